Context: an optimization exercise on an open-source flow, tuned for small area, a short achievable clock period and few clock cycles per item. The choices shown serve that exercise and are no tape-out recipe. In this exercise RTL edits were held to simulation tests only and were not proved equivalent to the original. The runs stand in the order in which they began. Some may have run side by side, so a run need not build on the results above it, and the first need not be the original design. Not every run is shown, and edits may drop behaviour that the tests do not exercise.

**flow/run.sh**
```bash
#!/bin/bash
# synth_recipe.tcl (not shown) runs the flow's synth.tcl, then flattens the netlist and writes it again
# the make line also repeats each setting of config.mk as NAME=value (left out here)
make -C /OpenROAD-flow-scripts/flow DESIGN_CONFIG=/design/flow/config.mk WORK_HOME=/design/flow/orfs CLKGATE_MAP_FILE= SYNTH_SCRIPT=/design/flow/synth_recipe.tcl finish
```
**flow/config.mk**
```make
export PLATFORM = sky130hd
export DESIGN_NAME = divider_top
export DESIGN_NICKNAME = divider_top
export VERILOG_FILES = /design/flow/design.v
export SDC_FILE = /design/flow/constraint.sdc
export NUM_CORES = 4
export LEC_CHECK = 0
export CAP_MARGIN = 20
export CORE_MARGIN = 2
export CORE_UTILIZATION = 40
export SLEW_MARGIN = 20
```
**flow/constraint.sdc**
```tcl
create_clock -name core_clock -period 27.0 [get_ports {clk}]
set_input_delay 5.4000 -clock core_clock [delete_from_list [all_inputs] [get_ports {clk}]]
set_output_delay 5.4000 -clock core_clock [all_outputs]
set_load 0.01 [all_outputs]
```
**flow/design.v**
```verilog
`timescale 1ns/1ps
module divider_top (
    input  logic        clk,
    input  logic        rst_n,
    input  logic [31:0] op1,
    input  logic [31:0] op2,
    input  logic [2:0]  funct3,
    input  logic        start,
    input  logic        ack,
    output logic [31:0] result,
    output logic        done
);
    localparam logic [1:0] S_IDLE = 2'd0;
    localparam logic [1:0] S_PREP = 2'd1;
    localparam logic [1:0] S_ITER = 2'd2;
    localparam logic [1:0] S_FIX  = 2'd3;
    logic [1:0]  st_q;
    logic [31:0] r_q;       
    logic [31:0] t_q;       
    logic [31:0] q_q;       
    logic [3:0]  cnt_q;     
    logic        rem_q;     
    logic        sgn_q;     
    logic        neg_q;     
    assign result = q_q;
    logic        sa, sb;
    logic [31:0] abs_a, abs_b;
    logic [5:0]  lz_a, lz_b;
    logic [5:0]  dlz;
    logic        b_zero, a_short;
    logic [31:0] t_init;
    logic [31:0] fast_val;
    assign sa    = sgn_q & r_q[31];
    assign sb    = sgn_q & t_q[31];
    assign abs_a = sa ? -r_q : r_q;
    assign abs_b = sb ? -t_q : t_q;
    always_comb begin
        lz_a = 6'd32;
        for (int i = 0; i < 32; i++)
            if (abs_a[i]) lz_a = 6'(31 - i);
    end
    always_comb begin
        lz_b = 6'd32;
        for (int i = 0; i < 32; i++)
            if (abs_b[i]) lz_b = 6'(31 - i);
    end
    assign b_zero = (t_q == 32'd0);
    assign dlz    = lz_b - lz_a;
    assign a_short  = lz_a > lz_b;
    assign t_init = abs_b << {dlz[4:1], 1'b0};
    assign fast_val = rem_q ? r_q : {32{b_zero}};
    logic [32:0] d1;
    logic [32:0] s1;
    logic [31:0] r1;
    logic        q1;
    logic [32:0] s2;
    logic [31:0] r2;
    logic        q0;
    assign d1 = {t_q, 1'b0};
    assign s1 = {1'b0, r_q} - d1;
    assign q1 = ~s1[32] & ~t_q[31];
    assign r1 = q1 ? s1[31:0] : r_q;
    assign s2 = {1'b0, r1} - {1'b0, t_q};
    assign q0 = ~s2[32];
    assign r2 = q0 ? s2[31:0] : r1;
    logic [31:0] q_shift;
    assign q_shift = {q_q[29:0], q1, q0};
    logic last;
    assign last = (cnt_q == 4'd0);
    logic accept;
    assign accept = (st_q == S_IDLE) && start;
    always_ff @(posedge clk or negedge rst_n) begin
        if (!rst_n) begin
            st_q <= S_IDLE;
            done <= 1'b0;
        end else begin
            case (st_q)
                S_IDLE: begin
                    if (start) st_q <= S_PREP;
                    done <= done & ~ack;
                end
                S_PREP: begin
                    if (b_zero || a_short) begin
                        st_q <= S_IDLE;
                        done <= 1'b1;
                    end else begin
                        st_q <= S_ITER;
                    end
                end
                S_ITER: begin
                    if (last) begin
                        if (neg_q) begin
                            st_q <= S_FIX;
                        end else begin
                            st_q <= S_IDLE;
                            done <= 1'b1;
                        end
                    end
                end
                default: begin
                    st_q <= S_IDLE;
                    done <= 1'b1;
                end
            endcase
        end
    end
    always_ff @(posedge clk) begin
        case (st_q)
            S_IDLE: begin
                if (start) begin
                    r_q   <= op1;
                    t_q   <= op2;
                    rem_q <= funct3[1];
                    sgn_q <= ~funct3[0];
                end
            end
            S_PREP: begin
                r_q   <= abs_a;
                t_q   <= t_init;
                cnt_q <= dlz[4:1];
                neg_q <= rem_q ? sa : (sa ^ sb);
                q_q   <= fast_val & {32{b_zero | a_short}};
            end
            S_ITER: begin
                r_q   <= r2;
                t_q   <= {2'b00, t_q[31:2]};
                cnt_q <= cnt_q - 4'd1;
                q_q   <= (last && rem_q) ? r2 : q_shift;
            end
            default: begin
                q_q <= -q_q;
            end
        endcase
    end
endmodule
```
==> results_dict.tcl, run 1 <==
set metrics [dict create \
    vias 14500 \
    drive_gt1_frac 0.0587 \
    first_iter_violations 1646 \
    hold_buffers 0 \
    path_clk_slew_ns 0.09 \
    yosysMostFrequentCell "nor2_1" \
    yosys-top-cells-area "edfxtp_1 22%, ha_1 7.6%, xnor2_1 6.6%" \
    critPathLaunchType "flip-flop" \
    cp.required_ns 27.12 \
    gp_congestion 0.939 \
    post_cts_resize_count 0 \
    fin_ws_ns 19.30 \
    start_util 0.404 \
    min_period_ns 7.70 \
    synth_top_area_frac 0.223 \
    syn_nets 1961 \
    final_antenna_net_count 0 \
    grt_pass1_wl_um 79400 \
    async_flop_share 0.0283 \
    synth_sequential_area_ratio 0.228 \
    synth_edf_count 103 \
    overflow 0 \
    tightest_slew_ns 1.07 \
    place_hpwl_um 40300 \
    dieArea_sq_um 36200 \
    status "timing/DRC/antenna clean" \
    first_pass_iters 6 \
    fin_skew_ns 0.0164 \
    pre_cts_ws_ns 19.42 \
    clkSinkCount 106 \
    syn_inst 1803 \
    crit_fanout 38 \
    hp-class "reg -> reg" \
    io_pins 104 \
    multi_input_area_sq_um 10100 \
    rsz0062_at_grt "false" \
    clock_latency_ns 0.40 \
    grt_pass1_vias 13600 \
    diodes 0 \
    drc 0 \
    maxSlewHeadroom 0.279 \
    drv_cap 0 \
    drv_slew 0 \
    ys_ff_latch 106 \
    avgSynthCellArea_sq_um 7.69 \
    syn_area_sq_um 13900 \
    endpoint_kind "flip-flop" \
    fin_tns_setup_ns 0 \
    clk_path_buf_depth 2 \
    grt_max_degree 65 \
    ys_types 87 \
    grt_usage 0.285 \
    fp.dieW_um 190 \
    routed_wl_um 52000 \
    cts_buffers 9 \
    antenna_found_initial 0 \
    clock-root-buffer "clkbuf_16" \
    die_h_um 190 \
    yosysWarnings 1 \
    report.final.hold_viol_count 0 \
    yosys.area.top_type "edfxtp_1" \
    synth_flop_cell "edfxtp_1" \
    cts_tree "done" \
    fillers 3533 \
    cp.arrival_ns 7.82 \
    num_rows 68 \
    portBuffers 102 \
    synthToLayoutAreaGrowth_pct 12.9 \
    finalCritPeriodShare 0.285 \
    postCtsSetupBuffers 0 \
    seqCellArea_sq_um 3170 \
    max_freq_ghz 0.130 \
    path_class "reg -> reg" \
    setup_viol 0 \
    core_area_sq_um 34400 \
    htreeDepth 3 \
    synthTopCellsByCount "220 x nor2_1, 159 x a21oi_1, 148 x nand2_1" \
    nNetsFinal 2011 \
    wire_per_inst_um 22.5 \
    viasPerCell 6.25 \
]
registers in the layout (all words and copies together) (netlist names), named ones only:
name   cells
done       1
rem_q      1
sgn_q      1
r_q       32
q_q       31
cnt_q      4
st_q       2
t_q       32
neg_q      1
worst max-delay path, cell delays in order, from the launching register on:
cell,delay (ns)
edfxtp_1,0.55
inv_1,0.31
ha_1,0.29
nor2b_1,0.14
o31a_1,0.30
o2111a_1,0.32
o21bai_2,0.34
o211ai_1,0.22
a31o_2,0.34
nand2_1,0.42
mux2_2,0.41
ha_1,0.33
nor2b_1,0.17
o31a_1,0.28
o21ai_0,0.65
a211oi_1,0.26
o22ai_1,0.57
o21a_1,0.18
buf_4,0.35
nor2_1,0.10
a311oi_1,0.51
o22a_1,0.25
a21oi_1,0.07
path summary, 6_finish.rpt:
kind	from	end	cells past startpoint	slack, ns
worst max-delay path	t_q[1]	r_q[20]	22	19.30
worst min-delay path	done	done	1	0.49
worst max register to register	t_q[1]	r_q[20]	22	19.30
worst min register to register	done	done	1	0.49
max in group asynchronous	rst_n	st_q[1]	1	21.67
min in group asynchronous	rst_n	done	1	5.19
cells in the final DEF (no fill, tap or decap), types with 10 or more instances in the layout:
cell,netlist,routed
nor3_1,64,64
nor2b_1,17,17
nand4_1,13,13
a21o_1,27,27
nand2b_1,20,20
mux2_2,28,28
clkdlybuf4s50_1,0,102
o21ai_0,136,136
xnor2_1,104,102
a221oi_1,15,15
buf_4,1,27
nand3_1,44,44
o21a_1,21,21
o31ai_1,15,15
o211ai_1,36,36
xor2_1,47,46
a21oi_1,159,159
nor2_1,220,218
and3_1,12,12
a31oi_1,39,39
ha_1,84,82
edfxtp_1,103,103
o221ai_1,15,15
a311oi_1,10,10
nand2_1,148,148
nor4_1,14,14
mux2i_1,23,23
inv_1,79,78
a22oi_1,18,18
or3_1,20,20
a211oi_1,17,17
area by class of cell:
class,count,area share
inverter,80,0.0192
sequential,106,0.202
tap,455,0.0364
timing repair buffer,129,0.0781
clock buffer,11,0.0149
multi-input combinational,1527,0.645
clock inverter,5,0.00399
layer usage:
metal,vias up,GRT usage,share of wire
li1,6864,-,-
met1,6887,0.393,0.45
met2,612,0.467,0.45
met3,89,0.0274,0.068
met4,0,0.0990,0.033
met5,-,0,0
per-stage QoR:
step	cell area [sq um]	util	hold WS [ns]	instances
floorplan	13900	-	0.532	1803
global placement	15400	0.447	0.478	2297
detailed placement	15400	0.447	0.481	2297
CTS	15700	0.456	0.499	2313
finish	15700	0.456	0.492	2313
global route	15700	0.456	0.538	2313
logic make-up (layout without fill, tap and decap cells):
family                     Yosys count  count (layout)  share of synthesized area
DFF                                106             106                      0.228
and+or+nand+nor                    617             617                      0.212
muxes                               55              55                     0.0458
xor gates and xnor gates           151             151                     0.0954
adders and majority gates           87              87                     0.0801
AOI/OAI and AO/OA                  617             617                      0.292
buffers and inverters              170             225                     0.0467
Testbench counts, summed over its fixed seeds: cycles 156,157, items 32,000.
Power of run 1 is not shown: default switching activity piles up to over one toggle a cycle in this logic, so the estimate is an artifact.
==> inputs of run 2 (changes only) <==
--- a/flow/design.v
+++ b/flow/design.v
@@ -19,5 +19,5 @@
     logic [31:0] t_q;       
     logic [31:0] q_q;       
-    logic [3:0]  cnt_q;     
+    logic [4:0]  cnt_q;     
     logic        rem_q;     
     logic        sgn_q;     
@@ -48,24 +48,16 @@
     assign dlz    = lz_b - lz_a;
     assign a_short  = lz_a > lz_b;
-    assign t_init = abs_b << {dlz[4:1], 1'b0};
+    assign t_init = abs_b << dlz[4:0];
     assign fast_val = rem_q ? r_q : {32{b_zero}};
-    logic [32:0] d1;
     logic [32:0] s1;
-    logic [31:0] r1;
-    logic        q1;
-    logic [32:0] s2;
+    logic        q0;
     logic [31:0] r2;
-    logic        q0;
-    assign d1 = {t_q, 1'b0};
-    assign s1 = {1'b0, r_q} - d1;
-    assign q1 = ~s1[32] & ~t_q[31];
-    assign r1 = q1 ? s1[31:0] : r_q;
-    assign s2 = {1'b0, r1} - {1'b0, t_q};
-    assign q0 = ~s2[32];
-    assign r2 = q0 ? s2[31:0] : r1;
+    assign s1 = {1'b0, r_q} - {1'b0, t_q};
+    assign q0 = ~s1[32];
+    assign r2 = q0 ? s1[31:0] : r_q;
     logic [31:0] q_shift;
-    assign q_shift = {q_q[29:0], q1, q0};
+    assign q_shift = {q_q[30:0], q0};
     logic last;
-    assign last = (cnt_q == 4'd0);
+    assign last = (cnt_q == 5'd0);
     logic accept;
     assign accept = (st_q == S_IDLE) && start;
@@ -118,5 +110,5 @@
                 r_q   <= abs_a;
                 t_q   <= t_init;
-                cnt_q <= dlz[4:1];
+                cnt_q <= dlz[4:0];
                 neg_q <= rem_q ? sa : (sa ^ sb);
                 q_q   <= fast_val & {32{b_zero | a_short}};
@@ -124,6 +116,6 @@
             S_ITER: begin
                 r_q   <= r2;
-                t_q   <= {2'b00, t_q[31:2]};
-                cnt_q <= cnt_q - 4'd1;
+                t_q   <= {1'b0, t_q[31:1]};
+                cnt_q <= cnt_q - 5'd1;
                 q_q   <= (last && rem_q) ? r2 : q_shift;
             end
==> results_dict.tcl, run 2 <==
set metrics [dict create \
    viasPerCell 6.35 \
    num_rows 65 \
    portBuffers 102 \
    drv_cap 0 \
    min_period_ns 7.96 \
    overflow 0 \
    gp_congestion 0.963 \
    fp.dieW_um 184 \
    r2r_slack_ns 19.04 \
    final_antenna_net_count 0 \
    grt_usage 0.278 \
    fillers 3251 \
    crit_slowest_cell "nor4_1" \
    syn_inst 1702 \
    dpl_cell_area_sq_um 14200 \
    final_common_cell "nor2_1" \
    start_util 0.408 \
    vias 13600 \
    hold_buffers 0 \
    cts_buffers 9 \
    grt_pass1_wl_um 72500 \
    cp_top_family "compound AO/OA/AOI/OAI gates" \
    worstRegToRegCells 23 \
    avgSynthCellArea_sq_um 7.58 \
    ys_types 83 \
    yosysMostFrequentCell "nor2_1" \
    path_class "reg -> reg" \
    yosysWarnings 1 \
    holdPathEnd "done" \
    drv_slew 0 \
    ys_ff_latch 107 \
    synth_top_area_frac 0.242 \
    tightest_slew_ns 1.04 \
    routed_wl_um 47700 \
    synth_flop_cell "edfxtp_1" \
    r2r-start "t_q[0]" \
    cp.arrival_ns 8.21 \
    status "timing/DRC/antenna clean" \
    cp.required_ns 27.25 \
    finalCritPeriodShare 0.295 \
    final_cells 2139 \
    first_iter_violations 1597 \
    multi_input_area_sq_um 9040 \
    htreeDepth 3 \
    yosys.area.top_type "edfxtp_1" \
    core_area_sq_um 31600 \
    drc 0 \
    final_area_sq_um 14600 \
    place_hpwl_um 36000 \
    dieArea_sq_um 33700 \
    setup_viol 0 \
    die_h_um 184 \
    postCtsSetupBuffers 0 \
    first_pass_iters 6 \
    reg.largest.list "r_q: 32 flops, t_q: 32 flops, q_q: 31 flops" \
    clk_path_buf_depth 2 \
    diodes 0 \
    path_clk_slew_ns 0.08 \
    crit_chain "inv_1, ha_1, nand4_2, nor4_1, a31oi_1, xnor2_1, o211a_1, o2111ai_1, a21oi_1, or3_1, ha_1, fa_1, buf_4, inv_1, o22ai_1, a22o_1, a21oi_1, mux4_2, nand2_1, nand2_1, nor2_1, a211oi_1, a221o_1" \
    clock-root-buffer "clkbuf_16" \
    max_freq_ghz 0.126 \
    yosys-top-cells-area "edfxtp_1 24%, o21ai_0 6.8%, a21oi_1 6.1%" \
    min_path_cells 1 \
    grt_max_degree 71 \
    nNetsFinal 1858 \
    grt_pass1_vias 12300 \
    clkSinkCount 107 \
    endpoint_kind "flip-flop" \
    fin_skew_ns 0.0166 \
    post_cts_resize_count 0 \
    min-delay-start "done" \
    clock_latency_ns 0.38 \
    drive_gt1_frac 0.0576 \
    io_pins 104 \
    fin_tns_setup_ns 0 \
    synthTopCellsByCount "182 x nor2_1, 175 x o21ai_0, 157 x nand2_1" \
    pre_cts_ws_ns 19.22 \
    synthToLayoutAreaGrowth_pct 12.9 \
    critPathMaxStageDelay_ns 0.84 \
    cts_tree "done" \
    layout_common_cells "180 x nor2_1, 175 x o21ai_0, 157 x nand2_1, 155 x a21oi_1, 104 x edfxtp_1" \
    wire_per_inst_um 22.3 \
    path_buf_inv 3 \
    antenna_found_initial 0 \
    rsz0062_at_grt "false" \
    async_flop_share 0.0280 \
    seqCellArea_sq_um 3200 \
    synth_edf_count 104 \
    crit_fanout 41 \
    syn_area_sq_um 12900 \
    syn_nets 1828 \
    place_inst 2122 \
    hp-class "reg -> reg" \
    synth_sequential_area_ratio 0.248 \
    critPathLaunchType "flip-flop" \
    fin_ws_ns 19.04 \
    report.final.hold_viol_count 0 \
    maxSlewHeadroom 0.305 \
    crit-reg2reg-capture "t_q[25]" \
]
run 2: cell count changes after synthesis, sizes merged, moves of 29 or more:
cell	delta
o21ai	+39
xnor2	-36
ha	-31
nor2	-38
mux2i	+29
run 2: layout make-up:
| type | instances | area share |
|---|---|---|
| clock buffer | 11 | 0.0167 |
| tap | 402 | 0.0345 |
| inverter | 77 | 0.0198 |
| multi-input combinational | 1410 | 0.621 |
| clock inverter | 5 | 0.00584 |
| timing repair buffer | 127 | 0.0830 |
| sequential | 107 | 0.220 |
run 2: worst max path at each step:
stage | to | cells past startpoint | startpoint | slack, ns
after global placement | r_q[25] | 4 | start | 19.24
after floorplan | r_q[0] | 2 | start | 18.35
after global routing | t_q[25] | 23 | t_q[1] | 18.76
final | t_q[25] | 23 | t_q[0] | 19.04
after CTS | t_q[21] | 23 | t_q[1] | 19.39
after detailed placement | r_q[25] | 4 | start | 19.22
run 2: metal layers:
metal  vias to the layer above  GRT usage  wire length [um]
li1                       6401          -                 -
met1                      6456      0.394             21300
met2                       659      0.434             21200
met3                        73     0.0559              4340
met4                         0     0.0678               972
met5                         -          0                 0
run 2: cell families (layout without fill, tap and decap cells):
group,Yosys count,after routing,share of synthesized area
AOI/OAI and AO/OA,596,596,0.292
xor gates and xnor gates,118,118,0.0801
adders and majority gates,55,55,0.0545
buffers and inverters,185,220,0.0549
DFF,107,107,0.248
muxes,81,81,0.0686
and+or+nand+nor,560,560,0.203
run 2: stage by stage:
step	util	hold slack [ns]
after CTS	0.460	0.508
after global routing	0.461	0.550
after detailed placement	0.450	0.487
final	0.461	0.504
after floorplan	-	0.532
after global placement	0.450	0.483
run 2: worst register-to-register path, cell delays in order, from the launching register on:
cell and delay, ns:
edfxtp_1 0.56, inv_1 0.16, ha_1 0.55, nand4_2 0.36
nor4_1 0.85, a31oi_1 0.23, xnor2_1 0.53, o211a_1 0.27
o2111ai_1 0.11, a21oi_1 0.24, or3_1 0.16, ha_1 0.19
fa_1 0.42, buf_4 0.28, inv_1 0.77, o22ai_1 0.16
a22o_1 0.26, a21oi_1 0.36, mux4_2 0.35, nand2_1 0.06
nand2_1 0.14, nor2_1 0.07, a211oi_1 0.54, a221o_1 0.24
Testbench counts for the RTL of run 2, summed over its fixed seeds: cycles 236,622, items 32,000.
Power of run 2 is left out for the same reason.
==> inputs of run 3 (changes only) <==
--- a/flow/design.v
+++ b/flow/design.v
@@ -19,5 +19,5 @@
     logic [31:0] t_q;       
     logic [31:0] q_q;       
-    logic [4:0]  cnt_q;     
+    logic [3:0]  cnt_q;     
     logic        rem_q;     
     logic        sgn_q;     
@@ -48,16 +48,24 @@
     assign dlz    = lz_b - lz_a;
     assign a_short  = lz_a > lz_b;
-    assign t_init = abs_b << dlz[4:0];
+    assign t_init = abs_b << {dlz[4:1], 1'b0};
     assign fast_val = rem_q ? r_q : {32{b_zero}};
+    logic [32:0] d1;
     logic [32:0] s1;
+    logic [31:0] r1;
+    logic        q1;
+    logic [32:0] s2;
+    logic [31:0] r2;
     logic        q0;
-    logic [31:0] r2;
-    assign s1 = {1'b0, r_q} - {1'b0, t_q};
-    assign q0 = ~s1[32];
-    assign r2 = q0 ? s1[31:0] : r_q;
+    assign d1 = {t_q, 1'b0};
+    assign s1 = {1'b0, r_q} - d1;
+    assign q1 = ~s1[32] & ~t_q[31];
+    assign r1 = q1 ? s1[31:0] : r_q;
+    assign s2 = {1'b0, r1} - {1'b0, t_q};
+    assign q0 = ~s2[32];
+    assign r2 = q0 ? s2[31:0] : r1;
     logic [31:0] q_shift;
-    assign q_shift = {q_q[30:0], q0};
+    assign q_shift = {q_q[29:0], q1, q0};
     logic last;
-    assign last = (cnt_q == 5'd0);
+    assign last = (cnt_q == 4'd0);
     logic accept;
     assign accept = (st_q == S_IDLE) && start;
@@ -110,5 +118,5 @@
                 r_q   <= abs_a;
                 t_q   <= t_init;
-                cnt_q <= dlz[4:0];
+                cnt_q <= dlz[4:1];
                 neg_q <= rem_q ? sa : (sa ^ sb);
                 q_q   <= fast_val & {32{b_zero | a_short}};
@@ -116,6 +124,6 @@
             S_ITER: begin
                 r_q   <= r2;
-                t_q   <= {1'b0, t_q[31:1]};
-                cnt_q <= cnt_q - 5'd1;
+                t_q   <= {2'b00, t_q[31:2]};
+                cnt_q <= cnt_q - 4'd1;
                 q_q   <= (last && rem_q) ? r2 : q_shift;
             end
--- a/flow/config.mk
+++ b/flow/config.mk
@@ -6,4 +6,5 @@
 export NUM_CORES = 4
 export LEC_CHECK = 0
+export ABC_AREA = 1
 export CAP_MARGIN = 20
 export CORE_MARGIN = 2
==> results_dict.tcl, run 3 <==
set metrics [dict create \
    path_clk_slew_ns 0.08 \
    endpoint_kind "flip-flop" \
    nNetsFinal 2363 \
    final_antenna_net_count 0 \
    grt_pass1_wl_um 73900 \
    portBuffers 102 \
    fin_tns_setup_ns 0 \
    tightest_slew_ns 1.08 \
    hold_buffers 0 \
    yosysWarnings 1 \
    report.final.hold_viol_count 0 \
    rsz0062_at_grt "false" \
    clkSinkCount 106 \
    postCtsSetupBuffers 0 \
    cp_common_cell "o21ai_2" \
    die_h_um 191 \
    htreeDepth 3 \
    hp-class "reg -> reg" \
    avgSynthCellArea_sq_um 6.48 \
    drv_slew 0 \
    crit_cells 34 \
    cts_buffers 9 \
    ys_types 63 \
    cts_tree "done" \
    synth_top_area_frac 0.221 \
    antenna_found_initial 0 \
    yosys.area.top_type "edfxtp_1" \
    layout_common_cells "542 x nand2_1, 277 x inv_1, 206 x a21oi_1, 167 x nor2_1, 159 x o21ai_0" \
    syn_inst 2158 \
    whs_ns 0.500 \
    crit_fanout 46 \
    routed_wl_um 47300 \
    first_pass_iters 5 \
    grt_max_degree 96 \
    wire_per_inst_um 17.8 \
    async_flop_share 0.0283 \
    drive_gt1_frac 0.0520 \
    yosysMostFrequentCell "nand2_1" \
    fillers 3628 \
    start_util 0.406 \
    num_rows 68 \
    seqCellArea_sq_um 3170 \
    gp_congestion 0.918 \
    min_path_cells 1 \
    worstRegToRegCells 34 \
    post_cts_resize_count 0 \
    ys_ff_latch 106 \
    max_freq_ghz 0.136 \
    status "timing/DRC/antenna clean" \
    core_area_sq_um 34500 \
    clk_path_buf_depth 2 \
    cp_top_family "compound AO/OA/AOI/OAI gates" \
    fp.dieW_um 191 \
    final_common_cell "nand2_1" \
    synth_flop_cell "edfxtp_1" \
    path_buf_inv 4 \
    cp.arrival_ns 7.59 \
    min_period_ns 7.37 \
    crit_slowest_cell "o21ai_4" \
    dieArea_sq_um 36500 \
    synthTopCellsByCount "542 x nand2_1, 278 x inv_1, 207 x a21oi_1" \
    io_pins 104 \
    setup_viol 0 \
    maxSlewHeadroom 0.280 \
    drc 0 \
    syn_area_sq_um 14000 \
    reg.largest.list "r_q: 32 flops, t_q: 32 flops, q_q: 31 flops" \
    diodes 0 \
    viasPerCell 5.53 \
    first_iter_violations 1274 \
    clock-root-buffer "clkbuf_16" \
    r2r_slack_ns 19.63 \
    syn_nets 2316 \
    vias 14700 \
    drv_cap 0 \
    place_hpwl_um 37200 \
    critPathLaunchType "flip-flop" \
    overflow 0 \
    grt_usage 0.259 \
    path_class "reg -> reg" \
    grt_pass1_vias 14000 \
    synth_sequential_area_ratio 0.226 \
    cp.required_ns 27.22 \
    multi_input_area_sq_um 9420 \
    synth_edf_count 103 \
    clock_latency_ns 0.39 \
    synthToLayoutAreaGrowth_pct 12.8 \
    critPathMaxStageDelay_ns 0.74 \
    yosys-top-cells-area "edfxtp_1 22%, nand2_1 15%, ha_1 7.5%" \
    fin_skew_ns 0.0124 \
    finalCritPeriodShare 0.273 \
]
run 3: cell types whose count changed after synthesis, sizes merged, moves of 17 or more:
cell | previous run | this run
ha | 53 | 84
o21ai | 177 | 225
nor2b | 18 | 0
xnor2 | 68 | 31
nand3 | 43 | 86
xor2 | 50 | 86
clkbuf | 95 | 63
mux2 | 26 | 0
nand2b | 18 | 1
a21oi | 156 | 210
mux2i | 52 | 5
nand2 | 158 | 547
inv | 75 | 283
or3 | 19 | 1
run 3: stage by stage:
step	worst slack, ns	cell area (sq um)	instances	util
after floorplan	17.96	14000	2158	-
after global placement	19.17	15400	2647	0.446
after detailed placement	19.15	15400	2647	0.446
after CTS	19.56	15700	2663	0.456
after global routing	18.91	15800	2665	0.458
final	19.63	15800	2665	0.458
run 3: worst paths after layout:
check	end	from
min in group asynchronous	done	rst_n
min	done	done
max reg2reg	q_q[13]	t_q[1]
max	q_q[13]	t_q[1]
min reg2reg	done	done
max in group asynchronous	st_q[0]	rst_n
run 3: final cells by class:
cell class                      instances  area share
Sequential cell                       106       0.201
Timing Repair Buffer                  120      0.0757
Tap cell                              455      0.0361
Multi-Input combinational cell       1680       0.597
Clock buffer                            9      0.0143
Inverter                              288      0.0686
Clock inverter                          7     0.00738
run 3: cells by family after synthesis:
group	Yosys count	share of synthesized area
AO/OA/AOI/OAI	586	0.249
XOR/XNOR	117	0.0733
adder cells (fa/ha/maj)	87	0.0794
buffers and inverters	372	0.103
flip-flops	106	0.226
multiplexers	5	0.00358
AND/OR/NAND/NOR	885	0.265
run 3: routing by layer:
metal,share of wire,track usage,vias to the layer above
met5,0,0,-
met4,0.035,0.106,0
met3,0.070,0.0391,78
li1,-,-,7337
met2,0.44,0.406,512
met1,0.46,0.355,6811
Testbench counts for the RTL of run 3, summed over its fixed seeds: cycles 156,157, items 32,000.
Power of run 3 is left out for the same reason.
==> inputs of run 4 (changes only) <==
==> flow/design.v (replaced) <==
`timescale 1ns/1ps
module divider_top (
    input  logic        clk,
    input  logic        rst_n,
    input  logic [31:0] op1,
    input  logic [31:0] op2,
    input  logic [2:0]  funct3,
    input  logic        start,
    input  logic        ack,
    output logic [31:0] result,
    output logic        done
);
    localparam logic [1:0] S_IDLE = 2'd0;
    localparam logic [1:0] S_PREP = 2'd1;
    localparam logic [1:0] S_ITER = 2'd2;
    localparam logic [1:0] S_FIX  = 2'd3;
    logic [1:0]  st_q;
    logic [31:0] r_q;       
    logic [32:0] t_q;       
    logic [31:0] q_q;       
    logic [4:0]  sh_q;      
    logic [3:0]  cnt_q;     
    logic        rem_q;     
    logic        neg_q;     
    assign result = q_q;
    logic        sgn, sa, sb;
    logic [31:0] a1, b1;
    logic [5:0]  la1, lb1;
    logic [5:0]  la_hi, lb_lo;
    logic [5:0]  dl;
    logic        b_zero, fast;
    logic [31:0] fast_val;
    assign sgn = ~funct3[0];
    assign sa  = sgn & op1[31];
    assign sb  = sgn & op2[31];
    assign a1  = op1 ^ {32{sa}};
    assign b1  = op2 ^ {32{sb}};
    always_comb begin
        la1 = 6'd0;
        for (int i = 0; i < 32; i++)
            if (a1[i]) la1 = 6'(i + 1);
    end
    always_comb begin
        lb1 = 6'd0;
        for (int i = 0; i < 32; i++)
            if (b1[i]) lb1 = 6'(i + 1);
    end
    assign la_hi  = la1 + 6'(sa);
    assign lb_lo  = (lb1 == 6'd0) ? 6'd1 : lb1;
    assign dl     = la_hi - lb_lo;
    assign b_zero = (op2 == 32'd0);
    assign fast   = b_zero || (la_hi < lb_lo);
    assign fast_val = funct3[1] ? op1 : {32{b_zero}};
    logic [32:0] s1;
    logic [31:0] r1;
    logic        q1;
    logic [32:0] s2;
    logic [31:0] r2;
    logic        q0;
    assign s1 = {1'b0, r_q} - {1'b0, t_q[30:0], 1'b0};
    assign q1 = ~s1[32] & ~t_q[32] & ~t_q[31];
    assign r1 = q1 ? s1[31:0] : r_q;
    assign s2 = {1'b0, r1} - {1'b0, t_q[31:0]};
    assign q0 = ~s2[32] & ~t_q[32];
    assign r2 = q0 ? s2[31:0] : r1;
    logic [31:0] q_shift;
    assign q_shift = {q_q[29:0], q1, q0};
    logic last;
    assign last = (cnt_q == 4'd0);
    always_ff @(posedge clk or negedge rst_n) begin
        if (!rst_n) begin
            st_q <= S_IDLE;
            done <= 1'b0;
        end else begin
            case (st_q)
                S_IDLE: begin
                    if (start) begin
                        st_q <= fast ? S_IDLE : S_PREP;
                        done <= fast;
                    end else begin
                        done <= done & ~ack;
                    end
                end
                S_PREP: begin
                    st_q <= S_ITER;
                end
                S_ITER: begin
                    if (last) begin
                        if (neg_q) begin
                            st_q <= S_FIX;
                        end else begin
                            st_q <= S_IDLE;
                            done <= 1'b1;
                        end
                    end
                end
                default: begin
                    st_q <= S_IDLE;
                    done <= 1'b1;
                end
            endcase
        end
    end
    always_ff @(posedge clk) begin
        case (st_q)
            S_IDLE: begin
                if (start) begin
                    r_q   <= a1 + 32'(sa);
                    t_q   <= {1'b0, b1 + 32'(sb)};
                    sh_q  <= dl[4:0];
                    rem_q <= funct3[1];
                    neg_q <= funct3[1] ? sa : (sa ^ sb);
                    q_q   <= fast ? fast_val : 32'd0;
                end
            end
            S_PREP: begin
                t_q   <= t_q << {sh_q[4:1], 1'b0};
                cnt_q <= sh_q[4:1];
            end
            S_ITER: begin
                r_q   <= r2;
                t_q   <= {2'b00, t_q[32:2]};
                cnt_q <= cnt_q - 4'd1;
                q_q   <= (last && rem_q) ? r2 : q_shift;
            end
            default: begin
                q_q <= -q_q;
            end
        endcase
    end
endmodule
==> results_dict.tcl, run 4 <==
set metrics [dict create \
    portBuffers 102 \
    fillers 3405 \
    avgSynthCellArea_sq_um 6.71 \
    viasPerCell 5.47 \
    rsz0062_at_grt "false" \
    num_rows 66 \
    crit_cells 50 \
    cp_top_family "simple AND/OR/NAND/NOR gates" \
    cp.required_ns 27.23 \
    first_iter_violations 1247 \
    crit_slowest_cell "nor2_2" \
    clock-root-buffer "clkbuf_16" \
    tightest_slew_ns 1.10 \
    grt_usage 0.254 \
    cts_buffers 9 \
    post_cts_resize_count 0 \
    min_path_cells 2 \
    gp_congestion 0.963 \
    syn_inst 1984 \
    path_buf_inv 4 \
    report.final.hold_viol_count 0 \
    synthTopCellsByCount "491 x nand2_1, 234 x inv_1, 229 x o21ai_0" \
    clock_latency_ns 0.37 \
    place_hpwl_um 35600 \
    dieArea_sq_um 34800 \
    yosysMostFrequentCell "nand2_1" \
    htreeDepth 3 \
    cp_common_cell "nand2_1" \
    critPathMaxStageDelay_ns 0.86 \
    ys_types 60 \
    first_pass_iters 6 \
    cp.arrival_ns 12.38 \
    diodes 0 \
    worstRegToRegCells 46 \
    grt.busiest_layer "met1" \
    path_clk_slew_ns 0.09 \
    grt_max_degree 78 \
    postCtsSetupBuffers 0 \
    drive_gt1_frac 0.0483 \
    synth_top_area_frac 0.241 \
    max_freq_ghz 0.0823 \
    overflow 0 \
    vias 13600 \
    nNetsFinal 2196 \
    final_antenna_net_count 0 \
    wire_per_inst_um 18.1 \
    path_class "in -> reg" \
    finalCritPeriodShare 0.450 \
    regMostFlops "t_q" \
    use_met2 0.368 \
    use_met1 0.384 \
    grt_pass1_vias 12500 \
    yosys.area.top_type "edfxtp_1" \
    crit_fanout 33 \
    clkSinkCount 110 \
    die_h_um 186 \
    synthToLayoutAreaGrowth_pct 13.0 \
    setup_viol 0 \
    grt_pass1_wl_um 69900 \
    io_pins 104 \
    antenna_found_initial 0 \
    ys_ff_latch 110 \
    fin_tns_setup_ns 0 \
    use_met3 0.0384 \
    hold_buffers 0 \
    synth_edf_count 107 \
    reg.largest.list "t_q: 33 flops, r_q: 32 flops, q_q: 31 flops" \
    clk_path_buf_depth 2 \
    endpoint_kind "flip-flop" \
    synth_flop_cell "edfxtp_1" \
    fin_skew_ns 0.0165 \
    async_flop_share 0.0273 \
    largest_register_ffs 33 \
    routed_wl_um 45000 \
    min_period_ns 12.15 \
    hp-class "reg -> reg" \
    core_area_sq_um 32700 \
    synth_sequential_area_ratio 0.247 \
    final_common_cell "nand2_1" \
    maxSlewHeadroom 0.268 \
    drv_cap 0 \
    drc 0 \
    status "timing/DRC/antenna clean" \
    yosys-top-cells-area "edfxtp_1 24%, nand2_1 14%, o21ai_0 8.6%" \
    start_util 0.407 \
    cts_tree "done" \
    syn_nets 2137 \
    layout_common_cells "491 x nand2_1, 234 x inv_1, 229 x o21ai_0, 135 x nor2_1, 133 x a21oi_1" \
    yosysWarnings 1 \
    critPathLaunchType "input port" \
    fp.dieW_um 186 \
    drv_slew 0 \
    syn_area_sq_um 13300 \
]
-- run 4: layout make-up --
class / instances / area, sq um / area share
inverters: 244 / 916 / 0.0609
multi-input cells: 1559 / 8830 / 0.587
clock inverters: 6 / 75.1 / 0.00499
repair buffers: 119 / 1150 / 0.0763
flip-flops and latches: 110 / 3290 / 0.219
clock buffers: 10 / 239 / 0.0159
well taps: 442 / 553 / 0.0368
-- run 4: path summary, 6_finish.rpt --
check	startpoint	end	slack, ns
max in group asynchronous	rst_n	st_q[1]	21.66
setup / recovery	funct3[0]	q_q[9]	14.85
setup reg to reg	t_q[1]	q_q[17]	18.32
hold / removal	done	done	0.53
min in group asynchronous	rst_n	done	5.20
hold reg to reg	done	done	0.53
-- run 4: kinds of logic (layout without fill, tap and decap cells) --
| kind of cell | after synthesis | after routing | synth area share |
|---|---|---|---|
| xor+xnor | 137 | 137 | 0.0907 |
| fa+ha+maj | 82 | 82 | 0.0787 |
| simple gates | 826 | 826 | 0.275 |
| mux | 5 | 5 | 0.00376 |
| compound gates | 509 | 509 | 0.213 |
| buf+inv | 315 | 379 | 0.0917 |
| flops | 110 | 110 | 0.247 |
-- run 4: per-layer routing --
metal | vias up | wire [um]
met2 | 519 | 18300
met1 | 6220 | 21900
li1 | 6833 | -
met3 | 44 | 3500
met5 | - | 0
met4 | 0 | 1320
-- run 4: worst register-to-register path: cells and delay by family (launching register included) --
| kind | cells | cell delay, ns |
|---|---|---|
| AOI/OAI and AO/OA | 15 | 3.54 |
| and+or+nand+nor | 26 | 2.60 |
| buffers and inverters | 3 | 1.15 |
| adders and majority gates | 2 | 0.68 |
| DFF | 1 | 0.45 |
-- run 4: stage by stage --
step | hold slack [ns] | instances | instance area [sq um] | setup slack [ns] | utilization
2_1_floorplan | 0.532 | 1984 | 13300 | 16.93 | -
3_3_place_gp | 0.503 | 2474 | 14700 | 14.53 | 0.451
3_5_place_dp | 0.510 | 2474 | 14700 | 14.50 | 0.451
4_1_cts | 0.531 | 2490 | 15000 | 14.85 | 0.460
5_1_grt | 0.550 | 2490 | 15000 | 14.18 | 0.460
6_report | 0.532 | 2490 | 15000 | 14.85 | 0.460
Testbench counts for the RTL of run 4, summed over its fixed seeds: cycles 142,140, items 32,000.
Power of run 4 is not shown: the default activity estimate is doubtful for this run.
==> inputs of run 5 (changes only) <==
--- a/flow/config.mk
+++ b/flow/config.mk
@@ -6,5 +6,4 @@
 export NUM_CORES = 4
 export LEC_CHECK = 0
-export ABC_AREA = 1
 export CAP_MARGIN = 20
 export CORE_MARGIN = 2
==> results_dict.tcl, run 5 <==
set metrics [dict create \
    status "timing/DRC/antenna clean" \
    post_cts_resize_count 0 \
    cp_common_cell "a21oi_1" \
    synth_sequential_area_ratio 0.223 \
    layout_common_cells "208 x nand2_1, 175 x nor2_1, 172 x o21ai_0, 150 x a21oi_1, 128 x xnor2_1" \
    place_hpwl_um 39000 \
    wire_per_inst_um 20.7 \
    num_rows 70 \
    critPathLaunchType "input port" \
    final_common_cell "nand2_1" \
    grt.busiest_layer "met1" \
    htreeDepth 3 \
    ys_types 79 \
    grt_usage 0.256 \
    crit_slowest_cell "clkdlybuf4s50_1" \
    regMostFlops "t_q" \
    path_clk_slew_ns 0.08 \
    crit_fanout 43 \
    use_met2 0.364 \
    clock-root-buffer "clkbuf_16" \
    antenna_found_initial 0 \
    clk_path_buf_depth 2 \
    use_met3 0.0404 \
    max_freq_ghz 0.0876 \
    syn_area_sq_um 14700 \
    io_pins 104 \
    fp.dieW_um 196 \
    rsz0062_at_grt "false" \
    yosys-top-cells-area "edfxtp_1 22%, xnor2_1 7.6%, ha_1 6.7%" \
    clkSinkCount 110 \
    synth_top_area_frac 0.218 \
    synth_flop_cell "edfxtp_1" \
    clock_latency_ns 0.37 \
    grt_pass1_wl_um 77200 \
    critPathMaxStageDelay_ns 0.72 \
    setup_viol 0 \
    overflow 0 \
    async_flop_share 0.0273 \
    drv_slew 0 \
    diodes 0 \
    maxSlewHeadroom 0.377 \
    drv_cap 0 \
    first_pass_iters 6 \
    avgSynthCellArea_sq_um 7.54 \
    synthTopCellsByCount "208 x nand2_1, 179 x nor2_1, 173 x o21ai_0" \
    start_util 0.404 \
    largest_register_ffs 33 \
    syn_inst 1951 \
    fin_skew_ns 0.00753 \
    cp.arrival_ns 11.65 \
    finalCritPeriodShare 0.423 \
    tightest_slew_ns 0.933 \
    die_h_um 196 \
    vias 14800 \
    dieArea_sq_um 38300 \
    post-route-util 0.448 \
    yosysMostFrequentCell "nand2_1" \
    drc 0 \
    drive_gt1_frac 0.0521 \
    ys_ff_latch 110 \
    pre_cts_ws_ns 15.12 \
    nNetsFinal 2107 \
    grt_max_degree 61 \
    syn_nets 2104 \
    path_class "in -> reg" \
    fin_ws_ns 15.59 \
    yosys.area.top_type "edfxtp_1" \
    hold_buffers 0 \
    portBuffers 102 \
    postCtsSetupBuffers 0 \
    routed_wl_um 50200 \
    core_area_sq_um 36400 \
    fin_tns_setup_ns 0 \
    final_antenna_net_count 0 \
    viasPerCell 6.09 \
    reg.largest.list "t_q: 33 flops, r_q: 32 flops, q_q: 31 flops" \
    yosysWarnings 1 \
    synth_edf_count 107 \
    cts_buffers 9 \
    endpoint_kind "flip-flop" \
    cp.required_ns 27.23 \
    hp-class "reg -> reg" \
    report.final.hold_viol_count 0 \
    synthToLayoutAreaGrowth_pct 10.9 \
    cts_tree "done" \
    first_iter_violations 1550 \
    grt_pass1_vias 13200 \
    gp_congestion 0.946 \
    min_period_ns 11.41 \
    use_met1 0.389 \
]
==> run 5: cell type report <==
type,instances,area (sq um)
Fill cell,3690,20100
Multi-Input combinational cell,1617,10600
Sequential cell,110,3290
Timing Repair Buffer,126,1200
Tap cell,468,586
Inverter,90,338
Clock buffer,11,253
Clock inverter,5,40.0
==> run 5: logic make-up after synthesis <==
logic type / synth area share
muxes: 0.0666
AOI/OAI and AO/OA: 0.268
xor gates and xnor gates: 0.103
buffers and inverters: 0.0572
and+or+nand+nor: 0.211
DFF: 0.223
adders and majority gates: 0.0713
==> run 5: worst max-delay path, delay by kind of cell <==
kind | cells | cell delay (ns)
buffers and inverters | 4 | 1.53
AND/OR/NAND/NOR | 6 | 0.66
AO/OA/AOI/OAI | 13 | 2.87
adder cells (fa/ha/maj) | 3 | 1.17
==> run 5: layer usage <==
layer | share of wire | up-vias
met2 | 0.41 | 621
li1 | - | 7205
met5 | 0 | -
met3 | 0.083 | 48
met1 | 0.48 | 6904
met4 | 0.032 | 0
==> run 5: worst paths after layout <==
kind                         start      end  slack, ns  cells past startpoint
setup / recovery           op1[31]  q_q[29]      15.59                     26
hold / removal                done     done       0.51                      1
setup reg to reg            t_q[2]   r_q[7]      19.90                     21
hold reg to reg               done     done       0.51                      1
max in group asynchronous    rst_n  st_q[0]      21.59                      1
min in group asynchronous    rst_n     done       5.23                      1
==> run 5: metrics by stage <==
| step | std cells | instance area [sq um] | hold slack (ns) |
|---|---|---|---|
| finish | 2427 | 16300 | 0.509 |
| global route | 2427 | 16300 | 0.527 |
| CTS | 2427 | 16300 | 0.514 |
| detailed placement | 2411 | 16000 | 0.486 |
| global placement | 2411 | 16000 | 0.498 |
| floorplan | 1951 | 14700 | 0.533 |
Power of run 5 is not shown: the default activity estimate is doubtful for this run.
==> inputs of run 6 (changes only) <==
--- a/flow/design.v
+++ b/flow/design.v
@@ -19,21 +19,24 @@
     logic [32:0] t_q;       
     logic [31:0] q_q;       
-    logic [4:0]  sh_q;      
     logic [3:0]  cnt_q;     
     logic        rem_q;     
+    logic        sgn_q;     
     logic        neg_q;     
     assign result = q_q;
-    logic        sgn, sa, sb;
+    logic        sa, sb;
     logic [31:0] a1, b1;
+    logic [31:0] abs_a, abs_b;
     logic [5:0]  la1, lb1;
     logic [5:0]  la_hi, lb_lo;
     logic [5:0]  dl;
-    logic        b_zero, fast;
+    logic        b_zero, a_short;
+    logic [32:0] t_init;
     logic [31:0] fast_val;
-    assign sgn = ~funct3[0];
-    assign sa  = sgn & op1[31];
-    assign sb  = sgn & op2[31];
-    assign a1  = op1 ^ {32{sa}};
-    assign b1  = op2 ^ {32{sb}};
+    assign sa    = sgn_q & r_q[31];
+    assign sb    = sgn_q & t_q[31];
+    assign a1    = r_q ^ {32{sa}};
+    assign b1    = t_q[31:0] ^ {32{sb}};
+    assign abs_a = a1 + 32'(sa);
+    assign abs_b = b1 + 32'(sb);
     always_comb begin
         la1 = 6'd0;
@@ -46,10 +49,11 @@
             if (b1[i]) lb1 = 6'(i + 1);
     end
-    assign la_hi  = la1 + 6'(sa);
-    assign lb_lo  = (lb1 == 6'd0) ? 6'd1 : lb1;
-    assign dl     = la_hi - lb_lo;
-    assign b_zero = (op2 == 32'd0);
-    assign fast   = b_zero || (la_hi < lb_lo);
-    assign fast_val = funct3[1] ? op1 : {32{b_zero}};
+    assign la_hi   = la1 + 6'(sa);
+    assign lb_lo   = (lb1 == 6'd0) ? 6'd1 : lb1;
+    assign dl      = la_hi - lb_lo;
+    assign b_zero  = (t_q[31:0] == 32'd0);
+    assign a_short = la_hi < lb_lo;
+    assign t_init = {1'b0, abs_b} << {dl[4:1], 1'b0};
+    assign fast_val = rem_q ? r_q : {32{b_zero}};
     logic [32:0] s1;
     logic [31:0] r1;
@@ -75,13 +79,14 @@
             case (st_q)
                 S_IDLE: begin
-                    if (start) begin
-                        st_q <= fast ? S_IDLE : S_PREP;
-                        done <= fast;
-                    end else begin
-                        done <= done & ~ack;
-                    end
+                    if (start) st_q <= S_PREP;
+                    done <= done & ~ack;
                 end
                 S_PREP: begin
-                    st_q <= S_ITER;
+                    if (b_zero || a_short) begin
+                        st_q <= S_IDLE;
+                        done <= 1'b1;
+                    end else begin
+                        st_q <= S_ITER;
+                    end
                 end
                 S_ITER: begin
@@ -106,15 +111,16 @@
             S_IDLE: begin
                 if (start) begin
-                    r_q   <= a1 + 32'(sa);
-                    t_q   <= {1'b0, b1 + 32'(sb)};
-                    sh_q  <= dl[4:0];
+                    r_q   <= op1;
+                    t_q   <= {1'b0, op2};
                     rem_q <= funct3[1];
-                    neg_q <= funct3[1] ? sa : (sa ^ sb);
-                    q_q   <= fast ? fast_val : 32'd0;
+                    sgn_q <= ~funct3[0];
                 end
             end
             S_PREP: begin
-                t_q   <= t_q << {sh_q[4:1], 1'b0};
-                cnt_q <= sh_q[4:1];
+                r_q   <= abs_a;
+                t_q   <= t_init;
+                cnt_q <= dl[4:1];
+                neg_q <= rem_q ? sa : (sa ^ sb);
+                q_q   <= fast_val & {32{b_zero | a_short}};
             end
             S_ITER: begin
--- a/flow/config.mk
+++ b/flow/config.mk
@@ -6,4 +6,5 @@
 export NUM_CORES = 4
 export LEC_CHECK = 0
+export ABC_AREA = 1
 export CAP_MARGIN = 20
 export CORE_MARGIN = 2
==> results_dict.tcl, run 6 <==
set metrics [dict create \
    syn_inst 2156 \
    io_pins 104 \
    grt_usage 0.262 \
    synthTopCellsByCount "488 x nand2_1, 261 x inv_1, 235 x nor2_1" \
    tightest_slew_ns 1.06 \
    fin_tns_setup_ns 0 \
    first_iter_violations 1326 \
    final_antenna_net_count 0 \
    clock-root-buffer "clkbuf_16" \
    grt_max_degree 74 \
    syn_area_sq_um 13900 \
    postCtsSetupBuffers 0 \
    synth_sequential_area_ratio 0.229 \
    cp.arrival_ns 9.36 \
    place_hpwl_um 36200 \
    layout_common_cells "488 x nand2_1, 260 x inv_1, 233 x nor2_1, 181 x o21ai_0, 179 x a21oi_1" \
    maxSlewHeadroom 0.287 \
    path_clk_slew_ns 0.08 \
    path_class "reg -> reg" \
    antenna_found_initial 0 \
    synth_compound_area_frac 0.191 \
    portBuffers 102 \
    drv_cap 0 \
    drv_slew 0 \
    cts_tree "done" \
    gp_congestion 0.923 \
    synth_mux_area_frac 0.00727 \
    clk_path_buf_depth 2 \
    wire_per_inst_um 17.9 \
    fin_skew_ns 0.0155 \
    yosys-top-cells-area "edfxtp_1 22%, nand2_1 13%, xor2_1 7.3%" \
    hold_buffers 0 \
    crit_slowest_cell "a21boi_0" \
    fin_ws_ns 17.77 \
    setup_viol 0 \
    vias 14400 \
    synth_flop_cell "edfxtp_1" \
    dieArea_sq_um 36400 \
    grt_pass1_vias 13700 \
    final_cells 2661 \
    cp.required_ns 27.13 \
    diodes 0 \
    largest_register_ffs 33 \
    pre_cts_ws_ns 17.92 \
    syn_nets 2310 \
    htreeDepth 3 \
    crit_fanout 45 \
    clkSinkCount 107 \
    endpoint_kind "flip-flop" \
    avgSynthCellArea_sq_um 6.47 \
    die_h_um 191 \
    synth-simple-area-share 0.294 \
    final_common_cell "nand2_1" \
    core_area_sq_um 34500 \
    overflow 0 \
    cp_common_cell "nand2_1" \
    drc 0 \
    nNetsFinal 2355 \
    first_pass_iters 6 \
    synthToLayoutAreaGrowth_pct 12.3 \
    synth_top_area_frac 0.224 \
    min_period_ns 9.23 \
    start_util 0.405 \
    place_inst 2644 \
    dpl_cell_area_sq_um 15300 \
    post_cts_resize_count 0 \
    fp.dieW_um 191 \
    async_flop_share 0.0280 \
    synthXorXnorAreaFrac 0.103 \
    clock_latency_ns 0.38 \
    yosysWarnings 1 \
    status "timing/DRC/antenna clean" \
    routed_wl_um 47500 \
    synth_adder_area_share 0.0761 \
    grt_pass1_wl_um 74100 \
    synth_comb_area_leader "simple AND/OR/NAND/NOR gates" \
    ys_types 61 \
    finalCritPeriodShare 0.342 \
    viasPerCell 5.41 \
    synth_edf_count 104 \
    critPathMaxStageDelay_ns 0.54 \
    report.final.hold_viol_count 0 \
    yosysMostFrequentCell "nand2_1" \
    regMostFlops "t_q" \
    rsz0062_at_grt "false" \
    critPathLaunchType "flip-flop" \
    max_freq_ghz 0.108 \
    final_area_sq_um 15700 \
    num_rows 68 \
    drive_gt1_frac 0.0462 \
    cts_buffers 9 \
    yosys.area.top_type "edfxtp_1" \
    reg.largest.list "t_q: 33 flops, r_q: 32 flops, q_q: 31 flops" \
    hp-class "reg -> reg" \
    ys_ff_latch 107 \
]
[run 6: cell types whose count changed after synthesis, moves of 22 or more]
cell / change
nor2_1: +56
clkbuf_1: -54
nand3_1: +76
mux2i_1: -45
a21o_1: -28
nand2_1: +280
inv_1: +173
xor2_1: +71
mux2_2: -22
nand2b_1: -22
a21oi_1: +30
nor3_1: -35
xnor2_1: -90
[run 6: cells by family (layout without fill, tap and decap cells)]
family	after synthesis	after routing
adder cells (fa/ha/maj)	83	83
XOR/XNOR	159	159
buffers and inverters	356	406
multiplexers	10	10
AND/OR/NAND/NOR	957	957
flip-flops	107	107
AO/OA/AOI/OAI	484	484
[run 6: cell type report]
type	count	area [sq um]
inverters	271	1020
flip-flops and latches	107	3200
clock inverters	2	35.0
fillers	3660	18800
clock buffers	14	274
multi-input cells	1693	9390
repair buffers	119	1170
well taps	455	569
[run 6: stage by stage]
stage / hold slack (ns) / util
floorplan: 0.532 / -
global placement: 0.479 / 0.444
detailed placement: 0.481 / 0.444
CTS: 0.497 / 0.453
global route: 0.522 / 0.454
finish: 0.491 / 0.454
[run 6: worst paths after layout]
| check | from | end | slack, ns | depth (start not counted) |
|---|---|---|---|---|
| worst max-delay path | t_q[2] | q_q[30] | 17.77 | 58 |
| max in group asynchronous | rst_n | st_q[0] | 21.65 | 1 |
| worst min-delay path | done | done | 0.49 | 1 |
| min in group asynchronous | rst_n | done | 5.20 | 1 |
| worst min register to register | done | done | 0.49 | 1 |
| worst max register to register | t_q[2] | q_q[30] | 17.77 | 58 |
[run 6: routing by layer]
layer	vias up	part of all wire	global-route usage
met2	426	0.46	0.434
met3	55	0.057	0.0252
li1	7248	-	-
met1	6662	0.46	0.359
met5	-	0	0
met4	0	0.023	0.0829
[run 6: critical path, delay by kind of cell (launching register included)]
| kind | cells | cell delay (ns) |
|---|---|---|
| buffers and inverters | 7 | 1.63 |
| AOI/OAI and AO/OA | 16 | 3.27 |
| DFF | 1 | 0.48 |
| adders and majority gates | 2 | 0.66 |
| and+or+nand+nor | 33 | 2.87 |
Testbench counts for the RTL of run 6, summed over its fixed seeds: cycles 158,528, items 32,000.
Power of run 6 is left out: the tool's default activity adds up to more than one toggle a clock period on the data nets, which glitch-free logic cannot reach.
==> inputs of run 7 (changes only) <==
--- a/flow/design.v
+++ b/flow/design.v
@@ -30,7 +30,5 @@
     logic [5:0]  la_hi, lb_lo;
     logic [5:0]  dl;
-    logic        b_zero, a_short;
     logic [32:0] t_init;
-    logic [31:0] fast_val;
     assign sa    = sgn_q & r_q[31];
     assign sb    = sgn_q & t_q[31];
@@ -52,8 +50,25 @@
     assign lb_lo   = (lb1 == 6'd0) ? 6'd1 : lb1;
     assign dl      = la_hi - lb_lo;
-    assign b_zero  = (t_q[31:0] == 32'd0);
-    assign a_short = la_hi < lb_lo;
     assign t_init = {1'b0, abs_b} << {dl[4:1], 1'b0};
-    assign fast_val = rem_q ? r_q : {32{b_zero}};
+    logic        sa_i, sb_i;
+    logic [31:0] a1_i, b1_i;
+    logic [31:0] hi_a;      
+    logic [31:0] hi_a_sh;   
+    logic        bz_i, short_i, fast_i;
+    assign sa_i = ~funct3[0] & op1[31];
+    assign sb_i = ~funct3[0] & op2[31];
+    assign a1_i = op1 ^ {32{sa_i}};
+    assign b1_i = op2 ^ {32{sb_i}};
+    always_comb begin
+        logic [31:0] x;
+        x = a1_i;
+        for (int k = 1; k < 32; k = k * 2)
+            x = x | (x >> k);
+        hi_a = x;
+    end
+    assign hi_a_sh = sa_i ? {hi_a[30:0], 1'b1} : hi_a;
+    assign short_i = |(b1_i & ~hi_a_sh);
+    assign bz_i    = (op2 == 32'd0);
+    assign fast_i  = bz_i | short_i;
     logic [32:0] s1;
     logic [31:0] r1;
@@ -79,14 +94,13 @@
             case (st_q)
                 S_IDLE: begin
-                    if (start) st_q <= S_PREP;
-                    done <= done & ~ack;
+                    if (start) begin
+                        st_q <= fast_i ? S_IDLE : S_PREP;
+                        done <= fast_i;
+                    end else begin
+                        done <= done & ~ack;
+                    end
                 end
                 S_PREP: begin
-                    if (b_zero || a_short) begin
-                        st_q <= S_IDLE;
-                        done <= 1'b1;
-                    end else begin
-                        st_q <= S_ITER;
-                    end
+                    st_q <= S_ITER;
                 end
                 S_ITER: begin
@@ -115,4 +129,5 @@
                     rem_q <= funct3[1];
                     sgn_q <= ~funct3[0];
+                    q_q   <= funct3[1] ? op1 : {32{bz_i}};
                 end
             end
@@ -122,5 +137,5 @@
                 cnt_q <= dl[4:1];
                 neg_q <= rem_q ? sa : (sa ^ sb);
-                q_q   <= fast_val & {32{b_zero | a_short}};
+                q_q   <= 32'd0;
             end
             S_ITER: begin
==> results_dict.tcl, run 7 <==
set metrics [dict create \
    grt_pass1_wl_um 94200 \
    wire_per_inst_um 19.9 \
    postCtsSetupBuffers 0 \
    drc 0 \
    htreeDepth 3 \
    finalCritPeriodShare 0.334 \
    synth_adder_area_share 0.0667 \
    fp.dieW_um 203 \
    final_antenna_net_count 0 \
    num_rows 73 \
    die_h_um 203 \
    crit_slowest_cell "clkdlybuf4s50_1" \
    yosys.area.top_type "edfxtp_1" \
    drv_slew 0 \
    largest_register_ffs 33 \
    antenna_found_initial 0 \
    ys_ff_latch 107 \
    avgSynthCellArea_sq_um 6.29 \
    cp_common_cell "nand2_1" \
    yosysMostFrequentCell "nand2_1" \
    synth_sequential_area_ratio 0.201 \
    hold_buffers 0 \
    synthToLayoutAreaGrowth_pct 10.7 \
    routed_wl_um 61800 \
    min_path_cells 2 \
    fin_skew_ns 0.00847 \
    crit_chain "clkdlybuf4s50_1, nand2_2, buf_4, xor2_1, nor2_1, nand3b_1, inv_1, nand3_1, nor2_2, nand3_1, inv_1, nand4_1, nor2_2, nand4_1, nand2_1, o221ai_1, nand2_1, nor2_1, nand2_1, nor2_1, nand3_1, o21ai_1, nand2_1, nand2_1" \
    synth_edf_count 104 \
    clk_path_buf_depth 2 \
    diodes 0 \
    tightest_slew_ns 1.12 \
    grt_pass1_vias 16100 \
    cts_buffers 9 \
    path_class "in -> reg" \
    synth_flop_cell "edfxtp_1" \
    rsz0062_at_grt "false" \
    drive_gt1_frac 0.0458 \
    yosys-top-cells-area "edfxtp_1 20%, nand2_1 14%, xor2_1 9.3%" \
    synth-simple-area-share 0.300 \
    cts_tree "done" \
    grt_usage 0.296 \
    regMostFlops "t_q" \
    holdPathEnd "done" \
    endpoint_kind "flip-flop" \
    status "timing/DRC/antenna clean" \
    reg.largest.list "t_q: 33 flops, r_q: 32 flops, q_q: 31 flops" \
    synth_mux_area_frac 0.00378 \
    r2r-start "t_q[2]" \
    grt_max_degree 66 \
    fin_tns_setup_ns 0 \
    viasPerCell 5.58 \
    clock_latency_ns 0.38 \
    final_common_cell "nand2_1" \
    critPathLaunchType "input port" \
    crit_fanout 59 \
    path_clk_slew_ns 0.08 \
    syn_area_sq_um 15900 \
    post_cts_resize_count 0 \
    hp-class "reg -> reg" \
    vias 17300 \
    core_area_sq_um 39500 \
    synthXorXnorAreaFrac 0.113 \
    max_freq_ghz 0.111 \
    synthTopCellsByCount "605 x nand2_1, 329 x inv_1, 260 x nor2_1" \
    first_iter_violations 1712 \
    r2r_slack_ns 18.21 \
    syn_nets 2683 \
    fillers 4251 \
    async_flop_share 0.0280 \
    gp_congestion 0.956 \
    min-delay-start "done" \
    place_hpwl_um 49600 \
    layout_common_cells "604 x nand2_1, 328 x inv_1, 258 x nor2_1, 217 x a21oi_1, 190 x o21ai_0" \
    cp.required_ns 27.28 \
    yosysWarnings 1 \
    critPathMaxStageDelay_ns 0.59 \
    crit-reg2reg-capture "r_q[19]" \
    overflow 0 \
    syn_inst 2529 \
    maxSlewHeadroom 0.253 \
    io_pins 104 \
    min_period_ns 9.02 \
    clkSinkCount 107 \
    synth_compound_area_frac 0.208 \
    worstRegToRegCells 36 \
    clock-root-buffer "clkbuf_16" \
    ys_types 65 \
    report.final.hold_viol_count 0 \
    start_util 0.403 \
    drv_cap 0 \
    synth_top_area_frac 0.196 \
    setup_viol 0 \
    portBuffers 102 \
    synth_comb_area_leader "simple AND/OR/NAND/NOR gates" \
    first_pass_iters 6 \
    dieArea_sq_um 41400 \
    cp.arrival_ns 9.30 \
    nNetsFinal 2725 \
]
==> run 7: changes by cell type after synthesis, sizes merged, moves of 10 or more <==
| cell | before | now |
|---|---|---|
| nand2 | 503 | 616 |
| nor2 | 239 | 276 |
| inv | 265 | 338 |
| a31oi | 39 | 26 |
| a21oi | 180 | 220 |
| nand4 | 16 | 40 |
| a22oi | 3 | 31 |
| buf | 22 | 34 |
| xor2 | 121 | 171 |
| o221ai | 4 | 16 |
| o21ai | 195 | 221 |
| nor3 | 34 | 19 |
| nor4 | 9 | 19 |
==> run 7: critical path, delay by kind of cell <==
family                 cells  cell delay [ns]
AO/OA/AOI/OAI              2             0.20
buffers and inverters      4             1.41
XOR/XNOR                   1             0.14
AND/OR/NAND/NOR           17             2.14
==> run 7: how the worst max path moves through the flow <==
| stage | start | to | slack, ns |
|---|---|---|---|
| finish | op1[31] | st_q[0] | 17.98 |
| global route | funct3[0] | st_q[0] | 17.52 |
| CTS | op1[31] | st_q[0] | 18.01 |
| detailed placement | op1[31] | st_q[0] | 17.62 |
| global placement | op1[31] | st_q[0] | 17.66 |
| floorplan | start | r_q[0] | 17.89 |
==> run 7: logic make-up after synthesis <==
kind of cell,count (synthesis)
XOR/XNOR,202
AND/OR/NAND/NOR,1117
adder cells (fa/ha/maj),83
AO/OA/AOI/OAI,582
multiplexers,6
flip-flops,107
buffers and inverters,432
==> run 7: final cells by class <==
class | instances | area, sq um | area share
Timing Repair Buffer | 122 | 1170 | 0.0666
Inverter | 341 | 1280 | 0.0727
Multi-Input combinational cell | 1990 | 11000 | 0.626
Sequential cell | 107 | 3200 | 0.182
Clock inverter | 7 | 52.6 | 0.00299
Clock buffer | 9 | 225 | 0.0128
Tap cell | 525 | 657 | 0.0373
==> run 7: per-layer routing <==
layer	vias up	GRT usage	routed length, um
met5	-	0	0
met4	0	0.0897	1970
met3	95	0.0395	4340
met2	663	0.481	27900
met1	8060	0.409	27700
li1	8477	-	-
==> run 7: per-stage QoR <==
stage / util / std cells / cell area [sq um] / hold slack [ns] / setup WS [ns]
final: 0.446 / 3101 / 17600 / 0.551 / 17.98
after global routing: 0.446 / 3101 / 17600 / 0.590 / 17.52
after CTS: 0.446 / 3101 / 17600 / 0.539 / 18.01
after detailed placement: 0.439 / 3085 / 17300 / 0.518 / 17.62
after global placement: 0.439 / 3085 / 17300 / 0.499 / 17.66
after floorplan: - / 2529 / 15900 / 0.531 / 17.89
Testbench counts for the RTL of run 7, summed over its fixed seeds: cycles 142,263, items 32,000.
Power of run 7 is left out for the same reason.
==> inputs of run 8 (changes only) <==
==> flow/design.v: back to that of run 6 <==
--- a/flow/config.mk
+++ b/flow/config.mk
@@ -6,5 +6,4 @@
 export NUM_CORES = 4
 export LEC_CHECK = 0
-export ABC_AREA = 1
 export CAP_MARGIN = 20
 export CORE_MARGIN = 2
==> results_dict.tcl, run 8 <==
set metrics [dict create \
    hold_buffers 0 \
    diodes 0 \
    wire_per_inst_um 23.1 \
    final_area_sq_um 17200 \
    cp-startpoint "t_q[8]" \
    crit_fanout 57 \
    cts_buffers 9 \
    yosys.area.top_type "edfxtp_1" \
    grt_usage 0.286 \
    tightest_slew_ns 0.988 \
    vias 16400 \
    grt_pass1_vias 15000 \
    critPathLaunchType "flip-flop" \
    synthToLayoutAreaGrowth_pct 9.90 \
    synthTopCellsByCount "187 x nand2_1, 186 x o21ai_0, 171 x nor2_1" \
    avgSynthCellArea_sq_um 7.52 \
    maxSlewHeadroom 0.339 \
    synth_flop_cell "edfxtp_1" \
    finalCritPeriodShare 0.324 \
    clkSinkCount 107 \
    synth_sequential_area_ratio 0.204 \
    ys_types 99 \
    antenna_found_initial 0 \
    clock-root-buffer "clkbuf_16" \
    max_freq_ghz 0.114 \
    path_clk_slew_ns 0.08 \
    final_common_cell "nand2_1" \
    fin_skew_ns 0.0133 \
    start_util 0.405 \
    fin_tns_setup_ns 0 \
    worstSetupEndpoint "q_q[11]" \
    regMostFlops "t_q" \
    io_pins 104 \
    final_antenna_net_count 0 \
    endpoint_kind "flip-flop" \
    synth_top_area_frac 0.200 \
    grt_max_degree 66 \
    async_flop_share 0.0280 \
    yosysWarnings 1 \
    drive_gt1_frac 0.0590 \
    syn_area_sq_um 15600 \
    dpl_cell_area_sq_um 16900 \
    num_rows 72 \
    ys_ff_latch 107 \
    routed_wl_um 59800 \
    nNetsFinal 2218 \
    die_h_um 202 \
    reg.largest.list "t_q: 33 flops, r_q: 32 flops, q_q: 31 flops" \
    multi_input_area_sq_um 11500 \
    largest_register_ffs 33 \
    fillers 3873 \
    drv_cap 0 \
    clk_path_buf_depth 2 \
    first_pass_iters 6 \
    status "timing/DRC/antenna clean" \
    hp-class "reg -> reg" \
    drc 0 \
    crit-reg2reg-capture "q_q[11]" \
    yosys-top-cells-area "edfxtp_1 20%, ha_1 6.4%, xnor2_1 6.3%" \
    seqCellArea_sq_um 3200 \
    synth_edf_count 104 \
    clock_latency_ns 0.38 \
    worstRegToRegCells 23 \
    r2r-start "t_q[8]" \
    place_hpwl_um 45900 \
    overflow 0 \
    cp.required_ns 27.14 \
    cts_tree "done" \
    yosysMostFrequentCell "nand2_1" \
    syn_nets 2235 \
    syn_inst 2081 \
    first_iter_violations 1930 \
    min_period_ns 8.74 \
    portBuffers 102 \
    gp_congestion 0.949 \
    path_class "reg -> reg" \
    dieArea_sq_um 40700 \
    report.final.hold_viol_count 0 \
    core_area_sq_um 38600 \
    setup_viol 0 \
    post_cts_resize_count 0 \
    htreeDepth 3 \
    cp.arrival_ns 8.87 \
    postCtsSetupBuffers 0 \
    rsz0062_at_grt "false" \
    layout_common_cells "187 x nand2_1, 186 x o21ai_0, 170 x nor2_1, 158 x a21oi_1, 113 x xnor2_1" \
    grt_pass1_wl_um 90600 \
    viasPerCell 6.34 \
    r2r_slack_ns 18.26 \
    fp.dieW_um 202 \
    drv_slew 0 \
]
[run 8: cell type report]
class / count / share of cell area
clock buffer: 10 / 0.0133
clock inverter: 6 / 0.00502
inverter: 93 / 0.0203
multi-input combinational: 1724 / 0.666
sequential: 107 / 0.186
tap: 518 / 0.0377
timing repair buffer: 129 / 0.0712
[run 8: kinds of logic after synthesis]
group           share of synthesized area
flops                               0.204
simple gates                        0.211
compound gates                      0.301
xor+xnor                           0.0868
fa+ha+maj                          0.0678
buf+inv                            0.0662
mux                                0.0626
[run 8: stage by stage]
step                std cells  hold slack (ns)  setup slack, ns   util
finish                   2587            0.509            18.26  0.445
global route             2587            0.520            17.69  0.445
CTS                      2587            0.505            18.38  0.445
detailed placement       2571            0.484            18.45  0.437
global placement         2571            0.484            18.55  0.437
floorplan                2081            0.523            17.87      -
[run 8: worst max-delay path: stages (launching register included)]
cell	delay, ns
edfxtp_1	0.67
clkinv_1	0.47
ha_1	0.57
a211oi_1	0.12
o21ai_0	0.40
o211ai_2	0.23
a2111oi_4	0.55
o41ai_4	0.13
buf_4	0.32
o21ai_0	0.67
inv_1	0.14
fa_1	0.47
nor2b_1	0.18
o31a_1	0.16
o21ai_1	0.11
a211oi_1	0.42
o211ai_1	0.25
a21boi_1	0.36
o211ai_1	0.22
a211oi_4	0.37
buf_4	0.53
mux2i_1	0.65
a21oi_1	0.15
a211o_1	0.24
[run 8: how the worst min path moves through the flow]
stage          startpoint  endpoint  slack [ns]  depth (start not counted)
6_report             done      done        0.51                          1
5_1_grt              done      done        0.52                          1
3_5_place_dp         done      done        0.48                          1
2_1_floorplan     st_q[1]   st_q[1]        0.52                          2
3_3_place_gp         done      done        0.48                          1
4_1_cts              done      done        0.50                          1
[run 8: metal layers]
metal | share of wire | GRT usage | up-vias
met5 | 0 | 0 | -
met4 | 0.033 | 0.0987 | 0
met3 | 0.10 | 0.0795 | 95
met2 | 0.40 | 0.408 | 804
met1 | 0.46 | 0.411 | 7797
li1 | - | - | 7715
Testbench counts for the RTL of run 8, summed over its fixed seeds: cycles 158,528, items 32,000.
Power of run 8 is left out for the same reason.
==> inputs of run 9 (changes only) <==
==> flow/design.v: back to that of run 7 <==
==> results_dict.tcl, run 9 <==
set metrics [dict create \
    worstRegToRegCells 23 \
    portBuffers 102 \
    setup_viol 0 \
    synthXorXnorAreaFrac 0.0997 \
    clock_latency_ns 0.39 \
    path_clk_slew_ns 0.08 \
    layout_common_cells "228 x nor2_1, 203 x a21oi_1, 200 x nand2_1, 177 x o21ai_0, 141 x xnor2_1" \
    place_hpwl_um 49700 \
    yosysMostFrequentCell "nor2_1" \
    reg.largest.list "t_q: 33 flops, r_q: 32 flops, q_q: 31 flops" \
    clkSinkCount 107 \
    status "timing/DRC/antenna clean" \
    vias 17900 \
    critPathLaunchType "input port" \
    final_antenna_net_count 0 \
    drc 0 \
    cts_buffers 9 \
    start_util 0.404 \
    wirelength_met1_um 27100 \
    yosys-top-cells-area "edfxtp_1 19%, xnor2_1 7.7%, a21oi_1 6.2%" \
    ys_types 99 \
    grt_pass1_wl_um 97900 \
    drv_cap 0 \
    max_freq_ghz 0.120 \
    synth_sequential_area_ratio 0.195 \
    first_pass_iters 7 \
    routed.top_layer "met4" \
    maxSlewHeadroom 0.291 \
    synth_adder_area_share 0.0646 \
    place_inst 2762 \
    syn_nets 2415 \
    wl_met3_um 6480 \
    path_class "in -> reg" \
    syn_inst 2261 \
    first_iter_violations 2069 \
    cp.arrival_ns 8.61 \
    fp.dieW_um 207 \
    endpoint_kind "flip-flop" \
    rsz0062_at_grt "false" \
    report.final.hold_viol_count 0 \
    wire_per_inst_um 23.3 \
    yosys.area.top_type "edfxtp_1" \
    crit_fanout 20 \
    gp_congestion 1.02 \
    dpl_cell_area_sq_um 17700 \
    final_area_sq_um 18000 \
    synth_top_area_frac 0.190 \
    synth_edf_count 104 \
    synth_comb_area_leader "compound AO/OA/AOI/OAI gates" \
    synthTopCellsByCount "228 x nor2_1, 205 x a21oi_1, 201 x nand2_1" \
    fillers 4145 \
    synth_compound_area_frac 0.299 \
    clock-root-buffer "clkbuf_16" \
    yosysWarnings 1 \
    grt_pass1_vias 16400 \
    drv_slew 0 \
    post_cts_resize_count 0 \
    avgSynthCellArea_sq_um 7.27 \
    num_rows 74 \
    fin_tns_setup_ns 0 \
    min_path_cells 3 \
    htreeDepth 3 \
    ys_ff_latch 107 \
    synth-simple-area-share 0.239 \
    fin_skew_ns 0.0175 \
    routed_wl_um 64700 \
    met2_length_um 27900 \
    hp-class "reg -> reg" \
    drive_gt1_frac 0.0516 \
    clk_path_buf_depth 2 \
    finalCritPeriodShare 0.309 \
    postCtsSetupBuffers 0 \
    die_h_um 207 \
    final_common_cell "nor2_1" \
    regMostFlops "t_q" \
    core_area_sq_um 40600 \
    cts_tree "done" \
    async_flop_share 0.0280 \
    diodes 0 \
    min_period_ns 8.33 \
    tightest_slew_ns 1.06 \
    nNetsFinal 2395 \
    final_cells 2778 \
    synthToLayoutAreaGrowth_pct 9.53 \
    grt_max_degree 66 \
    antenna_found_initial 0 \
    overflow 0 \
    largest_register_ffs 33 \
    grt_usage 0.300 \
    dieArea_sq_um 42700 \
    hold_buffers 0 \
    synth_mux_area_frac 0.0396 \
    syn_area_sq_um 16400 \
    synth_flop_cell "edfxtp_1" \
    viasPerCell 6.43 \
    cp.required_ns 27.28 \
    io_pins 104 \
]
==> run 9: kinds of logic after synthesis <==
kind of cell | count (synthesis)
AND/OR/NAND/NOR | 809
adder cells (fa/ha/maj) | 83
flip-flops | 107
multiplexers | 62
buffers and inverters | 250
AO/OA/AOI/OAI | 763
XOR/XNOR | 187
==> run 9: final timing paths <==
| path | start | endpoint | slack [ns] |
|---|---|---|---|
| hold reg to reg | done | done | 0.62 |
| setup / recovery | funct3[0] | st_q[0] | 18.67 |
| min in group asynchronous | rst_n | st_q[0] | 5.19 |
| max in group asynchronous | rst_n | done | 21.67 |
| hold / removal | done | done | 0.62 |
| setup reg to reg | t_q[15] | q_q[31] | 18.71 |
==> run 9: area by class of cell <==
type	count	area, sq um	area share
repair buffers	131	1240	0.0688
clock buffers	9	225	0.0125
well taps	532	666	0.0370
multi-input cells	1904	12200	0.681
inverters	88	330	0.0184
flip-flops and latches	107	3200	0.178
clock inverters	7	91.3	0.00508
==> run 9: per-stage QoR <==
stage	worst slack [ns]	hold WS (ns)	util
2_1_floorplan	17.84	0.554	-
3_3_place_gp	18.30	0.586	0.435
3_5_place_dp	18.39	0.588	0.435
4_1_cts	18.76	0.616	0.443
5_1_grt	18.34	0.655	0.443
6_report	18.67	0.615	0.443
==> run 9: per-layer routing <==
| layer | global-route usage | vias up |
|---|---|---|
| li1 | - | 8350 |
| met1 | 0.412 | 8420 |
| met2 | 0.455 | 986 |
| met3 | 0.0465 | 119 |
| met4 | 0.157 | 0 |
| met5 | 0 | - |
==> run 9: critical path: stages <==
cell and delay (ns):
clkdlybuf4s50_1 0.67, nand2b_1 0.67, nand2_1 0.12, o211ai_1 0.12, a21oi_1 0.10, o41ai_1 0.36
a22oi_1 0.17, o22ai_1 0.19, a2111oi_0 0.14, o21ai_0 0.16, o311ai_0 0.21, o41ai_1 0.29
Testbench counts for the RTL of run 9, summed over its fixed seeds: cycles 142,263, items 32,000.
Power of run 9 is left out for the same reason.
==> inputs of run 10 (changes only) <==
==> flow/design.v (replaced) <==
`timescale 1ns/1ps
module divider_top (
    input  logic        clk,
    input  logic        rst_n,
    input  logic [31:0] op1,
    input  logic [31:0] op2,
    input  logic [2:0]  funct3,
    input  logic        start,
    input  logic        ack,
    output logic [31:0] result,
    output logic        done
);
    localparam logic [1:0] S_IDLE = 2'd0;
    localparam logic [1:0] S_PREP = 2'd1;
    localparam logic [1:0] S_ITER = 2'd2;
    localparam logic [1:0] S_FIX  = 2'd3;
    logic [1:0]  st_q;
    logic [31:0] r_q;       
    logic [31:0] t_q;       
    logic [31:0] q_q;       
    logic [3:0]  cnt_q;     
    logic        rem_q;     
    logic        sgn_q;     
    logic        neg_q;     
    assign result = q_q;
    logic        sa, sb;
    logic [31:0] abs_a, abs_b;
    logic [5:0]  lz_a, lz_b;
    logic [5:0]  dlz;
    logic        b_zero, a_short;
    logic [31:0] t_init;
    logic [31:0] fast_val;
    assign sa    = sgn_q & r_q[31];
    assign sb    = sgn_q & t_q[31];
    assign abs_a = sa ? -r_q : r_q;
    assign abs_b = sb ? -t_q : t_q;
    always_comb begin
        lz_a = 6'd32;
        for (int i = 0; i < 32; i++)
            if (abs_a[i]) lz_a = 6'(31 - i);
    end
    always_comb begin
        lz_b = 6'd32;
        for (int i = 0; i < 32; i++)
            if (abs_b[i]) lz_b = 6'(31 - i);
    end
    assign b_zero = (t_q == 32'd0);
    assign dlz    = lz_b - lz_a;
    assign a_short  = lz_a > lz_b;
    assign t_init = abs_b << {dlz[4:1], 1'b0};
    assign fast_val = rem_q ? r_q : {32{b_zero}};
    logic [32:0] d1;
    logic [32:0] s1;
    logic [31:0] r1;
    logic        q1;
    logic [32:0] s2;
    logic [31:0] r2;
    logic        q0;
    assign d1 = {t_q, 1'b0};
    assign s1 = {1'b0, r_q} - d1;
    assign q1 = ~s1[32] & ~t_q[31];
    assign r1 = q1 ? s1[31:0] : r_q;
    assign s2 = {1'b0, r1} - {1'b0, t_q};
    assign q0 = ~s2[32];
    assign r2 = q0 ? s2[31:0] : r1;
    logic [31:0] q_shift;
    assign q_shift = {q_q[29:0], q1, q0};
    logic last;
    assign last = (cnt_q == 4'd0);
    logic accept;
    assign accept = (st_q == S_IDLE) && start;
    always_ff @(posedge clk or negedge rst_n) begin
        if (!rst_n) begin
            st_q <= S_IDLE;
            done <= 1'b0;
        end else begin
            case (st_q)
                S_IDLE: begin
                    if (start) st_q <= S_PREP;
                    done <= done & ~ack;
                end
                S_PREP: begin
                    if (b_zero || a_short) begin
                        st_q <= S_IDLE;
                        done <= 1'b1;
                    end else begin
                        st_q <= S_ITER;
                    end
                end
                S_ITER: begin
                    if (last) begin
                        if (neg_q) begin
                            st_q <= S_FIX;
                        end else begin
                            st_q <= S_IDLE;
                            done <= 1'b1;
                        end
                    end
                end
                default: begin
                    st_q <= S_IDLE;
                    done <= 1'b1;
                end
            endcase
        end
    end
    always_ff @(posedge clk) begin
        case (st_q)
            S_IDLE: begin
                r_q <= op1;
                t_q <= op2;
            end
            S_PREP: begin
                r_q <= abs_a;
                t_q <= t_init;
            end
            default: begin
                r_q <= r2;
                t_q <= {2'b00, t_q[31:2]};
            end
        endcase
        cnt_q <= (st_q == S_PREP) ? dlz[4:1] : cnt_q - 4'd1;
    end
    always_ff @(posedge clk) begin
        if (accept) begin
            rem_q <= funct3[1];
            sgn_q <= ~funct3[0];
        end
        if (st_q == S_PREP) neg_q <= rem_q ? sa : (sa ^ sb);
    end
    always_ff @(posedge clk) begin
        case (st_q)
            S_IDLE: ;
            S_PREP: q_q <= fast_val & {32{b_zero | a_short}};
            S_ITER: q_q <= (last && rem_q) ? r2 : q_shift;
            default: q_q <= -q_q;
        endcase
    end
endmodule
--- a/flow/config.mk
+++ b/flow/config.mk
@@ -6,4 +6,5 @@
 export NUM_CORES = 4
 export LEC_CHECK = 0
+export ABC_AREA = 1
 export CAP_MARGIN = 20
 export CORE_MARGIN = 2
==> results_dict.tcl, run 10 <==
set metrics [dict create \
    clkSinkCount 106 \
    wire_per_inst_um 18.1 \
    synth_sequential_area_ratio 0.189 \
    synth_flop_cell "dfxtp_1" \
    hold_buffers 0 \
    async_flop_share 0.0283 \
    worstSetupEndpoint "result[11]" \
    place_inst 2583 \
    synthToLayoutAreaGrowth_pct 12.8 \
    avgSynthCellArea_sq_um 6.26 \
    syn_area_sq_um 13200 \
    portBuffers 102 \
    final_cells 2600 \
    max_freq_ghz 0.145 \
    drv_cap 0 \
    crit_slowest_cell "clkdlybuf4s50_1" \
    fin_skew_ns 0.0118 \
    nNetsFinal 2310 \
    htreeDepth 3 \
    cp-startpoint "q_q[11]" \
    post-route-util 0.458 \
    syn_inst 2103 \
    endpoint_kind "primary output" \
    start_util 0.406 \
    maxSlewHeadroom 0.436 \
    critPathMaxStageDelay_ns 0.60 \
    diodes 0 \
    antenna_found_initial 0 \
    setup_viol 0 \
    report.final.hold_viol_count 0 \
    tightest_slew_ns 0.846 \
    pre_cts_ws_ns 20.26 \
    gp_congestion 0.916 \
    vias 14400 \
    hp-class "reg -> reg" \
    drive_gt1_frac 0.0551 \
    crit_fanout 6 \
    cts_tree "done" \
    path_clk_slew_ns 0.08 \
    crit-reg2reg-capture "t_q[29]" \
    syn_nets 2260 \
    yosysMostFrequentCell "nand2_1" \
    cts_buffers 9 \
    synth_edf_count 35 \
    clock_latency_ns 0.38 \
    drc 0 \
    viasPerCell 5.54 \
    worstRegToRegCells 41 \
    path_buf_inv 1 \
    path_class "reg -> out" \
    synthTopCellsByCount "483 x nand2_1, 252 x inv_1, 183 x nor2_1" \
    reg.largest.list "r_q: 32 flops, t_q: 32 flops, q_q: 31 flops" \
    drv_slew 0 \
    grt_usage 0.274 \
    finalCritPeriodShare 0.255 \
    status "timing/DRC/antenna clean" \
    clock-root-buffer "clkbuf_16" \
    overflow 0 \
    r2r-start "sgn_q" \
    final_common_cell "nand2_1" \
    layout_common_cells "483 x nand2_1, 252 x inv_1, 181 x nor2_1, 166 x o21ai_0, 154 x a21oi_1" \
    first_iter_violations 1135 \
    fp.dieW_um 185 \
    cp.arrival_ns 1.49 \
    core_area_sq_um 32500 \
    ys_types 67 \
    critPathLaunchType "flip-flop" \
    ys_ff_latch 106 \
    grt_pass1_wl_um 73100 \
    rsz0062_at_grt "false" \
    grt_max_degree 69 \
    min_period_ns 6.89 \
    die_h_um 185 \
    crit_chain "clkdlybuf4s50_1" \
    r2r_slack_ns 20.26 \
    place_hpwl_um 37300 \
    first_pass_iters 6 \
    yosys-top-cells-area "nand2_1 14%, dfxtp_1 10%, edfxtp_1 8.0%" \
    yosysWarnings 1 \
    postCtsSetupBuffers 0 \
    num_rows 66 \
    synth_top_area_frac 0.138 \
    fin_tns_setup_ns 0 \
    routed_wl_um 46900 \
    cp.required_ns 21.60 \
    fin_ws_ns 20.11 \
    dieArea_sq_um 34400 \
    crit_cells 1 \
    cp_top_family "buffers and inverters" \
    final_antenna_net_count 0 \
    grt_pass1_vias 13700 \
    post_cts_resize_count 0 \
    yosys.area.top_type "nand2_1" \
    clk_path_buf_depth 2 \
    io_pins 104 \
]
run 10: how the worst min path moves through the flow:
stage	cells after the start	endpoint	startpoint
2_1_floorplan	1	cnt_q[0]	cnt_q[0]
3_3_place_gp	1	done	done
3_5_place_dp	1	cnt_q[0]	cnt_q[0]
4_1_cts	1	cnt_q[0]	cnt_q[0]
5_1_grt	1	cnt_q[0]	cnt_q[0]
6_report	1	cnt_q[0]	cnt_q[0]
run 10: through the flow:
stage               hold slack, ns  area [sq um]
floorplan                    0.450         13200
global placement             0.477         14500
detailed placement           0.486         14500
CTS                          0.500         14900
global route                 0.521         14900
finish                       0.492         14900
run 10: area by class of cell:
class | instances | area (sq um)
Clock inverter | 6 | 87.6
Timing Repair Buffer | 121 | 1160
Clock buffer | 10 | 229
Multi-Input combinational cell | 1637 | 9300
Tap cell | 442 | 553
Sequential cell | 106 | 2490
Inverter | 278 | 1040
Fill cell | 3522 | 17600
run 10: routing by layer:
layer,track usage,routed length (um),share of wire
met1,0.373,21600,0.46
met2,0.452,21200,0.45
met3,0.0293,2870,0.061
met4,0.0889,1250,0.027
met5,0,0,0
run 10: logic make-up after synthesis:
group / after synthesis / synth area share
simple gates: 848 / 0.278
compound gates: 582 / 0.262
buf+inv: 360 / 0.107
xor+xnor: 119 / 0.0797
flops: 106 / 0.189
fa+ha+maj: 86 / 0.0834
mux: 2 / 0.00152
Testbench counts for the RTL of run 10, summed over its fixed seeds: cycles 156,157, items 32,000.
Power of run 10 is left out for the same reason.
==> inputs of run 11 (changes only) <==
--- a/flow/config.mk
+++ b/flow/config.mk
@@ -6,5 +6,4 @@
 export NUM_CORES = 4
 export LEC_CHECK = 0
-export ABC_AREA = 1
 export CAP_MARGIN = 20
 export CORE_MARGIN = 2
==> results_dict.tcl, run 11 <==
set metrics [dict create \
    min_period_ns 7.44 \
    grt_max_degree 56 \
    path_class "reg -> reg" \
    post-route-util 0.462 \
    first_iter_violations 1514 \
    post_cts_resize_count 0 \
    hold_buffers 0 \
    max_freq_ghz 0.134 \
    synth_top_area_frac 0.102 \
    syn_nets 1949 \
    worstSetupEndpoint "q_q[13]" \
    die_h_um 186 \
    crit_chain "inv_1, ha_1, o211ai_1, a21oi_1, o21a_1, a211o_1, nand3_1, a311oi_4, buf_4, mux2_2, ha_1, nand3_1, a211oi_1, o21ai_0, a2111oi_2, o21ai_0, and3b_2, a211oi_1, o21ai_0" \
    clock-root-buffer "clkbuf_16" \
    cp.required_ns 27.11 \
    yosysWarnings 1 \
    rsz0062_at_grt "false" \
    fin_skew_ns 0.0140 \
    crit-reg2reg-capture "q_q[13]" \
    seqCellArea_sq_um 2490 \
    crit_cells 19 \
    yosys.area.top_type "dfxtp_1" \
    cp_top_family "compound AO/OA/AOI/OAI gates" \
    r2r-start "t_q[3]" \
    layout_common_cells "146 x nand2_1, 145 x nor2_1, 136 x o21ai_0, 126 x a21oi_1, 102 x clkdlybuf4s50_1" \
    endpoint_kind "flip-flop" \
    fin_tns_setup_ns 0 \
    cp_common_cell "o21ai_0" \
    clkSinkCount 106 \
    finalCritPeriodShare 0.276 \
    cp-startpoint "t_q[3]" \
    drv_cap 0 \
    viasPerCell 6.42 \
    vias 14600 \
    path_clk_slew_ns 0.08 \
    crit_slowest_cell "a2111oi_2" \
    maxSlewHeadroom 0.280 \
    worstRegToRegCells 19 \
    critPathLaunchType "flip-flop" \
    htreeDepth 3 \
    yosysMostFrequentCell "nand2_1" \
    syn_area_sq_um 13300 \
    ys_ff_latch 106 \
    synthToLayoutAreaGrowth_pct 13.2 \
    cts_buffers 9 \
    drv_slew 0 \
    diodes 0 \
    avgSynthCellArea_sq_um 7.42 \
    async_flop_share 0.0283 \
    place_hpwl_um 42700 \
    grt_usage 0.305 \
    core_area_sq_um 32600 \
    grt_pass1_vias 13500 \
    cp.arrival_ns 7.55 \
    dieArea_sq_um 34700 \
    antenna_found_initial 0 \
    synth_sequential_area_ratio 0.187 \
    status "timing/DRC/antenna clean" \
    fillers 3339 \
    multi_input_area_sq_um 10200 \
    yosys-top-cells-area "dfxtp_1 10%, edfxtp_1 7.9%, ha_1 7.8%" \
    fp.dieW_um 186 \
    start_util 0.408 \
    drc 0 \
    reg.largest.list "r_q: 32 flops, t_q: 32 flops, q_q: 31 flops" \
    final_antenna_net_count 0 \
    clk_path_buf_depth 2 \
    overflow 0 \
    final_common_cell "nand2_1" \
    drive_gt1_frac 0.0571 \
    io_pins 104 \
    nNetsFinal 1990 \
    setup_viol 0 \
    synth_flop_cell "dfxtp_1" \
    hp-class "reg -> reg" \
    portBuffers 102 \
    first_pass_iters 7 \
    gp_congestion 0.983 \
    tightest_slew_ns 1.07 \
    syn_inst 1792 \
    clock_latency_ns 0.39 \
    ys_types 88 \
    num_rows 66 \
    critPathMaxStageDelay_ns 1.02 \
    crit_fanout 32 \
    synth_edf_count 35 \
    synthTopCellsByCount "146 x nand2_1, 145 x nor2_1, 136 x o21ai_0" \
    wire_per_inst_um 24.0 \
    routed_wl_um 54600 \
    report.final.hold_viol_count 0 \
    cts_tree "done" \
    postCtsSetupBuffers 0 \
    grt_pass1_wl_um 82100 \
    path_buf_inv 2 \
    r2r_slack_ns 19.56 \
]
-- run 11: final cells by class --
class                      count  area share
clock buffer                   9      0.0150
clock inverter                 7     0.00657
inverter                      85      0.0212
multi-input combinational   1505       0.676
sequential                   106       0.165
tap                          442      0.0367
timing repair buffer         126      0.0798
-- run 11: worst min path at each step --
| stage | from | to | slack [ns] | cells after the start |
|---|---|---|---|---|
| floorplan | cnt_q[0] | cnt_q[0] | 0.45 | 1 |
| global placement | done | done | 0.48 | 1 |
| detailed placement | done | done | 0.48 | 1 |
| CTS | done | done | 0.50 | 1 |
| global route | done | done | 0.54 | 1 |
| finish | cnt_q[0] | cnt_q[0] | 0.49 | 1 |
-- run 11: worst register-to-register path, stage by stage (launching register included) --
cell and delay [ns]:
dfxtp_1 0.44, inv_1 0.20, ha_1 0.44, o211ai_1 0.13
a21oi_1 0.26, o21a_1 0.29, a211o_1 0.28, nand3_1 0.20
a311oi_4 0.28, buf_4 0.46, mux2_2 0.45, ha_1 0.37
nand3_1 0.18, a211oi_1 0.23, o21ai_0 0.29, a2111oi_2 1.02
o21ai_0 0.22, and3b_2 0.41, a211oi_1 0.82, o21ai_0 0.20
-- run 11: cells by family (layout without fill, tap and decap cells) --
family,after synthesis,count (layout),synth area share
DFF,106,106,0.187
and+or+nand+nor,599,599,0.227
muxes,65,65,0.0514
AOI/OAI and AO/OA,621,621,0.311
xor gates and xnor gates,134,134,0.0882
buffers and inverters,181,227,0.0528
adders and majority gates,86,86,0.0826
-- run 11: per-layer routing --
| metal | wire (um) | vias up | track usage |
|---|---|---|---|
| met5 | 0 | - | 0 |
| met4 | 2360 | 0 | 0.131 |
| met3 | 4850 | 114 | 0.0476 |
| met2 | 23000 | 739 | 0.462 |
| met1 | 24400 | 7014 | 0.429 |
| li1 | - | 6777 | - |
-- run 11: per-stage QoR --
| step | hold slack [ns] | instance area [sq um] | setup WS (ns) | std cells |
|---|---|---|---|---|
| finish | 0.490 | 15100 | 19.56 | 2280 |
| detailed placement | 0.482 | 14700 | 19.79 | 2264 |
| CTS | 0.499 | 15100 | 19.75 | 2280 |
| global route | 0.537 | 15100 | 19.19 | 2280 |
| floorplan | 0.450 | 13300 | 20.92 | 1792 |
| global placement | 0.479 | 14700 | 19.81 | 2264 |
Power of run 11 is left out for the same reason.
==> inputs of run 12 (changes only) <==
--- a/flow/design.v
+++ b/flow/design.v
@@ -17,5 +17,5 @@
     logic [1:0]  st_q;
     logic [31:0] r_q;       
-    logic [31:0] t_q;       
+    logic [32:0] t_q;       
     logic [31:0] q_q;       
     logic [3:0]  cnt_q;     
@@ -25,30 +25,44 @@
     assign result = q_q;
     logic        sa, sb;
+    logic [31:0] a1, b1;
     logic [31:0] abs_a, abs_b;
-    logic [5:0]  lz_a, lz_b;
-    logic [5:0]  dlz;
+    logic [5:0]  la1, lb1;
+    logic [5:0]  la_hi, lb_lo;
+    logic [5:0]  dl;
     logic        b_zero, a_short;
-    logic [31:0] t_init;
+    logic [32:0] t_init;
     logic [31:0] fast_val;
-    assign sa    = sgn_q & r_q[31];
-    assign sb    = sgn_q & t_q[31];
-    assign abs_a = sa ? -r_q : r_q;
-    assign abs_b = sb ? -t_q : t_q;
+    assign sa = sgn_q & r_q[31];
+    assign sb = sgn_q & t_q[31];
+    assign a1 = r_q ^ {32{sa}};
+    assign b1 = t_q[31:0] ^ {32{sb}};
     always_comb begin
-        lz_a = 6'd32;
-        for (int i = 0; i < 32; i++)
-            if (abs_a[i]) lz_a = 6'(31 - i);
+        logic ca, cb;
+        ca = sa;
+        cb = sb;
+        for (int i = 0; i < 32; i++) begin
+            abs_a[i] = a1[i] ^ ca;
+            abs_b[i] = b1[i] ^ cb;
+            ca = ca & a1[i];
+            cb = cb & b1[i];
+        end
     end
     always_comb begin
-        lz_b = 6'd32;
+        la1 = 6'd0;
         for (int i = 0; i < 32; i++)
-            if (abs_b[i]) lz_b = 6'(31 - i);
+            if (a1[i]) la1 = 6'(i + 1);
     end
-    assign b_zero = (t_q == 32'd0);
-    assign dlz    = lz_b - lz_a;
-    assign a_short  = lz_a > lz_b;
-    assign t_init = abs_b << {dlz[4:1], 1'b0};
+    always_comb begin
+        lb1 = 6'd0;
+        for (int i = 0; i < 32; i++)
+            if (b1[i]) lb1 = 6'(i + 1);
+    end
+    assign la_hi   = la1 + 6'(sa);
+    assign lb_lo   = (lb1 == 6'd0) ? 6'd1 : lb1;
+    assign dl      = la_hi - lb_lo;
+    assign b_zero  = (t_q[31:0] == 32'd0);
+    assign a_short = la_hi < lb_lo;
+    assign t_init = {1'b0, abs_b} << {dl[4:1], 1'b0};
     assign fast_val = rem_q ? r_q : {32{b_zero}};
-    logic [32:0] d1;
     logic [32:0] s1;
     logic [31:0] r1;
@@ -57,10 +71,9 @@
     logic [31:0] r2;
     logic        q0;
-    assign d1 = {t_q, 1'b0};
-    assign s1 = {1'b0, r_q} - d1;
-    assign q1 = ~s1[32] & ~t_q[31];
+    assign s1 = {1'b0, r_q} - {1'b0, t_q[30:0], 1'b0};
+    assign q1 = ~s1[32] & ~t_q[32] & ~t_q[31];
     assign r1 = q1 ? s1[31:0] : r_q;
-    assign s2 = {1'b0, r1} - {1'b0, t_q};
-    assign q0 = ~s2[32];
+    assign s2 = {1'b0, r1} - {1'b0, t_q[31:0]};
+    assign q0 = ~s2[32] & ~t_q[32];
     assign r2 = q0 ? s2[31:0] : r1;
     logic [31:0] q_shift;
@@ -109,5 +122,5 @@
             S_IDLE: begin
                 r_q <= op1;
-                t_q <= op2;
+                t_q <= {1'b0, op2};
             end
             S_PREP: begin
@@ -117,8 +130,8 @@
             default: begin
                 r_q <= r2;
-                t_q <= {2'b00, t_q[31:2]};
+                t_q <= {2'b00, t_q[32:2]};
             end
         endcase
-        cnt_q <= (st_q == S_PREP) ? dlz[4:1] : cnt_q - 4'd1;
+        cnt_q <= (st_q == S_PREP) ? dl[4:1] : cnt_q - 4'd1;
     end
     always_ff @(posedge clk) begin
--- a/flow/config.mk
+++ b/flow/config.mk
@@ -6,4 +6,5 @@
 export NUM_CORES = 4
 export LEC_CHECK = 0
+export ABC_AREA = 1
 export CAP_MARGIN = 20
 export CORE_MARGIN = 2
==> results_dict.tcl, run 12 <==
set metrics [dict create \
    diodes 0 \
    path_class "reg -> reg" \
    first_iter_violations 1017 \
    report.final.hold_viol_count 0 \
    fp.dieW_um 183 \
    finalCritPeriodShare 0.340 \
    wire_per_inst_um 16.9 \
    start_util 0.406 \
    ys_types 56 \
    synth_adder_area_share 0.139 \
    synthXorXnorAreaFrac 0.0979 \
    fillers 3381 \
    rsz0062_at_grt "false" \
    htreeDepth 3 \
    async_flop_share 0.0280 \
    synth_sequential_area_ratio 0.196 \
    post_cts_resize_count 0 \
    avgSynthCellArea_sq_um 6.57 \
    synth_mux_area_frac 0.000782 \
    cp.arrival_ns 9.27 \
    final_common_cell "nand2_1" \
    io_pins 104 \
    portBuffers 102 \
    cts_tree "done" \
    yosysWarnings 1 \
    maxSlewHeadroom 0.301 \
    antenna_found_initial 0 \
    reg.largest.list "t_q: 33 flops, r_q: 32 flops, q_q: 31 flops" \
    syn_area_sq_um 12800 \
    synth_compound_area_frac 0.204 \
    layout_common_cells "546 x nand2_1, 225 x inv_1, 138 x o21ai_0, 135 x ha_1, 115 x nor2_1" \
    path_clk_slew_ns 0.09 \
    gp_congestion 0.922 \
    clock-root-buffer "clkbuf_16" \
    drc 0 \
    hp-class "reg -> reg" \
    tightest_slew_ns 1.05 \
    ys_ff_latch 107 \
    synth_top_area_frac 0.160 \
    first_pass_iters 5 \
    status "timing/DRC/antenna clean" \
    cp_common_cell "o21ai_2" \
    syn_nets 2159 \
    num_rows 65 \
    regMostFlops "t_q" \
    synth_comb_area_leader "simple AND/OR/NAND/NOR gates" \
    clkSinkCount 107 \
    crit_slowest_cell "o21ai_0" \
    yosysMostFrequentCell "nand2_1" \
    hold_buffers 0 \
    grt_pass1_vias 12300 \
    die_h_um 183 \
    synthTopCellsByCount "546 x nand2_1, 225 x inv_1, 138 x o21ai_0" \
    syn_inst 1948 \
    postCtsSetupBuffers 0 \
    cp.required_ns 27.10 \
    min_period_ns 9.18 \
    grt_max_degree 53 \
    clk_path_buf_depth 2 \
    core_area_sq_um 31600 \
    synth_flop_cell "dfxtp_1" \
    endpoint_kind "flip-flop" \
    setup_viol 0 \
    nNetsFinal 2202 \
    grt_usage 0.244 \
    drv_slew 0 \
    drive_gt1_frac 0.0321 \
    crit_fanout 52 \
    max_freq_ghz 0.109 \
    synth-simple-area-share 0.257 \
    cts_buffers 9 \
    dieArea_sq_um 33400 \
    synth_edf_count 35 \
    critPathLaunchType "flip-flop" \
    synthToLayoutAreaGrowth_pct 11.5 \
    largest_register_ffs 33 \
    viasPerCell 5.31 \
    routed_wl_um 40500 \
    clock_latency_ns 0.38 \
    yosys-top-cells-area "nand2_1 16%, ha_1 13%, dfxtp_1 11%" \
    yosys.area.top_type "nand2_1" \
    overflow 0 \
    final_antenna_net_count 0 \
    grt_pass1_wl_um 65000 \
    fin_tns_setup_ns 0 \
    fin_skew_ns 0.0147 \
    critPathMaxStageDelay_ns 0.60 \
    drv_cap 0 \
    place_hpwl_um 32000 \
    vias 12700 \
]
==> run 12: final timing paths <==
kind | start | to | slack [ns] | cells past startpoint
worst max-delay path | t_q[2] | q_q[10] | 17.82 | 41
worst min-delay path | cnt_q[0] | cnt_q[0] | 0.48 | 1
worst max register to register | t_q[2] | q_q[10] | 17.82 | 41
worst min register to register | cnt_q[0] | cnt_q[0] | 0.48 | 1
max in group asynchronous | rst_n | st_q[0] | 21.67 | 1
min in group asynchronous | rst_n | st_q[1] | 5.20 | 1
==> run 12: through the flow <==
stage	cell area [sq um]	std cells	worst slack (ns)	utilization	hold slack, ns
2_1_floorplan	12800	1948	20.12	-	0.435
3_3_place_gp	13900	2381	18.01	0.442	0.463
3_5_place_dp	13900	2381	17.87	0.442	0.465
4_1_cts	14200	2397	17.84	0.451	0.482
5_1_grt	14300	2398	17.05	0.452	0.504
6_report	14300	2398	17.82	0.452	0.484
==> run 12: logic make-up after synthesis <==
logic type	Yosys count
compound gates	436
xor+xnor	143
fa+ha+maj	140
buf+inv	315
flops	107
mux	1
simple gates	806
==> run 12: layer usage <==
layer / track usage / wire length, um / vias up
met4: 0.0560 / 661 / 0
met2: 0.397 / 18000 / 298
li1: - / - / 6581
met5: 0 / 0 / -
met3: 0.0274 / 1680 / 38
met1: 0.347 / 20200 / 5820
==> run 12: cell type report <==
type / count / area [sq um] / area share
well taps: 402 / 503 / 0.0353
repair buffers: 115 / 1140 / 0.0798
clock inverters: 7 / 66.3 / 0.00465
multi-input cells: 1526 / 8950 / 0.628
inverters: 232 / 872 / 0.0611
flip-flops and latches: 107 / 2510 / 0.176
clock buffers: 9 / 225 / 0.0158
==> run 12: worst max-delay path: cells and delay by family, from the launching register on <==
| family | cells | cell delay [ns] |
|---|---|---|
| AOI/OAI and AO/OA | 28 | 5.37 |
| adders and majority gates | 2 | 0.68 |
| buffers and inverters | 4 | 1.35 |
| DFF | 1 | 0.43 |
| and+or+nand+nor | 7 | 1.01 |
Testbench counts for the RTL of run 12, summed over its fixed seeds: cycles 158,528, items 32,000.
Power of run 12 is left out for the same reason.
==> inputs of run 13 (changes only) <==
==> flow/design.v: back to that of run 10 <==
==> flow/flow/run.sh (new file) <==
#!/bin/bash
# Standard layout, with one extra step after placement: the port buffers become
# plain buffers instead of delay buffers, and the resizer sizes the placed
# netlist for a shorter period than the clock asks for (same constraints, a
# larger slack target). Everything else is standard.sh.
set -euo pipefail
here=$(pwd)
res=$here/orfs/results/sky130hd/divider_top/base

bash standard.sh synth floorplan place > $here/log_1_standard_to_place.txt 2>&1

cp $res/3_place.odb $here/3_place_standard.odb
openroad -no_splash -exit $here/flow/resize.tcl > $here/log_2_resize.txt 2>&1
test -s $res/3_place.odb

bash standard.sh cts route finish > $here/log_3_standard_to_finish.txt 2>&1
test -s $here/out/final.def
==> flow/flow/resize.tcl (new file) <==
# size the placed design harder, under the design's own constraints
set P $::env(FLOW_HOME)/platforms/sky130hd
set res [pwd]/orfs/results/sky130hd/divider_top/base
read_liberty $P/lib/sky130_fd_sc_hd__tt_025C_1v80.lib
read_db [pwd]/3_place_standard.odb
read_sdc $res/3_place.sdc
source $P/setRC.tcl
set_dont_use {sky130_fd_sc_hd__probe_p_8 sky130_fd_sc_hd__probec_p_8 sky130_fd_sc_hd__lpflow_*
  sky130_fd_sc_hd__clkdlybuf4s* sky130_fd_sc_hd__dlygate* sky130_fd_sc_hd__dlymetal*}
estimate_parasitics -placement
report_worst_slack

# port buffers: plain buffers rather than delay buffers
foreach inst [[ord::get_db_block] getInsts] {
  set n [$inst getName]
  set m [[$inst getMaster] getName]
  if {([string match "input*" $n] || [string match "output*" $n]) && [string match "*clkdlybuf4s*" $m]} {
    replace_cell $n sky130_fd_sc_hd__buf_2
  }
}
estimate_parasitics -placement
report_worst_slack

# resize toward a 6 ns period; the constraints stay those of the design
repair_timing -setup -setup_margin 21.0 -skip_last_gasp
estimate_parasitics -placement
report_worst_slack
report_design_area

detailed_placement
check_placement -verbose
estimate_parasitics -placement
report_worst_slack
write_db $res/3_place.odb
==> flow/standard.sh (new file) <==
#!/bin/bash
# synth_recipe.tcl (not shown) runs the flow's synth.tcl, then flattens the netlist and writes it again
# the make line also repeats each setting of config.mk as NAME=value (left out here)
make -C /OpenROAD-flow-scripts/flow DESIGN_CONFIG=/design/flow/config.mk WORK_HOME=/design/flow/orfs CLKGATE_MAP_FILE= SYNTH_SCRIPT=/design/flow/synth_recipe.tcl "${@:-finish}"
removed: flow/run.sh
==> results_dict.tcl, run 13 <==
set metrics [dict create \
    gp_congestion 0.916 \
    multi_input_area_sq_um 9320 \
    cts_buffers 9 \
    cp.arrival_ns 1.01 \
    ys_ff_latch 106 \
    dieArea_sq_um 34400 \
    syn_nets 2260 \
    place_hpwl_um 37300 \
    final_antenna_net_count 0 \
    num_rows 66 \
    synth_top_area_frac 0.138 \
    fin_ws_ns 20.59 \
    nNetsFinal 2334 \
    pre_cts_ws_ns 20.26 \
    synth_sequential_area_ratio 0.189 \
    cp.required_ns 21.60 \
    min_path_cells 1 \
    hp-class "reg -> reg" \
    synthToLayoutAreaGrowth_pct 9.77 \
    wire_per_inst_um 18.1 \
    crit_chain "buf_2" \
    drive_gt1_frac 0.105 \
    drv_cap 0 \
    worstRegToRegCells 46 \
    fin_tns_setup_ns 0 \
    path_buf_inv 1 \
    yosysMostFrequentCell "nand2_1" \
    cp-startpoint "q_q[13]" \
    postCtsSetupBuffers 0 \
    cts_tree "done" \
    async_flop_share 0.0283 \
    fin_skew_ns 0.0151 \
    ys_types 67 \
    finalCritPeriodShare 0.237 \
    yosysWarnings 1 \
    start_util 0.406 \
    clock_latency_ns 0.39 \
    synth_edf_count 35 \
    path_class "reg -> out" \
    yosys-top-cells-area "nand2_1 14%, dfxtp_1 10%, edfxtp_1 8.0%" \
    portBuffers 102 \
    viasPerCell 5.53 \
    synth_flop_cell "dfxtp_1" \
    reg.largest.list "r_q: 32 flops, t_q: 32 flops, q_q: 31 flops" \
    grt_pass1_vias 13900 \
    fp.dieW_um 185 \
    endpoint_kind "primary output" \
    vias 14500 \
    report.final.hold_viol_count 0 \
    drv_slew 0 \
    first_iter_violations 1167 \
    status "timing/DRC/antenna clean" \
    synthTopCellsByCount "483 x nand2_1, 252 x inv_1, 183 x nor2_1" \
    yosys.area.top_type "nand2_1" \
    htreeDepth 3 \
    fillers 3600 \
    layout_common_cells "483 x nand2_1, 250 x inv_1, 180 x nor2_1, 166 x o21ai_0, 154 x a21oi_1" \
    first_pass_iters 6 \
    core_area_sq_um 32500 \
    setup_viol 0 \
    critPathLaunchType "flip-flop" \
    crit_slowest_cell "edfxtp_1" \
    grt_pass1_wl_um 73900 \
    seqCellArea_sq_um 2490 \
    critPathMaxStageDelay_ns 0.45 \
    post_cts_resize_count 0 \
    avgSynthCellArea_sq_um 6.26 \
    crit_fanout 4 \
    hold_buffers 0 \
    io_pins 104 \
    overflow 0 \
    syn_inst 2103 \
    r2r-start "sgn_q" \
    diodes 0 \
    syn_area_sq_um 13200 \
    whs_ns 0.491 \
    maxSlewHeadroom 0.446 \
    min_period_ns 6.41 \
    min-delay-start "cnt_q[0]" \
    clock-root-buffer "clkbuf_16" \
    routed_wl_um 47500 \
    cp_top_family "flip-flops" \
    path_clk_slew_ns 0.08 \
    crit_cells 1 \
    rsz0062_at_grt "false" \
    post-route-util 0.446 \
    clkSinkCount 106 \
    grt_max_degree 69 \
    antenna_found_initial 0 \
    tightest_slew_ns 0.831 \
    max_freq_ghz 0.156 \
    die_h_um 185 \
    final_common_cell "nand2_1" \
    drc 0 \
    grt_usage 0.278 \
    clk_path_buf_depth 2 \
]
-- run 13: changes by cell type in the layout (fill, tap and decap cells not counted), sizes merged, moves of 54 or more --
| cell | delta |
|---|---|
| nand2 | -58 |
| o21ai | +74 |
| clkdlybuf4s50 | -102 |
| nor2 | +76 |
| buf | +130 |
| ha | -54 |
-- run 13: per-stage QoR --
step,cell area (sq um),std cells
2_1_floorplan,13200,2103
3_3_place_gp,14500,2583
3_5_place_dp,14500,2583
4_1_cts,14500,2624
5_1_grt,14500,2624
6_report,14500,2624
-- run 13: worst paths after layout --
path | end | slack (ns)
setup / recovery | result[13] | 20.59
hold / removal | cnt_q[0] | 0.49
setup reg to reg | t_q[29] | 20.85
hold reg to reg | cnt_q[0] | 0.49
max in group asynchronous | done | 22.09
min in group asynchronous | st_q[1] | 4.79
-- run 13: per-layer routing --
layer / part of all wire / up-vias / global-route usage
li1: - / 7222 / -
met1: 0.46 / 6692 / 0.376
met4: 0.026 / 0 / 0.0873
met3: 0.064 / 67 / 0.0340
met5: 0 / - / 0
met2: 0.45 / 523 / 0.459
-- run 13: cell type report --
cell class                 instances  area share
clock buffer                      12      0.0164
clock inverter                     4     0.00190
inverter                         278      0.0733
multi-input combinational       1637       0.645
sequential                       106       0.172
tap                              442      0.0382
timing repair buffer             143      0.0529
timing repair inverter             2    0.000692
-- run 13: kinds of logic (layout without fill, tap and decap cells) --
group / Yosys count / count (layout) / synth area share
simple gates: 848 / 848 / 0.278
compound gates: 582 / 582 / 0.262
buf+inv: 360 / 439 / 0.107
xor+xnor: 119 / 119 / 0.0797
flops: 106 / 106 / 0.189
fa+ha+maj: 86 / 86 / 0.0834
mux: 2 / 2 / 0.00152
-- run 13: worst reg2reg max path, delay by kind of cell (launching register included) --
| kind | cells | cell delay, ns |
|---|---|---|
| buf+inv | 6 | 1.51 |
| flops | 1 | 0.51 |
| compound gates | 4 | 0.67 |
| simple gates | 32 | 2.36 |
| mux | 1 | 0.25 |
| xor+xnor | 1 | 0.19 |
| fa+ha+maj | 2 | 0.56 |
Testbench counts for the RTL of run 13, summed over its fixed seeds: cycles 156,157, items 32,000.
Power of run 13 is left out for the same reason.
==> inputs of run 14 (changes only) <==
--- a/flow/flow/resize.tcl
+++ b/flow/flow/resize.tcl
@@ -16,5 +16,9 @@
   set m [[$inst getMaster] getName]
   if {([string match "input*" $n] || [string match "output*" $n]) && [string match "*clkdlybuf4s*" $m]} {
-    replace_cell $n sky130_fd_sc_hd__buf_2
+    if {[string match "input*" $n]} {
+      replace_cell $n sky130_fd_sc_hd__buf_1
+    } else {
+      replace_cell $n sky130_fd_sc_hd__buf_2
+    }
   }
 }
@@ -22,6 +26,6 @@
 report_worst_slack
 
-# resize toward a 6 ns period; the constraints stay those of the design
-repair_timing -setup -setup_margin 21.0 -skip_last_gasp
+# resize toward a 6.4 ns period; the constraints stay those of the design
+repair_timing -setup -setup_margin 20.6 -skip_last_gasp
 estimate_parasitics -placement
 report_worst_slack
--- a/flow/config.mk
+++ b/flow/config.mk
@@ -9,4 +9,4 @@
 export CAP_MARGIN = 20
 export CORE_MARGIN = 2
-export CORE_UTILIZATION = 40
+export CORE_UTILIZATION = 70
 export SLEW_MARGIN = 20
==> results_dict.tcl, run 14 <==
set metrics [dict create \
    path_clk_slew_ns 0.08 \
    cp.required_ns 27.25 \
    ys_ff_latch 106 \
    grt_max_degree 68 \
    final_common_cell "nand2_1" \
    post-route-util 0.754 \
    io_pins 104 \
    grt_usage 0.449 \
    critPathLaunchType "flip-flop" \
    place_hpwl_um 35700 \
    core_area_sq_um 18600 \
    drv_cap 0 \
    path_class "reg -> reg" \
    hold_buffers 0 \
    syn_nets 2260 \
    setup_viol 0 \
    clock-root-buffer "clkbuf_16" \
    viasPerCell 6.40 \
    yosysMostFrequentCell "nand2_1" \
    drc 0 \
    die_h_um 141 \
    vias 15300 \
    reg.largest.list "r_q: 32 flops, t_q: 32 flops, q_q: 31 flops" \
    post_cts_resize_count 0 \
    async_flop_share 0.0283 \
    nNetsFinal 2308 \
    yosys.area.top_type "nand2_1" \
    tightest_slew_ns 1.08 \
    final_antenna_net_count 0 \
    htreeDepth 3 \
    fin_tns_setup_ns 0 \
    gp_congestion 1.05 \
    cts_buffers 9 \
    min_period_ns 6.72 \
    layout_common_cells "483 x nand2_1, 252 x inv_1, 181 x nor2_1, 166 x o21ai_0, 154 x a21oi_1" \
    cts_tree "done" \
    status "timing/DRC/antenna clean" \
    crit_fanout 27 \
    max_freq_ghz 0.149 \
    postCtsSetupBuffers 0 \
    antenna_found_initial 0 \
    syn_inst 2103 \
    cp.arrival_ns 6.98 \
    drive_gt1_frac 0.0710 \
    maxSlewHeadroom 0.279 \
    yosysWarnings 1 \
    crit_slowest_cell "edfxtp_1" \
    hp-class "reg -> reg" \
    cp_common_cell "nand2_1" \
    diodes 0 \
    clock_latency_ns 0.37 \
    grt_pass1_vias 13600 \
    report.final.hold_viol_count 0 \
    fp.dieW_um 141 \
    synthTopCellsByCount "483 x nand2_1, 252 x inv_1, 183 x nor2_1" \
    min-delay-start "cnt_q[0]" \
    r2r-start "sgn_q" \
    endpoint_kind "flip-flop" \
    routed_wl_um 45500 \
    num_rows 50 \
    synth_flop_cell "dfxtp_1" \
    wire_per_inst_um 19.0 \
    grt_pass1_wl_um 71100 \
    ys_types 67 \
    portBuffers 102 \
    syn_area_sq_um 13200 \
    critPathMaxStageDelay_ns 0.81 \
    overflow 0 \
    fillers 1586 \
    clk_path_buf_depth 2 \
    avgSynthCellArea_sq_um 6.26 \
    dieArea_sq_um 19900 \
    synth_edf_count 35 \
    first_iter_violations 2122 \
    clkSinkCount 106 \
    cp-startpoint "sgn_q" \
    whs_ns 0.507 \
    synth_top_area_frac 0.138 \
    first_pass_iters 6 \
    fin_skew_ns 0.0118 \
    finalCritPeriodShare 0.249 \
    start_util 0.709 \
    synth_sequential_area_ratio 0.189 \
    yosys-top-cells-area "nand2_1 14%, dfxtp_1 10%, edfxtp_1 8.0%" \
    drv_slew 0 \
    rsz0062_at_grt "false" \
    synthToLayoutAreaGrowth_pct 6.40 \
]
## run 14: final timing paths
kind                                  to  slack (ns)  cells past startpoint
worst max-delay path              t_q[5]       20.28                     41
worst min-delay path            cnt_q[0]        0.51                      1
worst max register to register    t_q[5]       20.28                     41
worst min register to register  cnt_q[0]        0.51                      1
max in group asynchronous           done       22.02                      1
min in group asynchronous        st_q[0]        4.82                      1
## run 14: metrics by stage
stage / area [sq um] / instances / worst slack [ns]
5_1_grt: 14000 / 2390 / 19.72
3_5_place_dp: 14300 / 2374 / 20.25
2_1_floorplan: 13200 / 2103 / 21.11
6_report: 14000 / 2390 / 20.28
4_1_cts: 14000 / 2390 / 20.50
3_3_place_gp: 14300 / 2374 / 20.34
## run 14: metal layers
layer	track usage	vias to the layer above	wire, um
met1	0.618	6867	17900
li1	-	7182	-
met3	0.117	159	6730
met4	0.178	2	1850
met5	0.0276	-	68
met2	0.669	1077	19000
## run 14: layout make-up
type                    instances  area, sq um  share of cell area
inverters                     278         1050              0.0746
clock buffers                  11          275              0.0196
repair buffers                119          556              0.0396
flip-flops and latches        106         2490               0.177
well taps                     234          293              0.0209
multi-input cells            1637         9310               0.664
clock inverters                 5         53.8             0.00384
## run 14: cell families (layout without fill, tap and decap cells)
logic type	after synthesis	after routing	share of synthesized area
DFF	106	106	0.189
xor gates and xnor gates	119	119	0.0797
and+or+nand+nor	848	848	0.278
buffers and inverters	360	413	0.107
muxes	2	2	0.00152
adders and majority gates	86	86	0.0834
AOI/OAI and AO/OA	582	582	0.262
## run 14: worst max-delay path: cells and delay by family (launching register included)
family	cells	cell delay (ns)
and+or+nand+nor	26	2.52
adders and majority gates	2	0.60
buffers and inverters	6	1.30
xor gates and xnor gates	2	0.41
DFF	1	0.81
AOI/OAI and AO/OA	5	0.97
Power of run 14 is left out for the same reason.
==> inputs of run 15 (changes only) <==
--- a/flow/flow/resize.tcl
+++ b/flow/flow/resize.tcl
@@ -16,9 +16,5 @@
   set m [[$inst getMaster] getName]
   if {([string match "input*" $n] || [string match "output*" $n]) && [string match "*clkdlybuf4s*" $m]} {
-    if {[string match "input*" $n]} {
-      replace_cell $n sky130_fd_sc_hd__buf_1
-    } else {
-      replace_cell $n sky130_fd_sc_hd__buf_2
-    }
+    if {[string match "input*" $n]} { replace_cell $n sky130_fd_sc_hd__buf_1 } else { replace_cell $n sky130_fd_sc_hd__buf_2 }
   }
 }
@@ -26,6 +22,6 @@
 report_worst_slack
 
-# resize toward a 6.4 ns period; the constraints stay those of the design
-repair_timing -setup -setup_margin 20.6 -skip_last_gasp
+# resize toward a 6 ns period; the constraints stay those of the design
+repair_timing -setup -setup_margin 21.0 -skip_last_gasp
 estimate_parasitics -placement
 report_worst_slack
--- a/flow/config.mk
+++ b/flow/config.mk
@@ -9,4 +9,4 @@
 export CAP_MARGIN = 20
 export CORE_MARGIN = 2
-export CORE_UTILIZATION = 70
+export CORE_UTILIZATION = 55
 export SLEW_MARGIN = 20
==> results_dict.tcl, run 15 <==
set metrics [dict create \
    postCtsSetupBuffers 0 \
    fin_tns_setup_ns 0 \
    hp-class "reg -> reg" \
    first_iter_violations 1895 \
    cp.arrival_ns 1.02 \
    clkSinkCount 106 \
    critPathMaxStageDelay_ns 0.46 \
    fillers 2322 \
    grt_usage 0.381 \
    ys_types 67 \
    critPathLaunchType "flip-flop" \
    start_util 0.561 \
    cts_buffers 9 \
    routed_wl_um 48900 \
    drive_gt1_frac 0.0864 \
    setup_viol 0 \
    async_flop_share 0.0283 \
    ys_ff_latch 106 \
    syn_area_sq_um 13200 \
    cp_top_family "flip-flops" \
    syn_inst 2103 \
    path_buf_inv 1 \
    yosysMostFrequentCell "nand2_1" \
    layout_common_cells "483 x nand2_1, 249 x inv_1, 180 x nor2_1, 161 x o21ai_0, 153 x a21oi_1" \
    core_area_sq_um 23500 \
    place_hpwl_um 38800 \
    fin_skew_ns 0.0180 \
    vias 15000 \
    synth_top_area_frac 0.138 \
    cp.required_ns 21.60 \
    grt_pass1_vias 13900 \
    drv_cap 0 \
    syn_nets 2260 \
    wire_per_inst_um 19.5 \
    die_h_um 159 \
    synthTopCellsByCount "483 x nand2_1, 252 x inv_1, 183 x nor2_1" \
    final_common_cell "nand2_1" \
    reg.largest.list "r_q: 32 flops, t_q: 32 flops, q_q: 31 flops" \
    num_rows 56 \
    viasPerCell 5.97 \
    avgSynthCellArea_sq_um 6.26 \
    drv_slew 0 \
    endpoint_kind "primary output" \
    synthToLayoutAreaGrowth_pct 9.56 \
    nNetsFinal 2339 \
    first_pass_iters 6 \
    maxSlewHeadroom 0.426 \
    hold_buffers 0 \
    clock-root-buffer "clkbuf_16" \
    post_cts_resize_count 0 \
    fp.dieW_um 159 \
    post-route-util 0.615 \
    tightest_slew_ns 0.856 \
    overflow 0 \
    yosys-top-cells-area "nand2_1 14%, dfxtp_1 10%, edfxtp_1 8.0%" \
    synth_edf_count 35 \
    yosysWarnings 1 \
    gp_congestion 0.996 \
    use_met3 0.0643 \
    use_met1 0.522 \
    yosys.area.top_type "nand2_1" \
    clock_latency_ns 0.38 \
    grt_max_degree 68 \
    crit_fanout 5 \
    grt_pass1_wl_um 76700 \
    synth_flop_cell "dfxtp_1" \
    path_class "reg -> out" \
    grt.busiest_layer "met2" \
    path_clk_slew_ns 0.09 \
    antenna_found_initial 0 \
    cts_tree "done" \
    crit_slowest_cell "edfxtp_1" \
    drc 0 \
    min_period_ns 6.42 \
    report.final.hold_viol_count 0 \
    status "timing/DRC/antenna clean" \
    final_antenna_net_count 0 \
    finalCritPeriodShare 0.238 \
    use_met2 0.602 \
    crit_chain "buf_2" \
    rsz0062_at_grt "false" \
    clk_path_buf_depth 2 \
    synth_sequential_area_ratio 0.189 \
    portBuffers 102 \
    htreeDepth 3 \
    dieArea_sq_um 25200 \
    max_freq_ghz 0.156 \
    io_pins 104 \
]
-- run 15: cell counts after synthesis --
No cell type changed its count.
-- run 15: cells by family after synthesis --
logic type,Yosys count,share of synthesized area
buffers and inverters,360,0.107
DFF,106,0.189
AOI/OAI and AO/OA,582,0.262
adders and majority gates,86,0.0834
xor gates and xnor gates,119,0.0797
and+or+nand+nor,848,0.278
muxes,2,0.00152
-- run 15: routing by layer --
metal  part of all wire  vias up
li1                   -     7246
met1               0.43     6880
met2               0.44      728
met3              0.097      102
met4              0.034        0
met5                  0        -
-- run 15: area by class of cell --
type	count	area [sq um]	area share
Multi-Input combinational cell	1637	9420	0.653
Timing Repair Buffer	148	746	0.0517
Clock inverter	6	72.6	0.00503
Sequential cell	106	2490	0.172
Antenna cell	1	2.50	0.000173
Tap cell	319	399	0.0277
Timing Repair inverter	2	10.0	0.000694
Clock buffer	10	229	0.0159
Inverter	278	1070	0.0740
-- run 15: per-stage QoR --
step	instance area, sq um	setup slack, ns	hold WS (ns)	instances
2_1_floorplan	13200	21.11	0.450	2103
5_1_grt	14400	20.20	0.516	2506
6_report	14400	20.58	0.501	2507
3_3_place_gp	14400	20.13	0.475	2460
4_1_cts	14400	20.60	0.505	2505
3_5_place_dp	14400	20.16	0.489	2460
-- run 15: path summary, 6_finish.rpt --
path	from	to	slack, ns	depth (start not counted)
worst min-delay path	cnt_q[0]	cnt_q[0]	0.50	1
min in group asynchronous	rst_n	done	4.82	1
worst min register to register	cnt_q[0]	cnt_q[0]	0.50	1
worst max register to register	r_q[31]	t_q[29]	20.72	43
max in group asynchronous	rst_n	st_q[1]	22.02	1
worst max-delay path	q_q[6]	result[6]	20.58	1
-- run 15: worst reg2reg max path, delay by kind of cell (launching register included) --
| family | cells | cell delay, ns |
|---|---|---|
| AOI/OAI and AO/OA | 7 | 1.15 |
| xor gates and xnor gates | 1 | 0.29 |
| adders and majority gates | 2 | 0.67 |
| buffers and inverters | 5 | 1.20 |
| DFF | 1 | 0.62 |
| muxes | 1 | 0.29 |
| and+or+nand+nor | 27 | 1.92 |
Power of run 15 is left out for the same reason.
==> inputs of run 16 (changes only) <==
--- a/flow/design.v
+++ b/flow/design.v
@@ -50,4 +50,24 @@
     assign t_init = abs_b << {dlz[4:1], 1'b0};
     assign fast_val = rem_q ? r_q : {32{b_zero}};
+    logic        sa_i, sb_i;
+    logic [31:0] a1_i, b1_i;
+    logic [31:0] hi_a;
+    logic [31:0] hi_a_sh;
+    logic        bz_i, short_i, fast_i;
+    assign sa_i = ~funct3[0] & op1[31];
+    assign sb_i = ~funct3[0] & op2[31];
+    assign a1_i = op1 ^ {32{sa_i}};
+    assign b1_i = op2 ^ {32{sb_i}};
+    always_comb begin
+        logic [31:0] x;
+        x = a1_i;
+        for (int k = 1; k < 32; k = k * 2)
+            x = x | (x >> k);
+        hi_a = x;
+    end
+    assign hi_a_sh = sa_i ? {hi_a[30:0], 1'b1} : hi_a;
+    assign short_i = |(b1_i & ~hi_a_sh);
+    assign bz_i    = (op2 == 32'd0);
+    assign fast_i  = bz_i | short_i;
     logic [32:0] d1;
     logic [32:0] s1;
@@ -77,6 +97,10 @@
             case (st_q)
                 S_IDLE: begin
-                    if (start) st_q <= S_PREP;
-                    done <= done & ~ack;
+                    if (start) begin
+                        st_q <= fast_i ? S_IDLE : S_PREP;
+                        done <= fast_i;
+                    end else begin
+                        done <= done & ~ack;
+                    end
                 end
                 S_PREP: begin
@@ -131,5 +155,5 @@
     always_ff @(posedge clk) begin
         case (st_q)
-            S_IDLE: ;
+            S_IDLE: if (start) q_q <= funct3[1] ? op1 : {32{bz_i}};
             S_PREP: q_q <= fast_val & {32{b_zero | a_short}};
             S_ITER: q_q <= (last && rem_q) ? r2 : q_shift;
--- a/flow/flow/resize.tcl
+++ b/flow/flow/resize.tcl
@@ -16,5 +16,5 @@
   set m [[$inst getMaster] getName]
   if {([string match "input*" $n] || [string match "output*" $n]) && [string match "*clkdlybuf4s*" $m]} {
-    if {[string match "input*" $n]} { replace_cell $n sky130_fd_sc_hd__buf_1 } else { replace_cell $n sky130_fd_sc_hd__buf_2 }
+    replace_cell $n sky130_fd_sc_hd__buf_2
   }
 }
--- a/flow/config.mk
+++ b/flow/config.mk
@@ -9,4 +9,4 @@
 export CAP_MARGIN = 20
 export CORE_MARGIN = 2
-export CORE_UTILIZATION = 55
+export CORE_UTILIZATION = 40
 export SLEW_MARGIN = 20
==> results_dict.tcl, run 16 <==
set metrics [dict create \
    status "timing/DRC/antenna clean" \
    grt_max_degree 49 \
    syn_nets 2565 \
    first_iter_violations 1640 \
    syn_inst 2413 \
    antenna_found_initial 0 \
    rsz0062_at_grt "false" \
    wire_per_inst_um 21.3 \
    grt_usage 0.329 \
    nNetsFinal 2678 \
    syn_area_sq_um 14800 \
    grt_pass1_wl_um 96900 \
    crit_fanout 6 \
    die_h_um 197 \
    place_hpwl_um 50300 \
    reg.largest.list "r_q: 32 flops, t_q: 32 flops, q_q: 31 flops" \
    final_antenna_net_count 0 \
    whs_ns 0.481 \
    clock_latency_ns 0.38 \
    yosys-top-cells-area "nand2_1 13%, dfxtp_1 9.2%, inv_1 8.0%" \
    path_clk_slew_ns 0.08 \
    htreeDepth 3 \
    fp.dieW_um 197 \
    min_period_ns 7.59 \
    final_common_cell "nand2_1" \
    synth_top_area_frac 0.134 \
    endpoint_kind "flip-flop" \
    synthTopCellsByCount "530 x nand2_1, 315 x inv_1, 229 x nor2_1" \
    fin_skew_ns 0.0136 \
    maxSlewHeadroom 0.298 \
    cts_buffers 9 \
    diodes 0 \
    report.final.hold_viol_count 0 \
    yosysWarnings 1 \
    setup_viol 0 \
    cts_tree "done" \
    ys_ff_latch 106 \
    ys_types 67 \
    fin_tns_setup_ns 0 \
    dieArea_sq_um 38600 \
    use_met1 0.408 \
    clkSinkCount 106 \
    synthToLayoutAreaGrowth_pct 13.3 \
    yosysMostFrequentCell "nand2_1" \
    synth_edf_count 35 \
    start_util 0.406 \
    drive_gt1_frac 0.135 \
    use_met2 0.538 \
    drv_slew 0 \
    avgSynthCellArea_sq_um 6.15 \
    finalCritPeriodShare 0.281 \
    min-delay-start "cnt_q[0]" \
    post_cts_resize_count 0 \
    grt.busiest_layer "met2" \
    first_pass_iters 6 \
    r2r-start "t_q[0]" \
    clk_path_buf_depth 2 \
    cp.required_ns 27.31 \
    num_rows 70 \
    postCtsSetupBuffers 0 \
    cp-startpoint "funct3[0]" \
    synth_flop_cell "dfxtp_1" \
    overflow 0 \
    yosys.area.top_type "nand2_1" \
    cp.arrival_ns 7.90 \
    clock-root-buffer "clkbuf_16" \
    viasPerCell 5.76 \
    io_pins 104 \
    portBuffers 102 \
    critPathLaunchType "input port" \
    path_class "in -> reg" \
    drv_cap 0 \
    gp_congestion 0.998 \
    hold_buffers 0 \
    core_area_sq_um 36500 \
    async_flop_share 0.0283 \
    grt_pass1_vias 16600 \
    hp-class "reg -> reg" \
    drc 0 \
    use_met3 0.0549 \
    tightest_slew_ns 1.05 \
    synth_sequential_area_ratio 0.168 \
    max_freq_ghz 0.132 \
    routed_wl_um 63800 \
    vias 17300 \
    layout_common_cells "525 x nand2_1, 304 x inv_1, 222 x nor2_1, 193 x o21ai_0, 141 x a21oi_1" \
]
-- run 16: changes by cell type in the layout (fill, tap and decap cells not counted), moves of 13 or more --
cell and delta:
nand3_1 +26, nand2_1 +42, buf_1 -61, nor2_1 +42, inv_1 +55, xor2_1 +28
buf_2 +75, o21ai_0 +32, nand4_1 +26, o221ai_1 +20, o211ai_1 -13
-- run 16: path summary, 6_finish.rpt --
check / end / slack, ns / cells after the start
worst max-delay path: done / 19.41 / 27
worst min-delay path: cnt_q[0] / 0.48 / 1
worst max register to register: q_q[6] / 20.14 / 29
worst min register to register: cnt_q[0] / 0.48 / 1
max in group asynchronous: st_q[0] / 22.07 / 1
min in group asynchronous: done / 4.81 / 1
-- run 16: final cells by class --
class / instances / area, sq um
fill: 3936 / 19700
multi-input combinational: 1880 / 10900
sequential: 106 / 2490
inverter: 340 / 1370
timing repair buffer: 180 / 1130
tap: 468 / 586
clock buffer: 9 / 225
timing repair inverter: 9 / 53.8
clock inverter: 7 / 51.3
-- run 16: metal layers --
layer | vias up | wire (um)
li1 | 8307 | -
met1 | 8007 | 26100
met2 | 792 | 28600
met3 | 182 | 4870
met4 | 0 | 4220
met5 | - | 0
-- run 16: cells by family (layout without fill, tap and decap cells) --
group                      after synthesis  count (layout)  share of synthesized area
AOI/OAI and AO/OA                      597             597                      0.239
xor gates and xnor gates               162             162                     0.0962
adders and majority gates               81              81                     0.0698
buffers and inverters                  429             545                      0.116
DFF                                    106             106                      0.168
muxes                                    6               6                    0.00405
and+or+nand+nor                       1032            1034                      0.307
-- run 16: through the flow --
step | setup slack [ns] | utilization | cells | cell area, sq um
after floorplan | 19.50 | - | 2413 | 14800
after global routing | 19.12 | 0.460 | 2999 | 16800
after global placement | 17.71 | 0.442 | 2911 | 16100
after CTS | 19.39 | 0.460 | 2999 | 16800
after detailed placement | 17.66 | 0.442 | 2911 | 16100
final | 19.41 | 0.460 | 2999 | 16800
-- run 16: worst max-delay path, stage by stage --
cell,delay (ns)
buf_12,0.11
inv_8,0.05
nand2_8,0.09
xor2_2,0.17
nor2_2,0.16
nand2_4,0.09
nor2_4,0.14
nand3b_4,0.09
nor2_4,0.12
nand2_2,0.08
nor2_4,0.12
nand2_2,0.07
inv_2,0.07
nand3_4,0.07
nor2_4,0.15
nand2_4,0.07
nor2_4,0.14
nand2_1,0.08
nand2_1,0.08
o221ai_2,0.08
nand2_1,0.07
nor2_1,0.04
nand2_1,0.06
nor2_2,0.06
nand4_1,0.11
nand2_1,0.07
nand2_1,0.06
Testbench counts for the RTL of run 16, summed over its fixed seeds: cycles 139,776, items 32,000.
Power of run 16 is left out for the same reason.
==> inputs of run 17 (changes only) <==
--- a/flow/design.v
+++ b/flow/design.v
@@ -52,6 +52,7 @@
     logic        sa_i, sb_i;
     logic [31:0] a1_i, b1_i;
-    logic [31:0] hi_a;
-    logic [31:0] hi_a_sh;
+    logic [7:0]  nz_a, nz_b;
+    logic [7:0]  hi_a;      
+    logic [7:0]  hi_a_sh;
     logic        bz_i, short_i, fast_i;
     assign sa_i = ~funct3[0] & op1[31];
@@ -60,12 +61,18 @@
     assign b1_i = op2 ^ {32{sb_i}};
     always_comb begin
-        logic [31:0] x;
-        x = a1_i;
-        for (int k = 1; k < 32; k = k * 2)
+        for (int g = 0; g < 8; g++) begin
+            nz_a[g] = |a1_i[4*g +: 4];
+            nz_b[g] = |b1_i[4*g +: 4];
+        end
+    end
+    always_comb begin
+        logic [7:0] x;
+        x = nz_a;
+        for (int k = 1; k < 8; k = k * 2)
             x = x | (x >> k);
         hi_a = x;
     end
-    assign hi_a_sh = sa_i ? {hi_a[30:0], 1'b1} : hi_a;
-    assign short_i = |(b1_i & ~hi_a_sh);
+    assign hi_a_sh = sa_i ? {hi_a[6:0], 1'b1} : hi_a;
+    assign short_i = |(nz_b & ~hi_a_sh);
     assign bz_i    = (op2 == 32'd0);
     assign fast_i  = bz_i | short_i;
==> results_dict.tcl, run 17 <==
set metrics [dict create \
    status "timing/DRC/antenna clean" \
    reg.largest.list "r_q: 32 flops, t_q: 32 flops, q_q: 31 flops" \
    grt_usage 0.297 \
    io_pins 104 \
    critPathMaxStageDelay_ns 0.34 \
    synth_edf_count 35 \
    viasPerCell 5.69 \
    place_inst 2709 \
    fp.dieW_um 187 \
    path_class "in -> reg" \
    synthToLayoutAreaGrowth_pct 14.0 \
    crit_slowest_cell "a311oi_1" \
    fin_skew_ns 0.0158 \
    cts_tree "done" \
    clkSinkCount 106 \
    cp.required_ns 27.26 \
    endpoint_kind "flip-flop" \
    yosysMostFrequentCell "nand2_1" \
    yosys-top-cells-area "nand2_1 16%, dfxtp_1 10%, o21ai_0 8.0%" \
    overflow 0 \
    gp_congestion 0.951 \
    clk_path_buf_depth 2 \
    die_h_um 187 \
    syn_nets 2372 \
    post-route-util 0.460 \
    critPathLaunchType "input port" \
    fillers 3698 \
    max_freq_ghz 0.139 \
    finalCritPeriodShare 0.266 \
    min-delay-start "cnt_q[0]" \
    ys_types 63 \
    layout_common_cells "558 x nand2_1, 266 x inv_1, 205 x o21ai_0, 157 x nor2_1, 135 x a21oi_1" \
    synth_flop_cell "dfxtp_1" \
    setup_viol 0 \
    grt_pass1_wl_um 81400 \
    report.final.hold_viol_count 0 \
    postCtsSetupBuffers 0 \
    hold_buffers 0 \
    r2r-start "t_q[1]" \
    fin_tns_setup_ns 0 \
    cts_buffers 9 \
    rsz0062_at_grt "false" \
    htreeDepth 3 \
    first_iter_violations 1459 \
    clock-root-buffer "clkbuf_16" \
    holdPathEnd "cnt_q[0]" \
    cp.arrival_ns 7.45 \
    path_clk_slew_ns 0.08 \
    place_hpwl_um 41900 \
    grt_max_degree 48 \
    start_util 0.404 \
    drive_gt1_frac 0.111 \
    min_period_ns 7.18 \
    portBuffers 102 \
    yosysWarnings 1 \
    drv_slew 0 \
    diodes 0 \
    crit_fanout 7 \
    final_antenna_net_count 0 \
    crit_chain "buf_8, inv_6, nor2_4, buf_6, clkinvlp_4, buf_2, nand2_1, o32ai_2, o211ai_1, nand2_1, a211oi_2, nor3_1, a311oi_1, nand2_1, nand2_1, o21ai_1" \
    syn_area_sq_um 13500 \
    async_flop_share 0.0283 \
    final_common_cell "nand2_1" \
    grt_pass1_vias 14900 \
    synth_sequential_area_ratio 0.185 \
    num_rows 67 \
    drv_cap 0 \
    pre_cts_ws_ns 18.09 \
    final_cells 2786 \
    hp-class "reg -> reg" \
    worstRegToRegCells 43 \
    syn_inst 2220 \
    min_path_cells 1 \
    crit-reg2reg-capture "q_q[4]" \
    core_area_sq_um 33400 \
    first_pass_iters 6 \
    dieArea_sq_um 35100 \
    fin_ws_ns 19.82 \
    yosys.area.top_type "nand2_1" \
    tightest_slew_ns 1.17 \
    nNetsFinal 2485 \
    r2r_slack_ns 20.72 \
    vias 15900 \
    synthTopCellsByCount "561 x nand2_1, 274 x inv_1, 214 x o21ai_0" \
    drc 0 \
    wire_per_inst_um 19.4 \
    maxSlewHeadroom 0.212 \
    avgSynthCellArea_sq_um 6.06 \
    routed_wl_um 54200 \
    ys_ff_latch 106 \
    clock_latency_ns 0.38 \
    post_cts_resize_count 0 \
    cp_common_cell "nand2_1" \
    synth_top_area_frac 0.156 \
    antenna_found_initial 0 \
]
-- run 17: cell count changes in the layout (fill, tap and decap cells not counted), moves of 14 or more --
cell / delta
nand2_1: +33
o21ai_2: -23
xor2_1: -23
nor2_1: -65
inv_1: -38
xnor2_1: -15
nand2_2: -14
-- run 17: layout make-up --
type | instances | area [sq um] | area share
clock buffer | 9 | 225 | 0.0147
timing repair inverter | 8 | 50.0 | 0.00326
sequential | 106 | 2490 | 0.162
timing repair buffer | 176 | 1070 | 0.0696
multi-input combinational | 1740 | 9770 | 0.636
tap | 448 | 561 | 0.0365
inverter | 292 | 1130 | 0.0740
clock inverter | 7 | 51.3 | 0.00334
-- run 17: cell families (layout without fill, tap and decap cells) --
logic type	count (synthesis)	count (layout)	synth area share
muxes	3	3	0.00223
DFF	106	106	0.185
AOI/OAI and AO/OA	572	572	0.245
xor gates and xnor gates	120	120	0.0781
adders and majority gates	81	81	0.0770
buffers and inverters	374	492	0.106
and+or+nand+nor	964	964	0.307
-- run 17: worst max-delay path by stage --
| stage | startpoint | to | slack (ns) |
|---|---|---|---|
| after floorplan | op1[31] | done | 19.74 |
| after detailed placement | op2[4] | q_q[31] | 18.09 |
| after CTS | op1[31] | done | 19.83 |
| after global placement | op2[4] | q_q[31] | 18.10 |
| final | op1[31] | done | 19.82 |
| after global routing | op2[17] | done | 19.58 |
-- run 17: per-layer routing --
metal  part of all wire  track usage  wire (um)  vias up
li1                   -            -          -     7725
met1               0.44        0.394      23700     7305
met2               0.45        0.494      24500      716
met3              0.075       0.0347       4060      108
met4              0.037        0.113       1980        0
met5                  0            0          0        -
-- run 17: metrics by stage --
stage	hold slack, ns	instance area (sq um)
after floorplan	0.427	13500
after global placement	0.444	14900
after detailed placement	0.449	14900
after CTS	0.464	15300
after global routing	0.477	15300
final	0.461	15300
-- run 17: worst max-delay path: cells and delay by family --
kind | cells | cell delay (ns)
AO/OA/AOI/OAI | 5 | 0.94
AND/OR/NAND/NOR | 6 | 0.50
buffers and inverters | 5 | 0.60
Testbench counts for the RTL of run 17, summed over its fixed seeds: cycles 141,731, items 32,000.
Power of run 17 is left out for the same reason.
==> inputs of run 18 (changes only) <==
--- a/flow/design.v
+++ b/flow/design.v
@@ -1,2 +1,38 @@
+`timescale 1ns/1ps
+module div_bk_add #(
+    parameter int W = 34
+) (
+    input  logic [W-1:0] a,
+    input  logic [W-1:0] b,
+    input  logic         cin,
+    output logic [W-1:0] sum
+);
+    logic [W-1:0] p0;
+    logic [W-1:0] g;
+    logic [W-1:0] p;
+    logic [W:0]   c;
+    assign p0 = a ^ b;
+    always_comb begin
+        g = a & b;
+        p = p0;
+        g[0] = g[0] | (p[0] & cin);
+        for (int l = 1; l < W; l = l * 2) begin
+            for (int i = 2 * l - 1; i < W; i = i + 2 * l) begin
+                g[i] = g[i] | (p[i] & g[i-l]);
+                p[i] = p[i] & p[i-l];
+            end
+        end
+        for (int l = (1 << ($clog2(W) - 1)); l >= 1; l = l / 2) begin
+            for (int i = 3 * l - 1; i < W; i = i + 2 * l) begin
+                g[i] = g[i] | (p[i] & g[i-l]);
+                p[i] = p[i] & p[i-l];
+            end
+        end
+        c[0] = cin;
+        for (int i = 0; i < W; i++)
+            c[i+1] = g[i];
+    end
+    assign sum = p0 ^ c[W-1:0];
+endmodule
 `timescale 1ns/1ps
 module divider_top (
@@ -50,31 +86,4 @@
     assign t_init = abs_b << {dlz[4:1], 1'b0};
     assign fast_val = rem_q ? r_q : {32{b_zero}};
-    logic        sa_i, sb_i;
-    logic [31:0] a1_i, b1_i;
-    logic [7:0]  nz_a, nz_b;
-    logic [7:0]  hi_a;      
-    logic [7:0]  hi_a_sh;
-    logic        bz_i, short_i, fast_i;
-    assign sa_i = ~funct3[0] & op1[31];
-    assign sb_i = ~funct3[0] & op2[31];
-    assign a1_i = op1 ^ {32{sa_i}};
-    assign b1_i = op2 ^ {32{sb_i}};
-    always_comb begin
-        for (int g = 0; g < 8; g++) begin
-            nz_a[g] = |a1_i[4*g +: 4];
-            nz_b[g] = |b1_i[4*g +: 4];
-        end
-    end
-    always_comb begin
-        logic [7:0] x;
-        x = nz_a;
-        for (int k = 1; k < 8; k = k * 2)
-            x = x | (x >> k);
-        hi_a = x;
-    end
-    assign hi_a_sh = sa_i ? {hi_a[6:0], 1'b1} : hi_a;
-    assign short_i = |(nz_b & ~hi_a_sh);
-    assign bz_i    = (op2 == 32'd0);
-    assign fast_i  = bz_i | short_i;
     logic [32:0] d1;
     logic [32:0] s1;
@@ -85,8 +94,8 @@
     logic        q0;
     assign d1 = {t_q, 1'b0};
-    assign s1 = {1'b0, r_q} - d1;
+    div_bk_add #(.W(33)) u_sub1 (.a({1'b0, r_q}), .b(~d1), .cin(1'b1), .sum(s1));
     assign q1 = ~s1[32] & ~t_q[31];
     assign r1 = q1 ? s1[31:0] : r_q;
-    assign s2 = {1'b0, r1} - {1'b0, t_q};
+    div_bk_add #(.W(33)) u_sub2 (.a({1'b0, r1}), .b(~{1'b0, t_q}), .cin(1'b1), .sum(s2));
     assign q0 = ~s2[32];
     assign r2 = q0 ? s2[31:0] : r1;
@@ -104,10 +113,6 @@
             case (st_q)
                 S_IDLE: begin
-                    if (start) begin
-                        st_q <= fast_i ? S_IDLE : S_PREP;
-                        done <= fast_i;
-                    end else begin
-                        done <= done & ~ack;
-                    end
+                    if (start) st_q <= S_PREP;
+                    done <= done & ~ack;
                 end
                 S_PREP: begin
@@ -162,5 +167,5 @@
     always_ff @(posedge clk) begin
         case (st_q)
-            S_IDLE: if (start) q_q <= funct3[1] ? op1 : {32{bz_i}};
+            S_IDLE: ;
             S_PREP: q_q <= fast_val & {32{b_zero | a_short}};
             S_ITER: q_q <= (last && rem_q) ? r2 : q_shift;
==> results_dict.tcl, run 18 <==
set metrics [dict create \
    wire_per_inst_um 17.6 \
    gp_congestion 0.937 \
    crit_chain "buf_2" \
    overflow 0 \
    cp.required_ns 21.60 \
    postCtsSetupBuffers 0 \
    tightest_slew_ns 1.12 \
    clkSinkCount 106 \
    hp-class "reg -> reg" \
    critPathMaxStageDelay_ns 0.46 \
    final_common_cell "nand2_1" \
    min_path_cells 1 \
    nNetsFinal 2181 \
    rsz0062_at_grt "false" \
    cp.arrival_ns 1.01 \
    synth_sequential_area_ratio 0.199 \
    layout_common_cells "461 x nand2_1, 247 x inv_1, 140 x o21ai_0, 122 x a21oi_1, 120 x nor2_1" \
    yosys.area.top_type "nand2_1" \
    maxSlewHeadroom 0.254 \
    grt_pass1_wl_um 67400 \
    reg.largest.list "r_q: 32 flops, t_q: 32 flops, q_q: 31 flops" \
    async_flop_share 0.0283 \
    syn_nets 2099 \
    grt_pass1_vias 12700 \
    finalCritPeriodShare 0.237 \
    htreeDepth 3 \
    place_inst 2351 \
    portBuffers 102 \
    core_area_sq_um 30700 \
    start_util 0.408 \
    hold_buffers 0 \
    synth_edf_count 35 \
    fin_skew_ns 0.0148 \
    setup_viol 0 \
    num_rows 64 \
    post_cts_resize_count 0 \
    ys_ff_latch 106 \
    crit_cells 1 \
    drive_gt1_frac 0.129 \
    max_freq_ghz 0.156 \
    place_hpwl_um 32200 \
    fin_tns_setup_ns 0 \
    drv_slew 0 \
    antenna_found_initial 0 \
    drv_cap 0 \
    crit_slowest_cell "edfxtp_1" \
    viasPerCell 5.47 \
    path_buf_inv 1 \
    vias 13100 \
    ys_types 57 \
    status "timing/DRC/antenna clean" \
    routed_wl_um 42100 \
    first_pass_iters 5 \
    r2r_slack_ns 20.91 \
    io_pins 104 \
    endpoint_kind "primary output" \
    first_iter_violations 1098 \
    synth_flop_cell "dfxtp_1" \
    final_cells 2397 \
    yosys-top-cells-area "nand2_1 14%, dfxtp_1 11%, edfxtp_1 8.4%" \
    fp.dieW_um 181 \
    crit_fanout 4 \
    clk_path_buf_depth 2 \
    syn_area_sq_um 12500 \
    grt_usage 0.257 \
    syn_inst 1914 \
    critPathLaunchType "flip-flop" \
    cts_tree "done" \
    diodes 0 \
    worstRegToRegCells 40 \
    path_class "reg -> out" \
    drc 0 \
    final_antenna_net_count 0 \
    avgSynthCellArea_sq_um 6.53 \
    path_clk_slew_ns 0.09 \
    grt_max_degree 68 \
    clock_latency_ns 0.38 \
    synthToLayoutAreaGrowth_pct 11.7 \
    yosysMostFrequentCell "nand2_1" \
    synth_top_area_frac 0.140 \
    cp_top_family "flip-flops" \
    die_h_um 181 \
    yosysWarnings 2 \
    report.final.hold_viol_count 0 \
    synthTopCellsByCount "465 x nand2_1, 255 x inv_1, 143 x o21ai_0" \
    min_period_ns 6.41 \
    dieArea_sq_um 32700 \
    cts_buffers 9 \
    clock-root-buffer "clkbuf_16" \
]
[run 18: cell types whose count changed in the layout (fill, tap and decap cells not counted), moves of 15 or more]
cell | before | now
buf_1 | 30 | 14
fa_1 | 3 | 31
inv_1 | 266 | 247
nand2_1 | 558 | 461
nand3_1 | 106 | 77
nand4_1 | 45 | 15
nor2_1 | 157 | 120
o211ai_1 | 23 | 41
o21ai_0 | 205 | 140
o221ai_1 | 28 | 13
xor2_1 | 86 | 63
[run 18: logic make-up after synthesis]
family                   Yosys count  synth area share
multiplexers                       3           0.00240
AO/OA/AOI/OAI                    492             0.234
flip-flops                       106             0.199
XOR/XNOR                          84            0.0595
buffers and inverters            347             0.106
AND/OR/NAND/NOR                  768             0.266
adder cells (fa/ha/maj)          114             0.133
[run 18: path summary, 6_finish.rpt]
path                           from          to
min reg2reg                cnt_q[0]    cnt_q[0]
min                        cnt_q[0]    cnt_q[0]
max in group asynchronous     rst_n     st_q[0]
max reg2reg                  r_q[1]     q_q[14]
min in group asynchronous     rst_n        done
max                         q_q[29]  result[29]
[run 18: through the flow]
step	hold slack (ns)	instance area [sq um]	utilization	setup slack (ns)
5_1_grt	0.512	14000	0.455	20.35
6_report	0.488	14000	0.455	20.59
2_1_floorplan	0.435	12500	-	21.11
3_3_place_gp	0.465	13800	0.451	19.83
4_1_cts	0.494	14000	0.455	20.58
3_5_place_dp	0.479	13800	0.451	19.71
[run 18: cell type report]
type / count / area (sq um)
inverter: 269 / 1040
timing repair buffer: 146 / 798
fill: 3290 / 16700
timing repair inverter: 3 / 17.5
tap: 396 / 495
sequential: 106 / 2490
multi-input combinational: 1461 / 8820
clock inverter: 7 / 75.1
clock buffer: 9 / 225
[run 18: layer usage]
layer / track usage / share of wire / up-vias / wire length (um)
li1: - / - / 6563 / -
met1: 0.366 / 0.47 / 6057 / 19900
met2: 0.410 / 0.44 / 439 / 18500
met3: 0.0296 / 0.065 / 54 / 2730
met4: 0.0674 / 0.023 / 0 / 986
met5: 0 / 0 / - / 0
Testbench counts for the RTL of run 18, summed over its fixed seeds: cycles 156,157, items 32,000.
Power of run 18 is left out for the same reason.
==> inputs of run 19 (changes only) <==
--- a/flow/design.v
+++ b/flow/design.v
@@ -18,13 +18,9 @@
         g[0] = g[0] | (p[0] & cin);
         for (int l = 1; l < W; l = l * 2) begin
-            for (int i = 2 * l - 1; i < W; i = i + 2 * l) begin
-                g[i] = g[i] | (p[i] & g[i-l]);
-                p[i] = p[i] & p[i-l];
-            end
-        end
-        for (int l = (1 << ($clog2(W) - 1)); l >= 1; l = l / 2) begin
-            for (int i = 3 * l - 1; i < W; i = i + 2 * l) begin
-                g[i] = g[i] | (p[i] & g[i-l]);
-                p[i] = p[i] & p[i-l];
+            for (int i = 0; i < W; i++) begin
+                if ((i / l) % 2 == 1) begin
+                    g[i] = g[i] | (p[i] & g[(i / l) * l - 1]);
+                    p[i] = p[i] & p[(i / l) * l - 1];
+                end
             end
         end
==> results_dict.tcl, run 19 <==
set metrics [dict create \
    worstRegToRegCells 46 \
    cp_top_family "flip-flops" \
    antenna_found_initial 0 \
    place_inst 2431 \
    synth_top_area_frac 0.157 \
    place_hpwl_um 32300 \
    gp_congestion 0.936 \
    clock_latency_ns 0.37 \
    path_class "reg -> out" \
    yosys.area.top_type "nand2_1" \
    finalCritPeriodShare 0.237 \
    crit_chain "buf_2" \
    syn_nets 2158 \
    yosys-top-cells-area "nand2_1 16%, dfxtp_1 11%, edfxtp_1 8.5%" \
    reg.largest.list "r_q: 32 flops, t_q: 32 flops, q_q: 31 flops" \
    vias 13500 \
    yosysMostFrequentCell "nand2_1" \
    first_pass_iters 5 \
    diodes 0 \
    first_iter_violations 1165 \
    grt_pass1_wl_um 66400 \
    multi_input_area_sq_um 8680 \
    hold_buffers 0 \
    post_cts_resize_count 0 \
    portBuffers 102 \
    seqCellArea_sq_um 2490 \
    drv_cap 0 \
    crit_fanout 5 \
    cp.arrival_ns 1.01 \
    core_area_sq_um 30600 \
    report.final.hold_viol_count 0 \
    r2r_slack_ns 20.90 \
    grt_max_degree 68 \
    ys_ff_latch 106 \
    synth_flop_cell "dfxtp_1" \
    crit_cells 1 \
    fp.dieW_um 180 \
    ys_types 60 \
    rsz0062_at_grt "false" \
    fillers 3282 \
    clkSinkCount 106 \
    die_h_um 180 \
    maxSlewHeadroom 0.270 \
    drive_gt1_frac 0.106 \
    grt_usage 0.252 \
    fin_skew_ns 0.0138 \
    crit_slowest_cell "edfxtp_1" \
    nNetsFinal 2229 \
    io_pins 104 \
    dieArea_sq_um 32500 \
    syn_inst 1995 \
    num_rows 64 \
    synth_edf_count 35 \
    path_buf_inv 1 \
    grt_pass1_vias 12500 \
    min_path_cells 1 \
    avgSynthCellArea_sq_um 6.23 \
    hp-class "reg -> reg" \
    critPathMaxStageDelay_ns 0.46 \
    synthTopCellsByCount "520 x nand2_1, 244 x inv_1, 148 x nor2_1" \
    max_freq_ghz 0.156 \
    cts_buffers 9 \
    setup_viol 0 \
    wire_per_inst_um 16.9 \
    viasPerCell 5.45 \
    tightest_slew_ns 1.09 \
    yosysWarnings 2 \
    endpoint_kind "primary output" \
    final_antenna_net_count 0 \
    drv_slew 0 \
    syn_area_sq_um 12400 \
    critPathLaunchType "flip-flop" \
    synth_sequential_area_ratio 0.200 \
    routed_wl_um 41600 \
    synthToLayoutAreaGrowth_pct 10.4 \
    final_cells 2467 \
    status "timing/DRC/antenna clean" \
    cts_tree "done" \
    htreeDepth 3 \
    final_common_cell "nand2_1" \
    cp.required_ns 21.60 \
    start_util 0.406 \
    postCtsSetupBuffers 0 \
    path_clk_slew_ns 0.09 \
    layout_common_cells "518 x nand2_1, 243 x inv_1, 146 x nor2_1, 145 x o21ai_0, 115 x a21oi_1" \
    fin_tns_setup_ns 0 \
    clock-root-buffer "clkbuf_16" \
    min_period_ns 6.41 \
    async_flop_share 0.0283 \
    overflow 0 \
    drc 0 \
    clk_path_buf_depth 2 \
]
## run 19: changes by cell type after synthesis, sizes merged, moves of 7 or more
cell    before  now
o211ai      42   21
nor2       133  158
a22oi       38   50
o21ai      219  243
nor3        42   29
fa          32   10
xor2        64   71
nand2      473  526
a31oi       11   21
## run 19: kinds of logic after synthesis
family,count (synthesis),share of synthesized area
xor+xnor,89,0.0633
flops,106,0.200
compound gates,507,0.235
simple gates,849,0.293
mux,3,0.00242
buf+inv,349,0.107
fa+ha+maj,92,0.0987
## run 19: through the flow
stage	hold WS (ns)	instance area, sq um	util	setup slack, ns
2_1_floorplan	0.435	12400	-	21.12
3_3_place_gp	0.460	13800	0.450	20.19
3_5_place_dp	0.472	13800	0.450	20.09
4_1_cts	0.483	13700	0.448	20.59
5_1_grt	0.517	13700	0.448	20.30
6_report	0.476	13700	0.448	20.59
## run 19: area by class of cell
| cell class | count | area share |
|---|---|---|
| multi-input combinational | 1540 | 0.633 |
| sequential | 106 | 0.181 |
| inverter | 272 | 0.0754 |
| timing repair buffer | 136 | 0.0526 |
| tap | 396 | 0.0361 |
| clock buffer | 10 | 0.0167 |
| clock inverter | 6 | 0.00447 |
| timing repair inverter | 1 | 0.000365 |
## run 19: metal layers
layer | track usage | vias up | share of wire
met3 | 0.0305 | 50 | 0.065
met2 | 0.399 | 469 | 0.44
met1 | 0.363 | 6167 | 0.48
li1 | - | 6766 | -
met4 | 0.0639 | 0 | 0.020
met5 | 0 | - | 0
## run 19: path summary, 6_finish.rpt
check / startpoint / endpoint
hold / removal: cnt_q[0] / cnt_q[0]
min in group asynchronous: rst_n / st_q[0]
hold reg to reg: cnt_q[0] / cnt_q[0]
setup / recovery: q_q[7] / result[7]
max in group asynchronous: rst_n / st_q[1]
setup reg to reg: sgn_q / t_q[21]
Testbench counts for the RTL of run 19, summed over its fixed seeds: cycles 156,157, items 32,000.
Power of run 19 is left out for the same reason.
==> inputs of run 20 (changes only) <==
--- a/flow/flow/resize.tcl
+++ b/flow/flow/resize.tcl
@@ -16,5 +16,5 @@
   set m [[$inst getMaster] getName]
   if {([string match "input*" $n] || [string match "output*" $n]) && [string match "*clkdlybuf4s*" $m]} {
-    replace_cell $n sky130_fd_sc_hd__buf_2
+    replace_cell $n sky130_fd_sc_hd__buf_1
   }
 }
==> results_dict.tcl, run 20 <==
set metrics [dict create \
    cts_buffers 9 \
    cp.arrival_ns 1.01 \
    seqCellArea_sq_um 2490 \
    synthToLayoutAreaGrowth_pct 9.14 \
    post_cts_resize_count 0 \
    hp-class "reg -> reg" \
    fp.dieW_um 180 \
    syn_nets 2158 \
    finalCritPeriodShare 0.237 \
    yosys.area.top_type "nand2_1" \
    cts_tree "done" \
    multi_input_area_sq_um 8670 \
    grt_max_degree 68 \
    drc 0 \
    max_freq_ghz 0.156 \
    place_hpwl_um 32300 \
    htreeDepth 3 \
    yosys-top-cells-area "nand2_1 16%, dfxtp_1 11%, edfxtp_1 8.5%" \
    critPathMaxStageDelay_ns 0.47 \
    grt_usage 0.253 \
    antenna_found_initial 0 \
    final_antenna_net_count 0 \
    synth_edf_count 35 \
    path_clk_slew_ns 0.09 \
    die_h_um 180 \
    drv_slew 0 \
    synthTopCellsByCount "520 x nand2_1, 244 x inv_1, 148 x nor2_1" \
    diodes 0 \
    pre_cts_ws_ns 20.09 \
    critPathLaunchType "flip-flop" \
    final_area_sq_um 13600 \
    syn_inst 1995 \
    crit_slowest_cell "edfxtp_1" \
    syn_area_sq_um 12400 \
    path_buf_inv 1 \
    routed_wl_um 41600 \
    ys_ff_latch 106 \
    num_rows 64 \
    final_common_cell "nand2_1" \
    wire_per_inst_um 16.9 \
    crit-reg2reg-capture "t_q[21]" \
    viasPerCell 5.48 \
    vias 13500 \
    gp_congestion 0.936 \
    tightest_slew_ns 1.10 \
    clkSinkCount 106 \
    worstRegToRegCells 46 \
    setup_viol 0 \
    grt_pass1_wl_um 66400 \
    crit_chain "buf_1" \
    portBuffers 102 \
    path_class "reg -> out" \
    postCtsSetupBuffers 0 \
    avgSynthCellArea_sq_um 6.23 \
    cp_top_family "flip-flops" \
    r2r_slack_ns 20.89 \
    grt_pass1_vias 12500 \
    nNetsFinal 2226 \
    crit_fanout 6 \
    yosysWarnings 2 \
    endpoint_kind "primary output" \
    layout_common_cells "518 x nand2_1, 242 x inv_1, 146 x nor2_1, 145 x o21ai_0, 115 x a21oi_1" \
    rsz0062_at_grt "false" \
    ys_types 60 \
    cp-startpoint "q_q[24]" \
    fin_skew_ns 0.0142 \
    overflow 0 \
    async_flop_share 0.0283 \
    hold_buffers 0 \
    drv_cap 0 \
    synth_sequential_area_ratio 0.200 \
    yosysMostFrequentCell "nand2_1" \
    first_iter_violations 1210 \
    io_pins 104 \
    start_util 0.406 \
    report.final.hold_viol_count 0 \
    whs_ns 0.475 \
    first_pass_iters 5 \
    clock_latency_ns 0.37 \
    core_area_sq_um 30600 \
    cp.required_ns 21.60 \
    clock-root-buffer "clkbuf_16" \
    clk_path_buf_depth 2 \
    reg.largest.list "r_q: 32 flops, t_q: 32 flops, q_q: 31 flops" \
    synth_flop_cell "dfxtp_1" \
    r2r-start "sgn_q" \
    min_period_ns 6.41 \
    status "timing/DRC/antenna clean" \
    fillers 3311 \
    dieArea_sq_um 32500 \
    fin_tns_setup_ns 0 \
    holdPathEnd "cnt_q[0]" \
    dpl_cell_area_sq_um 13800 \
    synth_top_area_frac 0.157 \
    min_path_cells 1 \
    min-delay-start "cnt_q[0]" \
    fin_ws_ns 20.59 \
    drive_gt1_frac 0.0566 \
    maxSlewHeadroom 0.269 \
]
==> run 20: layout make-up <==
class	instances	share of cell area
clock buffers	10	0.0169
clock inverters	6	0.00452
inverters	272	0.0763
multi-input cells	1540	0.639
flip-flops and latches	106	0.183
well taps	396	0.0365
repair buffers	133	0.0432
repair inverters	1	0.000369
==> run 20: cell families (layout without fill, tap and decap cells) <==
family	Yosys count	in the layout	synth area share
mux	3	3	0.00242
flops	106	106	0.200
buf+inv	349	422	0.107
xor+xnor	89	89	0.0633
fa+ha+maj	92	92	0.0987
compound gates	507	507	0.235
simple gates	849	849	0.293
==> run 20: worst max path at each step <==
stage	to	depth (start not counted)
floorplan	result[6]	0
global placement	q_q[29]	41
detailed placement	q_q[20]	39
CTS	result[26]	1
global route	t_q[17]	46
finish	result[24]	1
==> run 20: through the flow <==
stage / cells / utilization
after floorplan: 1995 / -
after global placement: 2431 / 0.450
after detailed placement: 2431 / 0.450
after CTS: 2464 / 0.443
after global routing: 2464 / 0.443
final: 2464 / 0.443
==> run 20: per-layer routing <==
| layer | part of all wire | vias to the layer above | global-route usage | routed length, um |
|---|---|---|---|---|
| met5 | 0 | - | 0 | 0 |
| met4 | 0.020 | 0 | 0.0639 | 843 |
| met3 | 0.068 | 50 | 0.0305 | 2830 |
| met2 | 0.44 | 477 | 0.399 | 18200 |
| met1 | 0.47 | 6223 | 0.364 | 19700 |
| li1 | - | 6765 | - | - |
Power of run 20 is left out for the same reason.
==> inputs of run 21 (changes only) <==
--- a/flow/design.v
+++ b/flow/design.v
@@ -82,4 +82,15 @@
     assign t_init = abs_b << {dlz[4:1], 1'b0};
     assign fast_val = rem_q ? r_q : {32{b_zero}};
+    logic        z24, z16, z8;    
+    logic        n24, n16, n8;    
+    logic        plain_i, short_i;
+    assign z24 = ~|op1[31:24];
+    assign z16 = z24 & ~|op1[23:16];
+    assign z8  = z16 & ~|op1[15:8];
+    assign n24 = |op2[31:24];
+    assign n16 = n24 | (|op2[23:16]);
+    assign n8  = n16 | (|op2[15:8]);
+    assign plain_i = funct3[0] | ~(op1[31] | op2[31]);
+    assign short_i = plain_i & ((z24 & n24) | (z16 & n16) | (z8 & n8));
     logic [32:0] d1;
     logic [32:0] s1;
@@ -109,6 +120,10 @@
             case (st_q)
                 S_IDLE: begin
-                    if (start) st_q <= S_PREP;
-                    done <= done & ~ack;
+                    if (start) begin
+                        st_q <= short_i ? S_IDLE : S_PREP;
+                        done <= short_i;
+                    end else begin
+                        done <= done & ~ack;
+                    end
                 end
                 S_PREP: begin
@@ -163,5 +178,5 @@
     always_ff @(posedge clk) begin
         case (st_q)
-            S_IDLE: ;
+            S_IDLE: if (!done || ack) q_q <= op1 & {32{funct3[1]}};
             S_PREP: q_q <= fast_val & {32{b_zero | a_short}};
             S_ITER: q_q <= (last && rem_q) ? r2 : q_shift;
==> results_dict.tcl, run 21 <==
set metrics [dict create \
    first_pass_iters 6 \
    hp-class "reg -> reg" \
    htreeDepth 3 \
    synthTopCellsByCount "580 x nand2_1, 254 x inv_1, 184 x nand3_1" \
    place_inst 2623 \
    grt_pass1_vias 13700 \
    clock_latency_ns 0.38 \
    final_common_cell "nand2_1" \
    min_period_ns 6.59 \
    yosys-top-cells-area "nand2_1 16%, dfxtp_1 10%, edfxtp_1 7.9%" \
    grt_pass1_wl_um 76500 \
    yosysWarnings 2 \
    grt_usage 0.286 \
    cp_top_family "simple AND/OR/NAND/NOR gates" \
    final_antenna_net_count 0 \
    report.final.hold_viol_count 0 \
    num_rows 66 \
    synth_sequential_area_ratio 0.188 \
    viasPerCell 5.58 \
    ys_ff_latch 106 \
    cp.required_ns 27.26 \
    fin_skew_ns 0.0210 \
    first_iter_violations 1440 \
    synth_top_area_frac 0.164 \
    avgSynthCellArea_sq_um 6.18 \
    io_pins 104 \
    rsz0062_at_grt "false" \
    portBuffers 102 \
    diodes 0 \
    clk_path_buf_depth 2 \
    critPathMaxStageDelay_ns 0.30 \
    drv_cap 0 \
    final_cells 2673 \
    core_area_sq_um 32500 \
    gp_congestion 0.999 \
    routed_wl_um 49500 \
    dieArea_sq_um 34600 \
    setup_viol 0 \
    synthToLayoutAreaGrowth_pct 10.5 \
    post_cts_resize_count 0 \
    cp_common_cell "nand3_1" \
    wire_per_inst_um 18.5 \
    cp.arrival_ns 6.85 \
    syn_inst 2141 \
    crit_slowest_cell "nor4_2" \
    drv_slew 0 \
    finalCritPeriodShare 0.244 \
    max_freq_ghz 0.152 \
    path_class "in -> reg" \
    critPathLaunchType "input port" \
    yosysMostFrequentCell "nand2_1" \
    synth_edf_count 35 \
    layout_common_cells "579 x nand2_1, 249 x inv_1, 181 x nand3_1, 150 x nor2_1, 136 x o21ai_0" \
    fin_ws_ns 20.41 \
    cts_tree "done" \
    overflow 0 \
    drc 0 \
    path_clk_slew_ns 0.09 \
    syn_area_sq_um 13200 \
    fin_tns_setup_ns 0 \
    fp.dieW_um 186 \
    endpoint_kind "flip-flop" \
    crit_chain "buf_1, nor4_2, nand2_1, nand3_1, nand3_1, nand3_1, nand3_2, o2111ai_2, nand2_1, o21ai_1, o21ai_1" \
    dpl_cell_area_sq_um 14600 \
    grt_max_degree 87 \
    final_area_sq_um 14600 \
    synth_flop_cell "dfxtp_1" \
    postCtsSetupBuffers 0 \
    vias 14900 \
    tightest_slew_ns 1.15 \
    status "timing/DRC/antenna clean" \
    drive_gt1_frac 0.0722 \
    maxSlewHeadroom 0.232 \
    place_hpwl_um 38700 \
    clkSinkCount 106 \
    ys_types 65 \
    die_h_um 186 \
    path_buf_inv 1 \
    hold_buffers 0 \
    yosys.area.top_type "nand2_1" \
    crit_fanout 2 \
    syn_nets 2300 \
    antenna_found_initial 0 \
    pre_cts_ws_ns 19.25 \
    nNetsFinal 2385 \
    cts_buffers 9 \
    start_util 0.407 \
    clock-root-buffer "clkbuf_16" \
    async_flop_share 0.0283 \
    reg.largest.list "r_q: 32 flops, t_q: 32 flops, q_q: 31 flops" \
]
## run 21: per-stage QoR
step,utilization,hold WS (ns)
after floorplan,-,0.427
after global placement,0.449,0.445
after detailed placement,0.450,0.447
after CTS,0.449,0.462
after global routing,0.450,0.473
final,0.450,0.458
## run 21: logic make-up (layout without fill, tap and decap cells)
logic type,count (synthesis),after routing,synth area share
simple gates,1054,1054,0.352
compound gates,448,448,0.204
buf+inv,351,441,0.104
flops,106,106,0.188
xor+xnor,93,93,0.0627
fa+ha+maj,88,88,0.0889
mux,1,1,0.000756
## run 21: final cells by class
class | count | area (sq um)
clock inverters | 6 | 61.3
inverters | 268 | 1020
repair buffers | 157 | 797
flip-flops and latches | 106 | 2490
multi-input cells | 1684 | 9480
fillers | 3571 | 17900
clock buffers | 10 | 229
well taps | 442 | 553
## run 21: path summary, 6_finish.rpt
check | from | end | slack, ns | cells past startpoint
setup / recovery | op2[15] | done | 20.41 | 11
hold / removal | cnt_q[0] | cnt_q[0] | 0.46 | 1
setup reg to reg | t_q[2] | q_q[2] | 20.84 | 39
hold reg to reg | cnt_q[0] | cnt_q[0] | 0.46 | 1
max in group asynchronous | rst_n | st_q[0] | 21.99 | 1
min in group asynchronous | rst_n | done | 4.83 | 1
## run 21: metal layers
metal | routed length, um | track usage | share of wire
met1 | 22300 | 0.405 | 0.45
met2 | 21800 | 0.454 | 0.44
met3 | 4030 | 0.0321 | 0.081
met4 | 1380 | 0.0857 | 0.028
met5 | 0 | 0 | 0
Testbench counts for the RTL of run 21, summed over its fixed seeds: cycles 148,629, items 32,000.
Power of run 21 is left out for the same reason.
==> inputs of run 22 (changes only) <==
--- a/flow/design.v
+++ b/flow/design.v
@@ -82,15 +82,22 @@
     assign t_init = abs_b << {dlz[4:1], 1'b0};
     assign fast_val = rem_q ? r_q : {32{b_zero}};
-    logic        z24, z16, z8;    
-    logic        n24, n16, n8;    
-    logic        plain_i, short_i;
-    assign z24 = ~|op1[31:24];
-    assign z16 = z24 & ~|op1[23:16];
-    assign z8  = z16 & ~|op1[15:8];
-    assign n24 = |op2[31:24];
-    assign n16 = n24 | (|op2[23:16]);
-    assign n8  = n16 | (|op2[15:8]);
+    logic [7:0] nz_a, nz_b;
+    logic [7:0] hi_a;           
+    logic       plain_i, short_i;
+    always_comb begin
+        for (int g = 0; g < 8; g++) begin
+            nz_a[g] = |op1[4*g +: 4];
+            nz_b[g] = |op2[4*g +: 4];
+        end
+    end
+    always_comb begin
+        logic [7:0] x;
+        x = nz_a;
+        for (int k = 1; k < 8; k = k * 2)
+            x = x | (x >> k);
+        hi_a = x;
+    end
     assign plain_i = funct3[0] | ~(op1[31] | op2[31]);
-    assign short_i = plain_i & ((z24 & n24) | (z16 & n16) | (z8 & n8));
+    assign short_i = plain_i & (|(nz_b & ~hi_a));
     logic [32:0] d1;
     logic [32:0] s1;
==> results_dict.tcl, run 22 <==
set metrics [dict create \
    worstRegToRegCells 35 \
    synth_flop_cell "dfxtp_1" \
    drv_cap 0 \
    start_util 0.404 \
    cp-startpoint "op1[2]" \
    rsz0062_at_grt "false" \
    max_freq_ghz 0.143 \
    crit_fanout 2 \
    clock-root-buffer "clkbuf_16" \
    postCtsSetupBuffers 0 \
    clock_latency_ns 0.37 \
    io_pins 104 \
    synth_sequential_area_ratio 0.190 \
    fillers 3509 \
    holdPathEnd "cnt_q[0]" \
    min-delay-start "cnt_q[0]" \
    first_pass_iters 5 \
    clkSinkCount 106 \
    crit-reg2reg-capture "q_q[18]" \
    core_area_sq_um 32400 \
    ys_ff_latch 106 \
    report.final.hold_viol_count 0 \
    grt_pass1_vias 13800 \
    yosys-top-cells-area "nand2_1 16%, dfxtp_1 10%, inv_1 8.1%" \
    final_area_sq_um 14600 \
    async_flop_share 0.0283 \
    grt_usage 0.286 \
    tightest_slew_ns 1.10 \
    finalCritPeriodShare 0.259 \
    fin_tns_setup_ns 0 \
    path_clk_slew_ns 0.08 \
    setup_viol 0 \
    drc 0 \
    post_cts_resize_count 0 \
    die_h_um 185 \
    yosysWarnings 2 \
    layout_common_cells "551 x nand2_1, 277 x inv_1, 175 x o21ai_0, 166 x nand3_1, 141 x nor2_1" \
    synthTopCellsByCount "553 x nand2_1, 283 x inv_1, 179 x o21ai_0" \
    final_antenna_net_count 0 \
    ys_types 59 \
    critPathLaunchType "input port" \
    cp.required_ns 27.25 \
    synth_edf_count 35 \
    min_path_cells 1 \
    syn_inst 2131 \
    yosys.area.top_type "nand2_1" \
    num_rows 66 \
    synthToLayoutAreaGrowth_pct 11.9 \
    antenna_found_initial 0 \
    grt_pass1_wl_um 75900 \
    htreeDepth 3 \
    place_hpwl_um 37900 \
    yosysMostFrequentCell "nand2_1" \
    cp.arrival_ns 7.23 \
    viasPerCell 5.53 \
    nNetsFinal 2365 \
    synth_top_area_frac 0.159 \
    cts_buffers 9 \
    first_iter_violations 1477 \
    dpl_cell_area_sq_um 14400 \
    diodes 0 \
    dieArea_sq_um 34200 \
    wire_per_inst_um 18.4 \
    r2r-start "t_q[8]" \
    grt_max_degree 50 \
    gp_congestion 0.980 \
    final_common_cell "nand2_1" \
    min_period_ns 6.98 \
    portBuffers 102 \
    reg.largest.list "r_q: 32 flops, t_q: 32 flops, q_q: 31 flops" \
    path_class "in -> reg" \
    cts_tree "done" \
    clk_path_buf_depth 2 \
    status "timing/DRC/antenna clean" \
    vias 14700 \
    syn_area_sq_um 13100 \
    overflow 0 \
    drive_gt1_frac 0.0678 \
    r2r_slack_ns 20.74 \
    syn_nets 2290 \
    fin_skew_ns 0.0108 \
    routed_wl_um 48800 \
    endpoint_kind "flip-flop" \
    hp-class "reg -> reg" \
    hold_buffers 0 \
    drv_slew 0 \
    avgSynthCellArea_sq_um 6.14 \
    fp.dieW_um 185 \
    maxSlewHeadroom 0.267 \
]
==> run 22: cell types whose count changed after synthesis, sizes merged, moves of 6 or more <==
cell,change
nand3,-14
o21a,+6
o21ai,+18
inv,+21
xor2,+6
clkbuf,+6
nor2,-12
nand2,-32
o21bai,-8
==> run 22: area by class of cell <==
| class | count | area, sq um | area share |
|---|---|---|---|
| repair inverters | 3 | 17.5 | 0.00120 |
| clock buffers | 12 | 236 | 0.0161 |
| flip-flops and latches | 106 | 2490 | 0.170 |
| clock inverters | 4 | 52.6 | 0.00359 |
| multi-input cells | 1652 | 9440 | 0.645 |
| well taps | 442 | 553 | 0.0378 |
| repair buffers | 144 | 746 | 0.0509 |
| inverters | 290 | 1110 | 0.0756 |
==> run 22: logic make-up after synthesis <==
kind of cell,count (synthesis),share of synthesized area
muxes,3,0.00230
buffers and inverters,374,0.110
AOI/OAI and AO/OA,464,0.207
DFF,106,0.190
adders and majority gates,88,0.0899
xor gates and xnor gates,98,0.0668
and+or+nand+nor,998,0.334
==> run 22: per-stage QoR <==
step	setup WS, ns	utilization	instances	hold slack (ns)
2_1_floorplan	20.18	-	2131	0.427
3_3_place_gp	18.90	0.446	2607	0.444
3_5_place_dp	18.88	0.446	2607	0.455
4_1_cts	20.06	0.452	2653	0.468
5_1_grt	19.88	0.452	2653	0.478
6_report	20.02	0.452	2653	0.464
==> run 22: worst max path at each step <==
stage / endpoint / slack, ns / cells past startpoint
floorplan: done / 20.18 / 11
global placement: done / 18.90 / 12
detailed placement: done / 18.88 / 12
CTS: done / 20.06 / 12
global route: done / 19.88 / 12
finish: done / 20.02 / 14
==> run 22: metal layers <==
| metal | global-route usage | vias up | share of wire |
|---|---|---|---|
| met5 | 0 | - | 0 |
| met4 | 0.0771 | 0 | 0.022 |
| met3 | 0.0275 | 60 | 0.064 |
| met2 | 0.464 | 545 | 0.44 |
| met1 | 0.404 | 6796 | 0.47 |
| li1 | - | 7257 | - |
==> run 22: worst max-delay path, cell delays in order <==
cell	delay (ns)
buf_1	0.21
inv_1	0.13
nand3_1	0.20
o21ai_1	0.12
a21oi_2	0.14
o21ai_1	0.07
nand2_1	0.14
a31oi_2	0.11
o21ai_1	0.17
nand3_2	0.14
o211ai_1	0.12
nand2_1	0.11
nor2_1	0.14
nor3_1	0.05
Testbench counts for the RTL of run 22, summed over its fixed seeds: cycles 147,214, items 32,000.
Power of run 22 is left out for the same reason.
==> inputs of run 23 (changes only) <==
--- a/flow/design.v
+++ b/flow/design.v
@@ -82,22 +82,4 @@
     assign t_init = abs_b << {dlz[4:1], 1'b0};
     assign fast_val = rem_q ? r_q : {32{b_zero}};
-    logic [7:0] nz_a, nz_b;
-    logic [7:0] hi_a;           
-    logic       plain_i, short_i;
-    always_comb begin
-        for (int g = 0; g < 8; g++) begin
-            nz_a[g] = |op1[4*g +: 4];
-            nz_b[g] = |op2[4*g +: 4];
-        end
-    end
-    always_comb begin
-        logic [7:0] x;
-        x = nz_a;
-        for (int k = 1; k < 8; k = k * 2)
-            x = x | (x >> k);
-        hi_a = x;
-    end
-    assign plain_i = funct3[0] | ~(op1[31] | op2[31]);
-    assign short_i = plain_i & (|(nz_b & ~hi_a));
     logic [32:0] d1;
     logic [32:0] s1;
@@ -127,10 +109,6 @@
             case (st_q)
                 S_IDLE: begin
-                    if (start) begin
-                        st_q <= short_i ? S_IDLE : S_PREP;
-                        done <= short_i;
-                    end else begin
-                        done <= done & ~ack;
-                    end
+                    if (start) st_q <= S_PREP;
+                    done <= done & ~ack;
                 end
                 S_PREP: begin
@@ -185,5 +163,5 @@
     always_ff @(posedge clk) begin
         case (st_q)
-            S_IDLE: if (!done || ack) q_q <= op1 & {32{funct3[1]}};
+            S_IDLE: ;
             S_PREP: q_q <= fast_val & {32{b_zero | a_short}};
             S_ITER: q_q <= (last && rem_q) ? r2 : q_shift;
--- a/flow/config.mk
+++ b/flow/config.mk
@@ -9,4 +9,4 @@
 export CAP_MARGIN = 20
 export CORE_MARGIN = 2
-export CORE_UTILIZATION = 40
+export CORE_UTILIZATION = 60
 export SLEW_MARGIN = 20
==> results_dict.tcl, run 23 <==
set metrics [dict create \
    max_freq_ghz 0.156 \
    post_cts_resize_count 0 \
    gp_congestion 1.00 \
    core_area_sq_um 20300 \
    post-route-util 0.663 \
    avgSynthCellArea_sq_um 6.23 \
    viasPerCell 5.90 \
    whs_ns 0.473 \
    cts_tree "done" \
    portBuffers 102 \
    ys_types 60 \
    reg.largest.list "r_q: 32 flops, t_q: 32 flops, q_q: 31 flops" \
    place_hpwl_um 31000 \
    cts_buffers 9 \
    drv_slew 0 \
    io_pins 104 \
    yosysWarnings 2 \
    clkSinkCount 106 \
    report.final.hold_viol_count 0 \
    endpoint_kind "primary output" \
    drc 0 \
    final_area_sq_um 13500 \
    first_pass_iters 6 \
    grt_pass1_vias 12700 \
    path_buf_inv 1 \
    fin_skew_ns 0.0155 \
    fin_tns_setup_ns 0 \
    dpl_cell_area_sq_um 13600 \
    grt_usage 0.366 \
    maxSlewHeadroom 0.276 \
    num_rows 52 \
    layout_common_cells "519 x nand2_1, 242 x inv_1, 146 x nor2_1, 145 x o21ai_0, 116 x a21oi_1" \
    fillers 2025 \
    critPathLaunchType "flip-flop" \
    antenna_found_initial 0 \
    synth_sequential_area_ratio 0.200 \
    routed_wl_um 40200 \
    cp_top_family "flip-flops" \
    syn_inst 1995 \
    path_clk_slew_ns 0.09 \
    dieArea_sq_um 21900 \
    clock_latency_ns 0.37 \
    hold_buffers 0 \
    rsz0062_at_grt "false" \
    setup_viol 0 \
    diodes 0 \
    first_iter_violations 1274 \
    final_antenna_net_count 0 \
    vias 13800 \
    clk_path_buf_depth 2 \
    syn_area_sq_um 12400 \
    wire_per_inst_um 17.2 \
    crit_fanout 5 \
    min_period_ns 6.40 \
    grt_max_degree 46 \
    ys_ff_latch 106 \
    path_class "reg -> out" \
    cp.required_ns 21.60 \
    async_flop_share 0.0283 \
    htreeDepth 3 \
    overflow 0 \
    synth_flop_cell "dfxtp_1" \
    yosysMostFrequentCell "nand2_1" \
    yosys.area.top_type "nand2_1" \
    hp-class "reg -> reg" \
    crit_slowest_cell "edfxtp_1" \
    tightest_slew_ns 1.09 \
    critPathMaxStageDelay_ns 0.46 \
    grt_pass1_wl_um 64400 \
    yosys-top-cells-area "nand2_1 16%, dfxtp_1 11%, edfxtp_1 8.5%" \
    synthTopCellsByCount "520 x nand2_1, 244 x inv_1, 148 x nor2_1" \
    synth_top_area_frac 0.157 \
    final_common_cell "nand2_1" \
    syn_nets 2158 \
    synthToLayoutAreaGrowth_pct 8.29 \
    crit_chain "buf_1" \
    postCtsSetupBuffers 0 \
    synth_edf_count 35 \
    cp.arrival_ns 1.00 \
    fp.dieW_um 148 \
    nNetsFinal 2230 \
    status "timing/DRC/antenna clean" \
    finalCritPeriodShare 0.237 \
    start_util 0.612 \
    drive_gt1_frac 0.0560 \
    die_h_um 148 \
    drv_cap 0 \
    clock-root-buffer "clkbuf_16" \
    r2r_slack_ns 20.83 \
]
[run 23: changes by cell type after synthesis, sizes merged, moves of 9 or more]
cell and change:
o211ai -16, a22oi +24, a31oi -9, inv -19
nand2 -33, nor4 -17, o21ai +56, xor2 -13
or2 -12, nand3 -88
[run 23: area by class of cell]
class | count | area (sq um) | area share
clock buffers | 10 | 229 | 0.0170
clock inverters | 6 | 75.1 | 0.00558
inverters | 272 | 1040 | 0.0770
multi-input cells | 1541 | 8680 | 0.645
flip-flops and latches | 106 | 2490 | 0.185
well taps | 270 | 338 | 0.0251
repair buffers | 135 | 601 | 0.0446
repair inverters | 2 | 12.5 | 0.000930
[run 23: path summary, 6_finish.rpt]
kind | from | endpoint | depth (start not counted)
min in group asynchronous | rst_n | st_q[1] | 1
min reg2reg | cnt_q[0] | cnt_q[0] | 1
max | q_q[30] | result[30] | 1
max in group asynchronous | rst_n | done | 1
max reg2reg | r_q[31] | t_q[28] | 43
min | cnt_q[0] | cnt_q[0] | 1
[run 23: stage by stage]
stage | std cells | setup slack [ns]
finish | 2342 | 20.60
global route | 2342 | 20.36
floorplan | 1995 | 21.12
CTS | 2341 | 20.61
detailed placement | 2308 | 20.06
global placement | 2308 | 20.12
[run 23: cells by family (layout without fill, tap and decap cells)]
| group | Yosys count | in the layout | share of synthesized area |
|---|---|---|---|
| AOI/OAI and AO/OA | 507 | 507 | 0.235 |
| xor gates and xnor gates | 89 | 89 | 0.0633 |
| adders and majority gates | 92 | 92 | 0.0987 |
| buffers and inverters | 349 | 425 | 0.107 |
| DFF | 106 | 106 | 0.200 |
| muxes | 3 | 3 | 0.00242 |
| and+or+nand+nor | 849 | 850 | 0.293 |
[run 23: per-layer routing]
metal	part of all wire	track usage	vias up
li1	-	-	6782
met1	0.43	0.509	6294
met2	0.44	0.589	651
met3	0.098	0.0404	85
met4	0.033	0.133	0
met5	0	0	-
Testbench counts for the RTL of run 23, summed over its fixed seeds: cycles 156,157, items 32,000.
Power of run 23 is left out for the same reason.
==> inputs of run 24 (changes only) <==
--- a/flow/config.mk
+++ b/flow/config.mk
@@ -9,4 +9,4 @@
 export CAP_MARGIN = 20
 export CORE_MARGIN = 2
-export CORE_UTILIZATION = 60
+export CORE_UTILIZATION = 50
 export SLEW_MARGIN = 20
==> results_dict.tcl, run 24 <==
set metrics [dict create \
    min_path_cells 1 \
    clk_path_buf_depth 2 \
    status "timing/DRC/antenna clean" \
    tightest_slew_ns 1.17 \
    die_h_um 162 \
    drive_gt1_frac 0.0555 \
    fin_skew_ns 0.0170 \
    crit_slowest_cell "edfxtp_1" \
    clock_latency_ns 0.38 \
    fin_tns_setup_ns 0 \
    avgSynthCellArea_sq_um 6.23 \
    synth_edf_count 35 \
    wire_per_inst_um 17.6 \
    maxSlewHeadroom 0.217 \
    crit_fanout 5 \
    crit_chain "buf_1" \
    cts_tree "done" \
    drv_cap 0 \
    drv_slew 0 \
    critPathMaxStageDelay_ns 0.46 \
    cts_buffers 9 \
    overflow 0 \
    yosys.area.top_type "nand2_1" \
    worstRegToRegCells 48 \
    r2r_slack_ns 20.87 \
    ys_types 60 \
    path_buf_inv 1 \
    layout_common_cells "517 x nand2_1, 241 x inv_1, 146 x nor2_1, 143 x o21ai_0, 120 x buf_1" \
    drc 0 \
    routed.top_layer "met4" \
    cp.required_ns 21.60 \
    grt_pass1_vias 12500 \
    grt_pass1_wl_um 65900 \
    routed_wl_um 42100 \
    reg.largest.list "r_q: 32 flops, t_q: 32 flops, q_q: 31 flops" \
    antenna_found_initial 0 \
    seqCellArea_sq_um 2490 \
    io_pins 104 \
    grt_usage 0.318 \
    report.final.hold_viol_count 0 \
    clock-root-buffer "clkbuf_16" \
    final_antenna_net_count 0 \
    met2_length_um 18500 \
    setup_viol 0 \
    num_rows 57 \
    fp.dieW_um 162 \
    critPathLaunchType "flip-flop" \
    endpoint_kind "primary output" \
    hp-class "reg -> reg" \
    synthToLayoutAreaGrowth_pct 8.47 \
    nNetsFinal 2231 \
    async_flop_share 0.0283 \
    postCtsSetupBuffers 0 \
    finalCritPeriodShare 0.237 \
    cp_top_family "flip-flops" \
    gp_congestion 0.933 \
    multi_input_area_sq_um 8650 \
    max_freq_ghz 0.156 \
    vias 13500 \
    clkSinkCount 106 \
    diodes 0 \
    cp.arrival_ns 1.00 \
    synth_top_area_frac 0.157 \
    whs_ns 0.497 \
    syn_area_sq_um 12400 \
    start_util 0.510 \
    synth_sequential_area_ratio 0.200 \
    min_period_ns 6.40 \
    hold_buffers 0 \
    viasPerCell 5.64 \
    crit_cells 1 \
    path_class "reg -> out" \
    synthTopCellsByCount "520 x nand2_1, 244 x inv_1, 148 x nor2_1" \
    fillers 2591 \
    final_area_sq_um 13500 \
    yosysMostFrequentCell "nand2_1" \
    grt_max_degree 48 \
    portBuffers 102 \
    final_common_cell "nand2_1" \
    syn_nets 2158 \
    path_clk_slew_ns 0.08 \
    rsz0062_at_grt "false" \
    htreeDepth 3 \
    syn_inst 1995 \
    wirelength_met1_um 19700 \
    yosys-top-cells-area "nand2_1 16%, dfxtp_1 11%, edfxtp_1 8.5%" \
    dpl_cell_area_sq_um 13700 \
    dieArea_sq_um 26100 \
    core_area_sq_um 24400 \
    first_iter_violations 1095 \
    post_cts_resize_count 0 \
    place_hpwl_um 32700 \
    wl_met3_um 2920 \
    ys_ff_latch 106 \
    synth_flop_cell "dfxtp_1" \
    first_pass_iters 5 \
    yosysWarnings 2 \
]
==> run 24: path summary, 6_finish.rpt <==
kind | from | endpoint
setup / recovery | q_q[7] | result[7]
max in group asynchronous | rst_n | done
setup reg to reg | sgn_q | t_q[28]
min in group asynchronous | rst_n | st_q[1]
hold / removal | done | done
hold reg to reg | done | done
==> run 24: cell families after synthesis <==
group | count (synthesis) | synth area share
adder cells (fa/ha/maj) | 92 | 0.0987
XOR/XNOR | 89 | 0.0633
AND/OR/NAND/NOR | 849 | 0.293
multiplexers | 3 | 0.00242
flip-flops | 106 | 0.200
AO/OA/AOI/OAI | 507 | 0.235
buffers and inverters | 349 | 0.107
==> run 24: metal layers <==
| metal | track usage | up-vias |
|---|---|---|
| li1 | - | 6786 |
| met1 | 0.452 | 6184 |
| met2 | 0.510 | 494 |
| met3 | 0.0322 | 58 |
| met4 | 0.0973 | 0 |
| met5 | 0 | - |
==> run 24: stage by stage <==
stage	instances	util	worst slack (ns)
after CTS	2397	0.553	20.60
after floorplan	1995	-	21.12
final	2397	0.553	20.60
after global routing	2397	0.553	20.18
after global placement	2360	0.561	20.14
after detailed placement	2360	0.561	20.05
==> run 24: layout make-up <==
cell class	count	area share
Clock buffer	10	0.0170
Clock inverter	6	0.00427
Timing Repair inverter	2	0.000928
Multi-Input combinational cell	1540	0.642
Inverter	272	0.0770
Timing Repair Buffer	137	0.0445
Tap cell	324	0.0301
Sequential cell	106	0.185
Power of run 24 is left out for the same reason.
==> inputs of run 25 (changes only) <==
--- a/flow/flow/resize.tcl
+++ b/flow/flow/resize.tcl
@@ -22,4 +22,28 @@
 report_worst_slack
 
+# the result flip-flops see only their port buffer and one more buffer that
+# carries their other loads, so they reach the outputs sooner
+set block [ord::get_db_block]
+set k 0
+foreach inst [$block getInsts] {
+  set n [$inst getName]
+  if {![string match "output*" $n]} continue
+  set in_net [[$inst findITerm A] getNet]
+  set loads {}
+  foreach it [$in_net getITerms] {
+    if {[$it isOutputSignal]} continue
+    set ii [$it getInst]
+    if {[$ii getName] eq $n} continue
+    lappend loads "[$ii getName]/[[$it getMTerm] getName]"
+  }
+  if {[llength $loads] > 1} {
+    insert_buffer -buffer_cell sky130_fd_sc_hd__buf_1 -net [$in_net getName] -load_pins $loads -buffer_name split_out_$k
+    incr k
+  }
+}
+puts "split $k result nets"
+estimate_parasitics -placement
+report_worst_slack
+
 # resize toward a 6 ns period; the constraints stay those of the design
 repair_timing -setup -setup_margin 21.0 -skip_last_gasp
--- a/flow/config.mk
+++ b/flow/config.mk
@@ -9,4 +9,4 @@
 export CAP_MARGIN = 20
 export CORE_MARGIN = 2
-export CORE_UTILIZATION = 50
+export CORE_UTILIZATION = 40
 export SLEW_MARGIN = 20
==> results_dict.tcl, run 25 <==
set metrics [dict create \
    die_h_um 180 \
    clkSinkCount 106 \
    crit_chain "buf_1" \
    synth_edf_count 35 \
    grt_pass1_wl_um 66700 \
    report.final.hold_viol_count 0 \
    yosys-top-cells-area "nand2_1 16%, dfxtp_1 11%, edfxtp_1 8.5%" \
    first_iter_violations 1226 \
    crit_slowest_cell "edfxtp_1" \
    gp_congestion 0.936 \
    cp_top_family "flip-flops" \
    ys_types 60 \
    reg.largest.list "r_q: 32 flops, t_q: 32 flops, q_q: 31 flops" \
    grt_max_degree 68 \
    yosysWarnings 2 \
    core_area_sq_um 30600 \
    synth_flop_cell "dfxtp_1" \
    dieArea_sq_um 32500 \
    synth_sequential_area_ratio 0.200 \
    tightest_slew_ns 1.11 \
    drv_slew 0 \
    cts_tree "done" \
    ys_ff_latch 106 \
    rsz0062_at_grt "false" \
    grt_usage 0.253 \
    wire_per_inst_um 16.8 \
    nNetsFinal 2242 \
    fin_tns_setup_ns 0 \
    async_flop_share 0.0283 \
    drc 0 \
    min_period_ns 6.37 \
    hold_buffers 0 \
    maxSlewHeadroom 0.260 \
    fin_skew_ns 0.0138 \
    place_hpwl_um 32300 \
    syn_nets 2158 \
    clk_path_buf_depth 2 \
    start_util 0.406 \
    first_pass_iters 5 \
    critPathMaxStageDelay_ns 0.44 \
    num_rows 64 \
    crit_fanout 2 \
    grt_pass1_vias 12600 \
    post-route-util 0.445 \
    yosysMostFrequentCell "nand2_1" \
    max_freq_ghz 0.157 \
    synth_top_area_frac 0.157 \
    layout_common_cells "518 x nand2_1, 242 x inv_1, 146 x nor2_1, 145 x o21ai_0, 132 x buf_1" \
    cp.arrival_ns 0.97 \
    drive_gt1_frac 0.0547 \
    synthTopCellsByCount "520 x nand2_1, 244 x inv_1, 148 x nor2_1" \
    final_antenna_net_count 0 \
    viasPerCell 5.45 \
    final_cells 2480 \
    cts_buffers 9 \
    overflow 0 \
    diodes 0 \
    finalCritPeriodShare 0.236 \
    post_cts_resize_count 0 \
    path_buf_inv 1 \
    antenna_found_initial 0 \
    io_pins 104 \
    clock_latency_ns 0.37 \
    routed_wl_um 41700 \
    place_inst 2431 \
    avgSynthCellArea_sq_um 6.23 \
    critPathLaunchType "flip-flop" \
    hp-class "reg -> reg" \
    endpoint_kind "primary output" \
    drv_cap 0 \
    status "timing/DRC/antenna clean" \
    cp.required_ns 21.60 \
    fp.dieW_um 180 \
    htreeDepth 3 \
    whs_ns 0.475 \
    vias 13500 \
    postCtsSetupBuffers 0 \
    clock-root-buffer "clkbuf_16" \
    synthToLayoutAreaGrowth_pct 9.56 \
    yosys.area.top_type "nand2_1" \
    portBuffers 102 \
    setup_viol 0 \
    syn_inst 1995 \
    path_class "reg -> out" \
    path_clk_slew_ns 0.09 \
    final_common_cell "nand2_1" \
    syn_area_sq_um 12400 \
]
==> run 25: stage by stage <==
step | setup WS [ns] | area, sq um
CTS | 20.62 | 13600
detailed placement | 20.09 | 13800
floorplan | 21.12 | 12400
global placement | 20.19 | 13800
global route | 20.30 | 13600
finish | 20.63 | 13600
==> run 25: final timing paths <==
check	from	end	slack, ns	cells after the start
max	q_q[1]	result[1]	20.63	1
min	cnt_q[0]	cnt_q[0]	0.48	1
max reg2reg	sgn_q	t_q[21]	20.82	46
min reg2reg	cnt_q[0]	cnt_q[0]	0.48	1
max in group asynchronous	rst_n	st_q[1]	22.00	1
min in group asynchronous	rst_n	done	4.83	1
==> run 25: area by class of cell <==
type	instances	area (sq um)
Multi-Input combinational cell	1540	8660
Clock buffer	10	229
Sequential cell	106	2490
Tap cell	396	495
Inverter	272	1030
Fill cell	3323	17000
Timing Repair Buffer	149	643
Clock inverter	6	61.3
Timing Repair inverter	1	5.00
==> run 25: cells by family after synthesis <==
kind of cell / synth area share
buffers and inverters: 0.107
multiplexers: 0.00242
AO/OA/AOI/OAI: 0.235
AND/OR/NAND/NOR: 0.293
XOR/XNOR: 0.0633
adder cells (fa/ha/maj): 0.0987
flip-flops: 0.200
==> run 25: layer usage <==
layer / GRT usage / vias to the layer above / part of all wire
met5: 0 / - / 0
met2: 0.402 / 473 / 0.44
met3: 0.0313 / 56 / 0.067
li1: - / 6797 / -
met1: 0.364 / 6181 / 0.47
met4: 0.0619 / 0 / 0.019
Power of run 25 is left out for the same reason.
==> inputs of run 26 (changes only) <==
--- a/flow/flow/resize.tcl
+++ b/flow/flow/resize.tcl
@@ -46,6 +46,6 @@
 report_worst_slack
 
-# resize toward a 6 ns period; the constraints stay those of the design
-repair_timing -setup -setup_margin 21.0 -skip_last_gasp
+# resize toward a 6.15 ns period; the constraints stay those of the design
+repair_timing -setup -setup_margin 20.85 -skip_last_gasp
 estimate_parasitics -placement
 report_worst_slack
--- a/flow/config.mk
+++ b/flow/config.mk
@@ -9,4 +9,4 @@
 export CAP_MARGIN = 20
 export CORE_MARGIN = 2
-export CORE_UTILIZATION = 40
+export CORE_UTILIZATION = 50
 export SLEW_MARGIN = 20
==> results_dict.tcl, run 26 <==
set metrics [dict create \
    status "timing/DRC/antenna clean" \
    dieArea_sq_um 26100 \
    multi_input_area_sq_um 8640 \
    crit_slowest_cell "edfxtp_1" \
    grt_max_degree 48 \
    routed_wl_um 42200 \
    portBuffers 102 \
    synthToLayoutAreaGrowth_pct 8.81 \
    maxSlewHeadroom 0.220 \
    overflow 0 \
    report.final.hold_viol_count 0 \
    min_period_ns 6.37 \
    crit_fanout 2 \
    tightest_slew_ns 1.17 \
    core_area_sq_um 24400 \
    die_h_um 162 \
    synth_flop_cell "dfxtp_1" \
    ys_types 60 \
    synth_top_area_frac 0.157 \
    clock_latency_ns 0.38 \
    grt_usage 0.319 \
    vias 13600 \
    viasPerCell 5.65 \
    antenna_found_initial 0 \
    yosysWarnings 2 \
    synthTopCellsByCount "520 x nand2_1, 244 x inv_1, 148 x nor2_1" \
    seqCellArea_sq_um 2490 \
    yosysMostFrequentCell "nand2_1" \
    critPathMaxStageDelay_ns 0.44 \
    gp_congestion 0.933 \
    postCtsSetupBuffers 0 \
    hold_buffers 0 \
    reg.largest.list "r_q: 32 flops, t_q: 32 flops, q_q: 31 flops" \
    path_buf_inv 1 \
    fp.dieW_um 162 \
    fin_tns_setup_ns 0 \
    num_rows 57 \
    yosys-top-cells-area "nand2_1 16%, dfxtp_1 11%, edfxtp_1 8.5%" \
    final_antenna_net_count 0 \
    drive_gt1_frac 0.0531 \
    async_flop_share 0.0283 \
    rsz0062_at_grt "false" \
    cp_top_family "flip-flops" \
    start_util 0.510 \
    syn_nets 2158 \
    drc 0 \
    max_freq_ghz 0.157 \
    ys_ff_latch 106 \
    io_pins 104 \
    diodes 0 \
    endpoint_kind "primary output" \
    yosys.area.top_type "nand2_1" \
    drv_cap 0 \
    fin_skew_ns 0.0180 \
    syn_inst 1995 \
    hp-class "reg -> reg" \
    cp.arrival_ns 0.97 \
    wire_per_inst_um 17.5 \
    final_common_cell "nand2_1" \
    grt_pass1_wl_um 66200 \
    synth_sequential_area_ratio 0.200 \
    nNetsFinal 2247 \
    syn_area_sq_um 12400 \
    cp.required_ns 21.60 \
    crit_chain "buf_1" \
    post_cts_resize_count 0 \
    grt_pass1_vias 12600 \
    clock-root-buffer "clkbuf_16" \
    cts_tree "done" \
    path_clk_slew_ns 0.08 \
    place_hpwl_um 32700 \
    setup_viol 0 \
    first_iter_violations 1197 \
    clkSinkCount 106 \
    critPathLaunchType "flip-flop" \
    path_class "reg -> out" \
    avgSynthCellArea_sq_um 6.23 \
    first_pass_iters 7 \
    drv_slew 0 \
    cts_buffers 9 \
    synth_edf_count 35 \
    clk_path_buf_depth 2 \
    htreeDepth 3 \
    layout_common_cells "519 x nand2_1, 242 x inv_1, 146 x nor2_1, 145 x o21ai_0, 136 x buf_1" \
    finalCritPeriodShare 0.236 \
    fillers 2592 \
]
run 26: stage by stage:
stage               hold slack, ns  instances   util  area (sq um)  setup WS, ns
global route                 0.541       2413  0.554         13500         20.09
floorplan                    0.435       1995      -         12400         21.12
detailed placement           0.486       2360  0.561         13700         20.05
finish                       0.497       2413  0.554         13500         20.63
global placement             0.463       2360  0.561         13700         20.14
CTS                          0.502       2413  0.554         13500         20.61
run 26: final cells by class:
| class | instances | share of cell area |
|---|---|---|
| clock buffers | 10 | 0.0169 |
| clock inverters | 6 | 0.00426 |
| inverters | 272 | 0.0767 |
| multi-input cells | 1540 | 0.639 |
| flip-flops and latches | 106 | 0.184 |
| well taps | 324 | 0.0300 |
| repair buffers | 153 | 0.0485 |
| repair inverters | 2 | 0.000740 |
run 26: path summary, 6_finish.rpt:
check | start | endpoint | slack (ns) | cells past startpoint
max | flip-flop | result[0] | 20.63 | 1
max in group asynchronous | rst_n | done | 22.00 | 1
min in group asynchronous | rst_n | st_q[1] | 4.82 | 1
min | done | done | 0.50 | 1
max reg2reg | r_q[31] | t_q[16] | 20.71 | 40
min reg2reg | done | done | 0.50 | 1
run 26: metal layers:
layer  track usage  wire length [um]
met5             0                 0
met2         0.513             18500
met4        0.0973              1080
met1         0.452             19600
met3        0.0322              3140
run 26: cells by family after synthesis:
kind of cell | after synthesis | synth area share
AOI/OAI and AO/OA | 507 | 0.235
xor gates and xnor gates | 89 | 0.0633
adders and majority gates | 92 | 0.0987
muxes | 3 | 0.00242
buffers and inverters | 349 | 0.107
DFF | 106 | 0.200
and+or+nand+nor | 849 | 0.293
Power of run 26 is left out for the same reason.

==> re-timing with driven ports <==
The flow's constraints put no driver on any port. The routed layouts listed below were extracted and timed again, unchanged, in two steps. Step 1, drivers: a clkbuf_16 drives clk and a buf_2 each remaining input, both assumed. Step 2, shift: input delay + t, output delay - t, t = (earliest + latest rising clock arrival at the registers) / 2. This alone moves slack from input paths to output paths. a / b / c = ideal ports / drivers / drivers and shift; a / b = the first two.
| run | t, ns | slack for setup (ns) | worst hold slack (ns) | worst register clock-pin slew, ns |
|---|---|---|---|---|
| run 1 | 0.440 | 19.304 / 19.304 / 19.304 | 0.492 / 0.492 / 0.492 | 0.09 / 0.09 |
| run 2 | 0.416 | 19.037 / 19.037 / 19.037 | 0.504 / 0.504 / 0.504 | 0.09 / 0.09 |
| run 3 | 0.435 | 19.628 / 19.628 / 19.628 | 0.500 / 0.500 / 0.500 | 0.09 / 0.09 |
| run 4 | 0.412 | 14.851 / 14.870 / 14.457 | 0.532 / 0.532 / 0.532 | 0.09 / 0.09 |
| run 5 | 0.417 | 15.586 / 15.613 / 15.196 | 0.509 / 0.509 / 0.509 | 0.08 / 0.08 |
| run 6 | 0.430 | 17.769 / 17.769 / 17.769 | 0.491 / 0.491 / 0.491 | 0.08 / 0.08 |
| run 7 | 0.427 | 17.978 / 18.007 / 17.579 | 0.551 / 0.551 / 0.551 | 0.08 / 0.08 |
| run 8 | 0.428 | 18.265 / 18.265 / 18.265 | 0.509 / 0.509 / 0.509 | 0.08 / 0.08 |
| run 9 | 0.438 | 18.669 / 18.700 / 18.263 | 0.615 / 0.615 / 0.615 | 0.09 / 0.09 |
| run 10 | 0.429 | 20.105 / 20.049 / 20.259 | 0.492 / 0.492 / 0.492 | 0.09 / 0.09 |
| run 11 | 0.438 | 19.561 / 19.561 / 19.561 | 0.490 / 0.490 / 0.490 | 0.09 / 0.09 |
| run 12 | 0.419 | 17.821 / 17.821 / 17.821 | 0.484 / 0.484 / 0.484 | 0.09 / 0.09 |
| run 13 | 0.430 | 20.591 / 20.539 / 20.847 | 0.491 / 0.491 / 0.491 | 0.09 / 0.09 |
| run 14 | 0.414 | 20.278 / 20.278 / 20.278 | 0.507 / 0.507 / 0.507 | 0.09 / 0.09 |
| run 15 | 0.419 | 20.581 / 20.531 / 20.717 | 0.501 / 0.501 / 0.501 | 0.09 / 0.09 |
| run 16 | 0.429 | 19.413 / 19.410 / 18.981 | 0.481 / 0.481 / 0.481 | 0.09 / 0.09 |
| run 17 | 0.425 | 19.816 / 19.813 / 19.388 | 0.461 / 0.461 / 0.461 | 0.09 / 0.09 |
| run 18 | 0.418 | 20.593 / 20.542 / 20.905 | 0.488 / 0.488 / 0.488 | 0.09 / 0.09 |
| run 19 | 0.417 | 20.592 / 20.541 / 20.895 | 0.476 / 0.476 / 0.476 | 0.09 / 0.09 |
| run 20 | 0.414 | 20.591 / 20.540 / 20.888 | 0.475 / 0.475 / 0.475 | 0.09 / 0.09 |
| run 21 | 0.426 | 20.411 / 20.439 / 20.013 | 0.458 / 0.458 / 0.458 | 0.10 / 0.10 |
| run 22 | 0.419 | 20.019 / 20.044 / 19.624 | 0.464 / 0.464 / 0.464 | 0.08 / 0.08 |
| run 23 | 0.404 | 20.600 / 20.558 / 20.825 | 0.473 / 0.473 / 0.473 | 0.09 / 0.09 |
| run 24 | 0.410 | 20.604 / 20.562 / 20.871 | 0.497 / 0.497 / 0.497 | 0.09 / 0.09 |
| run 25 | 0.419 | 20.633 / 20.579 / 20.824 | 0.475 / 0.475 / 0.475 | 0.09 / 0.09 |
| run 26 | 0.411 | 20.629 / 20.586 / 20.714 | 0.497 / 0.497 / 0.497 | 0.09 / 0.09 |
After both steps every run listed still meets setup and hold. The setup slack of run 16, which loses most, moves by -0.003 ns with the drivers and by -0.432 ns with both steps.
